Source: an optimization exercise on an open RTL-to-GDS flow (aim: small area and a short achievable clock period). Production flows keep margins and buffers that such runs may drop. RTL that was checked went through simulation tests only; none was proved equivalent to the original. Runs are listed by start time; runs that overlapped did not see each other's results, and the first one shown may already differ from the original design. Not every run is shown, and edits may drop behaviour that the tests do not exercise. Only the layout flow was run in runs 3 to 8, 16 and 25; the RTL was not checked for function there.

<file path="design/flow/config.mk">
export PLATFORM = sky130hd
export DESIGN_NAME = wlcTop
export DESIGN_NICKNAME = wlcTop
export VERILOG_FILES = /design/flow/design.v
export SDC_FILE = /design/flow/constraint.sdc
export NUM_CORES = 4
export LEC_CHECK = 0
export CAP_MARGIN = 20
export CORE_MARGIN = 2
export CORE_UTILIZATION = 40
export SLEW_MARGIN = 20
</file>
<file path="design/flow/constraint.sdc">
create_clock -name core_clock -period 45.0 [get_ports {clk}]
set_input_delay 9.0000 -clock core_clock [delete_from_list [all_inputs] [get_ports {clk}]]
set_output_delay 9.0000 -clock core_clock [all_outputs]
set_load 0.01 [all_outputs]
</file>
<file path="design/flow/design.v">
package wlcPkg;
    typedef enum logic [2:0] {
        FmtUnknown = 3'd0,
        FmtCompute = 3'd1,
        FmtMemory  = 3'd2,
        FmtControl = 3'd3,
        FmtMixed   = 3'd4,
        FmtIdle    = 3'd5
    } wlFormat_e;
    typedef logic [6:0] opcode_t;
    localparam opcode_t OpAluReg = 7'b0110011;   
    localparam opcode_t OpAluImm = 7'b0010011;
    localparam opcode_t OpLoad   = 7'b0000011;   
    localparam opcode_t OpStore  = 7'b0100011;
    localparam opcode_t OpBranch = 7'b1100011;   
    localparam opcode_t OpJal    = 7'b1101111;
    localparam opcode_t OpJalr   = 7'b1100111;
    typedef struct packed {
        logic    valid;
        opcode_t opcode;
    } instrBeat_t;
    typedef struct packed {
        logic [7:0] total;
        logic [7:0] computeCnt;
        logic [7:0] memCnt;
        logic [7:0] controlCnt;
        logic       idle;
    } winSummary_t;
    typedef struct packed {
        wlFormat_e  format;
        logic [3:0] confidence;
        logic [7:0] computeToll;
        logic [7:0] memToll;
        logic [7:0] controlToll;
    } classResult_t;
    localparam int DefWindowLen     = 16;
    localparam int DefIdleLimit     = 24;
    localparam int DefFifoDepth     = 4;
    localparam int DefConfThreshold = 4;
    localparam int TollScale      = 200;
    localparam int DominantLevel  = 150;
    localparam int DominantMargin = 80;
    localparam int MixedLevel     = 50;
endpackage
module opcodeWindow #(
    parameter int WindowLen = 16,
    parameter int IdleLimit = 24,
    parameter int FifoDepth = 4
) (
    input  logic                clk,
    input  logic                reset,
    input  wlcPkg::instrBeat_t  instr,
    input  logic                creditReturn,
    output wlcPkg::winSummary_t summary,
    output logic                summaryValid,
    output logic [15:0]         droppedWindows
);
    localparam int IdleW   = $clog2(IdleLimit + 1);
    localparam int CreditW = $clog2(FifoDepth + 1);
    logic [7:0]         total;
    logic [7:0]         computeCnt;
    logic [7:0]         memCnt;
    logic [7:0]         controlCnt;
    logic [IdleW-1:0]   idleCnt;
    logic [CreditW-1:0] credits;
    logic [7:0] nextTotal;
    logic [7:0] nextCompute;
    logic [7:0] nextMem;
    logic [7:0] nextControl;
    logic       windowFull;
    logic       idleFire;
    logic       windowEnd;
    logic       canSend;
    always_comb begin
        nextTotal   = total;
        nextCompute = computeCnt;
        nextMem     = memCnt;
        nextControl = controlCnt;
        if (instr.valid) begin
            nextTotal = total + 8'd1;
            case (instr.opcode)
                wlcPkg::OpAluReg, wlcPkg::OpAluImm:       nextCompute = computeCnt + 8'd1;
                wlcPkg::OpLoad, wlcPkg::OpStore:        nextMem = memCnt + 8'd1;
                wlcPkg::OpBranch, wlcPkg::OpJal, wlcPkg::OpJalr:  nextControl = controlCnt + 8'd1;
                default: ;   
            endcase
        end
    end
    assign windowFull = instr.valid && (nextTotal == 8'(WindowLen));
    assign idleFire   = !instr.valid && (idleCnt == IdleW'(IdleLimit - 1));
    assign windowEnd  = windowFull || idleFire;
    assign canSend    = (credits != '0);
    always_ff @(posedge clk) begin
        if (!reset) begin
            total          <= '0;
            computeCnt     <= '0;
            memCnt         <= '0;
            controlCnt     <= '0;
            idleCnt        <= '0;
            credits        <= CreditW'(FifoDepth);
            summaryValid   <= 1'b0;
            droppedWindows <= '0;
        end else begin
            summaryValid <= windowEnd && canSend;
            credits <= credits - CreditW'(windowEnd && canSend) + CreditW'(creditReturn);
            if (windowEnd && !canSend) begin
                droppedWindows <= droppedWindows + 16'd1;   
            end
            if (windowEnd) begin
                total      <= '0;
                computeCnt <= '0;
                memCnt     <= '0;
                controlCnt <= '0;
            end else begin
                total      <= nextTotal;
                computeCnt <= nextCompute;
                memCnt     <= nextMem;
                controlCnt <= nextControl;
            end
            if (instr.valid) begin
                idleCnt <= '0;
            end else if (idleCnt != IdleW'(IdleLimit)) begin
                idleCnt <= idleCnt + IdleW'(1);
            end
        end
    end
    always_ff @(posedge clk) begin
        if (windowEnd) begin
            summary.total      <= nextTotal;
            summary.computeCnt <= nextCompute;
            summary.memCnt     <= nextMem;
            summary.controlCnt <= nextControl;
            summary.idle       <= idleFire;
        end
    end
endmodule
module summaryFifo #(
    parameter int  Depth     = 4,
    parameter int  Width     = 8
) (
    input  logic     clk,
    input  logic     reset,
    input  logic     push,
    input  logic [Width-1:0] pushData,
    input  logic     pop,
    output logic [Width-1:0] headData,
    output logic     headValid,
    output logic     creditReturn
);
    localparam int PtrW   = (Depth > 1) ? $clog2(Depth) : 1;
    localparam int CountW = $clog2(Depth + 1);
    logic [Width-1:0] mem [Depth];
    logic [PtrW-1:0] rdPtr;
    logic [PtrW-1:0] wrPtr;
    logic [CountW-1:0] count;
    function automatic logic [PtrW-1:0] nextPtr(input logic [PtrW-1:0] ptr);
        if (ptr == PtrW'(Depth - 1)) begin
            nextPtr = '0;
        end else begin
            nextPtr = ptr + PtrW'(1);
        end
    endfunction
    assign headData  = mem[rdPtr];
    assign headValid = (count != '0);
    always_ff @(posedge clk) begin
        if (!reset) begin
            rdPtr        <= '0;
            wrPtr        <= '0;
            count        <= '0;
            creditReturn <= 1'b0;
        end else begin
            creditReturn <= pop;   
            if (push) begin
                wrPtr <= nextPtr(wrPtr);
            end
            if (pop) begin
                rdPtr <= nextPtr(rdPtr);
            end
            case ({push, pop})
                2'b10:   count <= count + CountW'(1);
                2'b01:   count <= count - CountW'(1);
                default: ;
            endcase
        end
    end
    always_ff @(posedge clk) begin
        if (push) begin
            mem[wrPtr] <= pushData;
        end
    end
endmodule
module formatDecider #(
    parameter int ConfThreshold = 4
) (
    input  logic                 clk,
    input  logic                 reset,
    input  wlcPkg::winSummary_t  headSummary,
    input  logic                 headValid,
    input  logic                 resultReady,
    output logic                 pop,
    output wlcPkg::classResult_t result,
    output logic                 resultValid,
    output logic                 classificationValid,
    output logic [15:0]          classificationCount
);
    logic [7:0] computeToll;
    logic [7:0] memToll;
    logic [7:0] controlToll;
    logic [1:0] busyClasses;
    wlcPkg::wlFormat_e nextFormat;
    logic [3:0] baseConf;
    logic [3:0] nextConf;
    function automatic logic [7:0] tollOf(input logic [7:0] cnt, input logic [7:0] total);
        logic [15:0] scaled;
        tollOf = 8'd0;
        if (total != 8'd0) begin
            scaled = (16'(cnt) * 16'(wlcPkg::TollScale)) / 16'(total);
            tollOf = (scaled > 16'd255) ? 8'd255 : scaled[7:0];
        end
    endfunction
    function automatic logic dominates(input logic [7:0] a, input logic [7:0] b,
                                       input logic [7:0] c);
        dominates = (int'(a) > wlcPkg::DominantLevel) &&
               (int'(a) > int'(b) + wlcPkg::DominantMargin) &&
               (int'(a) > int'(c) + wlcPkg::DominantMargin);
    endfunction
    assign computeToll = tollOf(headSummary.computeCnt, headSummary.total);
    assign memToll     = tollOf(headSummary.memCnt, headSummary.total);
    assign controlToll = tollOf(headSummary.controlCnt, headSummary.total);
    assign busyClasses = 2'(int'(computeToll) > wlcPkg::MixedLevel) +
                         2'(int'(memToll) > wlcPkg::MixedLevel) +
                         2'(int'(controlToll) > wlcPkg::MixedLevel);
    always_comb begin
        if (headSummary.idle) begin
            nextFormat = wlcPkg::FmtIdle;
            baseConf   = 4'd8;
        end else if (dominates(computeToll, memToll, controlToll)) begin
            nextFormat = wlcPkg::FmtCompute;
            baseConf   = 4'd7;
        end else if (dominates(memToll, computeToll, controlToll)) begin
            nextFormat = wlcPkg::FmtMemory;
            baseConf   = 4'd7;
        end else if (dominates(controlToll, computeToll, memToll)) begin
            nextFormat = wlcPkg::FmtControl;
            baseConf   = 4'd7;
        end else if (busyClasses >= 2'd2) begin
            nextFormat = wlcPkg::FmtMixed;
            baseConf   = 4'd6;
        end else begin
            nextFormat = wlcPkg::FmtUnknown;
            baseConf   = 4'd4;
        end
    end
    always_comb begin
        if (nextFormat == result.format && nextFormat != wlcPkg::FmtUnknown) begin
            nextConf = (result.confidence > 4'd13) ? 4'd15 : result.confidence + 4'd2;
        end else begin
            nextConf = baseConf;
        end
    end
    assign pop = headValid && (!resultValid || resultReady);
    assign classificationValid = (result.confidence >= 4'(ConfThreshold)) &&
                                 (result.format != wlcPkg::FmtUnknown);
    always_ff @(posedge clk) begin
        if (!reset) begin
            result              <= '0;   
            resultValid         <= 1'b0;
            classificationCount <= '0;
        end else begin
            if (pop) begin
                result.format       <= nextFormat;
                result.confidence   <= nextConf;
                result.computeToll  <= computeToll;
                result.memToll      <= memToll;
                result.controlToll  <= controlToll;
                resultValid         <= 1'b1;
                classificationCount <= classificationCount + 16'd1;
            end else if (resultReady) begin
                resultValid <= 1'b0;   
            end
        end
    end
endmodule
module wlcTop #(
    parameter int WindowLen     = wlcPkg::DefWindowLen,
    parameter int IdleLimit     = wlcPkg::DefIdleLimit,
    parameter int FifoDepth     = wlcPkg::DefFifoDepth,
    parameter int ConfThreshold = wlcPkg::DefConfThreshold
) (
    input  logic                 clk,
    input  logic                 reset,
    input  logic [7:0]           instr,    
    input  logic                 resultReady,
    output logic [30:0]          result,   
    output logic                 resultValid,
    output logic                 classificationValid,
    output logic [15:0]          classificationCount,
    output logic [15:0]          droppedWindows
);
    wlcPkg::winSummary_t   summary;
    wlcPkg::winSummary_t   headSummary;
    wlcPkg::instrBeat_t    instrBeat;
    wlcPkg::classResult_t  resultFields;
    logic        summaryValid;
    logic        headValid;
    logic        pop;
    logic        creditReturn;
    assign instrBeat = instr;
    assign result    = resultFields;
    opcodeWindow #(
        .WindowLen (WindowLen),
        .IdleLimit (IdleLimit),
        .FifoDepth (FifoDepth)
    ) u_window (
        .clk            (clk),
        .reset          (reset),
        .instr          (instrBeat),
        .creditReturn   (creditReturn),
        .summary        (summary),
        .summaryValid   (summaryValid),
        .droppedWindows (droppedWindows)
    );
    summaryFifo #(
        .Depth     (FifoDepth),
        .Width     (33)   
    ) u_fifo (
        .clk          (clk),
        .reset        (reset),
        .push         (summaryValid),
        .pushData     (summary),
        .pop          (pop),
        .headData     (headSummary),
        .headValid    (headValid),
        .creditReturn (creditReturn)
    );
    formatDecider #(
        .ConfThreshold (ConfThreshold)
    ) u_decider (
        .clk                 (clk),
        .reset               (reset),
        .headSummary         (headSummary),
        .headValid           (headValid),
        .resultReady         (resultReady),
        .pop                 (pop),
        .result              (resultFields),
        .resultValid         (resultValid),
        .classificationValid (classificationValid),
        .classificationCount (classificationCount)
    );
endmodule
</file>
<file path="design/flow/run.sh">
#!/bin/bash
# synth_recipe.tcl (not shown) runs the flow's synth.tcl, then flattens the netlist and writes it again
# the make line also repeats each setting of config.mk as NAME=value (left out here)
make -C /OpenROAD-flow-scripts/flow DESIGN_CONFIG=/design/flow/config.mk WORK_HOME=/design/flow/orfs CLKGATE_MAP_FILE= SYNTH_SCRIPT=/design/flow/synth_recipe.tcl finish
</file>
==> results of run 1 <==
## worst max path at each step
stage                     from                                 to  slack, ns  cells after the start
after global placement    flop  u_decider.result[26]$_SDFFE_PN0P_       3.51                    174
final                     flop  u_decider.result[26]$_SDFFE_PN0P_       3.22                    174
after CTS                 flop  u_decider.result[26]$_SDFFE_PN0P_       3.20                    175
after floorplan           flop  u_decider.result[26]$_SDFFE_PN0P_       8.15                    188
after detailed placement  flop  u_decider.result[26]$_SDFFE_PN0P_       3.36                    175
after global routing      flop  u_decider.result[26]$_SDFFE_PN0P_       0.08                    175
## through the flow
stage                     hold WS, ns  std cells  setup slack [ns]
after floorplan                 0.454       3713              8.15
after global placement          0.445       4796              3.51
after detailed placement        0.450       4796              3.36
after CTS                       0.460       4846              3.20
after global routing            0.480       4846            0.0775
final                           0.458       4846              3.22
## cell type report
type,instances,area (sq um)
Clock inverter,20,161
Tap cell,1050,1310
Clock buffer,30,687
Multi-Input combinational cell,3184,23700
Inverter,167,627
Timing Repair Buffer,115,1050
Sequential cell,280,7260
Fill cell,7875,44300
## registers in the layout, indices dropped and copies added, names as in the netlist, 3 cells and up, named ones only
| register | count |
|---|---|
| u_window.credits | 3 |
| u_decider.result | 31 |
| u_window.memCnt | 8 |
| u_window.controlCnt | 8 |
| u_window.computeCnt | 8 |
| u_fifo.count | 3 |
| u_fifo.mem | 132 |
| u_window.idleCnt | 5 |
| u_decider.classificationCount | 16 |
| u_window.summary | 33 |
| u_window.total | 8 |
| u_window.droppedWindows | 16 |
## cell usage in the layout (no fill, tap or decap), drive strengths merged, types with 72 or more instances in the layout
cell	instances
ha	459
nor2	348
nand2	274
a21oi	260
o21ai	180
inv	168
edfxtp	165
nor3	155
o21a	143
xnor2	124
dfxtp	115
xor2	110
nand3	98
a21o	88
clkdlybuf4s50	75
mux2	72
## logic make-up after synthesis
logic type	Yosys count	share of synthesized area, %
xor gates and xnor gates	235	6.47
DFF	280	22.7
AOI/OAI and AO/OA	1060	22.6
adders and majority gates	474	18.8
and+or+nand+nor	1276	20.1
muxes	139	5.97
buffers and inverters	249	3.28
## cell usage after synthesis (all sizes together) (34+ instances only)
master / count / area, sq um
nand2b: 46 / 288
dfxtp: 115 / 2300
a21oi: 260 / 1310
nand4: 51 / 319
xor2: 110 / 963
mux4: 34 / 766
o21ai: 180 / 920
xnor2: 124 / 1090
inv: 167 / 627
nor2: 348 / 1310
a211oi: 37 / 298
nor3: 155 / 828
and3: 52 / 325
a31oi: 40 / 256
mux2: 72 / 811
ha: 459 / 5740
clkbuf: 47 / 184
nand2: 274 / 1030
a21o: 88 / 661
or3: 49 / 317
edfxtp: 165 / 4950
buf: 35 / 240
nor2b: 47 / 294
o21a: 143 / 1080
nand3: 98 / 500
o31ai: 52 / 390
o211ai: 39 / 298
## critical path, delay by kind of cell, from the launching register on
family	cells	cell delay (ns)
compound gates	85	19.16
xor+xnor	2	0.25
fa+ha+maj	22	6.53
flops	1	0.32
simple gates	55	12.61
buf+inv	6	0.96
mux	4	1.78
## routing by layer
metal	vias up	part of all wire (%)	track usage, %
met2	640	46	36.5
met5	-	0	0
met3	111	4.0	1.36
li1	14159	-	-
met4	0	1.8	4.65
met1	13512	48	30.1
==> results.toml, run 1 <==
[run_status]
status = "finished clean"

[worst_hold_path]
hold_end = "u_decider.result[16]$_SDFFE_PN0P_"
min_from = "u_decider.result[16]$_SDFFE_PN0P_"
min_path_type = "flop to flop"
hold_depth = 2

[finish]
drive_gt1_share_pct = 7.98
antenna_cells = 0
syn_to_final_growth_pct = 8.78
final_cell_area_sq_um = 34800
layout.nets = 4259
fin_util_pct = 44.0

[grt]
antenna_found_initial = 1
grt_max_degree = 73
grt_first_pass_wirelength_um = 145000
overflow = 0
grt_pass1_vias = 27069
grt_usage_pct = 21.5

[worst_setup_path]
r2r_cells = 174
cpMostUsedCell = "o21a_1"
end_kind = "flop"
r2r-end = "u_decider.result[26]$_SDFFE_PN0P_"
cp_slowest_cell = "mux4_2"
reg2reg_setup_slack_ns = 3.22
worst_ep_arrival_time_ns = 42.21
cp_max_fo = 36
worstPathRequired_ns = 45.43
critPathLaunchType = "flop"
cpPeakStageDelay_ns = 0.68
crit_type = "flop to flop"

[timing]
maxSlewHeadroom_pct = 31.4
tightest_slew_ns = 1.02
setup_viol = 0
max_freq_mhz = 23.9
grt_setup_unrepaired = "no"
finalHoldViolCount = 0
drv_slew = 0
fin_crit_ns = 41.78
skew_ns = 0.0367
setup_tns_ns = 0
period_share_pct = 92.8

[placement]
port_buffers = 75
hpwlAfterDp_um = 70100
gp_congestion = 0.908
placed_cell_area_sq_um = 34000

[logic_synthesis]
ys_warn_count = 3
syn_area_per_cell_sq_um = 8.62
yosysUniqueCellTypes = 127
async_flop_share_pct = 0
synth_area_sq_um = 32000
synthesis.nets = 4197
yosys_most_used_dff = "edfxtp_1"
ys_seq_elements = 280
synthCells = 3713
synth-edff-count = 165
ys_seq_area_share_pct = 22.7

[die]
die_w_um = 287
die_y_um = 287
die-area_sq_um = 82300
boundaryPins = 76
rows = 103
initial_utilization_pct = 40.5
core_area_sq_um = 79100

[detailed_routing]
ant_nets = 0
wirelength_um = 90600
routedWlPerCell_um = 18.7
drc = 0
drt_iter0_markers = 2010
vias = 28422
viasPerCell = 5.87
dr.pass1.iters = 5

[cts]
post-cts-setup-buffers = 0
clock-sinks = 280
cts_tree = "done"
htreeDepth = 1
hold_buffers = 0
clk_path_buf_depth = 3
path_clk_slew_ns = 0.07
ctsResizeCount = 0
root_buffer = "clkbuf_16"
cts_made_buffers = 27
clk_latency_ns = 0.59

[run]
drv_cap = 0
Power of run 1 is left out: the tool's default activity adds up to more than one toggle a clock period on the data nets, which glitch-free logic cannot reach.
==> inputs of run 2 (changes only) <==
==> design/flow/design.v (replaced) <==
package wlcPkg;
    localparam logic [2:0] FmtUnknown = 3'd0;
    localparam logic [2:0] FmtCompute = 3'd1;
    localparam logic [2:0] FmtMemory  = 3'd2;
    localparam logic [2:0] FmtControl = 3'd3;
    localparam logic [2:0] FmtMixed   = 3'd4;
    localparam logic [2:0] FmtIdle    = 3'd5;
    localparam logic [6:0] OpAluReg = 7'b0110011;   
    localparam logic [6:0] OpAluImm = 7'b0010011;
    localparam logic [6:0] OpLoad   = 7'b0000011;   
    localparam logic [6:0] OpStore  = 7'b0100011;
    localparam logic [6:0] OpBranch = 7'b1100011;   
    localparam logic [6:0] OpJal    = 7'b1101111;
    localparam logic [6:0] OpJalr   = 7'b1100111;
    localparam int DefWindowLen     = 16;
    localparam int DefIdleLimit     = 24;
    localparam int DefFifoDepth     = 4;
    localparam int DefConfThreshold = 4;
    localparam int EntryW = 25;
endpackage
module opcodeWindow (
    input  logic                        clk,
    input  logic                        reset,
    input  logic [7:0]                  instr,
    input  logic                        creditReturn,
    output logic [wlcPkg::EntryW-1:0]   pushData,
    output logic                        push,
    output logic [15:0]                 droppedWindows
);
    logic       valid;
    logic [6:0] opcode;
    logic       isCompute, isMem, isControl;
    logic       ended;         
    logic [3:0] total;         
    logic [3:0] totalEff;
    logic [4:0] idleSeq;       
    logic [2:0] credits;
    logic       vCompute, vMem, vControl;    
    logic [3:0] computeCnt, memCnt, controlCnt;   
    logic windowFull, idleFire, windowEnd, canSend;
    assign valid  = instr[7];
    assign opcode = instr[6:0];
    assign isCompute = (opcode == wlcPkg::OpAluReg) || (opcode == wlcPkg::OpAluImm);
    assign isMem     = (opcode == wlcPkg::OpLoad) || (opcode == wlcPkg::OpStore);
    assign isControl = (opcode == wlcPkg::OpBranch) || (opcode == wlcPkg::OpJal) ||
                       (opcode == wlcPkg::OpJalr);
    assign totalEff   = ended ? 4'd0 : total;
    assign windowFull = valid && (totalEff == 4'd15);
    assign idleFire   = !valid && (idleSeq == 5'd30);
    assign windowEnd  = windowFull || idleFire;
    assign canSend    = (credits != 3'd0);
    always_ff @(posedge clk) begin
        if (!reset) begin
            ended          <= 1'b1;
            idleSeq        <= 5'd7;
            credits        <= 3'd4;
            push           <= 1'b0;
            droppedWindows <= '0;
        end else begin
            ended   <= windowEnd;
            if (valid) begin
                idleSeq <= 5'd7;
            end else if (idleSeq != 5'd31) begin
                idleSeq <= idleSeq + 5'd1;
            end
            credits <= credits - 3'(windowEnd && canSend) + 3'(creditReturn);
            push    <= windowEnd && canSend;
            if (windowEnd && !canSend) begin
                droppedWindows <= droppedWindows + 16'd1;
            end
        end
    end
    logic [4:0] computeInc, memInc, controlInc;
    assign computeInc = 5'(computeCnt) + 5'(vCompute);
    assign memInc     = 5'(memCnt) + 5'(vMem);
    assign controlInc = 5'(controlCnt) + 5'(vControl);
    always_ff @(posedge clk) begin
        total      <= totalEff + 4'(valid);
        vCompute   <= valid && isCompute;
        vMem       <= valid && isMem;
        vControl   <= valid && isControl;
        computeCnt <= ended ? 4'd0 : computeInc[3:0];
        memCnt     <= ended ? 4'd0 : memInc[3:0];
        controlCnt <= ended ? 4'd0 : controlInc[3:0];
    end
    logic [3:0]  divCnt;
    logic [11:0] dividend;
    logic [3:0]  remCur;
    logic [4:0]  rem2;
    logic        qBit;
    logic [3:0]  rem;
    logic [22:0] quot;
    always_comb begin
        case (idleSeq[4:3])
            2'd1:    divCnt = computeCnt;
            2'd2:    divCnt = memCnt;
            default: divCnt = controlCnt;
        endcase
    end
    assign dividend = 12'(divCnt) * 12'd200;
    assign remCur   = (idleSeq[2:0] == 3'd0) ? dividend[11:8] : rem;
    assign rem2     = {remCur, dividend[3'd7 - idleSeq[2:0]]};
    assign qBit     = (total != 4'd0) && (rem2 >= 5'(total));
    always_ff @(posedge clk) begin
        rem  <= qBit ? 4'(rem2 - 5'(total)) : rem2[3:0];
        quot <= {quot[21:0], qBit};
    end
    function automatic logic [7:0] fullToll(input logic [4:0] cnt);
        logic [9:0] scaled;
        scaled   = 10'(cnt) * 10'd25;
        fullToll = scaled[8:1];
    endfunction
    always_comb begin
        if (idleSeq[4]) begin
            pushData = {quot, qBit, 1'b1};
        end else begin
            pushData = {fullToll(computeInc), fullToll(memInc), fullToll(controlInc), 1'b0};
        end
    end
endmodule
module summaryFifo (
    input  logic                        clk,
    input  logic                        reset,
    input  logic                        push,
    input  logic [wlcPkg::EntryW-1:0]   pushData,
    input  logic                        pop,
    output logic [wlcPkg::EntryW-1:0]   headData,
    output logic                        headValid,
    output logic                        creditReturn
);
    logic [wlcPkg::EntryW-1:0] mem [4];
    logic [1:0] rdPtr;
    logic [1:0] wrPtr;
    logic [2:0] count;
    assign headData  = mem[rdPtr];
    assign headValid = (count != 3'd0);
    always_ff @(posedge clk) begin
        if (!reset) begin
            rdPtr        <= '0;
            wrPtr        <= '0;
            count        <= '0;
            creditReturn <= 1'b0;
        end else begin
            creditReturn <= pop;
            if (push) wrPtr <= wrPtr + 2'd1;
            if (pop)  rdPtr <= rdPtr + 2'd1;
            count <= count + 3'(push) - 3'(pop);
        end
    end
    always_ff @(posedge clk) begin
        if (push) begin
            mem[wrPtr] <= pushData;
        end
    end
endmodule
module formatDecider (
    input  logic                        clk,
    input  logic                        reset,
    input  logic [wlcPkg::EntryW-1:0]   headData,
    input  logic                        headValid,
    input  logic                        resultReady,
    output logic                        pop,
    output logic [30:0]                 result,
    output logic                        resultValid,
    output logic                        classificationValid,
    output logic [15:0]                 classificationCount
);
    logic [7:0] computeToll, memToll, controlToll;
    logic       idle;
    logic [1:0] busyClasses;
    logic [2:0] nextFormat;
    logic [3:0] baseConf;
    logic [3:0] nextConf;
    logic [2:0] format;
    logic [3:0] confidence;
    assign {computeToll, memToll, controlToll, idle} = headData;
    assign format     = result[30:28];
    assign confidence = result[27:24];
    assign busyClasses = 2'(computeToll > 8'd50) + 2'(memToll > 8'd50) +
                         2'(controlToll > 8'd50);
    always_comb begin
        if (idle) begin
            nextFormat = wlcPkg::FmtIdle;
            baseConf   = 4'd8;
        end else if (computeToll > 8'd150) begin
            nextFormat = wlcPkg::FmtCompute;
            baseConf   = 4'd7;
        end else if (memToll > 8'd150) begin
            nextFormat = wlcPkg::FmtMemory;
            baseConf   = 4'd7;
        end else if (controlToll > 8'd150) begin
            nextFormat = wlcPkg::FmtControl;
            baseConf   = 4'd7;
        end else if (busyClasses >= 2'd2) begin
            nextFormat = wlcPkg::FmtMixed;
            baseConf   = 4'd6;
        end else begin
            nextFormat = wlcPkg::FmtUnknown;
            baseConf   = 4'd4;
        end
    end
    always_comb begin
        if (nextFormat == format && nextFormat != wlcPkg::FmtUnknown) begin
            nextConf = (confidence > 4'd13) ? 4'd15 : confidence + 4'd2;
        end else begin
            nextConf = baseConf;
        end
    end
    assign pop = headValid && (!resultValid || resultReady);
    assign classificationValid = (format != wlcPkg::FmtUnknown);
    always_ff @(posedge clk) begin
        if (!reset) begin
            result              <= '0;
            resultValid         <= 1'b0;
            classificationCount <= '0;
        end else begin
            if (pop) begin
                result              <= {nextFormat, nextConf, computeToll, memToll, controlToll};
                resultValid         <= 1'b1;
                classificationCount <= classificationCount + 16'd1;
            end else if (resultReady) begin
                resultValid <= 1'b0;
            end
        end
    end
endmodule
module wlcTop #(
    parameter int WindowLen     = wlcPkg::DefWindowLen,
    parameter int IdleLimit     = wlcPkg::DefIdleLimit,
    parameter int FifoDepth     = wlcPkg::DefFifoDepth,
    parameter int ConfThreshold = wlcPkg::DefConfThreshold
) (
    input  logic                 clk,
    input  logic                 reset,
    input  logic [7:0]           instr,    
    input  logic                 resultReady,
    output logic [30:0]          result,   
    output logic                 resultValid,
    output logic                 classificationValid,
    output logic [15:0]          classificationCount,
    output logic [15:0]          droppedWindows
);
    logic [wlcPkg::EntryW-1:0] pushData;
    logic [wlcPkg::EntryW-1:0] headData;
    logic push;
    logic headValid;
    logic pop;
    logic creditReturn;
    opcodeWindow u_window (
        .clk            (clk),
        .reset          (reset),
        .instr          (instr),
        .creditReturn   (creditReturn),
        .pushData       (pushData),
        .push           (push),
        .droppedWindows (droppedWindows)
    );
    summaryFifo u_fifo (
        .clk          (clk),
        .reset        (reset),
        .push         (push),
        .pushData     (pushData),
        .pop          (pop),
        .headData     (headData),
        .headValid    (headValid),
        .creditReturn (creditReturn)
    );
    formatDecider u_decider (
        .clk                 (clk),
        .reset               (reset),
        .headData            (headData),
        .headValid           (headValid),
        .resultReady         (resultReady),
        .pop                 (pop),
        .result              (result),
        .resultValid         (resultValid),
        .classificationValid (classificationValid),
        .classificationCount (classificationCount)
    );
endmodule
==> results.toml, run 2 <==
[logic_synthesis]
synthCells = 823
yosysUniqueCellTypes = 57
yosysMostFrequentCell = "dfxtp_1"
ys_warn_count = 3
synth_top_cell_by_area = "edfxtp_1"
synth_area_sq_um = 10400
synth-edff-count = 100
synth_common_cells = "130 x dfxtp_1, 100 x edfxtp_1, 89 x nand2_1"
synthTopCellsByArea = "edfxtp_1 29%, dfxtp_1 25%, ha_1 9.7%"
syn_area_per_cell_sq_um = 12.7
yosys_most_used_dff = "dfxtp_1"
synthesis.nets = 922
ys_seq_elements = 230
yosysTopAreaCellShare_pct = 28.8
async_flop_share_pct = 0
ys_seq_area_share_pct = 53.8

[timing]
finalHoldViolCount = 0
tightest_slew_ns = 0.706
maxSlewHeadroom_pct = 53.0
period_share_pct = 24.7
drv_slew = 0
fin_crit_ns = 11.10
max_freq_mhz = 90.1
setup_viol = 0
setup_tns_ns = 0
grt_setup_unrepaired = "no"
skew_ns = 0.0130

[cts]
post-cts-setup-buffers = 0
path_clk_slew_ns = 0.06
hold_buffers = 0
clk_path_buf_depth = 3
cts_made_buffers = 25
clock-sinks = 230
cts_tree = "done"
ctsResizeCount = 0
root_buffer = "clkbuf_16"
clk_latency_ns = 0.51
htreeDepth = 1

[run_status]
status = "finished clean"

[detailed_routing]
routedWlPerCell_um = 15.2
wirelength_um = 19200
drt_iter0_markers = 357
vias = 6200
viasPerCell = 4.91
drc = 0
dr.pass1.iters = 6
ant_nets = 0

[grt]
overflow = 0
grt_pass1_vias = 6084
antenna_found_initial = 0
grt_first_pass_wirelength_um = 31400
grt_max_degree = 81
grt_usage_pct = 14.3

[worst_hold_path]
min_path_type = "flop to flop"

[placement]
dpl.cell_count = 1217
hpwlAfterDp_um = 13200
gp_congestion = 0.730
placed_cell_area_sq_um = 11500
port_buffers = 75

[finish]
fillers = 2350
final_cell_area_sq_um = 12300
syn_to_final_growth_pct = 18.2
mostFrequentLayoutCells = "130 x dfxtp_1, 100 x edfxtp_1, 89 x nand2_1"
multi_input_area_sq_um = 4540
seqCellArea_sq_um = 5610
layout.nets = 1008
finalNonFillerCells = 1262
largest_register_ffs = 100
final_common_cell = "dfxtp_1"
antenna_cells = 0
drive_gt1_share_pct = 9.06

[worst_setup_path]
worst_ep_arrival_time_ns = 11.50
end_kind = "flop"
cp_max_fo = 10
critPathLaunchType = "input port"
crit_type = "input port to flop"
worstPathRequired_ns = 45.40

[die]
rows = 59
boundaryPins = 76
initial_utilization_pct = 40.3
die_w_um = 165
die-area_sq_um = 27300
die_y_um = 165
core_area_sq_um = 25800

[run]
drv_cap = 0
-- run 2: kinds of logic (layout without fill, tap and decap cells) --
logic type | Yosys count | count (layout) | synth area share [%]
flops | 230 | 230 | 53.8
simple gates | 222 | 222 | 10.7
compound gates | 108 | 108 | 7.35
fa+ha+maj | 88 | 88 | 11.1
xor+xnor | 61 | 61 | 5.13
buf+inv | 59 | 163 | 2.54
mux | 55 | 55 | 9.35
-- run 2: layout make-up --
| class | instances | area share, % |
|---|---|---|
| sequential | 230 | 45.5 |
| multi-input combinational | 534 | 36.9 |
| timing repair buffer | 86 | 6.73 |
| clock buffer | 31 | 5.35 |
| tap | 335 | 3.40 |
| clock inverter | 14 | 1.10 |
| inverter | 32 | 0.976 |
-- run 2: worst max-delay path, cell delays in order --
cell	delay [ns]
clkdlybuf4s50_1	0.61
nand2_1	0.09
nor3_1	0.16
a21oi_1	0.17
nor2b_1	0.46
nand4_1	0.42
nor3_1	0.33
xor2_1	0.09
and2_1	0.16
-- run 2: path summary, 6_finish.rpt --
| path | from | end | slack (ns) | depth (start not counted) |
|---|---|---|---|---|
| max | instr[7] | u_window.droppedWindows[7]$_SDFFE_PN0P_ | 33.90 | 9 |
| max reg2reg | u_window.idleSeq[4]$_SDFFE_PP0P_ | u_window.rem[1]$_DFF_P_ | 40.29 | 18 |
| min | u_window.quot[11]$_DFF_P_ | u_window.quot[12]$_DFF_P_ | 0.34 | 0 |
| min reg2reg | u_window.quot[11]$_DFF_P_ | u_window.quot[12]$_DFF_P_ | 0.34 | 0 |
-- run 2: through the flow --
stage / hold slack, ns / setup WS [ns] / utilization [%]
after floorplan: 0.326 / 34.02 / -
final: 0.345 / 33.90 / 47.6
after global routing: 0.347 / 33.60 / 47.6
after global placement: 0.328 / 33.39 / 44.6
after detailed placement: 0.331 / 33.36 / 44.6
after CTS: 0.347 / 33.89 / 47.6
-- run 2: layer usage --
layer / track usage, % / vias up / share of wire, %
li1: - / 3153 / -
met1: 19.8 / 2911 / 49
met2: 23.8 / 106 / 46
met3: 2.30 / 30 / 3.6
met4: 3.25 / 0 / 1.6
met5: 0 / - / 0
Power of run 2 is not shown: the default activity estimate is doubtful for this run.
==> inputs of run 3 (changes only) <==
--- a/design/flow/design.v
+++ b/design/flow/design.v
@@ -36,7 +36,6 @@
     logic [4:0] idleSeq;       
     logic [2:0] credits;
     logic       vCompute, vMem, vControl;    
-    logic [3:0] computeCnt, memCnt, controlCnt;   
     logic windowFull, idleFire, windowEnd, canSend;
     assign valid  = instr[7];
     assign opcode = instr[6:0];
@@ -46,21 +45,21 @@
                        (opcode == wlcPkg::OpJalr);
     assign totalEff   = ended ? 4'd0 : total;
     assign windowFull = valid && (totalEff == 4'd15);
-    assign idleFire   = !valid && (idleSeq == 5'd30);
+    assign idleFire   = !valid && (idleSeq == 5'd31);
     assign windowEnd  = windowFull || idleFire;
     assign canSend    = (credits != 3'd0);
     always_ff @(posedge clk) begin
         if (!reset) begin
             ended          <= 1'b1;
-            idleSeq        <= 5'd7;
+            idleSeq        <= 5'd8;
             credits        <= 3'd4;
             push           <= 1'b0;
             droppedWindows <= '0;
         end else begin
             ended   <= windowEnd;
             if (valid) begin
-                idleSeq <= 5'd7;
-            end else if (idleSeq != 5'd31) begin
+                idleSeq <= 5'd8;
+            end else if (idleSeq != 5'd0) begin
                 idleSeq <= idleSeq + 5'd1;
             end
             credits <= credits - 3'(windowEnd && canSend) + 3'(creditReturn);
@@ -70,53 +69,62 @@
             end
         end
     end
-    logic [4:0] computeInc, memInc, controlInc;
-    assign computeInc = 5'(computeCnt) + 5'(vCompute);
-    assign memInc     = 5'(memCnt) + 5'(vMem);
-    assign controlInc = 5'(controlCnt) + 5'(vControl);
-    always_ff @(posedge clk) begin
-        total      <= totalEff + 4'(valid);
-        vCompute   <= valid && isCompute;
-        vMem       <= valid && isMem;
-        vControl   <= valid && isControl;
-        computeCnt <= ended ? 4'd0 : computeInc[3:0];
-        memCnt     <= ended ? 4'd0 : memInc[3:0];
-        controlCnt <= ended ? 4'd0 : controlInc[3:0];
-    end
-    logic [3:0]  divCnt;
-    logic [11:0] dividend;
+    logic [7:0] computeY, memY, controlY;
+    logic       computeOdd, memOdd, controlOdd;
+    logic [7:0] computeYInc, memYInc, controlYInc;
+    logic [7:0] computeYNext, memYNext, controlYNext;
+    logic       computeOddNext, memOddNext, controlOddNext;
+    assign computeYInc = computeY + (vCompute ? {4'd0, 3'b110, computeOdd} : 8'd0);
+    assign memYInc     = memY + (vMem ? {4'd0, 3'b110, memOdd} : 8'd0);
+    assign controlYInc = controlY + (vControl ? {4'd0, 3'b110, controlOdd} : 8'd0);
+    assign computeYNext   = ended ? 8'd0 : computeYInc;
+    assign memYNext       = ended ? 8'd0 : memYInc;
+    assign controlYNext   = ended ? 8'd0 : controlYInc;
+    assign computeOddNext = !ended && (computeOdd ^ vCompute);
+    assign memOddNext     = !ended && (memOdd ^ vMem);
+    assign controlOddNext = !ended && (controlOdd ^ vControl);
+    logic [7:0]  divY;
+    logic        divOdd;
+    logic [7:0]  dividendLow;
     logic [3:0]  remCur;
     logic [4:0]  rem2;
     logic        qBit;
     logic [3:0]  rem;
     logic [22:0] quot;
+    logic [23:0] tolls;
     always_comb begin
         case (idleSeq[4:3])
-            2'd1:    divCnt = computeCnt;
-            2'd2:    divCnt = memCnt;
-            default: divCnt = controlCnt;
+            2'd1:    begin divY = computeYNext; divOdd = computeOddNext; end
+            2'd2:    begin divY = memYNext;     divOdd = memOddNext;     end
+            default: begin divY = controlYNext; divOdd = controlOddNext; end
         endcase
     end
-    assign dividend = 12'(divCnt) * 12'd200;
-    assign remCur   = (idleSeq[2:0] == 3'd0) ? dividend[11:8] : rem;
-    assign rem2     = {remCur, dividend[3'd7 - idleSeq[2:0]]};
-    assign qBit     = (total != 4'd0) && (rem2 >= 5'(total));
-    always_ff @(posedge clk) begin
-        rem  <= qBit ? 4'(rem2 - 5'(total)) : rem2[3:0];
-        quot <= {quot[21:0], qBit};
-    end
-    function automatic logic [7:0] fullToll(input logic [4:0] cnt);
-        logic [9:0] scaled;
-        scaled   = 10'(cnt) * 10'd25;
-        fullToll = scaled[8:1];
-    endfunction
-    always_comb begin
-        if (idleSeq[4]) begin
-            pushData = {quot, qBit, 1'b1};
-        end else begin
-            pushData = {fullToll(computeInc), fullToll(memInc), fullToll(controlInc), 1'b0};
-        end
-    end
+    assign dividendLow = {divY[3:0], divOdd, 3'd0};
+    assign remCur   = (idleSeq[2:0] == 3'd0) ? divY[7:4] : rem;
+    assign rem2     = {remCur, dividendLow[3'd7 - idleSeq[2:0]]};
+    assign qBit     = (totalEff != 4'd0) && (rem2 >= 5'(totalEff));
+    assign tolls    = {quot, qBit};
+    always_ff @(posedge clk) begin
+        total      <= totalEff + 4'(valid);
+        vCompute   <= valid && isCompute;
+        vMem       <= valid && isMem;
+        vControl   <= valid && isControl;
+        computeOdd <= computeOddNext;
+        memOdd     <= memOddNext;
+        controlOdd <= controlOddNext;
+        if (idleFire) begin
+            computeY <= tolls[23:16];
+            memY     <= tolls[15:8];
+            controlY <= tolls[7:0];
+        end else begin
+            computeY <= computeYNext;
+            memY     <= memYNext;
+            controlY <= controlYNext;
+        end
+        rem  <= qBit ? 4'(rem2 - 5'(totalEff)) : rem2[3:0];
+        quot <= tolls[22:0];
+    end
+    assign pushData = {computeYInc, memYInc, controlYInc, !idleSeq[3]};
 endmodule
 module summaryFifo (
     input  logic                        clk,
==> design/flow/flow/run.sh (new file) <==
#!/bin/bash
# Standard layout, with plain buf_1 cells as the port buffers.
set -euo pipefail
bash standard.sh "BUFFER_PORTS_ARGS=-buffer_cell sky130_fd_sc_hd__buf_1" finish > standard.log 2>&1
==> design/flow/standard.sh (new file) <==
#!/bin/bash
# synth_recipe.tcl (not shown) runs the flow's synth.tcl, then flattens the netlist and writes it again
# the make line also repeats each setting of config.mk as NAME=value (left out here)
make -C /OpenROAD-flow-scripts/flow DESIGN_CONFIG=/design/flow/config.mk WORK_HOME=/design/flow/orfs CLKGATE_MAP_FILE= SYNTH_SCRIPT=/design/flow/synth_recipe.tcl "${@:-finish}"
--- a/design/flow/config.mk
+++ b/design/flow/config.mk
@@ -8,4 +8,5 @@
 export CAP_MARGIN = 20
 export CORE_MARGIN = 2
 export CORE_UTILIZATION = 40
+export CTS_BUF_LIST = sky130_fd_sc_hd__clkbuf_4
 export SLEW_MARGIN = 20
removed: design/flow/run.sh
==> results.toml, run 3 <==
[cts]
ctsResizeCount = 0
post-cts-setup-buffers = 0
hold_buffers = 0
clk_path_buf_depth = 3
root_buffer = "clkbuf_4"
cts_tree = "done"
cts_made_buffers = 60
clock-sinks = 245
clk_latency_ns = 0.69
htreeDepth = 2
path_clk_slew_ns = 0.07

[timing]
skew_ns = 0.0714
drv_slew = 0
finalHoldViolCount = 0
max_freq_mhz = 93.3
hold_slack_ns = 0.332
setup_tns_ns = 0
tightest_slew_ns = 0.715
setup_viol = 0
grt_setup_unrepaired = "no"
fin_crit_ns = 10.72
maxSlewHeadroom_pct = 52.3
period_share_pct = 23.8

[logic_synthesis]
yosys_most_used_dff = "dfxtp_1"
synthCells = 809
synth_common_cells = "145 x dfxtp_1, 100 x edfxtp_1, 91 x nand2_1"
synthTopCellsByArea = "edfxtp_1 30%, dfxtp_1 29%, ha_1 4.7%"
synth-edff-count = 100
synthesis.nets = 861
syn_area_per_cell_sq_um = 12.5
synth_area_sq_um = 10100
async_flop_share_pct = 0
yosysTopAreaCellShare_pct = 29.6
ys_seq_area_share_pct = 58.2
yosysUniqueCellTypes = 65
yosysMostFrequentCell = "dfxtp_1"
synth_top_cell_by_area = "edfxtp_1"
ys_seq_elements = 245
ys_warn_count = 3

[detailed_routing]
viasPerCell = 5.04
dr.pass1.iters = 4
vias = 6575
routedWlPerCell_um = 15.5
drc = 0
drt_iter0_markers = 439
ant_nets = 0
wirelength_um = 20300

[finish]
largest_register_ffs = 100
drive_gt1_share_pct = 14.4
multi_input_area_sq_um = 3990
final_cell_area_sq_um = 11500
mostFrequentLayoutCells = "145 x dfxtp_1, 100 x edfxtp_1, 91 x nand2_1"
fillers = 2350
final_common_cell = "dfxtp_1"
finalNonFillerCells = 1304
syn_to_final_growth_pct = 13.6
layout.nets = 979
seqCellArea_sq_um = 5910

[grt]
grt_usage_pct = 15.6
grt_pass1_vias = 6328
antenna_found_initial = 1
overflow = 0
grt_max_degree = 80
grt_first_pass_wirelength_um = 33000

[worst_setup_path]
critPathLaunchType = "input port"
worst_ep_arrival_time_ns = 11.31
end_kind = "flop"
worstPathRequired_ns = 45.59
reg2reg_setup_slack_ns = 40.31
crit_type = "input port to flop"
cp_max_fo = 31

[die]
boundaryPins = 76
initial_utilization_pct = 40.5
rows = 58
core_area_sq_um = 25000
die-area_sq_um = 26700
die_w_um = 163
die_y_um = 163

[worst_hold_path]
min_path_type = "flop to flop"

[placement]
gp_congestion = 0.773
port_buffers = 75
hpwlAfterDp_um = 13600
placed_cell_area_sq_um = 10800
dpl.cell_count = 1195

[run_status]
status = "finished clean"

[run]
drv_cap = 0
## run 3: cell types whose count changed after synthesis, sizes merged, moves of 6 or more
| cell | delta |
|---|---|
| ha | -43 |
| dfxtp | +15 |
| o21ai | -7 |
| nor2b | -8 |
| a22o | +20 |
| a31o | +8 |
| xnor2 | -9 |
| mux2 | -19 |
| o21a | +6 |
## run 3: worst max-delay path, cell delays in order
cell,delay [ns]
buf_1,0.14
nor2b_2,0.13
buf_4,0.30
a21oi_1,0.16
nor2b_1,0.53
nand4_1,0.45
nor3_1,0.32
xor2_1,0.10
and2_1,0.16
## run 3: through the flow
stage / setup slack, ns / utilization, %
6_report: 34.28 / 46.0
5_1_grt: 33.98 / 46.0
4_1_cts: 34.29 / 46.0
3_5_place_dp: 33.52 / 43.0
3_3_place_gp: 33.62 / 43.0
2_1_floorplan: 33.70 / -
## run 3: per-layer routing
layer  GRT usage [%]  wire length (um)
met5               0                 0
met4            5.55               449
met3            3.68               994
met2            24.1              8900
met1            21.4              9920
## run 3: path summary, 6_finish.rpt
path / cells past startpoint / from / end
min: 0 / u_window.quot[5]$_DFF_P_ / u_window.quot[6]$_DFF_P_
max reg2reg: 15 / u_window.vCompute$_DFF_P_ / u_window.rem[1]$_DFF_P_
min reg2reg: 0 / u_window.quot[5]$_DFF_P_ / u_window.quot[6]$_DFF_P_
max: 9 / instr[7] / u_window.droppedWindows[7]$_SDFFE_PN0P_
## run 3: logic make-up (layout without fill, tap and decap cells)
| group | after synthesis | in the layout | share of synthesized area (%) |
|---|---|---|---|
| xor+xnor | 52 | 52 | 4.49 |
| buf+inv | 58 | 222 | 2.55 |
| fa+ha+maj | 41 | 41 | 5.28 |
| flops | 245 | 245 | 58.2 |
| mux | 34 | 34 | 6.99 |
| simple gates | 237 | 237 | 11.8 |
| compound gates | 142 | 142 | 10.7 |
| other cells | 0 | 1 | 0 |
## run 3: layout make-up
type,count,share of cell area (%)
well taps,330,3.58
multi-input cells,506,34.6
inverters,28,0.912
repair buffers,86,3.17
clock inverters,19,0.705
clock buffers,89,5.80
diodes,1,0.0217
flip-flops and latches,245,51.2
Power of run 3 is not shown: the default activity estimate is doubtful for this run.
==> inputs of run 4 (changes only) <==
==> design/flow/run.sh (new file) <==
#!/bin/bash
# synth_recipe.tcl (not shown) runs the flow's synth.tcl, then flattens the netlist and writes it again
# the make line also repeats each setting of config.mk as NAME=value (left out here)
make -C /OpenROAD-flow-scripts/flow DESIGN_CONFIG=/design/flow/config.mk WORK_HOME=/design/flow/orfs CLKGATE_MAP_FILE= SYNTH_SCRIPT=/design/flow/synth_recipe.tcl finish
removed: design/flow/flow/run.sh
removed: design/flow/standard.sh
==> results.toml, run 4 <==
[grt]
grt_usage_pct = 15.9
antenna_found_initial = 1
grt_pass1_vias = 6450
grt_max_degree = 80
overflow = 0
grt_first_pass_wirelength_um = 33200

[die]
die_y_um = 163
boundaryPins = 76
rows = 58
initial_utilization_pct = 40.5
core_area_sq_um = 25000
die-area_sq_um = 26700
die_w_um = 163

[finish]
drive_gt1_share_pct = 15.5
final_cell_area_sq_um = 12100
final_common_cell = "dfxtp_1"
syn_to_final_growth_pct = 19.5
mostFrequentLayoutCells = "145 x dfxtp_1, 100 x edfxtp_1, 99 x clkbuf_4"
layout.nets = 987
finalNonFillerCells = 1312
fillers = 2269
largest_register_ffs = 100

[worst_setup_path]
reg2reg_setup_slack_ns = 40.37
cp_top_family = "simple AND/OR/NAND/NOR gates"
crit_type = "input port to flop"
rr_startpoint = "u_window.vCompute$_DFF_P_"
cp_slowest_cell = "nor2b_1"
cp_max_fo = 31
r2r-end = "u_window.rem[1]$_DFF_P_"
end_kind = "flop"
worst_ep_arrival_time_ns = 11.73
critPathLaunchType = "input port"
worstPathRequired_ns = 45.52
r2r_cells = 15
crit_buf_inv = 2
cpPeakStageDelay_ns = 0.53
crit_chain = "clkdlybuf4s50_1, nor2b_2, buf_4, a21oi_1, nor2b_1, nand4_1, nor3_1, xor2_1, and2_1"

[logic_synthesis]
synth_common_cells = "145 x dfxtp_1, 100 x edfxtp_1, 91 x nand2_1"
async_flop_share_pct = 0
synth_top_cell_by_area = "edfxtp_1"
synthCells = 809
ys_seq_elements = 245
ys_warn_count = 3
yosys_most_used_dff = "dfxtp_1"
ys_seq_area_share_pct = 58.2
yosysTopAreaCellShare_pct = 29.6
yosysUniqueCellTypes = 65
synth_area_sq_um = 10100
syn_area_per_cell_sq_um = 12.5
yosysMostFrequentCell = "dfxtp_1"
synthTopCellsByArea = "edfxtp_1 30%, dfxtp_1 29%, ha_1 4.7%"
synthesis.nets = 861
synth-edff-count = 100

[timing]
period_share_pct = 24.9
drv_slew = 0
max_freq_mhz = 89.3
fin_crit_ns = 11.20
tightest_slew_ns = 0.716
setup_ws_ns = 33.80
finalHoldViolCount = 0
maxSlewHeadroom_pct = 51.9
skew_ns = 0.0405
setup_tns_ns = 0
setup_viol = 0
grt_setup_unrepaired = "no"

[cts]
hold_buffers = 0
clk_latency_ns = 0.65
root_buffer = "clkbuf_4"
cts_tree = "done"
cts_made_buffers = 68
path_clk_slew_ns = 0.06
post-cts-setup-buffers = 0
clock-sinks = 245
clk_path_buf_depth = 3
htreeDepth = 3
ctsResizeCount = 0

[placement]
dpl.cell_count = 1195
placed_cell_area_sq_um = 11200
gp_congestion = 0.775
hpwlAfterDp_um = 13500
dp_slack_ns = 33.17
port_buffers = 75

[detailed_routing]
viasPerCell = 5.02
dr.pass1.iters = 5
wirelength_um = 20400
drc = 0
drt_iter0_markers = 358
vias = 6583
ant_nets = 0
routedWlPerCell_um = 15.5

[worst_hold_path]
min_from = "u_window.quot[2]$_DFF_P_"
hold_depth = 0
hold_end = "u_window.quot[3]$_DFF_P_"
min_path_type = "flop to flop"

[run_status]
status = "finished clean"

[run]
drv_cap = 0
-- run 4: worst register-to-register path, cell delays in order (launching register included) --
cell and delay (ns):
dfxtp_1 0.38, ha_1 0.17, ha_1 0.16, ha_1 0.18, a21o_1 0.12, a21oi_1 0.08
xnor2_1 0.58, a221oi_1 0.27, o31ai_1 0.54, ha_1 0.34, a21o_1 0.16, a21o_1 0.20
a31o_2 0.22, a221o_1 0.28, o21ai_1 0.44, mux2_2 0.39
-- run 4: worst max-delay path by stage --
stage,startpoint,to,slack (ns),depth (start not counted)
global route,instr[7],u_window.droppedWindows[5]$_SDFFE_PN0P_,33.59,8
floorplan,resultReady,u_fifo.count[2]$_SDFF_PN0_,33.70,13
global placement,instr[7],u_window.droppedWindows[15]$_SDFFE_PN0P_,33.21,9
CTS,instr[7],u_window.credits[2]$_SDFF_PN1_,33.84,13
finish,instr[7],u_window.droppedWindows[7]$_SDFFE_PN0P_,33.80,9
detailed placement,instr[7],u_window.credits[2]$_SDFF_PN1_,33.17,13
-- run 4: layout make-up --
type / count / area (sq um) / share of cell area, %
diodes: 1 / 2.50 / 0.0206
flip-flops and latches: 245 / 5910 / 48.7
clock buffers: 99 / 743 / 6.13
well taps: 330 / 413 / 3.40
clock inverters: 17 / 146 / 1.21
inverters: 28 / 105 / 0.866
repair buffers: 86 / 828 / 6.83
multi-input cells: 506 / 3990 / 32.9
-- run 4: layer usage --
metal	part of all wire [%]	global-route usage, %	routed length (um)
met1	48	21.4	9770
met2	45	24.7	9140
met3	5.4	3.81	1110
met4	1.8	6.36	375
met5	0	0	0
-- run 4: per-stage QoR --
stage | hold slack [ns] | util [%]
after floorplan | 0.331 | -
after global placement | 0.334 | 44.9
after detailed placement | 0.337 | 44.9
after CTS | 0.339 | 48.4
after global routing | 0.341 | 48.5
final | 0.338 | 48.5
-- run 4: kinds of logic after synthesis --
family | count (synthesis) | synth area share (%)
DFF | 245 | 58.2
and+or+nand+nor | 237 | 11.8
AOI/OAI and AO/OA | 142 | 10.7
buffers and inverters | 58 | 2.55
xor gates and xnor gates | 52 | 4.49
adders and majority gates | 41 | 5.28
muxes | 34 | 6.99
Power of run 4 is not shown: the default activity estimate is doubtful for this run.
==> inputs of run 5 (changes only) <==
--- a/design/flow/design.v
+++ b/design/flow/design.v
@@ -25,6 +25,7 @@
     input  logic                        creditReturn,
     output logic [wlcPkg::EntryW-1:0]   pushData,
     output logic                        push,
+    output logic                        noCredits,
     output logic [15:0]                 droppedWindows
 );
     logic       valid;
@@ -48,6 +49,7 @@
     assign idleFire   = !valid && (idleSeq == 5'd31);
     assign windowEnd  = windowFull || idleFire;
     assign canSend    = (credits != 3'd0);
+    assign noCredits  = !canSend;
     always_ff @(posedge clk) begin
         if (!reset) begin
             ended          <= 1'b1;
@@ -132,6 +134,7 @@
     input  logic                        push,
     input  logic [wlcPkg::EntryW-1:0]   pushData,
     input  logic                        pop,
+    input  logic                        noCredits,
     output logic [wlcPkg::EntryW-1:0]   headData,
     output logic                        headValid,
     output logic                        creditReturn
@@ -139,20 +142,17 @@
     logic [wlcPkg::EntryW-1:0] mem [4];
     logic [1:0] rdPtr;
     logic [1:0] wrPtr;
-    logic [2:0] count;
     assign headData  = mem[rdPtr];
-    assign headValid = (count != 3'd0);
+    assign headValid = (rdPtr != wrPtr) || (noCredits && !push && !creditReturn);
     always_ff @(posedge clk) begin
         if (!reset) begin
             rdPtr        <= '0;
             wrPtr        <= '0;
-            count        <= '0;
             creditReturn <= 1'b0;
         end else begin
             creditReturn <= pop;
             if (push) wrPtr <= wrPtr + 2'd1;
             if (pop)  rdPtr <= rdPtr + 2'd1;
-            count <= count + 3'(push) - 3'(pop);
         end
     end
     always_ff @(posedge clk) begin
@@ -215,16 +215,17 @@
         end
     end
     assign pop = headValid && (!resultValid || resultReady);
-    assign classificationValid = (format != wlcPkg::FmtUnknown);
     always_ff @(posedge clk) begin
         if (!reset) begin
             result              <= '0;
             resultValid         <= 1'b0;
+            classificationValid <= 1'b0;
             classificationCount <= '0;
         end else begin
             if (pop) begin
                 result              <= {nextFormat, nextConf, computeToll, memToll, controlToll};
                 resultValid         <= 1'b1;
+                classificationValid <= (nextFormat != wlcPkg::FmtUnknown);
                 classificationCount <= classificationCount + 16'd1;
             end else if (resultReady) begin
                 resultValid <= 1'b0;
@@ -254,6 +255,7 @@
     logic headValid;
     logic pop;
     logic creditReturn;
+    logic noCredits;
     opcodeWindow u_window (
         .clk            (clk),
         .reset          (reset),
@@ -261,6 +263,7 @@
         .creditReturn   (creditReturn),
         .pushData       (pushData),
         .push           (push),
+        .noCredits      (noCredits),
         .droppedWindows (droppedWindows)
     );
     summaryFifo u_fifo (
@@ -269,6 +272,7 @@
         .push         (push),
         .pushData     (pushData),
         .pop          (pop),
+        .noCredits    (noCredits),
         .headData     (headData),
         .headValid    (headValid),
         .creditReturn (creditReturn)
==> design/flow/flow/run.sh (new file) <==
#!/bin/bash
# Standard layout, with plain buf_1 cells as the port buffers and a clock tree
# of fewer, larger leaf clusters without dummy loads.
set -euo pipefail
bash standard.sh \
  "BUFFER_PORTS_ARGS=-buffer_cell sky130_fd_sc_hd__buf_1" \
  "CTS_ARGS=-sink_clustering_enable -repair_clock_nets -buf_list sky130_fd_sc_hd__clkbuf_16 -sink_clustering_size 40 -sink_clustering_max_diameter 60 -dont_use_dummy_load" \
  finish > standard.log 2>&1
==> design/flow/standard.sh (new file) <==
#!/bin/bash
# synth_recipe.tcl (not shown) runs the flow's synth.tcl, then flattens the netlist and writes it again
# the make line also repeats each setting of config.mk as NAME=value (left out here)
make -C /OpenROAD-flow-scripts/flow DESIGN_CONFIG=/design/flow/config.mk WORK_HOME=/design/flow/orfs CLKGATE_MAP_FILE= SYNTH_SCRIPT=/design/flow/synth_recipe.tcl "${@:-finish}"
--- a/design/flow/config.mk
+++ b/design/flow/config.mk
@@ -8,5 +8,4 @@
 export CAP_MARGIN = 20
 export CORE_MARGIN = 2
 export CORE_UTILIZATION = 40
-export CTS_BUF_LIST = sky130_fd_sc_hd__clkbuf_4
 export SLEW_MARGIN = 20
removed: design/flow/run.sh
==> results.toml, run 5 <==
[grt]
overflow = 0
grt_usage_pct = 14.7
grt_first_pass_wirelength_um = 31400
grt_max_degree = 78
grt_pass1_vias = 5963
antenna_found_initial = 0

[logic_synthesis]
async_flop_share_pct = 0
yosysUniqueCellTypes = 60
yosysTopAreaCellShare_pct = 29.9
synth-edff-count = 100
synth_common_cells = "143 x dfxtp_1, 100 x edfxtp_1, 90 x nand2_1"
ys_warn_count = 3
synthTopCellsByArea = "edfxtp_1 30%, dfxtp_1 29%, ha_1 4.5%"
yosysMostFrequentCell = "dfxtp_1"
synthesis.nets = 847
synth_area_sq_um = 10000
ys_seq_elements = 243
ys_seq_area_share_pct = 58.4
yosys_most_used_dff = "dfxtp_1"
synth_top_cell_by_area = "edfxtp_1"
syn_area_per_cell_sq_um = 12.6
synthCells = 798

[worst_hold_path]
hold_end = "u_window.quot[14]$_DFF_P_"
hold_depth = 0
min_path_type = "flop to flop"
min_from = "u_window.quot[13]$_DFF_P_"

[worst_setup_path]
cp_max_fo = 31
r2r-end = "u_decider.result[27]$_SDFFE_PN0P_"
end_kind = "flop"
worstPathRequired_ns = 45.35
reg2reg_setup_slack_ns = 40.66
critPathLaunchType = "input port"
worst_ep_arrival_time_ns = 11.39
crit_type = "input port to flop"
r2r_cells = 12

[die]
die_y_um = 162
die_w_um = 162
core_area_sq_um = 24500
initial_utilization_pct = 41.0
die-area_sq_um = 26400
boundaryPins = 76
rows = 57

[finish]
seqCellArea_sq_um = 5870
largest_register_ffs = 100
multi_input_area_sq_um = 3970
antenna_cells = 0
fillers = 2222
final_common_cell = "dfxtp_1"
mostFrequentLayoutCells = "143 x dfxtp_1, 100 x edfxtp_1, 90 x nand2_1"
layout.nets = 919
drive_gt1_share_pct = 7.03
syn_to_final_growth_pct = 11.1
finalNonFillerCells = 1192

[cts]
post-cts-setup-buffers = 0
cts_made_buffers = 20
clk_latency_ns = 0.51
cts_tree = "done"
root_buffer = "clkbuf_16"
htreeDepth = 1
clk_path_buf_depth = 3
clock-sinks = 243
hold_buffers = 0
ctsResizeCount = 0
path_clk_slew_ns = 0.08

[timing]
max_freq_mhz = 90.6
grt_setup_unrepaired = "no"
maxSlewHeadroom_pct = 50.0
setup_viol = 0
finalHoldViolCount = 0
tightest_slew_ns = 0.744
setup_ws_ns = 33.96
fin_crit_ns = 11.04
skew_ns = 0.0429
drv_slew = 0
setup_tns_ns = 0
period_share_pct = 24.5

[placement]
hpwlAfterDp_um = 13000
gp_congestion = 0.807
dpl.cell_count = 1172
port_buffers = 75
dp_slack_ns = 33.40

[detailed_routing]
ant_nets = 0
wirelength_um = 19200
dr.pass1.iters = 5
routedWlPerCell_um = 16.1
drc = 0
drt_iter0_markers = 423
vias = 6184
viasPerCell = 5.19

[run]
drv_cap = 0

[run_status]
status = "finished clean"
run 5: worst max-delay path by stage:
stage          depth (start not counted)                              to      from  slack [ns]
3_5_place_dp                          12  u_window.credits[2]$_SDFF_PN1_  instr[7]       33.40
3_3_place_gp                          12  u_window.credits[2]$_SDFF_PN1_  instr[7]       33.02
2_1_floorplan                         11  u_window.credits[2]$_SDFF_PN1_  instr[7]       34.24
6_report                              12  u_window.credits[2]$_SDFF_PN1_  instr[7]       33.96
4_1_cts                               12  u_window.credits[2]$_SDFF_PN1_  instr[7]       33.92
5_1_grt                               12  u_window.credits[2]$_SDFF_PN1_  instr[7]       33.64
run 5: cell type report:
type | instances | share of cell area [%]
well taps | 324 | 3.63
multi-input cells | 503 | 35.5
flip-flops and latches | 243 | 52.6
clock buffers | 20 | 4.49
repair buffers | 84 | 3.14
inverters | 18 | 0.606
run 5: routing by layer:
layer  share of wire [%]  global-route usage, %
met1                  48                   20.7
met2                  46                   24.0
met3                 4.2                   2.34
met4                 1.8                   3.34
met5                   0                      0
run 5: cells by family after synthesis:
family / synth area share [%]
buffers and inverters: 2.21
muxes: 6.97
adders and majority gates: 4.89
xor gates and xnor gates: 4.97
and+or+nand+nor: 11.9
AOI/OAI and AO/OA: 10.6
DFF: 58.4
run 5: metrics by stage:
| step | util, % | cell area (sq um) | hold slack [ns] |
|---|---|---|---|
| finish | 45.6 | 11200 | 0.317 |
| detailed placement | 43.5 | 10700 | 0.337 |
| CTS | 45.6 | 11200 | 0.320 |
| global placement | 43.5 | 10600 | 0.333 |
| global route | 45.6 | 11200 | 0.337 |
| floorplan | - | 10000 | 0.331 |
run 5: worst max-delay path, stage by stage:
cell and delay, ns:
buf_1 0.15, nor2b_4 0.59, a21oi_1 0.24, nor2b_1 0.20
ha_1 0.25, inv_1 0.06, ha_1 0.13, inv_1 0.04
fa_1 0.37, xor2_1 0.17, xnor2_1 0.14, nand2_1 0.06
Power of run 5 is not shown: the default activity estimate is doubtful for this run.
==> inputs of run 6 (changes only) <==
==> design/flow/flow/run.sh (replaced) <==
#!/bin/bash
# Standard layout, with plain buf_1 cells as the port buffers and a clock tree
# of fewer, larger leaf clusters without dummy loads.
set -euo pipefail
bash standard.sh \
  "BUFFER_PORTS_ARGS=-buffer_cell sky130_fd_sc_hd__buf_1" \
  "CTS_ARGS=-sink_clustering_enable -repair_clock_nets -buf_list sky130_fd_sc_hd__clkbuf_8 -sink_clustering_size 20 -sink_clustering_max_diameter 50 -dont_use_dummy_load" \
  finish > standard.log 2>&1
==> results.toml, run 6 <==
[grt]
grt_first_pass_wirelength_um = 31500
grt_max_degree = 78
overflow = 0
antenna_found_initial = 0
grt_pass1_vias = 6000
grt_usage_pct = 14.7

[logic_synthesis]
ys_seq_area_share_pct = 58.4
yosysUniqueCellTypes = 60
synth_top_cell_by_area = "edfxtp_1"
async_flop_share_pct = 0
synth_area_sq_um = 10000
ys_seq_elements = 243
yosys_most_used_dff = "dfxtp_1"
ys_warn_count = 3
synthesis.nets = 847
synthCells = 798
synth_common_cells = "143 x dfxtp_1, 100 x edfxtp_1, 90 x nand2_1"
yosysMostFrequentCell = "dfxtp_1"
syn_area_per_cell_sq_um = 12.6
synth-edff-count = 100
synthTopCellsByArea = "edfxtp_1 30%, dfxtp_1 29%, ha_1 4.5%"
yosysTopAreaCellShare_pct = 29.9

[timing]
setup_viol = 0
setup_tns_ns = 0
finalHoldViolCount = 0
grt_setup_unrepaired = "no"
period_share_pct = 24.5
skew_ns = 0.0593
drv_slew = 0
tightest_slew_ns = 0.747
fin_crit_ns = 11.01
maxSlewHeadroom_pct = 49.8
max_freq_mhz = 90.8

[cts]
ctsResizeCount = 0
path_clk_slew_ns = 0.10
clk_path_buf_depth = 3
clock-sinks = 243
root_buffer = "clkbuf_8"
cts_made_buffers = 26
hold_buffers = 0
htreeDepth = 1
post-cts-setup-buffers = 0
cts_tree = "done"
clk_latency_ns = 0.56

[die]
initial_utilization_pct = 41.0
die_w_um = 162
boundaryPins = 76
die_y_um = 162
die-area_sq_um = 26400
core_area_sq_um = 24500
rows = 57

[worst_hold_path]
hold_depth = 0
hold_end = "u_window.quot[21]$_DFF_P_"
min_path_type = "flop to flop"
min_from = "u_window.quot[20]$_DFF_P_"

[worst_setup_path]
cp_top_family = "simple AND/OR/NAND/NOR gates"
cpPeakStageDelay_ns = 0.59
end_kind = "flop"
crit_type = "input port to flop"
cp_num_cells = 12
cp_slowest_cell = "nor2b_4"
r2r-end = "u_decider.result[27]$_SDFFE_PN0P_"
reg2reg_setup_slack_ns = 40.63
worst_ep_arrival_time_ns = 11.38
r2r_cells = 12
cp_max_fo = 31
critPathLaunchType = "input port"
crit_buf_inv = 3
crit_chain = "buf_1, nor2b_4, a21oi_1, nor2b_1, ha_1, inv_1, ha_1, inv_1, fa_1, xor2_1, xnor2_1, nand2_1"
worstPathRequired_ns = 45.38

[finish]
multi_input_area_sq_um = 3970
mostFrequentLayoutCells = "143 x dfxtp_1, 100 x edfxtp_1, 90 x nand2_1"
largest_register_ffs = 100
syn_to_final_growth_pct = 9.68
drive_gt1_share_pct = 7.67
layout.nets = 925
fillers = 2249
final_common_cell = "dfxtp_1"
seqCellArea_sq_um = 5870
antenna_cells = 0

[detailed_routing]
ant_nets = 0
wirelength_um = 19200
routedWlPerCell_um = 16.0
drt_iter0_markers = 385
dr.pass1.iters = 5
drc = 0
viasPerCell = 5.17
vias = 6199

[placement]
hpwlAfterDp_um = 13000
port_buffers = 75
gp_congestion = 0.807

[run]
drv_cap = 0

[run_status]
status = "finished clean"
## run 6: layout make-up
| cell class | instances | share of cell area (%) |
|---|---|---|
| Clock buffer | 26 | 3.25 |
| Inverter | 18 | 0.614 |
| Multi-Input combinational cell | 503 | 36.0 |
| Sequential cell | 243 | 53.3 |
| Tap cell | 324 | 3.68 |
| Timing Repair Buffer | 84 | 3.18 |
## run 6: how the worst max path moves through the flow
stage                  start                        endpoint  slack, ns
finish              instr[7]  u_window.credits[2]$_SDFF_PN1_      33.99
CTS                 instr[7]  u_window.credits[2]$_SDFF_PN1_      33.97
detailed placement  instr[7]  u_window.credits[2]$_SDFF_PN1_      33.40
global placement    instr[7]  u_window.credits[2]$_SDFF_PN1_      33.02
floorplan           instr[7]  u_window.credits[2]$_SDFF_PN1_      34.24
global route        instr[7]  u_window.credits[2]$_SDFF_PN1_      33.69
## run 6: through the flow
stage	hold slack, ns	cell area (sq um)	setup slack, ns	cells	util [%]
2_1_floorplan	0.331	10000	34.24	798	-
3_3_place_gp	0.333	10600	33.02	1172	43.5
3_5_place_dp	0.337	10700	33.40	1172	43.5
4_1_cts	0.302	11000	33.97	1198	45.0
5_1_grt	0.310	11000	33.69	1198	45.0
6_report	0.312	11000	33.99	1198	45.0
## run 6: cell families after synthesis
kind of cell / share of synthesized area [%]
flip-flops: 58.4
AND/OR/NAND/NOR: 11.9
adder cells (fa/ha/maj): 4.89
buffers and inverters: 2.21
multiplexers: 6.97
XOR/XNOR: 4.97
AO/OA/AOI/OAI: 10.6
## run 6: layer usage
layer	vias to the layer above	global-route usage [%]	routed length [um]
met5	-	0	0
met1	2974	20.6	9260
met3	26	2.62	859
met4	0	3.34	359
met2	128	24.1	8750
li1	3071	-	-
## run 6: worst register-to-register path, cell delays in order (launching register included)
cell	delay (ns)
dfxtp_1	0.32
buf_4	0.41
mux4_2	0.65
a211o_1	0.31
a311o_1	0.39
ha_1	0.31
and3_1	0.15
a211oi_1	0.62
or4_1	0.23
a211oi_2	0.08
or2_1	0.29
a222oi_1	0.31
o221a_1	0.23
Power of run 6 is not shown: the default activity estimate is doubtful for this run.
==> inputs of run 7 (changes only) <==
--- a/design/flow/flow/run.sh
+++ b/design/flow/flow/run.sh
@@ -5,4 +5,5 @@
 bash standard.sh \
   "BUFFER_PORTS_ARGS=-buffer_cell sky130_fd_sc_hd__buf_1" \
   "CTS_ARGS=-sink_clustering_enable -repair_clock_nets -buf_list sky130_fd_sc_hd__clkbuf_8 -sink_clustering_size 20 -sink_clustering_max_diameter 50 -dont_use_dummy_load" \
+  SETUP_SLACK_MARGIN=34.9 \
   finish > standard.log 2>&1
==> results.toml, run 7 <==
[worst_setup_path]
worstPathRequired_ns = 45.37
crit_type = "input port to flop"
r2r-end = "u_decider.result[27]$_SDFFE_PN0P_"
crit_buf_inv = 3
critPathLaunchType = "input port"
worst_ep_arrival_time_ns = 10.74
reg2reg_setup_slack_ns = 40.60
cp_slowest_cell = "fa_2"
cpPeakStageDelay_ns = 0.34
cp_top_family = "adder cells"
crit_chain = "buf_8, and4_4, a21oi_4, nor2b_2, ha_1, inv_1, ha_2, inv_2, fa_2, xor2_2, xnor2_1, nand2_1"
cp_max_fo = 3
r2r_cells = 12
end_kind = "flop"

[placement]
gp_congestion = 0.776
placed_cell_area_sq_um = 10700
hpwlAfterDp_um = 13100
port_buffers = 75

[timing]
grt_setup_unrepaired = "yes"
setup_viol = 0
fin_crit_ns = 10.36
period_share_pct = 23.0
maxSlewHeadroom_pct = 42.3
skew_ns = 0.0606
max_freq_mhz = 96.5
setup_tns_ns = 0
tightest_slew_ns = 0.861
drv_slew = 0
finalHoldViolCount = 0

[detailed_routing]
viasPerCell = 5.22
wirelength_um = 20200
ant_nets = 0
vias = 6397
drc = 0
dr.pass1.iters = 4
routedWlPerCell_um = 16.5
drt_iter0_markers = 474

[finish]
layout.nets = 953
final_common_cell = "edfxtp_1"
multi_input_area_sq_um = 4040
fillers = 2195
mostFrequentLayoutCells = "100 x edfxtp_1, 96 x dfxtp_1, 90 x nand2_1"
final_cell_area_sq_um = 11500
largest_register_ffs = 100
antenna_cells = 0
drive_gt1_share_pct = 23.6
seqCellArea_sq_um = 5950
syn_to_final_growth_pct = 14.9

[cts]
root_buffer = "clkbuf_8"
clock-sinks = 243
clk_latency_ns = 0.57
path_clk_slew_ns = 0.08
cts_tree = "done"
hold_buffers = 0
clk_path_buf_depth = 3
cts_made_buffers = 27
htreeDepth = 1

[logic_synthesis]
syn_area_per_cell_sq_um = 12.6
synth-compound-area-share_pct = 10.6
yosysUniqueCellTypes = 60
yosysMostFrequentCell = "dfxtp_1"
synth_comb_area_leader = "simple AND/OR/NAND/NOR gates"
synth_area_sq_um = 10000
yosysTopAreaCellShare_pct = 29.9
yosys.area_share.simple_pct = 11.9
synth.area.mux_share_pct = 6.97
ys_warn_count = 3
yosys_most_used_dff = "dfxtp_1"
synth_top_cell_by_area = "edfxtp_1"
synth_common_cells = "143 x dfxtp_1, 100 x edfxtp_1, 90 x nand2_1"
synthAdderAreaFrac_pct = 4.89
async_flop_share_pct = 0
ys_seq_area_share_pct = 58.4
synthCells = 798
synthTopCellsByArea = "edfxtp_1 30%, dfxtp_1 29%, ha_1 4.5%"
synth-xor-area-share_pct = 4.97
synthesis.nets = 847
synth-edff-count = 100
ys_seq_elements = 243

[grt]
grt_pass1_vias = 6094
grt_max_degree = 78
grt_usage_pct = 15.4
antenna_found_initial = 0
grt_first_pass_wirelength_um = 32500
overflow = 0

[worst_hold_path]
min_path_type = "flop to flop"
hold_depth = 0
min_from = "u_window.quot[13]$_DFF_P_"
hold_end = "u_window.quot[14]$_DFF_P_"

[die]
die_w_um = 162
initial_utilization_pct = 41.0
die-area_sq_um = 26400
boundaryPins = 76
die_y_um = 162
core_area_sq_um = 24500
rows = 57

[run]
drv_cap = 0

[run_status]
status = "finished clean"
run 7: worst max path at each step:
| stage | from | to | slack, ns | depth (start not counted) |
|---|---|---|---|---|
| after floorplan | instr[7] | u_window.credits[2]$_SDFF_PN1_ | 34.31 | 11 |
| after global placement | resultReady | u_decider.classificationCount[13]$_SDFFE_PN0P_ | 33.65 | 7 |
| after detailed placement | resultReady | u_decider.classificationCount[13]$_SDFFE_PN0P_ | 33.61 | 7 |
| after CTS | instr[7] | u_window.credits[2]$_SDFF_PN1_ | 34.65 | 12 |
| after global routing | instr[7] | u_window.credits[2]$_SDFF_PN1_ | 34.55 | 12 |
| final | instr[7] | u_window.credits[2]$_SDFF_PN1_ | 34.64 | 12 |
run 7: kinds of logic after synthesis:
family,Yosys count
mux,34
simple gates,235
buf+inv,52
xor+xnor,57
flops,243
compound gates,139
fa+ha+maj,38
run 7: area by class of cell:
class / instances / share of cell area [%]
flip-flops and latches: 243 / 51.6
clock buffers: 27 / 3.22
inverters: 18 / 0.585
multi-input cells: 505 / 35.0
repair buffers: 109 / 6.08
well taps: 324 / 3.51
run 7: through the flow:
step	cells	setup WS, ns	utilization, %	hold WS, ns
after floorplan	798	34.31	-	0.331
after global placement	1172	33.65	43.6	0.332
after detailed placement	1172	33.61	43.6	0.339
after CTS	1216	34.65	46.6	0.325
after global routing	1226	34.55	47.2	0.324
final	1226	34.64	47.2	0.323
run 7: timing repair:
| action | in CTS | in global routing |
|---|---|---|
| cloned | 3 | 0 |
| setup buffers | 14 | 10 |
| pin swaps | 6 | 4 |
| gates resized for setup | 110 | 31 |
| endpoints found under the setup margin | 94 | 44 |
run 7: layer usage:
| layer | global-route usage (%) | part of all wire (%) | up-vias | wire (um) |
|---|---|---|---|---|
| li1 | - | - | 3126 | - |
| met1 | 21.4 | 48 | 3111 | 9660 |
| met2 | 25.2 | 46 | 129 | 9380 |
| met3 | 2.55 | 3.8 | 31 | 772 |
| met4 | 3.54 | 1.8 | 0 | 368 |
| met5 | 0 | 0 | - | 0 |
Power of run 7 is not shown: the default activity estimate is doubtful for this run.
==> inputs of run 8 (changes only) <==
--- a/design/flow/config.mk
+++ b/design/flow/config.mk
@@ -7,5 +7,5 @@
 export LEC_CHECK = 0
 export CAP_MARGIN = 20
 export CORE_MARGIN = 2
-export CORE_UTILIZATION = 40
+export CORE_UTILIZATION = 65
 export SLEW_MARGIN = 20
==> results.toml, run 8 <==
[run_status]
status = "finished clean"

[timing]
max_freq_mhz = 96.6
tightest_slew_ns = 0.898
drv_slew = 0
period_share_pct = 23.0
setup_tns_ns = 0
maxSlewHeadroom_pct = 39.8
fin_crit_ns = 10.35
setup_viol = 0
finalHoldViolCount = 0
grt_setup_unrepaired = "yes"
skew_ns = 0.0764

[worst_setup_path]
reg2reg_setup_slack_ns = 40.43
worst_ep_arrival_time_ns = 10.70
end_kind = "flop"
r2r_cells = 12
r2r-end = "u_decider.result[27]$_SDFFE_PN0P_"
worstPathRequired_ns = 45.35
crit_path_start = "instr[7]"
cp-endpoint = "u_window.credits[2]$_SDFF_PN1_"
cp_max_fo = 5
crit_type = "input port to flop"
critPathLaunchType = "input port"

[cts]
cts_tree = "done"
htreeDepth = 1
hold_buffers = 0
cts_made_buffers = 22
clock-sinks = 243
path_clk_slew_ns = 0.09
clk_latency_ns = 0.55
root_buffer = "clkbuf_8"
clk_path_buf_depth = 3

[detailed_routing]
ant_nets = 0
vias = 6397
viasPerCell = 6.00
routedWlPerCell_um = 18.3
wirelength_um = 19500
drt_iter0_markers = 405
dr.pass1.iters = 5
drc = 0

[finish]
syn_to_final_growth_pct = 9.47
fin_util_pct = 72.6
largest_register_ffs = 100
final_common_cell = "dfxtp_1"
drive_gt1_share_pct = 13.0
antenna_cells = 0
layout.nets = 929
fillers = 1052
final_cell_area_sq_um = 11000
mostFrequentLayoutCells = "122 x dfxtp_1, 100 x edfxtp_1, 90 x nand2_1"

[grt]
grt_usage_pct = 24.1
antenna_found_initial = 0
grt_pass1_vias = 6317
overflow = 0
grt_max_degree = 78
grt_first_pass_wirelength_um = 31400

[placement]
hpwlAfterDp_um = 13200
gp_congestion = 0.843
placed_cell_area_sq_um = 10500
port_buffers = 75

[logic_synthesis]
synthCells = 798
yosysMostFrequentCell = "dfxtp_1"
ys_seq_elements = 243
ys_warn_count = 3
synth_top_cell_by_area = "edfxtp_1"
synth_common_cells = "143 x dfxtp_1, 100 x edfxtp_1, 90 x nand2_1"
synthesis.nets = 847
yosysUniqueCellTypes = 60
async_flop_share_pct = 0
synth_area_sq_um = 10000
yosys_most_used_dff = "dfxtp_1"
synth-edff-count = 100
synthTopCellsByArea = "edfxtp_1 30%, dfxtp_1 29%, ha_1 4.5%"
syn_area_per_cell_sq_um = 12.6
yosysTopAreaCellShare_pct = 29.9
ys_seq_area_share_pct = 58.4

[run]
drv_cap = 0

[worst_hold_path]
min_path_type = "flop to flop"

[die]
die_y_um = 128
rows = 45
boundaryPins = 76
die-area_sq_um = 16500
initial_utilization_pct = 66.3
die_w_um = 128
core_area_sq_um = 15100
## run 8: cell counts after synthesis
Identical to the previous run, type by type.
## run 8: cell type report
| cell class | instances | area (sq um) | share of cell area [%] |
|---|---|---|---|
| Clock buffer | 22 | 303 | 2.76 |
| Inverter | 18 | 67.6 | 0.615 |
| Timing Repair Buffer | 90 | 455 | 4.14 |
| Tap cell | 188 | 235 | 2.14 |
| Sequential cell | 243 | 5900 | 53.7 |
| Multi-Input combinational cell | 505 | 4030 | 36.7 |
## run 8: cells by family (layout without fill, tap and decap cells)
| family | Yosys count | count (layout) | share of synthesized area (%) |
|---|---|---|---|
| compound gates | 139 | 139 | 10.6 |
| xor+xnor | 57 | 57 | 4.97 |
| fa+ha+maj | 38 | 38 | 4.89 |
| buf+inv | 52 | 130 | 2.21 |
| flops | 243 | 243 | 58.4 |
| mux | 34 | 34 | 6.97 |
| simple gates | 235 | 237 | 11.9 |
## run 8: layer usage
metal / wire (um) / track usage, % / part of all wire, %
met1: 8670 / 32.1 / 44
met3: 877 / 3.67 / 4.5
met4: 513 / 7.82 / 2.6
met5: 0 / 0 / 0
met2: 9470 / 40.8 / 48
## run 8: worst max-delay path: stages
cell and delay [ns]:
buf_6 0.11, nor2b_4 0.14, buf_12 0.12, a21oi_4 0.04
nor2b_1 0.13, ha_1 0.24, inv_1 0.05, ha_1 0.12
inv_1 0.05, fa_2 0.32, xor2_1 0.16, xnor2_1 0.15
nand2_1 0.06
## run 8: worst min-delay path by stage
stage	from	end	slack (ns)	depth (start not counted)
floorplan	u_window.quot[15]$_DFF_P_	u_window.quot[16]$_DFF_P_	0.33	0
global placement	u_window.quot[12]$_DFF_P_	u_window.quot[13]$_DFF_P_	0.33	0
detailed placement	u_window.quot[7]$_DFF_P_	u_window.quot[8]$_DFF_P_	0.34	0
CTS	u_window.quot[1]$_DFF_P_	u_window.quot[2]$_DFF_P_	0.35	0
global route	u_window.quot[1]$_DFF_P_	u_window.quot[2]$_DFF_P_	0.35	0
finish	u_window.quot[1]$_DFF_P_	u_window.quot[2]$_DFF_P_	0.35	0
## run 8: through the flow
step                worst slack [ns]  instances  hold WS (ns)
floorplan                      34.31        798         0.331
global placement               33.68       1035         0.334
detailed placement             33.55       1035         0.337
CTS                            34.63       1066         0.350
global route                   34.60       1066         0.352
finish                         34.65       1066         0.352
## run 8: timing repair
item | in CTS | in global routing
gates cloned | 3 | 0
setup endpoints to repair | 55 | 29
pin swaps | 7 | 4
resized for setup | 25 | 24
setup buffers | 6 | 0
Power of run 8 is not shown: the default activity estimate is doubtful for this run.
==> inputs of run 9 (changes only) <==
--- a/design/flow/design.v
+++ b/design/flow/design.v
@@ -50,6 +50,9 @@
     assign windowEnd  = windowFull || idleFire;
     assign canSend    = (credits != 3'd0);
     assign noCredits  = !canSend;
+    logic [2:0] creditsKeep, creditsSend;
+    assign creditsKeep = credits + 3'(creditReturn);
+    assign creditsSend = credits - 3'(!creditReturn);
     always_ff @(posedge clk) begin
         if (!reset) begin
             ended          <= 1'b1;
@@ -64,7 +67,7 @@
             end else if (idleSeq != 5'd0) begin
                 idleSeq <= idleSeq + 5'd1;
             end
-            credits <= credits - 3'(windowEnd && canSend) + 3'(creditReturn);
+            credits <= (windowEnd && canSend) ? creditsSend : creditsKeep;
             push    <= windowEnd && canSend;
             if (windowEnd && !canSend) begin
                 droppedWindows <= droppedWindows + 16'd1;
@@ -107,7 +110,7 @@
     assign qBit     = (totalEff != 4'd0) && (rem2 >= 5'(totalEff));
     assign tolls    = {quot, qBit};
     always_ff @(posedge clk) begin
-        total      <= totalEff + 4'(valid);
+        total      <= valid ? totalEff + 4'd1 : totalEff;
         vCompute   <= valid && isCompute;
         vMem       <= valid && isMem;
         vControl   <= valid && isControl;
==> results.toml, run 9 <==
[logic_synthesis]
synthCells = 797
async_flop_share_pct = 0
synth_area_sq_um = 9930
ys_seq_area_share_pct = 59.1
synth_top_cell_by_area = "edfxtp_1"
synthesis.nets = 846
synth-edff-count = 100
yosysMostFrequentCell = "dfxtp_1"
synthTopCellsByArea = "edfxtp_1 30%, dfxtp_1 29%, ha_1 4.5%"
yosysTopAreaCellShare_pct = 30.2
yosysUniqueCellTypes = 65
ys_seq_elements = 243
ys_warn_count = 3
syn_area_per_cell_sq_um = 12.5
yosys_most_used_dff = "dfxtp_1"
synth_common_cells = "143 x dfxtp_1, 100 x edfxtp_1, 83 x nand2_1"

[grt]
grt_usage_pct = 24.3
grt_first_pass_wirelength_um = 31500
grt_max_degree = 69
antenna_found_initial = 0
grt_pass1_vias = 6237
overflow = 0

[timing]
fin_crit_ns = 10.28
max_freq_mhz = 97.3
setup_tns_ns = 0
period_share_pct = 22.8
hold_slack_ns = 0.340
drv_slew = 0
finalHoldViolCount = 0
setup_ws_ns = 34.72
grt_setup_unrepaired = "yes"
tightest_slew_ns = 0.800
maxSlewHeadroom_pct = 46.3
skew_ns = 0.0514
setup_viol = 0

[cts]
clk_latency_ns = 0.54
cts_made_buffers = 22
clock-sinks = 243
clk_path_buf_depth = 3
cts_tree = "done"
htreeDepth = 1
hold_buffers = 0
root_buffer = "clkbuf_8"
path_clk_slew_ns = 0.11

[worst_setup_path]
worst_ep_arrival_time_ns = 10.65
end_kind = "flop"
worstPathRequired_ns = 45.37
critPathLaunchType = "input port"
cp_max_fo = 3
r2r_cells = 16
crit_type = "input port to flop"

[detailed_routing]
dr.pass1.iters = 5
drc = 0
ant_nets = 0
vias = 6406
drt_iter0_markers = 466
wirelength_um = 19500
routedWlPerCell_um = 18.2
viasPerCell = 5.99

[run_status]
status = "finished clean"

[die]
die_y_um = 128
initial_utilization_pct = 65.8
die_w_um = 128
die-area_sq_um = 16300
rows = 45
boundaryPins = 76
core_area_sq_um = 15100

[finish]
antenna_cells = 0
layout.nets = 932
drive_gt1_share_pct = 16.6
fillers = 1072
final_common_cell = "dfxtp_1"
syn_to_final_growth_pct = 10.3
mostFrequentLayoutCells = "116 x dfxtp_1, 100 x edfxtp_1, 83 x nand2_1"
largest_register_ffs = 100
fin_util_pct = 72.6

[placement]
hpwlAfterDp_um = 13100
port_buffers = 75
dp_slack_ns = 33.48
gp_congestion = 0.854

[run]
drv_cap = 0

[worst_hold_path]
min_path_type = "flop to flop"
hold_depth = 0
==> run 9: layout make-up <==
class / instances / area [sq um] / share of cell area [%]
Sequential cell: 243 / 5920 / 54.1
Tap cell: 188 / 235 / 2.15
Timing Repair Buffer: 95 / 518 / 4.73
Clock buffer: 22 / 303 / 2.77
Inverter: 22 / 85.1 / 0.777
Multi-Input combinational cell: 499 / 3880 / 35.5
==> run 9: worst paths after layout <==
check                       startpoint                        endpoint  slack [ns]
max reg2reg  u_window.vCompute$_DFF_P_         u_window.rem[1]$_DFF_P_       40.49
min           u_window.quot[6]$_DFF_P_        u_window.quot[7]$_DFF_P_        0.34
min reg2reg   u_window.quot[6]$_DFF_P_        u_window.quot[7]$_DFF_P_        0.34
max                           instr[7]  u_window.credits[2]$_SDFF_PN1_       34.72
==> run 9: cell families (layout without fill, tap and decap cells) <==
logic type,after synthesis,in the layout,synth area share (%)
AOI/OAI and AO/OA,143,143,9.95
xor gates and xnor gates,54,54,4.76
adders and majority gates,38,38,4.94
buffers and inverters,56,139,2.96
DFF,243,243,59.1
muxes,36,36,7.38
and+or+nand+nor,227,228,10.9
==> run 9: repair_timing <==
action,4_1_cts,5_1_grt
setup buffers,8,4
resized for setup,38,46
pin swaps,5,3
gates cloned,1,1
setup endpoints to repair,66,106
==> run 9: stage by stage <==
step                cells  cell area (sq um)
global route         1069              10900
detailed placement   1033              10400
global placement     1033              10400
floorplan             797              10000
CTS                  1064              10800
finish               1069              10900
==> run 9: critical path: stages <==
cell	delay [ns]
buf_12	0.11
nor2b_4	0.13
a41oi_4	0.06
nand2b_4	0.20
ha_4	0.26
inv_2	0.03
ha_4	0.15
fa_2	0.33
xor2_1	0.18
xnor2_1	0.13
nand2_1	0.06
==> run 9: layer usage <==
layer | wire, um | track usage (%) | vias to the layer above
li1 | - | - | 3083
met3 | 748 | 3.52 | 36
met4 | 474 | 6.98 | 0
met5 | 0 | 0 | -
met1 | 8610 | 32.5 | 3139
met2 | 9660 | 41.7 | 148
Power of run 9 is not shown: the default activity estimate is doubtful for this run.
==> inputs of run 10 (changes only) <==
--- a/design/flow/design.v
+++ b/design/flow/design.v
@@ -35,7 +35,7 @@
     logic [3:0] total;         
     logic [3:0] totalEff;
     logic [4:0] idleSeq;       
-    logic [2:0] credits;
+    logic [3:0] credits;       
     logic       vCompute, vMem, vControl;    
     logic windowFull, idleFire, windowEnd, canSend;
     assign valid  = instr[7];
@@ -48,16 +48,16 @@
     assign windowFull = valid && (totalEff == 4'd15);
     assign idleFire   = !valid && (idleSeq == 5'd31);
     assign windowEnd  = windowFull || idleFire;
-    assign canSend    = (credits != 3'd0);
+    assign canSend    = credits[0];
     assign noCredits  = !canSend;
-    logic [2:0] creditsKeep, creditsSend;
-    assign creditsKeep = credits + 3'(creditReturn);
-    assign creditsSend = credits - 3'(!creditReturn);
+    logic [3:0] creditsKeep, creditsSend;
+    assign creditsKeep = creditReturn ? {credits[2:0], 1'b1} : credits;
+    assign creditsSend = creditReturn ? credits : {1'b0, credits[3:1]};
     always_ff @(posedge clk) begin
         if (!reset) begin
             ended          <= 1'b1;
             idleSeq        <= 5'd8;
-            credits        <= 3'd4;
+            credits        <= 4'b1111;
             push           <= 1'b0;
             droppedWindows <= '0;
         end else begin
==> design/flow/flow/run.sh (replaced) <==
#!/bin/bash
# Standard synthesis, then its combinational logic re-mapped for area (the
# flip-flops untouched), then the standard layout with plain buf_1 port
# buffers, a clock tree of fewer leaf clusters, and timing repair aimed well
# past the clock period's needs so the port paths get sized.
set -euo pipefail
ARGS=(
  "BUFFER_PORTS_ARGS=-buffer_cell sky130_fd_sc_hd__buf_1"
  "CTS_ARGS=-sink_clustering_enable -repair_clock_nets -buf_list sky130_fd_sc_hd__clkbuf_8 -sink_clustering_size 20 -sink_clustering_max_diameter 50 -dont_use_dummy_load"
  SETUP_SLACK_MARGIN=34.9
)
bash standard.sh "${ARGS[@]}" synth > synth.log 2>&1
RES=orfs/results/$FLOW_PLATFORM/wlcTop/base
cp $RES/1_2_yosys.v standard_synth.v
RESYN_INPUT=standard_synth.v RESYN_NETLIST=resyn.v yosys -c flow/resyn.tcl > resyn.log 2>&1
cp resyn.v $RES/1_2_yosys.v
rm -f $RES/1_synth.odb
bash standard.sh "${ARGS[@]}" finish > standard.log 2>&1
==> design/flow/flow/resyn.abc (new file) <==
strash
&get -n
&deepsyn -T 60
&put
dch -f
amap
topo
==> design/flow/flow/resyn.tcl (new file) <==
# Re-maps the combinational logic of the standard synthesis netlist for area.
# Every flip-flop instance stays as the standard synthesis made it: same cell
# type, same instance name, same connections.
set lib $::env(FLOW_HOME)/platforms/sky130hd/lib/sky130_fd_sc_hd__tt_025C_1v80.lib
set net $::env(RESYN_NETLIST)
set dont_use {sky130_fd_sc_hd__probe_p_8 sky130_fd_sc_hd__probec_p_8 sky130_fd_sc_hd__lpflow_bleeder_1 sky130_fd_sc_hd__lpflow_clkbufkapwr_1 sky130_fd_sc_hd__lpflow_clkbufkapwr_16 sky130_fd_sc_hd__lpflow_clkbufkapwr_2 sky130_fd_sc_hd__lpflow_clkbufkapwr_4 sky130_fd_sc_hd__lpflow_clkbufkapwr_8 sky130_fd_sc_hd__lpflow_clkinvkapwr_1 sky130_fd_sc_hd__lpflow_clkinvkapwr_16 sky130_fd_sc_hd__lpflow_clkinvkapwr_2 sky130_fd_sc_hd__lpflow_clkinvkapwr_4 sky130_fd_sc_hd__lpflow_clkinvkapwr_8 sky130_fd_sc_hd__lpflow_decapkapwr_12 sky130_fd_sc_hd__lpflow_decapkapwr_3 sky130_fd_sc_hd__lpflow_decapkapwr_4 sky130_fd_sc_hd__lpflow_decapkapwr_6 sky130_fd_sc_hd__lpflow_decapkapwr_8 sky130_fd_sc_hd__lpflow_inputiso0n_1 sky130_fd_sc_hd__lpflow_inputiso0p_1 sky130_fd_sc_hd__lpflow_inputiso1n_1 sky130_fd_sc_hd__lpflow_inputiso1p_1 sky130_fd_sc_hd__lpflow_inputisolatch_1 sky130_fd_sc_hd__lpflow_isobufsrc_1 sky130_fd_sc_hd__lpflow_isobufsrc_16 sky130_fd_sc_hd__lpflow_isobufsrc_2 sky130_fd_sc_hd__lpflow_isobufsrc_4 sky130_fd_sc_hd__lpflow_isobufsrc_8 sky130_fd_sc_hd__lpflow_isobufsrckapwr_16 sky130_fd_sc_hd__lpflow_lsbuf_lh_hl_isowell_tap_1 sky130_fd_sc_hd__lpflow_lsbuf_lh_hl_isowell_tap_2 sky130_fd_sc_hd__lpflow_lsbuf_lh_hl_isowell_tap_4 sky130_fd_sc_hd__lpflow_lsbuf_lh_isowell_4 sky130_fd_sc_hd__lpflow_lsbuf_lh_isowell_tap_1 sky130_fd_sc_hd__lpflow_lsbuf_lh_isowell_tap_2 sky130_fd_sc_hd__lpflow_lsbuf_lh_isowell_tap_4 sky130_fd_sc_hd__fill_1 sky130_fd_sc_hd__fill_2 sky130_fd_sc_hd__fill_4 sky130_fd_sc_hd__fill_8 }
set du_args {}
foreach c $dont_use { lappend du_args -dont_use $c }

yosys read_liberty -ignore_miss_func $lib
yosys blackbox sky130_fd_sc_hd__*df* sky130_fd_sc_hd__*dl*
yosys read_verilog $::env(RESYN_INPUT)
yosys hierarchy -top $::env(FLOW_TOP)
yosys flatten
yosys opt_clean -purge
yosys rename -hide w:*.*
yosys stat -liberty $lib
yosys abc -liberty $lib {*}$du_args -script flow/resyn.abc
yosys opt_clean -purge
yosys splitnets
yosys opt_clean -purge
yosys hilomap -singleton -hicell sky130_fd_sc_hd__conb_1 HI -locell sky130_fd_sc_hd__conb_1 LO
yosys insbuf -buf sky130_fd_sc_hd__buf_4 A X
yosys opt_clean -purge
yosys stat -liberty $lib
yosys write_verilog -noattr -nohex -nodec $net
==> results.toml, run 10 <==
[timing]
max_freq_mhz = 91.5
finalHoldViolCount = 0
tightest_slew_ns = 0.888
setup_tns_ns = 0
skew_ns = 0.0569
period_share_pct = 24.3
drv_slew = 0
fin_crit_ns = 10.93
maxSlewHeadroom_pct = 40.0
grt_setup_unrepaired = "yes"
setup_viol = 0

[worst_setup_path]
worst_ep_arrival_time_ns = 11.32
worstPathRequired_ns = 45.39
cp_max_fo = 3
crit_type = "input port to flop"
critPathLaunchType = "input port"
end_kind = "flop"
reg2reg_setup_slack_ns = 40.48

[placement]
gp_congestion = 0.867
dpl.cell_count = 1102
port_buffers = 75
hpwlAfterDp_um = 13200

[die]
core_area_sq_um = 13300
rows = 42
initial_utilization_pct = 66.9
die_w_um = 121
boundaryPins = 76
die-area_sq_um = 14700
die_y_um = 121

[finish]
mostFrequentLayoutCells = "128 x dfxtp_1, 115 x clkinv_1, 108 x nor2_1"
largest_register_ffs = 100
final_common_cell = "dfxtp_1"
multi_input_area_sq_um = 2900
drive_gt1_share_pct = 16.9
antenna_cells = 0
seqCellArea_sq_um = 5910
fillers = 858
syn_to_final_growth_pct = 18.3
finalNonFillerCells = 1169
layout.nets = 1006

[detailed_routing]
ant_nets = 0
drt_iter0_markers = 618
drc = 0
vias = 6954
route.met2.wl_um = 10500
wirelength_um = 21000
viasPerCell = 5.95
routedWlPerCell_um = 17.9
routed.top_layer = "met4"
wl_met3_um = 1510
dr.pass1.iters = 5
met1_length_um = 8580

[grt]
grt_first_pass_wirelength_um = 32400
grt_max_degree = 46
antenna_found_initial = 0
overflow = 0
grt_pass1_vias = 6581
grt_usage_pct = 28.1

[cts]
clock-sinks = 244
cts_made_buffers = 19
htreeDepth = 1
clk_path_buf_depth = 3
root_buffer = "clkbuf_8"
hold_buffers = 0
cts_tree = "done"
clk_latency_ns = 0.52
path_clk_slew_ns = 0.11

[run_status]
status = "finished clean"

[logic_synthesis]
syn_area_per_cell_sq_um = 10.6
ys_warn_count = 3
synthesis.nets = 855
synthCells = 844
synth_area_sq_um = 8930

[worst_hold_path]
min_path_type = "flop to flop"

[run]
drv_cap = 0
[run 10: stage by stage]
step           util, %  worst slack (ns)  instance area (sq um)  hold slack, ns
3_3_place_gp      72.4             33.10                   9670           0.341
5_1_grt           79.2             33.94                  10600           0.331
3_5_place_dp      72.4             32.99                   9670           0.342
4_1_cts           77.2             34.10                  10300           0.322
6_report          79.2             34.07                  10600           0.319
2_1_floorplan        -             33.68                   9100           0.338
[run 10: area by class of cell]
type,instances,area share [%]
tap,176,2.08
multi-input combinational,479,27.4
clock buffer,19,2.48
sequential,244,55.9
timing repair buffer,130,7.46
inverter,121,4.65
[run 10: worst paths after layout]
check                           startpoint                                       end  depth (start not counted)
hold reg to reg   u_window.quot[5]$_DFF_P_                  u_window.quot[6]$_DFF_P_                          0
hold / removal    u_window.quot[5]$_DFF_P_                  u_window.quot[6]$_DFF_P_                          0
setup reg to reg                      flop         u_decider.result[26]$_SDFFE_PN0P_                         16
setup / recovery                  instr[7]  u_window.droppedWindows[15]$_SDFFE_PN0P_                         17
[run 10: repair_timing]
item	4_1_cts	5_1_grt
cloned	1	0
setup buffers	34	13
gates resized for setup	32	56
pin swaps	22	17
endpoints found under the setup margin	76	45
[run 10: worst max-delay path: stages]
cell and delay, ns:
buf_12 0.09, clkinv_8 0.04, nor2_4 0.09, nand2_2 0.08, nor2_4 0.14, nand2_2 0.07, o21ai_2 0.17, and3_4 0.20
and3_4 0.18, and3_4 0.18, and3_4 0.18, and3_4 0.18, and3_4 0.18, and3_4 0.18, and3_4 0.19, buf_4 0.10
a211oi_2 0.06
[run 10: layer usage]
| metal | up-vias | GRT usage, % |
|---|---|---|
| met4 | 0 | 7.33 |
| met2 | 280 | 49.1 |
| met1 | 3287 | 37.8 |
| met3 | 31 | 2.91 |
| li1 | 3356 | - |
| met5 | - | 0 |
Power of run 10 is not shown: the default activity estimate is doubtful for this run.
==> inputs of run 11 (changes only) <==
==> design/flow/flow/resyn.tcl (replaced) <==
# Re-maps the combinational logic of the standard synthesis netlist for area.
# Every flip-flop instance stays as the standard synthesis made it: same cell
# type, same instance name, same connections. The gates fed (through gates
# only) by the data inputs stay as the standard synthesis mapped them too, so
# the port-to-register paths keep their speed-mapped structure.
set lib $::env(FLOW_HOME)/platforms/sky130hd/lib/sky130_fd_sc_hd__tt_025C_1v80.lib
set top $::env(FLOW_TOP)
set dont_use {sky130_fd_sc_hd__probe_p_8 sky130_fd_sc_hd__probec_p_8 sky130_fd_sc_hd__lpflow_bleeder_1 sky130_fd_sc_hd__lpflow_clkbufkapwr_1 sky130_fd_sc_hd__lpflow_clkbufkapwr_16 sky130_fd_sc_hd__lpflow_clkbufkapwr_2 sky130_fd_sc_hd__lpflow_clkbufkapwr_4 sky130_fd_sc_hd__lpflow_clkbufkapwr_8 sky130_fd_sc_hd__lpflow_clkinvkapwr_1 sky130_fd_sc_hd__lpflow_clkinvkapwr_16 sky130_fd_sc_hd__lpflow_clkinvkapwr_2 sky130_fd_sc_hd__lpflow_clkinvkapwr_4 sky130_fd_sc_hd__lpflow_clkinvkapwr_8 sky130_fd_sc_hd__lpflow_decapkapwr_12 sky130_fd_sc_hd__lpflow_decapkapwr_3 sky130_fd_sc_hd__lpflow_decapkapwr_4 sky130_fd_sc_hd__lpflow_decapkapwr_6 sky130_fd_sc_hd__lpflow_decapkapwr_8 sky130_fd_sc_hd__lpflow_inputiso0n_1 sky130_fd_sc_hd__lpflow_inputiso0p_1 sky130_fd_sc_hd__lpflow_inputiso1n_1 sky130_fd_sc_hd__lpflow_inputiso1p_1 sky130_fd_sc_hd__lpflow_inputisolatch_1 sky130_fd_sc_hd__lpflow_isobufsrc_1 sky130_fd_sc_hd__lpflow_isobufsrc_16 sky130_fd_sc_hd__lpflow_isobufsrc_2 sky130_fd_sc_hd__lpflow_isobufsrc_4 sky130_fd_sc_hd__lpflow_isobufsrc_8 sky130_fd_sc_hd__lpflow_isobufsrckapwr_16 sky130_fd_sc_hd__lpflow_lsbuf_lh_hl_isowell_tap_1 sky130_fd_sc_hd__lpflow_lsbuf_lh_hl_isowell_tap_2 sky130_fd_sc_hd__lpflow_lsbuf_lh_hl_isowell_tap_4 sky130_fd_sc_hd__lpflow_lsbuf_lh_isowell_4 sky130_fd_sc_hd__lpflow_lsbuf_lh_isowell_tap_1 sky130_fd_sc_hd__lpflow_lsbuf_lh_isowell_tap_2 sky130_fd_sc_hd__lpflow_lsbuf_lh_isowell_tap_4 sky130_fd_sc_hd__fill_1 sky130_fd_sc_hd__fill_2 sky130_fd_sc_hd__fill_4 sky130_fd_sc_hd__fill_8 }
set du_args {}
foreach c $dont_use { lappend du_args -dont_use $c }

yosys read_liberty -ignore_miss_func $lib
yosys blackbox sky130_fd_sc_hd__*df* sky130_fd_sc_hd__*dl*
yosys read_verilog $::env(RESYN_INPUT)
yosys hierarchy -top $top
yosys design -save orig
yosys cd $top
yosys delete t:sky130_fd_sc_hd__*df* t:sky130_fd_sc_hd__*dl*
yosys select -write input_cone.txt i:* i:clk %d %co200 c:* %i
yosys cd
yosys design -load orig
yosys select -read input_cone.txt
yosys setattr -set keep_hierarchy 1
yosys select -clear
yosys flatten
yosys opt_clean -purge
yosys rename -hide w:*.*
yosys tee -o resyn_before.txt stat -liberty $lib
yosys cd $top
yosys abc -liberty $lib {*}$du_args -script flow/resyn.abc
yosys opt_clean -purge
yosys splitnets
yosys opt_clean -purge
yosys hilomap -singleton -hicell sky130_fd_sc_hd__conb_1 HI -locell sky130_fd_sc_hd__conb_1 LO
yosys insbuf -buf sky130_fd_sc_hd__buf_4 A X
yosys opt_clean -purge
yosys cd
yosys setattr -unset keep_hierarchy $top/c:*
yosys blackbox sky130_fd_sc_hd__*
yosys tee -o resyn_after.txt stat -liberty $lib
yosys write_verilog -noattr -nohex -nodec $::env(RESYN_NETLIST)
==> results.toml, run 11 <==
[worst_setup_path]
crit_type = "flop to output pin"
cp_max_fo = 3
reg2reg_setup_slack_ns = 40.32
rr_startpoint = "u_window.idleSeq[3]$_SDFFE_PP1P_"
r2r_cells = 20
cp_slowest_cell = "dfxtp_1"
crit_buf_inv = 1
r2r-end = "u_window.rem[2]$_DFF_P_"
worst_ep_arrival_time_ns = 1.06
crit_chain = "buf_2"
cp_top_family = "flip-flops"
end_kind = "output pin"
critPathLaunchType = "flop"
worstPathRequired_ns = 36.00
cpPeakStageDelay_ns = 0.38

[placement]
gp_congestion = 0.860
port_buffers = 75
hpwlAfterDp_um = 13400

[cts]
cts_made_buffers = 20
cts_tree = "done"
root_buffer = "clkbuf_8"
clock-sinks = 244
hold_buffers = 0
clk_latency_ns = 0.53
clk_path_buf_depth = 3
htreeDepth = 1
path_clk_slew_ns = 0.11

[detailed_routing]
vias = 6773
ant_nets = 0
dr.pass1.iters = 5
drc = 0
viasPerCell = 5.87
routedWlPerCell_um = 17.0
drt_iter0_markers = 630
wirelength_um = 19600

[finish]
final_common_cell = "dfxtp_1"
multi_input_area_sq_um = 3210
largest_register_ffs = 100
antenna_cells = 0
syn_to_final_growth_pct = 10.2
seqCellArea_sq_um = 5900
layout.nets = 986
mostFrequentLayoutCells = "129 x dfxtp_1, 113 x nand2_1, 104 x nor2_1"
fillers = 976
drive_gt1_share_pct = 9.56

[timing]
setup_viol = 0
max_freq_mhz = 99.4
fin_crit_ns = 10.06
maxSlewHeadroom_pct = 32.8
finalHoldViolCount = 0
period_share_pct = 22.4
drv_slew = 0
tightest_slew_ns = 0.983
grt_setup_unrepaired = "no"
hold_slack_ns = 0.329
setup_tns_ns = 0
skew_ns = 0.0411

[run]
drv_cap = 0

[die]
die-area_sq_um = 15300
initial_utilization_pct = 66.7
boundaryPins = 76
core_area_sq_um = 13900
die_w_um = 124
die_y_um = 124
rows = 43

[grt]
antenna_found_initial = 0
overflow = 0
grt_max_degree = 68
grt_usage_pct = 25.9
grt_first_pass_wirelength_um = 30500
grt_pass1_vias = 6224

[worst_hold_path]
hold_depth = 0
min_from = "u_window.quot[7]$_DFF_P_"
hold_end = "u_window.quot[8]$_DFF_P_"
min_path_type = "flop to flop"

[logic_synthesis]
synthCells = 887
ys_warn_count = 3
synthesis.nets = 898
syn_area_per_cell_sq_um = 10.5
synth_area_sq_um = 9300

[run_status]
status = "finished clean"
[run 11: final cells by class]
class	instances	area share, %
Sequential cell	244	57.6
Multi-Input combinational cell	561	31.3
Timing Repair Buffer	86	3.85
Clock buffer	20	2.69
Inverter	62	2.30
Tap cell	180	2.20
[run 11: per-stage QoR]
stage	setup WS [ns]	util [%]	instances	instance area, sq um
after floorplan	34.70	-	887	9380
after global placement	33.95	70.9	1130	9880
after detailed placement	33.87	70.9	1130	9880
after CTS	34.90	73.2	1153	10200
after global routing	34.90	73.5	1153	10200
final	34.94	73.5	1153	10200
[run 11: worst max-delay path by stage]
stage	start	cells past startpoint	slack [ns]	end
3_5_place_dp	instr[7]	9	33.87	u_window.droppedWindows[9]$_SDFFE_PN0P_
2_1_floorplan	instr[7]	9	34.70	u_window.droppedWindows[9]$_SDFFE_PN0P_
5_1_grt	u_decider.classificationCount[5]$_SDFFE_PN0P_	1	34.90	classificationCount[5]
6_report	u_window.droppedWindows[12]$_SDFFE_PN0P_	1	34.94	droppedWindows[12]
4_1_cts	u_decider.classificationCount[14]$_SDFFE_PN0P_	1	34.90	classificationCount[14]
3_3_place_gp	instr[7]	9	33.95	u_window.droppedWindows[9]$_SDFFE_PN0P_
[run 11: what timing repair did]
action,in CTS,in global routing
resized for setup,13,31
pin swaps,0,0
setup buffers,2,0
endpoints found under the setup margin,48,39
cloned,1,0
[run 11: layer usage]
metal / wire length, um / vias to the layer above / GRT usage, %
met2: 9200 / 263 / 43.1
met4: 629 / 0 / 9.66
met1: 8430 / 3164 / 35.0
met3: 1330 / 43 / 3.48
li1: - / 3303 / -
met5: 0 / - / 0
Power of run 11 is not shown: the default activity estimate is doubtful for this run.
==> inputs of run 12 (changes only) <==
--- a/design/flow/flow/run.sh
+++ b/design/flow/flow/run.sh
@@ -6,7 +6,7 @@
 set -euo pipefail
 ARGS=(
   "BUFFER_PORTS_ARGS=-buffer_cell sky130_fd_sc_hd__buf_1"
-  "CTS_ARGS=-sink_clustering_enable -repair_clock_nets -buf_list sky130_fd_sc_hd__clkbuf_8 -sink_clustering_size 20 -sink_clustering_max_diameter 50 -dont_use_dummy_load"
+  "CTS_ARGS=-sink_clustering_enable -repair_clock_nets -buf_list sky130_fd_sc_hd__clkbuf_16 -sink_clustering_size 36 -sink_clustering_max_diameter 60 -dont_use_dummy_load"
   SETUP_SLACK_MARGIN=34.9
 )
 bash standard.sh "${ARGS[@]}" synth > synth.log 2>&1
--- a/design/flow/config.mk
+++ b/design/flow/config.mk
@@ -7,5 +7,5 @@
 export LEC_CHECK = 0
 export CAP_MARGIN = 20
 export CORE_MARGIN = 2
-export CORE_UTILIZATION = 65
+export CORE_UTILIZATION = 70
 export SLEW_MARGIN = 20
==> results.toml, run 12 <==
[cts]
htreeDepth = 1
clock-sinks = 244
clk_path_buf_depth = 3
cts_made_buffers = 14
clk_latency_ns = 0.48
cts_tree = "done"
root_buffer = "clkbuf_16"
hold_buffers = 0
path_clk_slew_ns = 0.12

[finish]
drive_gt1_share_pct = 5.68
antenna_cells = 0
largest_register_ffs = 100
final_common_cell = "dfxtp_1"
syn_to_final_growth_pct = 10.7
mostFrequentLayoutCells = "142 x dfxtp_1, 113 x nand2_1, 104 x nor2_1"
finalNonFillerCells = 1145
layout.nets = 982

[die]
boundaryPins = 76
die_y_um = 119
die_w_um = 119
initial_utilization_pct = 71.1
rows = 42
core_area_sq_um = 13100
die-area_sq_um = 14200

[grt]
grt_first_pass_wirelength_um = 30200
grt_max_degree = 68
grt_pass1_vias = 6391
grt_usage_pct = 26.5
antenna_found_initial = 0
overflow = 0

[run]
drv_cap = 0

[worst_setup_path]
crit_chain = "buf_1"
cpPeakStageDelay_ns = 0.40
cp_max_fo = 3
cp_top_family = "flip-flops"
crit_buf_inv = 1
worst_ep_arrival_time_ns = 1.04
worstPathRequired_ns = 36.00
cp_slowest_cell = "dfxtp_1"
critPathLaunchType = "flop"
crit_type = "flop to output pin"
end_kind = "output pin"

[timing]
tightest_slew_ns = 0.903
drv_slew = 0
finalHoldViolCount = 0
skew_ns = 0.0416
hold_slack_ns = 0.323
fin_crit_ns = 10.04
maxSlewHeadroom_pct = 39.2
max_freq_mhz = 99.6
setup_tns_ns = 0
setup_viol = 0
period_share_pct = 22.3
grt_setup_unrepaired = "no"

[placement]
dpl.cell_count = 1126
hpwlAfterDp_um = 12700
gp_congestion = 0.830
port_buffers = 75

[detailed_routing]
vias = 6716
routedWlPerCell_um = 16.4
dr.pass1.iters = 8
drt_iter0_markers = 595
wirelength_um = 18800
ant_nets = 0
viasPerCell = 5.87
drc = 0

[run_status]
status = "finished clean"

[logic_synthesis]
synthesis.nets = 898
synth_area_sq_um = 9300
ys_warn_count = 3
synthCells = 887
syn_area_per_cell_sq_um = 10.5

[worst_hold_path]
min_path_type = "flop to flop"
[run 12: worst paths after layout]
path                                            startpoint                  endpoint  slack [ns]  depth (start not counted)
setup / recovery  u_window.droppedWindows[14]$_SDFFE_PN0P_        droppedWindows[14]       34.96                          1
hold reg to reg                   u_window.quot[2]$_DFF_P_  u_window.quot[3]$_DFF_P_        0.32                          0
hold / removal                    u_window.quot[2]$_DFF_P_  u_window.quot[3]$_DFF_P_        0.32                          0
setup reg to reg          u_window.idleSeq[3]$_SDFFE_PP1P_   u_window.rem[2]$_DFF_P_       40.30                         20
[run 12: final cells by class]
| class | count | area (sq um) |
|---|---|---|
| clock buffer | 14 | 350 |
| fill | 856 | 2790 |
| inverter | 62 | 235 |
| multi-input combinational | 561 | 3210 |
| sequential | 244 | 5890 |
| tap | 176 | 220 |
| timing repair buffer | 88 | 392 |
[run 12: per-stage QoR]
step	setup slack (ns)	cell area, sq um	utilization (%)
after detailed placement	33.86	9870	75.4
after global placement	33.95	9870	75.4
after global routing	34.89	10300	78.7
final	34.96	10300	78.7
after floorplan	34.70	9380	-
after CTS	34.91	10300	78.4
[run 12: layer usage]
metal	vias up	share of wire, %	track usage [%]
met5	-	0	0
met4	0	2.7	8.78
met3	39	7.1	3.98
met2	245	48	45.2
met1	3130	42	35.0
li1	3302	-	-
[run 12: what timing repair did]
| action | 4_1_cts | 5_1_grt |
|---|---|---|
| gates cloned | 1 | 0 |
| endpoints found under the setup margin | 44 | 19 |
| resized for setup | 4 | 9 |
| setup buffers | 2 | 2 |
| endpoints found under the hold margin | 0 | 0 |
| pin swaps | 0 | 1 |
Power of run 12 is not shown: the default activity estimate is doubtful for this run.
==> inputs of run 13 (changes only) <==
--- a/design/flow/flow/run.sh
+++ b/design/flow/flow/run.sh
@@ -6,8 +6,8 @@
 set -euo pipefail
 ARGS=(
   "BUFFER_PORTS_ARGS=-buffer_cell sky130_fd_sc_hd__buf_1"
-  "CTS_ARGS=-sink_clustering_enable -repair_clock_nets -buf_list sky130_fd_sc_hd__clkbuf_16 -sink_clustering_size 36 -sink_clustering_max_diameter 60 -dont_use_dummy_load"
-  SETUP_SLACK_MARGIN=34.9
+  "CTS_ARGS=-sink_clustering_enable -repair_clock_nets -buf_list sky130_fd_sc_hd__clkbuf_8 -sink_clustering_size 20 -sink_clustering_max_diameter 50 -dont_use_dummy_load"
+  SETUP_SLACK_MARGIN=35.25
 )
 bash standard.sh "${ARGS[@]}" synth > synth.log 2>&1
 RES=orfs/results/$FLOW_PLATFORM/wlcTop/base
--- a/design/flow/config.mk
+++ b/design/flow/config.mk
@@ -7,5 +7,5 @@
 export LEC_CHECK = 0
 export CAP_MARGIN = 20
 export CORE_MARGIN = 2
-export CORE_UTILIZATION = 70
+export CORE_UTILIZATION = 65
 export SLEW_MARGIN = 20
==> results.toml, run 13 <==
[placement]
placed_cell_area_sq_um = 9910
port_buffers = 75
dp_slack_ns = 33.85
gp_congestion = 0.825
hpwlAfterDp_um = 13000

[cts]
cts_tree = "done"
cts_made_buffers = 21
clk_path_buf_depth = 3
root_buffer = "clkbuf_8"
clock-sinks = 244
clk_latency_ns = 0.53
path_clk_slew_ns = 0.12
htreeDepth = 1
hold_buffers = 0

[finish]
mostFrequentLayoutCells = "108 x nand2_1, 104 x nor2_1, 100 x edfxtp_1"
antenna_cells = 0
syn_to_final_growth_pct = 22.5
final_common_cell = "nand2_1"
layout.nets = 1053
largest_register_ffs = 100
final_cell_area_sq_um = 11400
drive_gt1_share_pct = 26.1

[grt]
grt_first_pass_wirelength_um = 35000
grt_max_degree = 68
grt_usage_pct = 29.5
overflow = 0
antenna_found_initial = 0
grt_pass1_vias = 7031

[logic_synthesis]
ys_warn_count = 3
synthCells = 887
syn_area_per_cell_sq_um = 10.5
synthesis.nets = 898
synth_area_sq_um = 9300

[worst_setup_path]
worst_ep_arrival_time_ns = 1.01
cp_slowest_cell = "dfxtp_4"
worstPathRequired_ns = 36.00
crit_chain = "buf_6"
end_kind = "output pin"
cp_top_family = "flip-flops"
critPathLaunchType = "flop"
crit_type = "flop to output pin"
cpPeakStageDelay_ns = 0.36
crit_buf_inv = 1
cp_max_fo = 2

[detailed_routing]
ant_nets = 0
vias = 7295
routedWlPerCell_um = 19.0
dr.pass1.iters = 5
viasPerCell = 5.98
wirelength_um = 23200
drc = 0
drt_iter0_markers = 636

[timing]
hold_slack_ns = 0.354
drv_slew = 0
skew_ns = 0.0447
setup_tns_ns = 0
max_freq_mhz = 99.9
tightest_slew_ns = 1.02
maxSlewHeadroom_pct = 31.3
setup_ws_ns = 34.99
finalHoldViolCount = 0
period_share_pct = 22.2
fin_crit_ns = 10.01
setup_viol = 0
grt_setup_unrepaired = "yes"

[die]
die_w_um = 124
boundaryPins = 76
initial_utilization_pct = 66.7
core_area_sq_um = 13900
die-area_sq_um = 15300
rows = 43
die_y_um = 124

[worst_hold_path]
min_path_type = "flop to flop"

[run_status]
status = "finished clean"

[run]
drv_cap = 0
[run 13: final timing paths]
check / from / endpoint / slack (ns) / depth (start not counted)
setup / recovery: u_decider.classificationCount[11]$_SDFFE_PN0P_ / classificationCount[11] / 34.99 / 1
hold reg to reg: u_window.quot[18]$_DFF_P_ / u_window.quot[19]$_DFF_P_ / 0.35 / 0
hold / removal: u_window.quot[18]$_DFF_P_ / u_window.quot[19]$_DFF_P_ / 0.35 / 0
setup reg to reg: u_window.idleSeq[3]$_SDFFE_PP1P_ / u_window.rem[2]$_DFF_P_ / 40.29 / 20
[run 13: worst register-to-register path: stages, from the launching register on]
cell and delay [ns]:
dfxtp_1 0.41, clkinv_1 0.27, nor2_1 0.29, clkinv_1 0.24
nand2_1 0.22, o22ai_1 0.12, o32a_1 0.30, a21oi_1 0.16
o31ai_1 0.11, a311oi_1 0.54, nor2_1 0.08, nor2_1 0.17
nor2_1 0.09, nor3_1 0.29, nor3_1 0.12, o211a_1 0.23
a31oi_1 0.26, clkinv_1 0.18, or3_1 0.36, nor2_1 0.10
a21oi_1 0.04
[run 13: per-stage QoR]
stage,util (%),instances
after detailed placement,71.1,1129
after floorplan,-,887
after global routing,81.8,1220
after global placement,71.1,1129
after CTS,80.2,1201
final,81.8,1220
[run 13: cell type report]
cell class	instances	area, sq um
Fill cell	794	2540
Clock buffer	21	289
Tap cell	180	225
Multi-Input combinational cell	564	3310
Sequential cell	244	5980
Timing Repair Buffer	149	1360
Inverter	62	238
[run 13: per-layer routing]
layer	up-vias	global-route usage, %	part of all wire, %
met4	0	10.4	3.1
met1	3487	38.7	40
met5	-	0	0
met3	61	4.12	6.9
met2	310	50.4	50
li1	3437	-	-
[run 13: timing repair]
action / in CTS / in global routing
gates resized for setup: 207 / 18
pin swaps: 4 / 16
cloned: 4 / 0
setup buffers: 47 / 19
setup endpoints to repair: 158 / 117
Power of run 13 is not shown: the default activity estimate is doubtful for this run.
==> inputs of run 14 (changes only) <==
--- a/design/flow/flow/run.sh
+++ b/design/flow/flow/run.sh
@@ -7,7 +7,7 @@
 ARGS=(
   "BUFFER_PORTS_ARGS=-buffer_cell sky130_fd_sc_hd__buf_1"
   "CTS_ARGS=-sink_clustering_enable -repair_clock_nets -buf_list sky130_fd_sc_hd__clkbuf_8 -sink_clustering_size 20 -sink_clustering_max_diameter 50 -dont_use_dummy_load"
-  SETUP_SLACK_MARGIN=35.25
+  SETUP_SLACK_MARGIN=34.6
 )
 bash standard.sh "${ARGS[@]}" synth > synth.log 2>&1
 RES=orfs/results/$FLOW_PLATFORM/wlcTop/base
==> results.toml, run 14 <==
[timing]
setup_tns_ns = 0
setup_viol = 0
skew_ns = 0.0585
maxSlewHeadroom_pct = 43.9
finalHoldViolCount = 0
grt_setup_unrepaired = "no"
drv_slew = 0
tightest_slew_ns = 0.821
fin_crit_ns = 10.26
period_share_pct = 22.8
max_freq_mhz = 97.5

[detailed_routing]
drc = 0
met1_length_um = 8600
vias = 6752
viasPerCell = 5.87
routed.top_layer = "met4"
drt_iter0_markers = 562
routedWlPerCell_um = 16.9
wl_met3_um = 1020
dr.pass1.iters = 5
wirelength_um = 19500
route.met2.wl_um = 9400
ant_nets = 0

[worst_hold_path]
min_path_type = "flop to flop"

[worst_setup_path]
critPathLaunchType = "input port"
crit_type = "input port to flop"
worstPathRequired_ns = 45.37
worst_ep_arrival_time_ns = 10.63
cp_max_fo = 9
end_kind = "flop"

[finish]
syn_to_final_growth_pct = 8.87
final_common_cell = "dfxtp_1"
drive_gt1_share_pct = 5.15
layout.nets = 984
fillers = 1009
largest_register_ffs = 100
antenna_cells = 0
mostFrequentLayoutCells = "144 x dfxtp_1, 113 x nand2_1, 104 x nor2_1"

[grt]
overflow = 0
grt_max_degree = 68
grt_usage_pct = 26.0
antenna_found_initial = 0
grt_first_pass_wirelength_um = 30800
grt_pass1_vias = 6335

[die]
rows = 43
die_w_um = 124
boundaryPins = 76
initial_utilization_pct = 66.7
die_y_um = 124
core_area_sq_um = 13900
die-area_sq_um = 15300

[logic_synthesis]
syn_area_per_cell_sq_um = 10.5
ys_warn_count = 3
synthesis.nets = 898
synthCells = 887
synth_area_sq_um = 9300

[cts]
htreeDepth = 1
cts_tree = "done"
root_buffer = "clkbuf_8"
hold_buffers = 0
path_clk_slew_ns = 0.09
clock-sinks = 244
cts_made_buffers = 19
clk_latency_ns = 0.54
ctsResizeCount = 0
post-cts-setup-buffers = 0
clk_path_buf_depth = 3

[placement]
hpwlAfterDp_um = 13400
port_buffers = 75
gp_congestion = 0.807

[run_status]
status = "finished clean"

[run]
drv_cap = 0
[run 14: worst max-delay path, cell delays in order]
cell and delay [ns]:
buf_1 0.31, a41oi_2 0.29, nor2_4 0.25, nand2_1 0.12, nor2_2 0.25, nand4_1 0.16
xor2_1 0.18, nor2_1 0.06
[run 14: final cells by class]
type	instances	area [sq um]	share of cell area [%]
timing repair buffer	86	364	3.60
sequential	244	5890	58.1
tap	180	225	2.22
multi-input combinational	560	3150	31.1
clock buffer	19	262	2.58
inverter	62	233	2.30
[run 14: path summary, 6_finish.rpt]
kind / from / end / slack [ns] / depth (start not counted)
worst min register to register: u_window.quot[0]$_DFF_P_ / u_window.quot[1]$_DFF_P_ / 0.33 / 0
worst max-delay path: instr[7] / u_window.droppedWindows[12]$_SDFFE_PN0P_ / 34.74 / 8
worst min-delay path: u_window.quot[0]$_DFF_P_ / u_window.quot[1]$_DFF_P_ / 0.33 / 0
worst max register to register: flop / u_decider.result[26]$_SDFFE_PN0P_ / 40.45 / 18
[run 14: per-layer routing]
layer	global-route usage (%)	up-vias
met5	0	-
met4	6.89	0
met3	3.71	39
met2	45.0	225
met1	34.6	3178
li1	-	3310
[run 14: metrics by stage]
step / cells / setup slack, ns / cell area, sq um / hold WS (ns) / util (%)
3_5_place_dp: 1132 / 34.08 / 9860 / 0.335 / 70.7
2_1_floorplan: 887 / 34.60 / 9320 / 0.331 / -
6_report: 1151 / 34.74 / 10100 / 0.334 / 72.6
5_1_grt: 1151 / 34.61 / 10100 / 0.338 / 72.6
3_3_place_gp: 1132 / 34.21 / 9860 / 0.333 / 70.7
4_1_cts: 1151 / 34.61 / 10100 / 0.335 / 72.6
Power of run 14 is not shown: the default activity estimate is doubtful for this run.
==> inputs of run 15 (changes only) <==
--- a/design/flow/flow/run.sh
+++ b/design/flow/flow/run.sh
@@ -6,8 +6,8 @@
 set -euo pipefail
 ARGS=(
   "BUFFER_PORTS_ARGS=-buffer_cell sky130_fd_sc_hd__buf_1"
-  "CTS_ARGS=-sink_clustering_enable -repair_clock_nets -buf_list sky130_fd_sc_hd__clkbuf_8 -sink_clustering_size 20 -sink_clustering_max_diameter 50 -dont_use_dummy_load"
-  SETUP_SLACK_MARGIN=34.6
+  "CTS_ARGS=-sink_clustering_enable -repair_clock_nets -buf_list sky130_fd_sc_hd__clkbuf_16 -sink_clustering_size 30 -sink_clustering_max_diameter 60 -dont_use_dummy_load"
+  SETUP_SLACK_MARGIN=34.9
 )
 bash standard.sh "${ARGS[@]}" synth > synth.log 2>&1
 RES=orfs/results/$FLOW_PLATFORM/wlcTop/base
==> results.toml, run 15 <==
[timing]
setup_ws_ns = 34.97
finalHoldViolCount = 0
maxSlewHeadroom_pct = 31.3
grt_setup_unrepaired = "no"
setup_viol = 0
fin_crit_ns = 10.03
drv_slew = 0
setup_tns_ns = 0
period_share_pct = 22.3
skew_ns = 0.0226
tightest_slew_ns = 1.00
max_freq_mhz = 99.7

[worst_setup_path]
r2r_cells = 20
cp_top_family = "flip-flops"
reg2reg_setup_slack_ns = 40.36
cpPeakStageDelay_ns = 0.41
critPathLaunchType = "flop"
crit_buf_inv = 1
end_kind = "output pin"
worst_ep_arrival_time_ns = 1.03
rr_startpoint = "u_window.idleSeq[3]$_SDFFE_PP1P_"
cp_slowest_cell = "dfxtp_1"
crit_type = "flop to output pin"
worstPathRequired_ns = 36.00
r2r-end = "u_window.rem[2]$_DFF_P_"
crit_chain = "buf_1"
cp_max_fo = 5

[run_status]
status = "finished clean"

[die]
die_w_um = 124
die_y_um = 124
core_area_sq_um = 13900
die-area_sq_um = 15300
boundaryPins = 76
rows = 43
initial_utilization_pct = 66.7

[detailed_routing]
routedWlPerCell_um = 17.0
dr.pass1.iters = 5
vias = 6682
drc = 0
viasPerCell = 5.81
drt_iter0_markers = 599
wirelength_um = 19500
ant_nets = 0

[logic_synthesis]
ys_warn_count = 3
syn_area_per_cell_sq_um = 10.5
synthesis.nets = 898
synthCells = 887
synth_area_sq_um = 9300

[grt]
overflow = 0
grt_first_pass_wirelength_um = 30500
grt_pass1_vias = 6140
antenna_found_initial = 0
grt_max_degree = 68
grt_usage_pct = 25.7

[placement]
dp_slack_ns = 33.87
port_buffers = 75
hpwlAfterDp_um = 13400
gp_congestion = 0.860

[finish]
final_common_cell = "dfxtp_1"
mostFrequentLayoutCells = "136 x dfxtp_1, 113 x nand2_1, 104 x nor2_1"
antenna_cells = 0
drive_gt1_share_pct = 6.28
syn_to_final_growth_pct = 11.1
largest_register_ffs = 100
fin_util_pct = 74.1
layout.nets = 984

[cts]
cts_tree = "done"
clock-sinks = 244
root_buffer = "clkbuf_16"
clk_path_buf_depth = 3
clk_latency_ns = 0.47
hold_buffers = 0
htreeDepth = 1
cts_made_buffers = 15
path_clk_slew_ns = 0.09

[worst_hold_path]
hold_end = "u_window.quot[14]$_DFF_P_"
hold_depth = 0
min_from = "u_window.quot[13]$_DFF_P_"
min_path_type = "flop to flop"

[run]
drv_cap = 0
==> run 15: changes by cell type in the layout (fill, tap and decap cells not counted), sizes merged <==
cell    previous run  this run
nor2b              8         9
clkbuf            19        15
buf               86        89
==> run 15: metal layers <==
metal | GRT usage (%) | vias up | routed length, um
met1 | 35.8 | 3148 | 8690
met2 | 42.9 | 210 | 9330
met4 | 6.75 | 0 | 366
met5 | 0 | - | 0
li1 | - | 3296 | -
met3 | 3.53 | 28 | 1140
==> run 15: how the worst max path moves through the flow <==
stage	start	endpoint	slack (ns)	cells after the start
finish	u_decider.result[27]$_SDFFE_PN0P_	result[27]	34.97	1
global route	reset	u_window.credits[3]$_SDFFE_PN1P_	34.89	4
CTS	resultReady	u_decider.classificationCount[13]$_SDFFE_PN0P_	34.90	7
detailed placement	instr[7]	u_window.droppedWindows[9]$_SDFFE_PN0P_	33.87	9
global placement	instr[7]	u_window.droppedWindows[9]$_SDFFE_PN0P_	33.95	9
floorplan	instr[7]	u_window.droppedWindows[9]$_SDFFE_PN0P_	34.70	9
==> run 15: layout make-up <==
class,instances,area (sq um)
Timing Repair Buffer,89,388
Multi-Input combinational cell,561,3210
Sequential cell,244,5900
Fill cell,951,3600
Tap cell,180,225
Clock buffer,15,375
Inverter,62,235
==> run 15: what timing repair did <==
action | 4_1_cts | 5_1_grt
pin swaps | 0 | 1
gates cloned | 1 | 0
setup buffers | 2 | 3
setup endpoints to repair | 42 | 19
resized for setup | 5 | 9
==> run 15: stage by stage <==
step | hold WS [ns] | cell area, sq um | std cells
after floorplan | 0.331 | 9380 | 887
after global placement | 0.335 | 9880 | 1130
after detailed placement | 0.339 | 9880 | 1130
after CTS | 0.340 | 10300 | 1148
after global routing | 0.341 | 10300 | 1151
final | 0.346 | 10300 | 1151
Power of run 15 is not shown: the default activity estimate is doubtful for this run.
==> inputs of run 16 (changes only) <==
--- a/design/flow/design.v
+++ b/design/flow/design.v
@@ -22,10 +22,9 @@
     input  logic                        clk,
     input  logic                        reset,
     input  logic [7:0]                  instr,
-    input  logic                        creditReturn,
+    input  logic                        canSend,
     output logic [wlcPkg::EntryW-1:0]   pushData,
     output logic                        push,
-    output logic                        noCredits,
     output logic [15:0]                 droppedWindows
 );
     logic       valid;
@@ -35,9 +34,8 @@
     logic [3:0] total;         
     logic [3:0] totalEff;
     logic [4:0] idleSeq;       
-    logic [3:0] credits;       
     logic       vCompute, vMem, vControl;    
-    logic windowFull, idleFire, windowEnd, canSend;
+    logic windowFull, idleFire, windowEnd;
     assign valid  = instr[7];
     assign opcode = instr[6:0];
     assign isCompute = (opcode == wlcPkg::OpAluReg) || (opcode == wlcPkg::OpAluImm);
@@ -48,16 +46,10 @@
     assign windowFull = valid && (totalEff == 4'd15);
     assign idleFire   = !valid && (idleSeq == 5'd31);
     assign windowEnd  = windowFull || idleFire;
-    assign canSend    = credits[0];
-    assign noCredits  = !canSend;
-    logic [3:0] creditsKeep, creditsSend;
-    assign creditsKeep = creditReturn ? {credits[2:0], 1'b1} : credits;
-    assign creditsSend = creditReturn ? credits : {1'b0, credits[3:1]};
     always_ff @(posedge clk) begin
         if (!reset) begin
             ended          <= 1'b1;
             idleSeq        <= 5'd8;
-            credits        <= 4'b1111;
             push           <= 1'b0;
             droppedWindows <= '0;
         end else begin
@@ -67,7 +59,6 @@
             end else if (idleSeq != 5'd0) begin
                 idleSeq <= idleSeq + 5'd1;
             end
-            credits <= (windowEnd && canSend) ? creditsSend : creditsKeep;
             push    <= windowEnd && canSend;
             if (windowEnd && !canSend) begin
                 droppedWindows <= droppedWindows + 16'd1;
@@ -137,16 +128,19 @@
     input  logic                        push,
     input  logic [wlcPkg::EntryW-1:0]   pushData,
     input  logic                        pop,
-    input  logic                        noCredits,
     output logic [wlcPkg::EntryW-1:0]   headData,
     output logic                        headValid,
+    output logic                        canSend,
     output logic                        creditReturn
 );
     logic [wlcPkg::EntryW-1:0] mem [4];
-    logic [1:0] rdPtr;
-    logic [1:0] wrPtr;
-    assign headData  = mem[rdPtr];
-    assign headValid = (rdPtr != wrPtr) || (noCredits && !push && !creditReturn);
+    logic [2:0] rdPtr;     
+    logic [2:0] wrPtr;
+    logic [2:0] queued;
+    assign headData  = mem[rdPtr[1:0]];
+    assign headValid = (rdPtr != wrPtr);
+    assign queued    = wrPtr - rdPtr;
+    assign canSend   = (queued + 3'(push) + 3'(creditReturn)) < 3'd4;
     always_ff @(posedge clk) begin
         if (!reset) begin
             rdPtr        <= '0;
@@ -154,13 +148,13 @@
             creditReturn <= 1'b0;
         end else begin
             creditReturn <= pop;
-            if (push) wrPtr <= wrPtr + 2'd1;
-            if (pop)  rdPtr <= rdPtr + 2'd1;
+            if (push) wrPtr <= wrPtr + 3'd1;
+            if (pop)  rdPtr <= rdPtr + 3'd1;
         end
     end
     always_ff @(posedge clk) begin
         if (push) begin
-            mem[wrPtr] <= pushData;
+            mem[wrPtr[1:0]] <= pushData;
         end
     end
 endmodule
@@ -258,15 +252,14 @@
     logic headValid;
     logic pop;
     logic creditReturn;
-    logic noCredits;
+    logic canSend;
     opcodeWindow u_window (
         .clk            (clk),
         .reset          (reset),
         .instr          (instr),
-        .creditReturn   (creditReturn),
+        .canSend        (canSend),
         .pushData       (pushData),
         .push           (push),
-        .noCredits      (noCredits),
         .droppedWindows (droppedWindows)
     );
     summaryFifo u_fifo (
@@ -275,9 +268,9 @@
         .push         (push),
         .pushData     (pushData),
         .pop          (pop),
-        .noCredits    (noCredits),
         .headData     (headData),
         .headValid    (headValid),
+        .canSend      (canSend),
         .creditReturn (creditReturn)
     );
     formatDecider u_decider (
--- a/design/flow/flow/run.sh
+++ b/design/flow/flow/run.sh
@@ -6,7 +6,7 @@
 set -euo pipefail
 ARGS=(
   "BUFFER_PORTS_ARGS=-buffer_cell sky130_fd_sc_hd__buf_1"
-  "CTS_ARGS=-sink_clustering_enable -repair_clock_nets -buf_list sky130_fd_sc_hd__clkbuf_16 -sink_clustering_size 30 -sink_clustering_max_diameter 60 -dont_use_dummy_load"
+  "CTS_ARGS=-sink_clustering_enable -repair_clock_nets -buf_list sky130_fd_sc_hd__clkbuf_8 -sink_clustering_size 20 -sink_clustering_max_diameter 50 -dont_use_dummy_load"
   SETUP_SLACK_MARGIN=34.9
 )
 bash standard.sh "${ARGS[@]}" synth > synth.log 2>&1
==> results.toml, run 16 <==
[run_status]
status = "finished clean"

[finish]
final_cell_area_sq_um = 10300
layout.nets = 1005
syn_to_final_growth_pct = 10.9
final_common_cell = "nand2_1"
drive_gt1_share_pct = 10.1
mostFrequentLayoutCells = "126 x nand2_1, 122 x dfxtp_1, 101 x nor2_1"
largest_register_ffs = 100
antenna_cells = 0
fin_util_pct = 73.9
fillers = 1032

[die]
die_w_um = 123
core_area_sq_um = 13900
rows = 43
boundaryPins = 76
die-area_sq_um = 15200
initial_utilization_pct = 66.6
die_y_um = 123

[worst_setup_path]
critPathLaunchType = "flop"
crit_buf_inv = 1
cpPeakStageDelay_ns = 0.40
worstPathRequired_ns = 36.00
worst_ep_arrival_time_ns = 1.04
cp_slowest_cell = "dfxtp_1"
end_kind = "output pin"
cp_max_fo = 5
crit_path_start = "u_window.droppedWindows[12]$_SDFFE_PN0P_"
crit_chain = "clkbuf_2"
crit_type = "flop to output pin"
cp_top_family = "flip-flops"

[timing]
setup_viol = 0
period_share_pct = 22.3
setup_tns_ns = 0
fin_crit_ns = 10.04
drv_slew = 0
grt_setup_unrepaired = "yes"
max_freq_mhz = 99.6
maxSlewHeadroom_pct = 32.4
skew_ns = 0.0674
tightest_slew_ns = 1.00
finalHoldViolCount = 0
setup_ws_ns = 34.96

[detailed_routing]
ant_nets = 0
wirelength_um = 20100
viasPerCell = 5.87
drt_iter0_markers = 474
routedWlPerCell_um = 17.1
dr.pass1.iters = 5
vias = 6883
drc = 0

[placement]
port_buffers = 75
hpwlAfterDp_um = 13300
gp_congestion = 0.849
placed_cell_area_sq_um = 9830
dp_slack_ns = 33.88

[logic_synthesis]
syn_area_per_cell_sq_um = 10.3
synth_area_sq_um = 9280
synthesis.nets = 914
ys_warn_count = 3
synthCells = 903

[run]
drv_cap = 0

[grt]
overflow = 0
grt_first_pass_wirelength_um = 31200
grt_usage_pct = 26.4
grt_max_degree = 68
antenna_found_initial = 0
grt_pass1_vias = 6351

[cts]
path_clk_slew_ns = 0.11
cts_made_buffers = 21
htreeDepth = 1
clk_path_buf_depth = 3
cts_tree = "done"
clock-sinks = 242
root_buffer = "clkbuf_8"
clk_latency_ns = 0.54

[worst_hold_path]
min_path_type = "flop to flop"
min_from = "u_window.quot[4]$_DFF_P_"
==> run 16: stage by stage <==
| stage | cells | hold WS, ns |
|---|---|---|
| 2_1_floorplan | 903 | 0.331 |
| 3_3_place_gp | 1143 | 0.338 |
| 3_5_place_dp | 1143 | 0.340 |
| 4_1_cts | 1168 | 0.347 |
| 5_1_grt | 1172 | 0.356 |
| 6_report | 1172 | 0.337 |
==> run 16: repair_timing <==
action	4_1_cts	5_1_grt
setup buffers	3	3
hold buffers	0	0
hold endpoints to repair	0	0
pin swaps	1	1
setup endpoints to repair	37	37
cloned	1	1
resized for setup	21	31
==> run 16: cell type report <==
| cell class | count | area [sq um] | share of cell area (%) |
|---|---|---|---|
| multi-input combinational | 578 | 3230 | 31.4 |
| clock buffer | 21 | 289 | 2.81 |
| inverter | 63 | 239 | 2.32 |
| timing repair buffer | 88 | 435 | 4.23 |
| sequential | 242 | 5880 | 57.1 |
| tap | 180 | 225 | 2.19 |
==> run 16: worst paths after layout <==
path                                            end  slack, ns  depth (start not counted)
hold reg to reg            u_window.quot[5]$_DFF_P_       0.34                          0
setup / recovery                 droppedWindows[12]      34.96                          1
setup reg to reg  u_decider.result[25]$_SDFFE_PN0P_      40.08                         15
hold / removal             u_window.quot[5]$_DFF_P_       0.34                          0
==> run 16: per-layer routing <==
| metal | global-route usage, % | up-vias | wire [um] |
|---|---|---|---|
| met5 | 0 | - | 0 |
| met4 | 8.10 | 0 | 440 |
| met2 | 44.2 | 259 | 9680 |
| met3 | 3.92 | 36 | 1300 |
| li1 | - | 3346 | - |
| met1 | 35.9 | 3242 | 8640 |
Power of run 16 is not shown: the default activity estimate is doubtful for this run.
==> inputs of run 17 (changes only) <==
==> design/flow/design.v: back to that of run 10 <==
--- a/design/flow/flow/run.sh
+++ b/design/flow/flow/run.sh
@@ -6,7 +6,7 @@
 set -euo pipefail
 ARGS=(
   "BUFFER_PORTS_ARGS=-buffer_cell sky130_fd_sc_hd__buf_1"
-  "CTS_ARGS=-sink_clustering_enable -repair_clock_nets -buf_list sky130_fd_sc_hd__clkbuf_8 -sink_clustering_size 20 -sink_clustering_max_diameter 50 -dont_use_dummy_load"
+  "CTS_ARGS=-sink_clustering_enable -repair_clock_nets -buf_list {sky130_fd_sc_hd__clkbuf_4 sky130_fd_sc_hd__clkbuf_8} -sink_clustering_size 12 -sink_clustering_max_diameter 40 -dont_use_dummy_load"
   SETUP_SLACK_MARGIN=34.9
 )
 bash standard.sh "${ARGS[@]}" synth > synth.log 2>&1
==> results.toml, run 17 <==
[run_status]
status = "finished clean"

[grt]
grt_first_pass_wirelength_um = 31000
grt_max_degree = 68
grt_usage_pct = 26.5
antenna_found_initial = 0
grt_pass1_vias = 6390
overflow = 0

[die]
boundaryPins = 76
initial_utilization_pct = 66.7
die_y_um = 124
die_w_um = 124
core_area_sq_um = 13900
die-area_sq_um = 15300
rows = 43

[cts]
cts_tree = "done"
root_buffer = "clkbuf_8"
clock-sinks = 244
clk_path_buf_depth = 3
htreeDepth = 2
hold_buffers = 0
cts_made_buffers = 34
clk_latency_ns = 0.51
path_clk_slew_ns = 0.07

[timing]
drv_slew = 0
max_freq_mhz = 99.3
grt_setup_unrepaired = "no"
fin_crit_ns = 10.07
tightest_slew_ns = 0.983
setup_tns_ns = 0
skew_ns = 0.0259
maxSlewHeadroom_pct = 32.8
period_share_pct = 22.4
finalHoldViolCount = 0
setup_viol = 0

[logic_synthesis]
synth_area_sq_um = 9300
synthCells = 887
syn_area_per_cell_sq_um = 10.5
synthesis.nets = 898
ys_warn_count = 3

[finish]
drive_gt1_share_pct = 10.3
mostFrequentLayoutCells = "132 x dfxtp_1, 113 x nand2_1, 104 x nor2_1"
antenna_cells = 0
syn_to_final_growth_pct = 12.4
final_common_cell = "dfxtp_1"
layout.nets = 1003
largest_register_ffs = 100

[worst_setup_path]
cp_slowest_cell = "dfxtp_1"
rr_startpoint = "u_window.idleSeq[3]$_SDFFE_PP1P_"
cp_top_family = "flip-flops"
crit_chain = "clkbuf_2"
worst_ep_arrival_time_ns = 1.07
critPathLaunchType = "flop"
cp_max_fo = 4
r2r-end = "u_window.rem[2]$_DFF_P_"
cpPeakStageDelay_ns = 0.39
crit_path_start = "u_decider.classificationCount[4]$_SDFFE_PN0P_"
crit_type = "flop to output pin"
worstPathRequired_ns = 36.00
cp-endpoint = "classificationCount[4]"
cp_num_cells = 1
r2r_cells = 20
end_kind = "output pin"
reg2reg_setup_slack_ns = 40.35
crit_buf_inv = 1

[detailed_routing]
wirelength_um = 19900
drc = 0
drt_iter0_markers = 544
ant_nets = 0
vias = 6839
routedWlPerCell_um = 17.0
dr.pass1.iters = 7
viasPerCell = 5.85

[placement]
port_buffers = 75
gp_congestion = 0.860
hpwlAfterDp_um = 13400

[worst_hold_path]
min_from = "u_window.quot[16]$_DFF_P_"
min_path_type = "flop to flop"

[run]
drv_cap = 0
[run 17: layout make-up]
type	instances	area (sq um)
flip-flops and latches	244	5900
fillers	947	3480
multi-input cells	561	3210
clock buffers	34	468
repair buffers	89	410
inverters	62	235
well taps	180	225
[run 17: metal layers]
layer	up-vias	track usage [%]	share of wire [%]
li1	3343	-	-
met1	3198	35.0	43
met2	257	43.8	48
met3	41	4.95	6.8
met4	0	10.2	2.5
met5	-	0	0
[run 17: worst min-delay path by stage]
stage	endpoint	slack, ns	cells past startpoint
2_1_floorplan	u_window.quot[16]$_DFF_P_	0.33	0
3_3_place_gp	u_window.quot[2]$_DFF_P_	0.33	0
3_5_place_dp	u_window.quot[11]$_DFF_P_	0.34	0
4_1_cts	u_window.quot[17]$_DFF_P_	0.33	0
5_1_grt	u_window.quot[17]$_DFF_P_	0.33	0
6_report	u_window.quot[17]$_DFF_P_	0.33	0
[run 17: stage by stage]
stage               utilization (%)  std cells  area (sq um)  hold WS (ns)  worst slack (ns)
floorplan                         -        887          9380         0.331             34.70
global placement               70.9       1130          9880         0.335             33.95
detailed placement             70.9       1130          9880         0.339             33.87
CTS                            74.5       1167         10400         0.326             34.90
global route                   75.0       1170         10500         0.331             34.89
finish                         75.0       1170         10500         0.326             34.93
[run 17: timing repair]
action | 4_1_cts | 5_1_grt
cloned | 1 | 0
pin swaps | 0 | 1
setup buffers | 2 | 3
setup endpoints to repair | 43 | 38
gates resized for setup | 7 | 29
Power of run 17 is not shown: the default activity estimate is doubtful for this run.
==> inputs of run 18 (changes only) <==
--- a/design/flow/flow/run.sh
+++ b/design/flow/flow/run.sh
@@ -6,7 +6,7 @@
 set -euo pipefail
 ARGS=(
   "BUFFER_PORTS_ARGS=-buffer_cell sky130_fd_sc_hd__buf_1"
-  "CTS_ARGS=-sink_clustering_enable -repair_clock_nets -buf_list {sky130_fd_sc_hd__clkbuf_4 sky130_fd_sc_hd__clkbuf_8} -sink_clustering_size 12 -sink_clustering_max_diameter 40 -dont_use_dummy_load"
+  "CTS_ARGS=-sink_clustering_enable -repair_clock_nets -buf_list sky130_fd_sc_hd__clkbuf_8 -sink_clustering_size 20 -sink_clustering_max_diameter 50 -dont_use_dummy_load"
   SETUP_SLACK_MARGIN=34.9
 )
 bash standard.sh "${ARGS[@]}" synth > synth.log 2>&1
==> design/flow/flow/resyn.abc (replaced) <==
strash
&get -n
&deepsyn -T 20
&put
dch -f
amap
&get -n
&dch
&nf -R 1000
&put
topo
==> results.toml, run 18 <==
[worst_setup_path]
worstPathRequired_ns = 36.00
crit_buf_inv = 1
cp_slowest_cell = "dfxtp_2"
end_kind = "output pin"
critPathLaunchType = "flop"
cp_top_family = "flip-flops"
crit_chain = "buf_2"
cpPeakStageDelay_ns = 0.38
crit_type = "flop to output pin"
worst_ep_arrival_time_ns = 1.05
cp_max_fo = 5

[cts]
path_clk_slew_ns = 0.11
cts_tree = "done"
cts_made_buffers = 19
clock-sinks = 244
clk_latency_ns = 0.54
root_buffer = "clkbuf_8"
clk_path_buf_depth = 3
htreeDepth = 1

[placement]
port_buffers = 75
gp_congestion = 0.887
hpwlAfterDp_um = 12700

[die]
initial_utilization_pct = 66.7
core_area_sq_um = 13900
die_w_um = 123
boundaryPins = 76
die-area_sq_um = 15200
die_y_um = 123
rows = 43

[finish]
final_common_cell = "nand2_1"
layout.nets = 949
antenna_cells = 0
mostFrequentLayoutCells = "153 x nand2_1, 116 x dfxtp_1, 100 x edfxtp_1"
drive_gt1_share_pct = 11.4
syn_to_final_growth_pct = 10.0
largest_register_ffs = 100
fillers = 1027

[grt]
antenna_found_initial = 0
grt_max_degree = 68
grt_usage_pct = 24.8
overflow = 0
grt_pass1_vias = 5960
grt_first_pass_wirelength_um = 29400

[detailed_routing]
vias = 6516
dr.pass1.iters = 7
viasPerCell = 5.84
drc = 0
routedWlPerCell_um = 16.8
ant_nets = 0
drt_iter0_markers = 539
wirelength_um = 18800

[timing]
finalHoldViolCount = 0
fin_crit_ns = 10.05
maxSlewHeadroom_pct = 38.5
grt_setup_unrepaired = "no"
setup_tns_ns = 0
drv_slew = 0
period_share_pct = 22.3
skew_ns = 0.0769
setup_viol = 0
max_freq_mhz = 99.5
tightest_slew_ns = 0.919

[run_status]
status = "finished clean"

[logic_synthesis]
ys_warn_count = 3
synthCells = 853
synth_area_sq_um = 9260
syn_area_per_cell_sq_um = 10.9
synthesis.nets = 864

[run]
drv_cap = 0

[worst_hold_path]
min_path_type = "flop to flop"
==> run 18: routing by layer <==
layer / up-vias / GRT usage, % / share of wire, %
met5: - / 0 / 0
li1: 3195 / - / -
met4: 0 / 5.82 / 1.2
met3: 25 / 3.23 / 6.6
met1: 3088 / 34.3 / 44
met2: 208 / 42.0 / 49
==> run 18: worst register-to-register path: cells and delay by family (launching register included) <==
family | cells | cell delay (ns)
compound gates | 4 | 1.74
xor+xnor | 1 | 0.11
fa+ha+maj | 1 | 0.43
buf+inv | 2 | 0.28
flops | 1 | 0.39
simple gates | 7 | 1.34
==> run 18: per-stage QoR <==
| stage | std cells | utilization, % | worst slack (ns) | hold slack, ns | instance area, sq um |
|---|---|---|---|---|---|
| global route | 1116 | 73.4 | 34.90 | 0.295 | 10200 |
| global placement | 1095 | 70.8 | 33.99 | 0.335 | 9820 |
| detailed placement | 1095 | 70.8 | 33.94 | 0.336 | 9820 |
| floorplan | 853 | - | 34.70 | 0.331 | 9340 |
| CTS | 1116 | 73.0 | 34.90 | 0.292 | 10100 |
| finish | 1116 | 73.4 | 34.95 | 0.305 | 10200 |
==> run 18: what timing repair did <==
action | CTS | global route
hold buffers | 0 | 0
hold endpoints to repair | 0 | 0
cloned | 1 | 0
setup buffers | 1 | 0
gates resized for setup | 30 | 36
endpoints found under the setup margin | 59 | 98
==> run 18: final timing paths <==
check                           slack, ns  depth (start not counted)                                end                         startpoint
worst min register to register       0.30                          0          u_window.quot[12]$_DFF_P_          u_window.quot[11]$_DFF_P_
worst max register to register      40.57                         15  u_decider.result[25]$_SDFFE_PN0P_                               flop
worst max-delay path                34.95                          1                         result[27]  u_decider.result[27]$_SDFFE_PN0P_
worst min-delay path                 0.30                          0          u_window.quot[12]$_DFF_P_          u_window.quot[11]$_DFF_P_
==> run 18: layout make-up <==
class / count / area [sq um] / share of cell area [%]
timing repair buffer: 84 / 388 / 3.81
sequential: 244 / 5930 / 58.2
multi-input combinational: 566 / 3300 / 32.4
clock buffer: 19 / 262 / 2.57
tap: 180 / 225 / 2.21
inverter: 23 / 88.8 / 0.872
Power of run 18 is not shown: the default activity estimate is doubtful for this run.
==> inputs of run 19 (changes only) <==
==> design/flow/flow/resyn.abc (replaced) <==
strash
&get -n
&deepsyn -T 60
&put
dch -f
amap
topo
--- a/design/flow/config.mk
+++ b/design/flow/config.mk
@@ -7,5 +7,5 @@
 export LEC_CHECK = 0
 export CAP_MARGIN = 20
 export CORE_MARGIN = 2
-export CORE_UTILIZATION = 65
+export CORE_UTILIZATION = 55
 export SLEW_MARGIN = 20
==> results.toml, run 19 <==
[finish]
fillers = 1379
drive_gt1_share_pct = 13.0
syn_to_final_growth_pct = 12.0
layout.nets = 994
mostFrequentLayoutCells = "114 x dfxtp_1, 113 x nand2_1, 106 x nor2_1"
final_common_cell = "dfxtp_1"
antenna_cells = 0
final_cell_area_sq_um = 10400
largest_register_ffs = 100

[placement]
port_buffers = 75
gp_congestion = 0.808
placed_cell_area_sq_um = 9920
hpwlAfterDp_um = 13600

[run]
drv_cap = 0

[grt]
grt_pass1_vias = 6397
grt_usage_pct = 22.6
overflow = 0
antenna_found_initial = 0
grt_max_degree = 68
grt_first_pass_wirelength_um = 32400

[cts]
root_buffer = "clkbuf_8"
hold_buffers = 0
htreeDepth = 1
clock-sinks = 244
clk_latency_ns = 0.54
path_clk_slew_ns = 0.11
clk_path_buf_depth = 3
cts_made_buffers = 25
cts_tree = "done"

[detailed_routing]
met1_length_um = 9220
drc = 0
wl_met3_um = 984
routed.top_layer = "met4"
drt_iter0_markers = 417
routedWlPerCell_um = 16.8
vias = 6718
route.met2.wl_um = 9480
wirelength_um = 20100
ant_nets = 0
viasPerCell = 5.59
dr.pass1.iters = 6

[logic_synthesis]
syn_area_per_cell_sq_um = 10.5
ys_warn_count = 3
synth_area_sq_um = 9300
synthCells = 887
synthesis.nets = 898

[worst_setup_path]
crit_type = "flop to output pin"
cp_slowest_cell = "dfxtp_4"
cp_top_family = "flip-flops"
worstPathRequired_ns = 36.00
cpPeakStageDelay_ns = 0.38
worst_ep_arrival_time_ns = 1.05
cp_max_fo = 5
critPathLaunchType = "flop"
crit_chain = "buf_2"
crit_buf_inv = 1
end_kind = "output pin"

[run_status]
status = "finished clean"

[timing]
setup_viol = 0
maxSlewHeadroom_pct = 41.8
period_share_pct = 22.3
tightest_slew_ns = 0.850
grt_setup_unrepaired = "yes"
setup_tns_ns = 0
max_freq_mhz = 99.5
drv_slew = 0
fin_crit_ns = 10.05
skew_ns = 0.0576
finalHoldViolCount = 0

[die]
core_area_sq_um = 16600
boundaryPins = 76
die_w_um = 134
die-area_sq_um = 18000
die_y_um = 134
rows = 47
initial_utilization_pct = 56.1

[worst_hold_path]
min_path_type = "flop to flop"
run 19: cell type report:
class                           instances  area [sq um]  area share (%)
Timing Repair Buffer                   89           437            4.19
Tap cell                              220           275            2.64
Multi-Input combinational cell        561          3190            30.7
Inverter                               62           235            2.26
Clock buffer                           25           344            3.30
Sequential cell                       244          5930            56.9
run 19: repair_timing:
action                     CTS  global route
pin swaps                    0             0
gates resized for setup     36            38
setup buffers                1             4
gates cloned                 1             0
setup endpoints to repair   64            44
run 19: final timing paths:
| path | from | endpoint | slack [ns] | depth (start not counted) |
|---|---|---|---|---|
| worst max-delay path | u_decider.classificationCount[8]$_SDFFE_PN0P_ | classificationCount[8] | 34.95 | 1 |
| worst min-delay path | u_window.quot[9]$_DFF_P_ | u_window.quot[10]$_DFF_P_ | 0.29 | 0 |
| worst max register to register | u_window.idleSeq[3]$_SDFFE_PP1P_ | u_window.rem[2]$_DFF_P_ | 40.28 | 20 |
| worst min register to register | u_window.quot[9]$_DFF_P_ | u_window.quot[10]$_DFF_P_ | 0.29 | 0 |
run 19: routing by layer:
metal / vias up / GRT usage, %
li1: 3319 / -
met1: 3191 / 31.4
met2: 172 / 37.4
met3: 36 / 3.29
met4: 0 / 6.37
met5: - / 0
run 19: through the flow:
step	setup WS (ns)	std cells	utilization (%)	hold slack [ns]
detailed placement	33.86	1170	59.8	0.338
global route	34.89	1201	62.8	0.278
CTS	34.90	1197	62.3	0.286
finish	34.95	1201	62.8	0.288
global placement	33.90	1170	59.8	0.336
floorplan	34.70	887	-	0.331
Power of run 19 is not shown: the default activity estimate is doubtful for this run.
==> inputs of run 20 (changes only) <==
--- a/design/flow/flow/run.sh
+++ b/design/flow/flow/run.sh
@@ -7,7 +7,7 @@
 ARGS=(
   "BUFFER_PORTS_ARGS=-buffer_cell sky130_fd_sc_hd__buf_1"
   "CTS_ARGS=-sink_clustering_enable -repair_clock_nets -buf_list sky130_fd_sc_hd__clkbuf_8 -sink_clustering_size 20 -sink_clustering_max_diameter 50 -dont_use_dummy_load"
-  SETUP_SLACK_MARGIN=34.9
+  SETUP_SLACK_MARGIN=35.0
 )
 bash standard.sh "${ARGS[@]}" synth > synth.log 2>&1
 RES=orfs/results/$FLOW_PLATFORM/wlcTop/base
==> design/flow/flow/resyn.abc (replaced) <==
strash
&get -n
&deepsyn -T 20
&put
dch -f
amap
&get -n
&dch
&nf -R 1000
&put
topo
--- a/design/flow/config.mk
+++ b/design/flow/config.mk
@@ -7,5 +7,5 @@
 export LEC_CHECK = 0
 export CAP_MARGIN = 20
 export CORE_MARGIN = 2
-export CORE_UTILIZATION = 55
+export CORE_UTILIZATION = 65
 export SLEW_MARGIN = 20
==> results.toml, run 20 <==
[grt]
grt_max_degree = 68
grt_first_pass_wirelength_um = 31100
antenna_found_initial = 0
overflow = 0
grt_usage_pct = 26.6
grt_pass1_vias = 6371

[finish]
antenna_cells = 0
final_cell_area_sq_um = 11000
mostFrequentLayoutCells = "153 x nand2_1, 100 x edfxtp_1, 79 x dfxtp_1"
layout.nets = 994
drive_gt1_share_pct = 23.0
fillers = 872
final_common_cell = "nand2_1"
largest_register_ffs = 100
syn_to_final_growth_pct = 18.5

[timing]
hold_slack_ns = 0.324
finalHoldViolCount = 0
skew_ns = 0.0536
setup_tns_ns = 0
max_freq_mhz = 99.8
setup_viol = 0
setup_ws_ns = 34.98
period_share_pct = 22.3
fin_crit_ns = 10.02
maxSlewHeadroom_pct = 45.4
drv_slew = 0
grt_setup_unrepaired = "yes"
tightest_slew_ns = 0.813

[cts]
cts_tree = "done"
cts_made_buffers = 21
root_buffer = "clkbuf_8"
path_clk_slew_ns = 0.11
hold_buffers = 0
clk_latency_ns = 0.54
clk_path_buf_depth = 3
htreeDepth = 1
clock-sinks = 244

[logic_synthesis]
syn_area_per_cell_sq_um = 10.9
synthCells = 853
ys_warn_count = 3
synth_area_sq_um = 9260
synthesis.nets = 864

[detailed_routing]
drt_iter0_markers = 610
vias = 6809
ant_nets = 0
routedWlPerCell_um = 17.8
dr.pass1.iters = 7
viasPerCell = 5.86
wirelength_um = 20600
drc = 0

[placement]
gp_congestion = 0.849
hpwlAfterDp_um = 12700
dp_slack_ns = 33.92
port_buffers = 75
placed_cell_area_sq_um = 9840

[worst_setup_path]
crit_chain = "buf_6"
critPathLaunchType = "flop"
worst_ep_arrival_time_ns = 1.02
worstPathRequired_ns = 36.00
crit_buf_inv = 1
cp_max_fo = 2
end_kind = "output pin"
crit_type = "flop to output pin"
cpPeakStageDelay_ns = 0.37
cp_slowest_cell = "dfxtp_4"
cp_top_family = "flip-flops"

[run]
drv_cap = 0

[die]
initial_utilization_pct = 66.7
die-area_sq_um = 15200
die_y_um = 123
rows = 43
boundaryPins = 76
die_w_um = 123
core_area_sq_um = 13900

[run_status]
status = "finished clean"

[worst_hold_path]
min_path_type = "flop to flop"
## run 20: cell type report
| cell class | count | area (sq um) | share of cell area, % |
|---|---|---|---|
| Clock buffer | 21 | 289 | 2.63 |
| Inverter | 23 | 88.8 | 0.809 |
| Multi-Input combinational cell | 566 | 3300 | 30.1 |
| Sequential cell | 244 | 5980 | 54.5 |
| Tap cell | 180 | 225 | 2.05 |
| Timing Repair Buffer | 127 | 1090 | 9.91 |
## run 20: repair_timing
item,in CTS,in global routing
setup buffers,34,9
gates resized for setup,148,48
gates cloned,1,0
pin swaps,0,2
endpoints found under the setup margin,99,78
## run 20: routing by layer
layer,GRT usage [%],share of wire (%),vias up
met3,3.60,5.8,36
met1,36.4,43,3254
met4,7.46,2.2,0
met2,44.7,49,230
li1,-,-,3289
met5,0,0,-
## run 20: path summary, 6_finish.rpt
kind                                            start                                 to  slack, ns  cells after the start
max          u_window.droppedWindows[11]$_SDFFE_PN0P_                 droppedWindows[11]      34.98                      1
min                         u_window.quot[12]$_DFF_P_          u_window.quot[13]$_DFF_P_       0.32                      0
max reg2reg                                      flop  u_decider.result[24]$_SDFFE_PN0P_      40.58                     15
min reg2reg                 u_window.quot[12]$_DFF_P_          u_window.quot[13]$_DFF_P_       0.32                      0
## run 20: stage by stage
step                      instances  utilization, %
final                          1161            79.1
after global routing           1161            79.1
after CTS                      1152            77.0
after detailed placement       1096            70.9
after global placement         1096            70.9
after floorplan                 853               -
Power of run 20 is not shown: the default activity estimate is doubtful for this run.
==> inputs of run 21 (changes only) <==
--- a/design/flow/flow/run.sh
+++ b/design/flow/flow/run.sh
@@ -7,7 +7,7 @@
 ARGS=(
   "BUFFER_PORTS_ARGS=-buffer_cell sky130_fd_sc_hd__buf_1"
   "CTS_ARGS=-sink_clustering_enable -repair_clock_nets -buf_list sky130_fd_sc_hd__clkbuf_8 -sink_clustering_size 20 -sink_clustering_max_diameter 50 -dont_use_dummy_load"
-  SETUP_SLACK_MARGIN=35.0
+  SETUP_SLACK_MARGIN=34.9
 )
 bash standard.sh "${ARGS[@]}" synth > synth.log 2>&1
 RES=orfs/results/$FLOW_PLATFORM/wlcTop/base
--- a/design/flow/config.mk
+++ b/design/flow/config.mk
@@ -7,5 +7,5 @@
 export LEC_CHECK = 0
 export CAP_MARGIN = 20
 export CORE_MARGIN = 2
-export CORE_UTILIZATION = 65
+export CORE_UTILIZATION = 70
 export SLEW_MARGIN = 20
==> results.toml, run 21 <==
[detailed_routing]
dr.pass1.iters = 5
drt_iter0_markers = 454
vias = 6750
wirelength_um = 19600
ant_nets = 0
drc = 0
routedWlPerCell_um = 17.7
viasPerCell = 6.10

[finish]
drive_gt1_share_pct = 7.59
layout.nets = 948
largest_register_ffs = 100
finalNonFillerCells = 1107
mostFrequentLayoutCells = "138 x nand2_1, 125 x dfxtp_1, 100 x edfxtp_1"
antenna_cells = 0
fillers = 845
final_common_cell = "nand2_1"
syn_to_final_growth_pct = 9.38

[timing]
skew_ns = 0.0512
tightest_slew_ns = 1.07
maxSlewHeadroom_pct = 28.4
period_share_pct = 22.4
finalHoldViolCount = 0
fin_crit_ns = 10.07
max_freq_mhz = 99.3
setup_viol = 0
drv_slew = 0
grt_setup_unrepaired = "no"
hold_slack_ns = 0.301
setup_ws_ns = 34.93
setup_tns_ns = 0

[worst_setup_path]
worst_ep_arrival_time_ns = 1.07
cp_num_cells = 1
rr_startpoint = "u_window.vControl$_DFF_P_"
end_kind = "output pin"
worstPathRequired_ns = 36.00
critPathLaunchType = "flop"
reg2reg_setup_slack_ns = 40.83
cp_slowest_cell = "dfxtp_1"
crit_buf_inv = 1
cp_max_fo = 3
crit_chain = "clkbuf_2"
cpPeakStageDelay_ns = 0.40
crit_type = "flop to output pin"
r2r-end = "u_window.rem[2]$_DFF_P_"
r2r_cells = 16
cp_top_family = "flip-flops"

[logic_synthesis]
syn_area_per_cell_sq_um = 10.8
synth_area_sq_um = 9240
synthCells = 852
synthesis.nets = 863
ys_warn_count = 3

[grt]
antenna_found_initial = 0
grt_pass1_vias = 6406
grt_max_degree = 68
grt_usage_pct = 27.4
overflow = 0
grt_first_pass_wirelength_um = 31300

[die]
die_w_um = 119
die-area_sq_um = 14100
rows = 41
boundaryPins = 76
core_area_sq_um = 12800
die_y_um = 119
initial_utilization_pct = 72.3

[cts]
path_clk_slew_ns = 0.11
root_buffer = "clkbuf_8"
clock-sinks = 244
clk_latency_ns = 0.52
clk_path_buf_depth = 3
htreeDepth = 1
cts_tree = "done"
cts_made_buffers = 19
hold_buffers = 0

[worst_hold_path]
min_from = "u_window.quot[0]$_DFF_P_"
hold_depth = 0
min_path_type = "flop to flop"
hold_end = "u_window.quot[1]$_DFF_P_"

[placement]
dp_slack_ns = 33.90
port_buffers = 75
hpwlAfterDp_um = 13300
gp_congestion = 0.880
dpl.cell_count = 1083

[run_status]
status = "finished clean"

[run]
drv_cap = 0
-- run 21: changes by cell type in the layout (fill, tap and decap cells not counted), sizes merged, moves of 4 or more --
| cell | change |
|---|---|
| clkinv | -8 |
| a222oi | -11 |
| nand2 | -15 |
| nor2 | +15 |
| o21ai | -4 |
| o22ai | +20 |
| a22oi | +4 |
| buf | -43 |
-- run 21: repair_timing --
action,4_1_cts,5_1_grt
endpoints found under the hold margin,0,0
pin swaps,0,1
resized for setup,9,19
gates cloned,1,0
setup buffers,1,3
endpoints found under the setup margin,44,32
-- run 21: worst max-delay path by stage --
| stage | startpoint | end | slack [ns] |
|---|---|---|---|
| 2_1_floorplan | instr[7] | u_window.droppedWindows[9]$_SDFFE_PN0P_ | 34.70 |
| 3_3_place_gp | instr[7] | u_window.droppedWindows[9]$_SDFFE_PN0P_ | 33.97 |
| 3_5_place_dp | instr[7] | u_window.droppedWindows[9]$_SDFFE_PN0P_ | 33.90 |
| 4_1_cts | u_window.droppedWindows[11]$_SDFFE_PN0P_ | droppedWindows[11] | 34.90 |
| 5_1_grt | u_window.droppedWindows[14]$_SDFFE_PN0P_ | droppedWindows[14] | 34.89 |
| 6_report | u_decider.classificationCount[13]$_SDFFE_PN0P_ | classificationCount[13] | 34.93 |
-- run 21: final cells by class --
| cell class | instances | area [sq um] | area share, % |
|---|---|---|---|
| clock buffer | 19 | 262 | 2.59 |
| inverter | 15 | 58.8 | 0.582 |
| multi-input combinational | 573 | 3300 | 32.7 |
| sequential | 244 | 5910 | 58.5 |
| tap | 172 | 215 | 2.13 |
| timing repair buffer | 84 | 360 | 3.56 |
-- run 21: per-stage QoR --
| stage | cell area, sq um | utilization, % |
|---|---|---|
| 3_3_place_gp | 9760 | 76.4 |
| 2_1_floorplan | 9320 | - |
| 3_5_place_dp | 9760 | 76.4 |
| 5_1_grt | 10100 | 79.1 |
| 6_report | 10100 | 79.1 |
| 4_1_cts | 10100 | 78.7 |
-- run 21: routing by layer --
| layer | GRT usage, % | wire (um) | up-vias |
|---|---|---|---|
| met4 | 7.66 | 498 | 0 |
| met2 | 47.2 | 9580 | 273 |
| met1 | 36.8 | 8250 | 3218 |
| met5 | 0 | 0 | - |
| met3 | 3.74 | 1310 | 51 |
| li1 | - | - | 3208 |
Power of run 21 is not shown: the default activity estimate is doubtful for this run.
==> inputs of run 22 (changes only) <==
--- a/design/flow/config.mk
+++ b/design/flow/config.mk
@@ -7,5 +7,5 @@
 export LEC_CHECK = 0
 export CAP_MARGIN = 20
 export CORE_MARGIN = 2
-export CORE_UTILIZATION = 70
+export CORE_UTILIZATION = 75
 export SLEW_MARGIN = 20
==> results.toml, run 22 <==
[placement]
hpwlAfterDp_um = 13200
port_buffers = 75
gp_congestion = 0.905

[die]
die-area_sq_um = 13300
initial_utilization_pct = 77.1
core_area_sq_um = 12000
die_w_um = 115
boundaryPins = 76
die_y_um = 115
rows = 40

[finish]
fillers = 674
largest_register_ffs = 100
mostFrequentLayoutCells = "153 x nand2_1, 126 x dfxtp_1, 100 x edfxtp_1"
drive_gt1_share_pct = 7.16
final_common_cell = "nand2_1"
antenna_cells = 0
syn_to_final_growth_pct = 8.94
layout.nets = 949

[timing]
tightest_slew_ns = 0.904
grt_setup_unrepaired = "yes"
setup_tns_ns = 0
finalHoldViolCount = 0
fin_crit_ns = 10.07
period_share_pct = 22.4
max_freq_mhz = 99.3
drv_slew = 0
skew_ns = 0.0316
setup_viol = 0
maxSlewHeadroom_pct = 39.5

[grt]
grt_pass1_vias = 6556
grt_max_degree = 68
grt_usage_pct = 29.6
antenna_found_initial = 0
overflow = 0
grt_first_pass_wirelength_um = 30700

[detailed_routing]
drc = 0
viasPerCell = 6.23
ant_nets = 0
vias = 6748
routedWlPerCell_um = 18.0
dr.pass1.iters = 7
wirelength_um = 19500
drt_iter0_markers = 747

[worst_hold_path]
min_path_type = "flop to flop"

[cts]
cts_tree = "done"
cts_made_buffers = 17
clk_path_buf_depth = 3
path_clk_slew_ns = 0.11
hold_buffers = 0
htreeDepth = 1
clock-sinks = 244
clk_latency_ns = 0.50
root_buffer = "clkbuf_8"

[run]
drv_cap = 0

[worst_setup_path]
crit_type = "flop to output pin"
worstPathRequired_ns = 36.00
crit_chain = "buf_1"
cp_max_fo = 4
end_kind = "output pin"
crit_buf_inv = 1
cp_top_family = "flip-flops"
critPathLaunchType = "flop"
worst_ep_arrival_time_ns = 1.07
cpPeakStageDelay_ns = 0.40
cp_slowest_cell = "dfxtp_1"

[logic_synthesis]
synthCells = 853
synth_area_sq_um = 9260
syn_area_per_cell_sq_um = 10.9
synthesis.nets = 864
ys_warn_count = 3

[run_status]
status = "finished clean"
-- run 22: cell count changes in the layout (fill, tap and decap cells not counted), sizes merged, moves of 6 or more --
cell,previous run,this run
o22ai,35,15
buf,79,85
a222oi,9,20
nor2,94,79
clkinv,14,22
clkbuf,24,18
nand2,138,153
-- run 22: final timing paths --
check | slack, ns | from | cells after the start | end
worst max-delay path | 34.93 | u_window.droppedWindows[11]$_SDFFE_PN0P_ | 1 | droppedWindows[11]
worst min-delay path | 0.35 | u_window.quot[12]$_DFF_P_ | 0 | u_window.quot[13]$_DFF_P_
worst max register to register | 40.44 | flop | 15 | u_decider.result[27]$_SDFFE_PN0P_
worst min register to register | 0.35 | u_window.quot[12]$_DFF_P_ | 0 | u_window.quot[13]$_DFF_P_
-- run 22: layer usage --
layer	track usage (%)	vias up	routed length, um
met2	51.3	325	9570
met1	38.0	3178	7900
met3	3.95	52	1410
met5	0	-	0
li1	-	3193	-
met4	12.2	0	566
-- run 22: final cells by class --
| class | count | area (sq um) | share of cell area (%) |
|---|---|---|---|
| flip-flops and latches | 244 | 5910 | 58.6 |
| multi-input cells | 566 | 3310 | 32.8 |
| repair buffers | 86 | 367 | 3.63 |
| clock buffers | 17 | 234 | 2.32 |
| well taps | 147 | 184 | 1.82 |
| inverters | 23 | 88.8 | 0.880 |
-- run 22: timing repair --
action | 4_1_cts | 5_1_grt
setup endpoints to repair | 44 | 34
setup buffers | 1 | 2
pin swaps | 0 | 1
gates cloned | 1 | 0
resized for setup | 7 | 18
-- run 22: stage by stage --
step	util [%]	instance area, sq um	cells	worst slack (ns)	hold slack (ns)
3_3_place_gp	81.4	9780	1062	34.00	0.332
6_report	84.0	10100	1083	34.93	0.349
3_5_place_dp	81.4	9780	1062	33.92	0.338
2_1_floorplan	-	9340	853	34.70	0.331
4_1_cts	83.6	10000	1081	34.90	0.351
5_1_grt	84.0	10100	1083	34.84	0.355
Power of run 22 is not shown: the default activity estimate is doubtful for this run.
==> inputs of run 23 (changes only) <==
--- a/design/flow/flow/run.sh
+++ b/design/flow/flow/run.sh
@@ -7,7 +7,7 @@
 ARGS=(
   "BUFFER_PORTS_ARGS=-buffer_cell sky130_fd_sc_hd__buf_1"
   "CTS_ARGS=-sink_clustering_enable -repair_clock_nets -buf_list sky130_fd_sc_hd__clkbuf_8 -sink_clustering_size 20 -sink_clustering_max_diameter 50 -dont_use_dummy_load"
-  SETUP_SLACK_MARGIN=34.9
+  SETUP_SLACK_MARGIN=34.8
 )
 bash standard.sh "${ARGS[@]}" synth > synth.log 2>&1
 RES=orfs/results/$FLOW_PLATFORM/wlcTop/base
--- a/design/flow/config.mk
+++ b/design/flow/config.mk
@@ -7,5 +7,5 @@
 export LEC_CHECK = 0
 export CAP_MARGIN = 20
 export CORE_MARGIN = 2
-export CORE_UTILIZATION = 75
+export CORE_UTILIZATION = 70
 export SLEW_MARGIN = 20
==> results.toml, run 23 <==
[detailed_routing]
wirelength_um = 18500
dr.pass1.iters = 5
drc = 0
ant_nets = 0
routedWlPerCell_um = 16.6
viasPerCell = 5.90
drt_iter0_markers = 662
vias = 6564

[grt]
grt_usage_pct = 26.3
grt_first_pass_wirelength_um = 29900
grt_max_degree = 68
grt_pass1_vias = 6101
antenna_found_initial = 0
overflow = 0

[cts]
clock-sinks = 244
htreeDepth = 1
hold_buffers = 0
root_buffer = "clkbuf_8"
cts_tree = "done"
clk_path_buf_depth = 3
path_clk_slew_ns = 0.11
clk_latency_ns = 0.51
cts_made_buffers = 18

[worst_setup_path]
crit_buf_inv = 1
cp_top_family = "flip-flops"
cpPeakStageDelay_ns = 0.43
cp_num_cells = 1
crit_type = "flop to output pin"
crit_chain = "buf_1"
cp_max_fo = 5
worstPathRequired_ns = 36.00
critPathLaunchType = "flop"
r2r_cells = 15
cp_slowest_cell = "dfxtp_1"
worst_ep_arrival_time_ns = 1.15
end_kind = "output pin"

[placement]
hpwlAfterDp_um = 12500
gp_congestion = 0.864
port_buffers = 75

[die]
die-area_sq_um = 14200
boundaryPins = 76
initial_utilization_pct = 70.8
core_area_sq_um = 13100
die_w_um = 119
die_y_um = 119
rows = 42

[finish]
final_common_cell = "nand2_1"
drive_gt1_share_pct = 5.34
antenna_cells = 0
syn_to_final_growth_pct = 9.15
mostFrequentLayoutCells = "153 x nand2_1, 143 x dfxtp_1, 100 x edfxtp_1"
largest_register_ffs = 100
layout.nets = 949

[worst_hold_path]
min_path_type = "flop to flop"
hold_depth = 0

[timing]
grt_setup_unrepaired = "no"
fin_crit_ns = 10.15
max_freq_mhz = 98.6
setup_viol = 0
maxSlewHeadroom_pct = 38.2
setup_tns_ns = 0
drv_slew = 0
skew_ns = 0.0528
period_share_pct = 22.5
tightest_slew_ns = 0.923
finalHoldViolCount = 0

[run_status]
status = "finished clean"

[run]
drv_cap = 0

[logic_synthesis]
syn_area_per_cell_sq_um = 10.9
synthCells = 853
synth_area_sq_um = 9260
ys_warn_count = 3
synthesis.nets = 864
## run 23: stage by stage
step           setup slack (ns)  utilization [%]  cells  hold WS [ns]  instance area, sq um
2_1_floorplan             34.70                -    853         0.331                  9340
6_report                  34.85             77.3   1112         0.293                 10100
3_5_place_dp              33.90             74.9   1090         0.338                  9810
3_3_place_gp              33.98             74.9   1090         0.334                  9810
4_1_cts                   34.81             77.0   1111         0.296                 10100
5_1_grt                   34.81             77.3   1112         0.307                 10100
## run 23: area by class of cell
class,count,area [sq um]
inverters,23,86.3
repair buffers,85,374
multi-input cells,566,3290
fillers,887,2980
flip-flops and latches,244,5890
clock buffers,18,248
well taps,176,220
## run 23: repair_timing
item | 4_1_cts | 5_1_grt
gates resized for setup | 2 | 2
gates cloned | 1 | 0
setup endpoints to repair | 37 | 2
setup buffers | 2 | 0
endpoints found under the hold margin | 0 | 0
## run 23: worst paths after layout
kind	slack [ns]	start	endpoint
max	34.85	u_window.droppedWindows[5]$_SDFFE_PN0P_	droppedWindows[5]
min	0.29	u_window.quot[12]$_DFF_P_	u_window.quot[13]$_DFF_P_
max reg2reg	40.55	flop	u_decider.result[25]$_SDFFE_PN0P_
min reg2reg	0.29	u_window.quot[12]$_DFF_P_	u_window.quot[13]$_DFF_P_
## run 23: layer usage
metal  up-vias  share of wire (%)  track usage (%)
met5         -                  0                0
met3        29                6.3             3.07
met2       250                 49             44.6
met4         0                2.1             7.59
li1       3203                  -                -
met1      3082                 43             36.0
Power of run 23 is not shown: the default activity estimate is doubtful for this run.
==> inputs of run 24 (changes only) <==
==> design/flow/flow/run.sh (replaced) <==
#!/bin/bash
# Standard layout, with plain buf_1 cells as the port buffers and a clock tree
# of fewer, larger leaf clusters without dummy loads.
set -euo pipefail
bash standard.sh \
  "BUFFER_PORTS_ARGS=-buffer_cell sky130_fd_sc_hd__buf_1" \
  "CTS_ARGS=-sink_clustering_enable -repair_clock_nets -buf_list sky130_fd_sc_hd__clkbuf_8 -sink_clustering_size 20 -sink_clustering_max_diameter 50 -dont_use_dummy_load" \
  SETUP_SLACK_MARGIN=34.9 \
  finish > standard.log 2>&1
--- a/design/flow/config.mk
+++ b/design/flow/config.mk
@@ -7,5 +7,5 @@
 export LEC_CHECK = 0
 export CAP_MARGIN = 20
 export CORE_MARGIN = 2
-export CORE_UTILIZATION = 70
+export CORE_UTILIZATION = 65
 export SLEW_MARGIN = 20
removed: design/flow/flow/resyn.abc
removed: design/flow/flow/resyn.tcl
==> results.toml, run 24 <==
[run_status]
status = "finished clean"

[detailed_routing]
dr.pass1.iters = 4
vias = 6301
drt_iter0_markers = 346
drc = 0
viasPerCell = 5.94
wirelength_um = 18600
ant_nets = 0
routedWlPerCell_um = 17.6

[logic_synthesis]
syn_area_per_cell_sq_um = 12.5
ys_seq_area_share_pct = 59.5
yosysMostFrequentCell = "dfxtp_1"
synth_top_cell_by_area = "edfxtp_1"
yosysTopAreaCellShare_pct = 30.4
ys_seq_elements = 244
async_flop_share_pct = 0
synth_common_cells = "144 x dfxtp_1, 100 x edfxtp_1, 83 x nand2_1"
synthTopCellsByArea = "edfxtp_1 30%, dfxtp_1 29%, mux4_1 5.3%"
ys_warn_count = 3
synth_area_sq_um = 9890
yosysUniqueCellTypes = 60
synthCells = 794
synth-edff-count = 100
yosys_most_used_dff = "dfxtp_1"
synthesis.nets = 840

[grt]
antenna_found_initial = 0
grt_max_degree = 68
grt_first_pass_wirelength_um = 30200
grt_usage_pct = 23.5
overflow = 0
grt_pass1_vias = 6069

[placement]
hpwlAfterDp_um = 12700
dp_slack_ns = 33.89
port_buffers = 75
gp_congestion = 0.808

[worst_setup_path]
critPathLaunchType = "flop"
cp_top_family = "flip-flops"
worst_ep_arrival_time_ns = 1.06
crit_chain = "buf_2"
crit_type = "flop to output pin"
cp_max_fo = 4
crit_buf_inv = 1
cpPeakStageDelay_ns = 0.37
end_kind = "output pin"
cp_slowest_cell = "dfxtp_2"
worstPathRequired_ns = 36.00

[timing]
drv_slew = 0
setup_viol = 0
grt_setup_unrepaired = "yes"
setup_tns_ns = 0
setup_ws_ns = 34.94
max_freq_mhz = 99.4
maxSlewHeadroom_pct = 44.6
skew_ns = 0.0705
fin_crit_ns = 10.06
tightest_slew_ns = 0.820
period_share_pct = 22.3
finalHoldViolCount = 0

[finish]
syn_to_final_growth_pct = 8.89
final_common_cell = "dfxtp_1"
largest_register_ffs = 100
antenna_cells = 0
drive_gt1_share_pct = 12.7
mostFrequentLayoutCells = "119 x dfxtp_1, 100 x edfxtp_1, 83 x nand2_1"
fillers = 1080
seqCellArea_sq_um = 5920
multi_input_area_sq_um = 3850
layout.nets = 920

[die]
die-area_sq_um = 16200
die_w_um = 127
core_area_sq_um = 15000
die_y_um = 127
rows = 45
boundaryPins = 76
initial_utilization_pct = 65.8

[cts]
path_clk_slew_ns = 0.12
clk_latency_ns = 0.54
cts_tree = "done"
clock-sinks = 244
htreeDepth = 1
clk_path_buf_depth = 3
hold_buffers = 0
cts_made_buffers = 20
root_buffer = "clkbuf_8"

[run]
drv_cap = 0

[worst_hold_path]
min_path_type = "flop to flop"
run 24: worst paths after layout:
check                                           from  slack (ns)                       end  cells past startpoint
min reg2reg                 u_window.quot[0]$_DFF_P_        0.27  u_window.quot[1]$_DFF_P_                      0
min                         u_window.quot[0]$_DFF_P_        0.27  u_window.quot[1]$_DFF_P_                      0
max          u_window.droppedWindows[6]$_SDFFE_PN0P_       34.94         droppedWindows[6]                      1
max reg2reg                u_window.vCompute$_DFF_P_       40.29   u_window.rem[3]$_DFF_P_                     15
run 24: through the flow:
stage                     std cells  utilization, %  hold WS, ns  area, sq um
after global placement         1032            68.9        0.334        10400
final                          1060            71.6        0.272        10800
after floorplan                 794               -        0.331         9970
after detailed placement       1032            68.9        0.335        10400
after CTS                      1054            71.1        0.276        10700
after global routing           1060            71.6        0.281        10800
run 24: area by class of cell:
class	instances	area share [%]
Sequential cell	244	55.0
Multi-Input combinational cell	499	35.7
Timing Repair Buffer	90	3.85
Clock buffer	20	2.56
Tap cell	188	2.18
Inverter	19	0.685
run 24: repair_timing:
item | in CTS | in global routing
setup endpoints to repair | 50 | 32
setup buffers | 1 | 6
gates cloned | 1 | 0
resized for setup | 24 | 24
run 24: logic make-up (layout without fill, tap and decap cells):
logic type | after synthesis | after routing | synth area share [%]
AOI/OAI and AO/OA | 127 | 127 | 9.12
adders and majority gates | 35 | 35 | 4.50
xor gates and xnor gates | 64 | 64 | 5.67
muxes | 35 | 35 | 7.50
and+or+nand+nor | 237 | 238 | 11.3
buffers and inverters | 52 | 129 | 2.40
DFF | 244 | 244 | 59.5
run 24: layer usage:
layer	vias up	wire [um]	GRT usage, %
li1	3032	-	-
met1	3061	8310	32.4
met2	171	8870	39.1
met3	37	955	3.60
met4	0	495	6.59
met5	-	0	0
Power of run 24 is not shown: the default activity estimate is doubtful for this run.
==> inputs of run 25 (changes only) <==
==> design/flow/design.v: back to that of run 16 <==
==> design/flow/flow/run.sh (replaced) <==
#!/bin/bash
# Standard synthesis, then its combinational logic re-mapped for area (the
# flip-flops untouched), then the standard layout with plain buf_1 port
# buffers, a clock tree of fewer leaf clusters, and timing repair aimed well
# past the clock period's needs so the port paths get sized.
set -euo pipefail
ARGS=(
  "BUFFER_PORTS_ARGS=-buffer_cell sky130_fd_sc_hd__buf_1"
  "CTS_ARGS=-sink_clustering_enable -repair_clock_nets -buf_list sky130_fd_sc_hd__clkbuf_8 -sink_clustering_size 20 -sink_clustering_max_diameter 50 -dont_use_dummy_load"
  SETUP_SLACK_MARGIN=34.9
)
bash standard.sh "${ARGS[@]}" synth > synth.log 2>&1
RES=orfs/results/$FLOW_PLATFORM/wlcTop/base
cp $RES/1_2_yosys.v standard_synth.v
RESYN_INPUT=standard_synth.v RESYN_NETLIST=resyn.v yosys -c flow/resyn.tcl > resyn.log 2>&1
cp resyn.v $RES/1_2_yosys.v
rm -f $RES/1_synth.odb
bash standard.sh "${ARGS[@]}" finish > standard.log 2>&1
==> design/flow/flow/resyn.abc (new file) <==
strash
&get -n
&deepsyn -T 20
&put
dch -f
amap
&get -n
&dch
&nf -R 1000
&put
topo
==> design/flow/flow/resyn.tcl: back to that of run 11 <==
--- a/design/flow/config.mk
+++ b/design/flow/config.mk
@@ -7,5 +7,5 @@
 export LEC_CHECK = 0
 export CAP_MARGIN = 20
 export CORE_MARGIN = 2
-export CORE_UTILIZATION = 65
+export CORE_UTILIZATION = 70
 export SLEW_MARGIN = 20
==> results.toml, run 25 <==
[run_status]
status = "finished clean"

[die]
initial_utilization_pct = 70.9
die-area_sq_um = 14200
die_y_um = 119
boundaryPins = 76
die_w_um = 119
rows = 42
core_area_sq_um = 13100

[timing]
maxSlewHeadroom_pct = 32.1
max_freq_mhz = 99.4
drv_slew = 0
period_share_pct = 22.4
setup_tns_ns = 0
skew_ns = 0.0659
setup_viol = 0
hold_slack_ns = 0.317
tightest_slew_ns = 1.02
grt_setup_unrepaired = "yes"
fin_crit_ns = 10.06
finalHoldViolCount = 0

[cts]
hold_buffers = 0
htreeDepth = 1
cts_tree = "done"
path_clk_slew_ns = 0.11
root_buffer = "clkbuf_8"
clk_latency_ns = 0.54
cts_made_buffers = 19
clk_path_buf_depth = 3
clock-sinks = 242

[detailed_routing]
ant_nets = 0
drc = 0
viasPerCell = 5.98
dr.pass1.iters = 5
drt_iter0_markers = 526
routedWlPerCell_um = 17.4
wirelength_um = 19500
vias = 6682

[finish]
mostFrequentLayoutCells = "139 x nand2_1, 118 x dfxtp_1, 100 x edfxtp_1"
syn_to_final_growth_pct = 9.56
largest_register_ffs = 100
drive_gt1_share_pct = 8.39
fillers = 846
antenna_cells = 0
final_common_cell = "nand2_1"
seqCellArea_sq_um = 5880
finalNonFillerCells = 1118
multi_input_area_sq_um = 3380
layout.nets = 955

[worst_setup_path]
cp_slowest_cell = "dfxtp_2"
cp_max_fo = 6
cp_top_family = "flip-flops"
r2r-end = "u_decider.result[25]$_SDFFE_PN0P_"
reg2reg_setup_slack_ns = 41.07
critPathLaunchType = "flop"
cpPeakStageDelay_ns = 0.41
r2r_cells = 12
crit_chain = "buf_1"
worst_ep_arrival_time_ns = 1.06
crit_buf_inv = 1
end_kind = "output pin"
worstPathRequired_ns = 36.00
cp_num_cells = 1
crit_type = "flop to output pin"

[logic_synthesis]
synthCells = 860
syn_area_per_cell_sq_um = 10.8
ys_warn_count = 3
synthesis.nets = 871
synth_area_sq_um = 9280

[grt]
grt_first_pass_wirelength_um = 31400
grt_pass1_vias = 6489
antenna_found_initial = 0
overflow = 0
grt_max_degree = 68
grt_usage_pct = 27.7

[placement]
gp_congestion = 0.859
dpl.cell_count = 1097
hpwlAfterDp_um = 13100
port_buffers = 75

[worst_hold_path]
hold_depth = 0
hold_end = "u_window.quot[20]$_DFF_P_"
min_path_type = "flop to flop"
min_from = "u_window.quot[19]$_DFF_P_"

[run]
drv_cap = 0
## run 25: repair_timing
item | in CTS | in global routing
pin swaps | 0 | 1
setup buffers | 1 | 0
gates cloned | 1 | 0
setup endpoints to repair | 45 | 34
gates resized for setup | 14 | 25
## run 25: worst max-delay path by stage
stage                                                              from                                        to
after global placement                                         instr[7]  u_window.droppedWindows[14]$_SDFFE_PN0P_
final                                 u_decider.result[25]$_SDFFE_PN0P_                                result[25]
after floorplan                                                instr[7]  u_window.droppedWindows[12]$_SDFFE_PN0P_
after detailed placement                                       instr[7]  u_window.droppedWindows[14]$_SDFFE_PN0P_
after global routing      u_decider.classificationCount[5]$_SDFFE_PN0P_                    classificationCount[5]
after CTS                       u_window.droppedWindows[3]$_SDFFE_PN0P_                         droppedWindows[3]
## run 25: per-layer routing
layer  up-vias  GRT usage [%]  routed length, um
met3        46           3.26               1250
li1       3212              -                  -
met2       244           46.7               9330
met1      3180           37.0               8290
met5         -              0                  0
met4         0           10.5                599
## run 25: per-stage QoR
stage	cell area, sq um	utilization (%)	setup slack (ns)
detailed placement	9820	75.1	33.93
finish	10200	77.7	34.94
global route	10200	77.7	34.89
floorplan	9360	-	34.76
global placement	9820	75.1	34.01
CTS	10100	77.3	34.90
## run 25: layout make-up
class / count / share of cell area, %
clock buffers: 19 / 2.57
inverters: 18 / 0.689
multi-input cells: 580 / 33.3
flip-flops and latches: 242 / 57.9
well taps: 176 / 2.17
repair buffers: 83 / 3.46
Power of run 25 is not shown: the default activity estimate is doubtful for this run.
==> inputs of run 26 (changes only) <==
==> design/flow/design.v: back to that of run 10 <==
--- a/design/flow/flow/run.sh
+++ b/design/flow/flow/run.sh
@@ -6,7 +6,7 @@
 set -euo pipefail
 ARGS=(
   "BUFFER_PORTS_ARGS=-buffer_cell sky130_fd_sc_hd__buf_1"
-  "CTS_ARGS=-sink_clustering_enable -repair_clock_nets -buf_list sky130_fd_sc_hd__clkbuf_8 -sink_clustering_size 20 -sink_clustering_max_diameter 50 -dont_use_dummy_load"
+  "CTS_ARGS=-sink_clustering_enable -repair_clock_nets -buf_list sky130_fd_sc_hd__clkbuf_8 -sink_clustering_size 20 -sink_clustering_max_diameter 50 -dont_use_dummy_load -root_buf sky130_fd_sc_hd__clkbuf_16"
   SETUP_SLACK_MARGIN=34.9
 )
 bash standard.sh "${ARGS[@]}" synth > synth.log 2>&1
==> results.toml, run 26 <==
[cts]
cts_made_buffers = 19
root_buffer = "clkbuf_16"
clk_latency_ns = 0.48
cts_tree = "done"
clock-sinks = 244
hold_buffers = 0
htreeDepth = 1
clk_path_buf_depth = 3
path_clk_slew_ns = 0.11

[worst_setup_path]
worst_ep_arrival_time_ns = 1.05
rr_startpoint = "u_window.vControl$_DFF_P_"
crit_chain = "buf_1"
reg2reg_setup_slack_ns = 40.82
cp_top_family = "flip-flops"
cp_slowest_cell = "dfxtp_1"
end_kind = "output pin"
crit_type = "flop to output pin"
r2r-end = "u_window.rem[2]$_DFF_P_"
critPathLaunchType = "flop"
cp_max_fo = 4
crit_buf_inv = 1
worstPathRequired_ns = 36.00
r2r_cells = 16
cpPeakStageDelay_ns = 0.40

[detailed_routing]
ant_nets = 0
drc = 0
wirelength_um = 19600
dr.pass1.iters = 6
routedWlPerCell_um = 17.7
viasPerCell = 6.09
vias = 6738
drt_iter0_markers = 501

[worst_hold_path]
min_from = "u_window.quot[0]$_DFF_P_"
hold_depth = 0
hold_end = "u_window.quot[1]$_DFF_P_"
min_path_type = "flop to flop"

[placement]
dp_slack_ns = 33.90
hpwlAfterDp_um = 13300
port_buffers = 75
gp_congestion = 0.880

[timing]
tightest_slew_ns = 1.09
fin_crit_ns = 10.05
drv_slew = 0
grt_setup_unrepaired = "no"
setup_ws_ns = 34.95
setup_tns_ns = 0
max_freq_mhz = 99.5
skew_ns = 0.0511
maxSlewHeadroom_pct = 27.1
period_share_pct = 22.3
setup_viol = 0
finalHoldViolCount = 0

[finish]
syn_to_final_growth_pct = 9.56
mostFrequentLayoutCells = "138 x nand2_1, 138 x dfxtp_1, 100 x edfxtp_1"
antenna_cells = 0
largest_register_ffs = 100
drive_gt1_share_pct = 5.88
layout.nets = 948

[logic_synthesis]
ys_warn_count = 3
synthCells = 852
synthesis.nets = 863
syn_area_per_cell_sq_um = 10.8
synth_area_sq_um = 9240

[die]
die_w_um = 119
rows = 41
boundaryPins = 76
die_y_um = 119
initial_utilization_pct = 72.3
core_area_sq_um = 12800
die-area_sq_um = 14100

[grt]
grt_max_degree = 68
grt_usage_pct = 27.5
grt_first_pass_wirelength_um = 31300
overflow = 0
grt_pass1_vias = 6402
antenna_found_initial = 0

[run]
drv_cap = 0

[run_status]
status = "finished clean"
==> run 26: changes by cell type in the layout (fill, tap and decap cells not counted), moves of 6 or more <==
cell and delta:
nor2_1 +10, nand3_1 +6, or2_0 -8, dfxtp_2 -16, a21oi_1 -11, xor2_1 +6
dfxtp_1 +20
==> run 26: through the flow <==
stage	std cells	instance area [sq um]	hold WS, ns	utilization [%]
CTS	1104	10100	0.299	78.9
global placement	1083	9760	0.332	76.4
global route	1107	10100	0.310	79.3
finish	1107	10100	0.299	79.3
detailed placement	1083	9760	0.335	76.4
floorplan	852	9320	0.331	-
==> run 26: routing by layer <==
metal / part of all wire, % / GRT usage [%]
met1: 42 / 36.9
met2: 49 / 47.2
met3: 6.7 / 3.69
met4: 2.3 / 7.96
met5: 0 / 0
==> run 26: area by class of cell <==
| cell class | count | area [sq um] |
|---|---|---|
| timing repair buffer | 84 | 358 |
| multi-input combinational | 573 | 3300 |
| clock buffer | 19 | 295 |
| fill | 844 | 2650 |
| sequential | 244 | 5890 |
| inverter | 15 | 58.8 |
| tap | 172 | 215 |
==> run 26: what timing repair did <==
action / 4_1_cts / 5_1_grt
gates resized for setup: 2 / 11
pin swaps: 0 / 1
setup endpoints to repair: 40 / 27
gates cloned: 1 / 0
setup buffers: 1 / 3
==> run 26: how the worst max path moves through the flow <==
| stage | start | endpoint | cells past startpoint | slack [ns] |
|---|---|---|---|---|
| 3_3_place_gp | instr[7] | u_window.droppedWindows[9]$_SDFFE_PN0P_ | 9 | 33.97 |
| 3_5_place_dp | instr[7] | u_window.droppedWindows[9]$_SDFFE_PN0P_ | 9 | 33.90 |
| 5_1_grt | u_window.droppedWindows[14]$_SDFFE_PN0P_ | droppedWindows[14] | 1 | 34.90 |
| 2_1_floorplan | instr[7] | u_window.droppedWindows[9]$_SDFFE_PN0P_ | 9 | 34.70 |
| 6_report | u_decider.classificationCount[12]$_SDFFE_PN0P_ | classificationCount[12] | 1 | 34.95 |
| 4_1_cts | instr[7] | u_window.droppedWindows[9]$_SDFFE_PN0P_ | 9 | 34.89 |
Power of run 26 is not shown: the default activity estimate is doubtful for this run.
==> inputs of run 27 (changes only) <==
--- a/design/flow/flow/run.sh
+++ b/design/flow/flow/run.sh
@@ -6,7 +6,7 @@
 set -euo pipefail
 ARGS=(
   "BUFFER_PORTS_ARGS=-buffer_cell sky130_fd_sc_hd__buf_1"
-  "CTS_ARGS=-sink_clustering_enable -repair_clock_nets -buf_list sky130_fd_sc_hd__clkbuf_8 -sink_clustering_size 20 -sink_clustering_max_diameter 50 -dont_use_dummy_load -root_buf sky130_fd_sc_hd__clkbuf_16"
+  "CTS_ARGS=-sink_clustering_enable -repair_clock_nets -buf_list sky130_fd_sc_hd__clkbuf_8 -sink_clustering_size 20 -sink_clustering_max_diameter 50 -dont_use_dummy_load"
   SETUP_SLACK_MARGIN=34.9
 )
 bash standard.sh "${ARGS[@]}" synth > synth.log 2>&1
--- a/design/flow/config.mk
+++ b/design/flow/config.mk
@@ -8,4 +8,5 @@
 export CAP_MARGIN = 20
 export CORE_MARGIN = 2
 export CORE_UTILIZATION = 70
+export PLACE_DENSITY = 0.8
 export SLEW_MARGIN = 20
==> results.toml, run 27 <==
[run_status]
status = "finished clean"

[detailed_routing]
vias = 6605
viasPerCell = 5.93
drc = 0
ant_nets = 0
wirelength_um = 18900
dr.pass1.iters = 8
drt_iter0_markers = 632
routedWlPerCell_um = 17.0

[finish]
seqCellArea_sq_um = 5920
multi_input_area_sq_um = 3300
fin_util_pct = 77.7
drive_gt1_share_pct = 8.42
layout.nets = 951
final_common_cell = "nand2_1"
antenna_cells = 0
syn_to_final_growth_pct = 9.71
largest_register_ffs = 100
mostFrequentLayoutCells = "153 x nand2_1, 122 x dfxtp_1, 100 x edfxtp_1"
final_cell_area_sq_um = 10200
fillers = 889

[grt]
overflow = 0
grt_usage_pct = 26.5
antenna_found_initial = 0
grt_max_degree = 68
grt_first_pass_wirelength_um = 30000
grt_pass1_vias = 6326

[worst_setup_path]
cp_max_fo = 4
cp_top_family = "flip-flops"
worstPathRequired_ns = 36.00
cp_slowest_cell = "dfxtp_1"
cpPeakStageDelay_ns = 0.39
crit_chain = "clkbuf_2"
crit_buf_inv = 1
end_kind = "output pin"
crit_type = "flop to output pin"
critPathLaunchType = "flop"
worst_ep_arrival_time_ns = 1.06

[die]
boundaryPins = 76
core_area_sq_um = 13100
die-area_sq_um = 14200
initial_utilization_pct = 70.8
die_y_um = 119
die_w_um = 119
rows = 42

[logic_synthesis]
synthCells = 853
syn_area_per_cell_sq_um = 10.9
synth_area_sq_um = 9260
ys_warn_count = 3
synthesis.nets = 864

[timing]
maxSlewHeadroom_pct = 36.4
setup_tns_ns = 0
drv_slew = 0
setup_viol = 0
grt_setup_unrepaired = "yes"
skew_ns = 0.0427
period_share_pct = 22.4
setup_ws_ns = 34.94
tightest_slew_ns = 0.950
max_freq_mhz = 99.4
finalHoldViolCount = 0
fin_crit_ns = 10.06

[cts]
cts_tree = "done"
htreeDepth = 1
clk_latency_ns = 0.51
clk_path_buf_depth = 3
clock-sinks = 244
cts_made_buffers = 20
path_clk_slew_ns = 0.11
root_buffer = "clkbuf_8"

[placement]
gp_congestion = 0.882
port_buffers = 75
placed_cell_area_sq_um = 9820
dp_slack_ns = 33.94
hpwlAfterDp_um = 12900

[worst_hold_path]
min_path_type = "flop to flop"

[run]
drv_cap = 0
run 27: changes by cell type in the layout (fill, tap and decap cells not counted), sizes merged, moves of 4 or more:
cell    change
nor2       -15
a22oi       -4
o21ai       +4
nand2      +15
a222oi     +11
clkinv      +8
clkbuf      +5
o22ai      -20
run 27: cell type report:
cell class	instances	area share [%]
clock buffers	20	2.71
inverters	23	0.850
multi-input cells	566	32.5
flip-flops and latches	244	58.2
well taps	176	2.17
repair buffers	85	3.60
run 27: per-layer routing:
layer	GRT usage, %	wire length [um]	vias to the layer above
li1	-	-	3199
met1	35.6	8060	3104
met2	44.3	9200	263
met3	3.07	1250	39
met4	10.5	435	0
met5	0	0	-
run 27: what timing repair did:
item / CTS / global route
setup buffers: 1 / 0
endpoints found under the setup margin: 49 / 20
gates resized for setup: 15 / 16
hold buffers: 0 / 0
gates cloned: 1 / 0
run 27: final timing paths:
check	startpoint	to	slack, ns	cells past startpoint
setup / recovery	u_decider.classificationCount[1]$_SDFFE_PN0P_	classificationCount[1]	34.94	1
setup reg to reg	flop	u_decider.result[25]$_SDFFE_PN0P_	40.59	15
hold reg to reg	u_window.quot[12]$_DFF_P_	u_window.quot[13]$_DFF_P_	0.30	0
hold / removal	u_window.quot[12]$_DFF_P_	u_window.quot[13]$_DFF_P_	0.30	0
run 27: per-stage QoR:
stage | hold WS (ns) | instances
6_report | 0.302 | 1114
3_5_place_dp | 0.336 | 1092
2_1_floorplan | 0.331 | 853
5_1_grt | 0.295 | 1114
3_3_place_gp | 0.334 | 1092
4_1_cts | 0.302 | 1114
Power of run 27 is not shown: the default activity estimate is doubtful for this run.

## port drivers added, routing unchanged
The flow's constraints put no driver on any port. The routed layouts listed below were extracted and timed again, unchanged, in two steps.
Step 1: set_driving_cell puts a clkbuf_16 on clk and a buf_2 on each other input, an assumption about the parent block.
Step 2 also shifts input and output timing later by t, the mid clock arrival at the registers, as if the neighbouring blocks saw the same clock.
a / b / c = ideal / step 1 / step 2; a / b = the first two.
run | shift t [ns] | setup WS [ns] | worst hold slack (ns) | worst data-port slew with drivers (ns) | pins driven straight from the clock port
run 1 | 0.621 | 3.224 / 3.224 / 3.224 | 0.458 / 0.458 / 0.458 | 0.03 | 1
run 2 | 0.550 | 33.897 / 33.920 / 33.370 | 0.345 / 0.345 / 0.345 | 0.03 | 1
run 3 | 0.695 | 34.279 / 34.297 / 33.602 | 0.332 / 0.332 / 0.332 | 0.04 | 1
run 4 | 0.670 | 33.797 / 33.816 / 33.146 | 0.338 / 0.338 / 0.338 | 0.03 | 1
run 5 | 0.530 | 33.957 / 33.982 / 33.452 | 0.317 / 0.317 / 0.317 | 0.03 | 1
run 6 | 0.569 | 33.993 / 34.014 / 33.445 | 0.312 / 0.312 / 0.312 | 0.03 | 1
run 7 | 0.575 | 34.639 / 34.639 / 34.064 | 0.323 / 0.323 / 0.323 | 0.05 | 1
run 8 | 0.545 | 34.648 / 34.654 / 34.108 | 0.352 / 0.352 / 0.352 | 0.04 | 1
run 9 | 0.549 | 34.718 / 34.704 / 34.155 | 0.340 / 0.340 / 0.340 | 0.07 | 1
run 10 | 0.528 | 34.073 / 34.044 / 33.516 | 0.319 / 0.319 / 0.319 | 0.06 | 1
run 11 | 0.549 | 34.941 / 34.902 / 34.495 | 0.329 / 0.329 / 0.329 | 0.03 | 1
run 12 | 0.500 | 34.957 / 34.915 / 34.516 | 0.323 / 0.323 / 0.323 | 0.03 | 1
run 13 | 0.546 | 34.993 / 34.954 / 34.571 | 0.354 / 0.354 / 0.354 | 0.06 | 1
run 14 | 0.547 | 34.742 / 34.758 / 34.211 | 0.334 / 0.334 / 0.334 | 0.04 | 1
run 15 | 0.502 | 34.970 / 34.927 / 34.519 | 0.346 / 0.346 / 0.346 | 0.03 | 1
run 16 | 0.542 | 34.958 / 34.918 / 34.466 | 0.337 / 0.337 / 0.337 | 0.05 | 1
run 17 | 0.533 | 34.934 / 34.896 / 34.508 | 0.326 / 0.326 / 0.326 | 0.03 | 1
run 18 | 0.535 | 34.947 / 34.909 / 34.499 | 0.305 / 0.305 / 0.305 | 0.04 | 1
run 19 | 0.556 | 34.945 / 34.907 / 34.503 | 0.288 / 0.288 / 0.288 | 0.03 | 1
run 20 | 0.552 | 34.979 / 34.938 / 34.510 | 0.324 / 0.324 / 0.324 | 0.04 | 1
run 21 | 0.528 | 34.933 / 34.897 / 34.501 | 0.301 / 0.301 / 0.301 | 0.03 | 1
run 22 | 0.527 | 34.933 / 34.891 / 34.433 | 0.349 / 0.349 / 0.349 | 0.04 | 1
run 23 | 0.520 | 34.854 / 34.819 / 34.427 | 0.293 / 0.293 / 0.293 | 0.04 | 1
run 24 | 0.546 | 34.944 / 34.906 / 34.466 | 0.272 / 0.272 / 0.272 | 0.04 | 1
run 25 | 0.549 | 34.937 / 34.898 / 34.509 | 0.317 / 0.317 / 0.317 | 0.03 | 1
run 26 | 0.493 | 34.946 / 34.904 / 34.528 | 0.299 / 0.299 / 0.299 | 0.03 | 1
run 27 | 0.530 | 34.936 / 34.900 / 34.474 | 0.302 / 0.302 / 0.302 | 0.04 | 1
After both steps setup and hold are still met in every run listed. For run 3, which loses most, drivers alone change the setup slack by +0.018 ns; drivers and shift together by -0.677 ns.
